This design comes from an exercise in tuning for a short achievable clock period and few clock cycles on the open sky130 flow, not from production work.
Where RTL was checked, it was by simulation tests only, not by an equivalence proof against the original.
Order is by start time. A run may have started before the one above it ended, and the first run may already hold edits.
Not every run is shown, and edits may drop behaviour that the tests do not exercise.
For runs 1 to 3, 5, 6, 14 and 15, only the layout was checked, not whether the RTL still works.
No activity file was given, so power comes from the tool's default toggle rates.

$ cat flow/run.sh
#!/bin/bash
# synth_recipe.tcl (not shown) runs the flow's synth.tcl, then flattens the netlist and writes it again
# the make line also repeats each setting of config.mk as NAME=value (left out here)
make -C /OpenROAD-flow-scripts/flow DESIGN_CONFIG=/design/flow/config.mk WORK_HOME=/design/flow/orfs CLKGATE_MAP_FILE= SYNTH_SCRIPT=/design/flow/synth_recipe.tcl finish
$ cat flow/config.mk
export PLATFORM = sky130hd
export DESIGN_NAME = memory_writer
export DESIGN_NICKNAME = memory_writer
export VERILOG_FILES = /design/flow/design.v
export SDC_FILE = /design/flow/constraint.sdc
export NUM_CORES = 4
export LEC_CHECK = 0
export CAP_MARGIN = 20
export CORE_MARGIN = 2
export CORE_UTILIZATION = 40
export SLEW_MARGIN = 20
$ cat flow/design.v
package mw_pkg;
    typedef logic [32-1:0] addr_t;
    typedef logic [32-1:0] word_t;
    typedef logic [31:0]               bytes_t;
    typedef logic [31:0]               words_t;
    typedef logic [8:0]                beats_t;    
    typedef logic [7:0]                axlen_t;
    localparam int BYTES_PER_WORD = 32 / 8;
    localparam logic [2:0] AXI_AWSIZE = 3'($clog2(BYTES_PER_WORD));
    localparam logic [1:0] AXI_AWBURST_INCR = 2'b01;
    localparam logic [BYTES_PER_WORD-1:0] AXI_WSTRB_ALL = '1;
    typedef struct packed {
        addr_t  base_addr;
        addr_t  high_addr;     
        bytes_t portion_size;
    } mem_cfg_t;
    typedef struct packed {
        addr_t  awaddr;
        axlen_t awlen;
    } aw_beat_t;
    typedef struct packed {
        word_t wdata;
        logic  wlast;
    } w_beat_t;
    typedef struct packed {
        words_t fifo_words;
        words_t remain_words;
        addr_t  cur_addr;
    } plan_in_t;
    typedef enum logic [2:0] {
        IDLE,
        WAIT_DATA,
        PLAN,
        WRITE,
        WAIT_B
    } engine_state_e;
endpackage
`timescale 1ns/10ps
module memory_writer (
    input  logic                                CLK,
    input  logic                                RESET,
    input  mw_pkg::word_t                       s_tdata,
    input  logic                                s_tvalid,
    output logic                                s_tready,
    output mw_pkg::aw_beat_t                    aw,
    output logic                                awvalid,
    input  logic                                awready,
    output logic [2:0]                          awsize,
    output logic [1:0]                          awburst,
    output mw_pkg::w_beat_t                     w,
    output logic                                wvalid,
    input  logic                                wready,
    output logic [mw_pkg::BYTES_PER_WORD-1:0]   wstrb,
    input  logic                                bvalid,
    output logic                                bready,
    input  mw_pkg::mem_cfg_t                    cfg,
    input  logic                                run,
    input  logic                                stop,
    output logic                                status,
    output logic                                done,
    output mw_pkg::bytes_t                      transmitted_bytes,
    output mw_pkg::addr_t                       current_address
);
    localparam int DEPTH = 32;
    localparam int PTR_W = $clog2(DEPTH);
    localparam int CNT_W = $clog2(DEPTH + 1);
    localparam int LIM   = 16;              
    assign awsize  = mw_pkg::AXI_AWSIZE;
    assign awburst = mw_pkg::AXI_AWBURST_INCR;
    assign wstrb   = mw_pkg::AXI_WSTRB_ALL;
    logic        start;
    logic        fin;
    logic        stop_seen;
    logic [29:0] cur;           
    logic [29:0] rem;           
    logic [29:0] base_q, high_q;
    logic [31:0] portion_q;
    logic        in_range;
    logic [29:0] cfg_base_w, cfg_high_w;
    assign start      = run && !status;
    assign cfg_base_w = cfg.base_addr[31:2];
    assign cfg_high_w = cfg.high_addr[31:2];
    assign in_range   = (rem >= cfg_base_w) && (rem < cfg_high_w);
    always_ff @(posedge CLK) begin
        base_q    <= cfg_base_w;
        high_q    <= cfg_high_w;
        portion_q <= cfg.portion_size;
    end
    logic [31:0]      mem [0:DEPTH-1];
    logic [PTR_W-1:0] wr_ptr, rd_ptr;
    logic [CNT_W-1:0] count, count_nx;
    logic             push, pop;
    assign push = s_tvalid && s_tready;
    always_ff @(posedge CLK) begin
        if (s_tready) mem[wr_ptr] <= s_tdata;
    end
    always_comb begin
        count_nx = count;
        case ({push, pop})
            2'b10:   count_nx = count + 1'b1;
            2'b01:   count_nx = count - 1'b1;
            default: count_nx = count;
        endcase
    end
    localparam logic [1:0] P_IDLE = 2'd0, P_INIT = 2'd1, P_A = 2'd2, P_B = 2'd3;
    logic [1:0]  pst;
    logic [29:0] pa;            
    logic [29:0] ph;            
    logic [30:0] pr;            
    logic [29:0] ring;          
    logic [4:0]  pc, hc, rc, pl, pl_q;
    logic        pwrap, pwrap_q;
    logic [29:0] pa_nx;
    logic [29:0] pq_addr [0:3];
    logic [29:0] pq_na   [0:3];
    logic [4:0]  pq_len  [0:3];
    logic [2:0]  pq_w, pq_a, pq_r;
    logic [2:0]  pq_used_a, pq_used_r;
    logic        pq_space;
    assign pq_used_a = pq_w - pq_a;
    assign pq_used_r = pq_w - pq_r;
    assign pq_space  = !pq_used_a[2] && !pq_used_r[2];
    always_comb begin
        pc = (pa[9:4] == 6'h3F) ? (5'd16 - {1'b0, pa[3:0]}) : 5'd16;
        hc = (ph[29:4] == '0) ? {1'b0, ph[3:0]} : 5'd16;
        rc = (pr[30:4] == '0) ? {1'b0, pr[3:0]} : 5'd16;
        pl = pc;
        if (hc < pl) pl = hc;
        if (rc < pl) pl = rc;
        pwrap = (ph[29:5] == '0) && (ph[4:0] == pl);
        pa_nx = pwrap_q ? base_q : pa + 30'(pl_q);
    end
    logic [5:0]  aw_cnt, ws_cnt, b_cnt;    
    logic [5:0]  aw_out, ws_out;
    logic [11:0] avail;                    
    logic        aw_load, w_load, aw_ok, w_ok, w_new;
    logic [4:0]  w_rem;                    
    logic [4:0]  w_len;
    logic [29:0] aw_addr;
    logic [3:0]  aw_len;
    logic [31:0] w_data;
    logic        w_last;
    logic [29:0] words_sent;
    logic        all_planned, quiet;
    assign aw_out = aw_cnt - b_cnt;
    assign ws_out = ws_cnt - b_cnt;
    always_comb begin
        aw_ok   = status && (pq_w != pq_a) && !avail[11] && (avail != '0)
                  && (aw_out < 6'(LIM)) && (!stop_seen || ws_cnt != aw_cnt);
        aw_load = aw_ok && (!awvalid || awready);
        w_new   = (w_rem == '0);
        w_ok    = status && (count != '0)
                  && (!w_new || ((pq_w != pq_r) && (ws_out < 6'(LIM))
                                 && (!stop_seen || aw_cnt != ws_cnt)));
        w_load  = w_ok && (!wvalid || wready);
        pop     = w_load;
        w_len   = w_new ? pq_len[pq_r[1:0]] : w_rem;
        all_planned = (pst == P_A) && (pr == '0) && (pq_w == pq_a) && (pq_w == pq_r);
        quiet   = !awvalid && !wvalid && w_new && (aw_cnt == ws_cnt) && (ws_cnt == b_cnt);
        fin     = status && quiet && (all_planned || stop_seen);
    end
    assign aw.awaddr = {aw_addr, 2'b00};
    assign aw.awlen  = {4'd0, aw_len};
    assign w.wdata   = w_data;
    assign w.wlast   = w_last;
    assign current_address   = {cur, 2'b00};
    assign transmitted_bytes = {words_sent, 2'b00};
    always_ff @(posedge CLK) begin
        if (pst == P_INIT) begin
            pa   <= cur;
            ph   <= high_q - cur;
            pr   <= {1'b0, portion_q[31:2]} + 31'(portion_q[1:0] != 2'b00);
            ring <= high_q - base_q;
        end else if (pst == P_B) begin
            pa <= pa_nx;
            ph <= pwrap_q ? ring : ph - 30'(pl_q);
            pr <= pr - 31'(pl_q);
        end
        if (pst == P_A) begin
            pl_q    <= pl;
            pwrap_q <= pwrap;
        end
        if (pst == P_B) begin
            pq_addr[pq_w[1:0]] <= pa;
            pq_na[pq_w[1:0]]   <= pa_nx;
            pq_len[pq_w[1:0]]  <= pl_q;
        end
        if (aw_load) begin
            aw_addr <= pq_addr[pq_a[1:0]];
            aw_len  <= 4'(pq_len[pq_a[1:0]] - 1'b1);
        end
        if (w_load) begin
            w_data <= mem[rd_ptr];
            w_last <= (w_len == 5'd1);
        end
    end
    always_ff @(posedge CLK) begin
        if (RESET) begin
            status     <= 1'b0;
            done       <= 1'b0;
            s_tready   <= 1'b0;
            bready     <= 1'b0;
            stop_seen  <= 1'b0;
            rem        <= '0;
            cur        <= '0;
            words_sent <= '0;
            pst        <= P_IDLE;
            wr_ptr     <= '0;
            rd_ptr     <= '0;
            count      <= '0;
            pq_w       <= '0;
            pq_a       <= '0;
            pq_r       <= '0;
            aw_cnt     <= '0;
            ws_cnt     <= '0;
            b_cnt      <= '0;
            avail      <= '0;
            awvalid    <= 1'b0;
            wvalid     <= 1'b0;
            w_rem      <= '0;
        end else begin
            done <= 1'b0;
            if (start) begin
                cur        <= in_range ? rem : cfg_base_w;
                status     <= 1'b1;
                bready     <= 1'b1;
                s_tready   <= 1'b1;
                stop_seen  <= 1'b0;
                words_sent <= '0;
                pst        <= P_INIT;
                wr_ptr     <= '0;
                rd_ptr     <= '0;
                count      <= '0;
                pq_w       <= '0;
                pq_a       <= '0;
                pq_r       <= '0;
                avail      <= '0;
            end else begin
                if (fin) begin
                    status <= 1'b0;
                    bready <= 1'b0;
                    done   <= all_planned;
                end
                s_tready <= status && !fin && (count_nx < CNT_W'(DEPTH));
                if (stop && status) stop_seen <= 1'b1;
                case (pst)
                    P_INIT: begin
                        rem <= cur;
                        pst <= P_A;
                    end
                    P_A: if (pr != '0 && pq_space) pst <= P_B;
                    P_B: begin
                        pq_w <= pq_w + 1'b1;
                        pst  <= P_A;
                    end
                    default: ;
                endcase
                if (push) wr_ptr <= wr_ptr + 1'b1;
                if (pop)  rd_ptr <= rd_ptr + 1'b1;
                count <= count_nx;
                if (aw_load) begin
                    awvalid <= 1'b1;
                    pq_a    <= pq_a + 1'b1;
                    aw_cnt  <= aw_cnt + 1'b1;
                    rem     <= pq_na[pq_a[1:0]];
                end else if (awready) begin
                    awvalid <= 1'b0;
                end
                avail <= avail + 12'(push) - (aw_load ? 12'(pq_len[pq_a[1:0]]) : 12'd0);
                if (w_load) begin
                    wvalid <= 1'b1;
                    w_rem  <= w_len - 1'b1;
                    if (w_new) begin
                        pq_r   <= pq_r + 1'b1;
                        ws_cnt <= ws_cnt + 1'b1;
                    end
                end else if (wready) begin
                    wvalid <= 1'b0;
                end
                if (wvalid && wready) words_sent <= words_sent + 1'b1;
                if (bvalid && bready) b_cnt <= b_cnt + 1'b1;
            end
        end
    end
endmodule
$ cat flow/constraint.sdc
create_clock -name core_clock -period 6.0 [get_ports {CLK}]
set_input_delay 1.2000 -clock core_clock [delete_from_list [all_inputs] [get_ports {CLK}]]
set_output_delay 1.2000 -clock core_clock [all_outputs]
set_load 0.01 [all_outputs]
==> summary.md, run 1 <==
| Metric | Value |
|---|---|
| Status | timing/DRC/antenna clean |
| Ports | 288 |
| Max Freq | 178.8 MHz |
| Max cap viols | 0 |
| Final critical-path share of the clock period | 0.9321 |
| Core region area | 181100 sq um |
| Pre-Repair DR Iteration Count | 7 |
| CP Capture Type | register |
| Initial antenna violation count | 7 |
| WHS | 0.5030 ns |
| Min-delay src | words_sent[15] |
| Hold path depth | 2 |
| Setup CP Type | reg -> reg |
| Worst R2R End | pwrap_q |
| Crit path launch type | register |
| Root Driver | clkbuf_16 |
| Pleak | 0.02803 uW |
| Number of global-route vias before repair | 40470 |
| Die width | 431.5 um |
| Post-synthesis register bit count | 1732 |
| Area occupied by multi-input gates | 22390 sq um |
| Nets | 5100 |
| Mapped cell area | 73120 sq um |
| Yosys top cell area share | 0.6070 |
| Placer Congestion | 0.8637 |
| Clock sinks | 1732 |
| CTS Buf Count | 184 |
| Hold EP | words_sent[15] |
| Worst-path clk slew | 0.06 ns |
| Count of cell types in the netlist | 82 |
| Max Slew Vio Count | 0 |
| Hold Violations, Final | 0 |
| DRC | 0 |
| Share of post-route cells with drive strength above 1 | 0.1755 |
| Synth warn | 1 |
| Min-Delay Path Class | reg -> reg |
| Maximum vdd drop | 0.2727 mV |
| Via density | 5.448 |
| GR Util All Layers | 0.1896 |
| EDFF count, synth | 1478 |
| Register area | 49490 sq um |
| RSZ-0062 raised after global routing | false |
| Starting Density | 0.4037 |
| Latest clock arrival within the worst-skew pair | 0.83 ns |
| CTS tree | done |
| Layout fillers | 15410 |
| First-pass GRT wire length | 263500 um |
| R2r setup slk | 0.41 ns |
| Remaining Overflow, GRT | 0 |
| Post-synth top flop | edfxtp_1 |
| Routed WL | 177200 um |
| Slew of the pin with the lowest slew margin | 1.079 ns |
| Worst-path maximum fanout | 12 |
| Number of H-tree levels | 4 |
| Worst EP required | 6.63 ns |
| Largest net degree at the start of global routing | 79 |
| Setup TNS | 0 ns |
| Port Buf Inserts | 264 |
| DRT antenna net count | 0 |
| Post-Syn Instances | 4420 |
| Seq/Total Area, Yosys | 0.6765 |
| Die height | 431.5 um |
| Routed WL per cell | 24.33 um |
| RR Startpoint | ph[15] |
| Worst R2R Path Depth | 21 |
| Die Footprint | 186200 sq um |
| Synthesized area per cell | 16.54 sq um |
| Normalized max-slew margin | 0.2782 |
| Fin util | 0.4687 |
| Clock skew | 0.05509 ns |
| Setup violations, final | 0 |
| Min cycle time layout | 5.593 ns |
| Post-synth ARST share | 0 |
| Postcts setup bufs | 0 |
| Main area contributors after synthesis | edfxtp_1 61%, mux4_2 12%, dfxtp_1 7.0% |
| Leading area contributor after synthesis | edfxtp_1 |
| HPWL after detailed placement | 108600 um |
| DR iter-0 viols | 3307 |
| Worst-case clock buffer depth | 3 |
| Area growth from synthesis to final layout | 16.10% |
| Placement row count | 156 |
| Worst EP arrival | 6.22 ns |
| Via count | 39690 |
| Pwr dens | 307.6 nW/um^2 |
-- sequential cells by signal, summed over array words and instances (netlist names), 12 cells and up, named ones only --
| register | cells |
|---|---|
| cur | 30 |
| portion_q | 32 |
| avail | 12 |
| pa | 30 |
| mem | 1024 |
| base_q | 30 |
| pq_addr | 120 |
| pq_na | 120 |
| ring | 30 |
| words_sent | 30 |
| rem | 30 |
| w_data | 32 |
| pr | 31 |
| aw_addr | 30 |
| pq_len | 20 |
| high_q | 30 |
| ph | 30 |
-- report_power, final --
group / switching [uW] / internal, uW
Combinational: 864 / 626
Clock: 4750 / 6410
Sequential: 193 / 13300
-- worst max-delay path, cell delays in order, from the launching register on --
cell       delay [ns]
edfxtp_1         0.45
or4_1            0.70
nor3_4           0.29
nand3_2          0.18
nor2_4           0.17
inv_2            0.09
nor2_1           0.15
ha_1             0.16
a32oi_1          0.12
o211a_4          0.27
or2_2            0.35
a21oi_2          0.24
ha_1             0.29
a21o_1           0.16
a21o_1           0.17
a21o_1           0.20
a21o_1           0.20
or4_4            0.43
o311ai_4         0.19
mux2i_1          0.29
o2111ai_1        0.13
nor3_1           0.19
-- layout make-up --
type	instances	share of cell area
flip-flops and latches	1732	0.5830
multi-input cells	2299	0.2637
clock buffers	239	0.05785
repair buffers	340	0.03912
well taps	2370	0.03493
clock inverters	98	0.01229
inverters	203	0.008991
diodes	4	0.0001179
-- cell families (layout without fill, tap and decap cells) --
group	after synthesis	count (layout)	synth area share
flops	1732	1732	0.6765
simple gates	806	806	0.05255
mux	525	525	0.1395
compound gates	520	520	0.04653
buf+inv	406	880	0.02216
xor+xnor	225	225	0.02695
fa+ha+maj	204	204	0.03563
other cells	2	23	0.0001027
-- through the flow --
| stage | power [uW] | instances | instance area (sq um) | setup WS, ns |
|---|---|---|---|---|
| floorplan | 14600 | 4437 | 73180 | 0.2874 |
| CTS | 26380 | 7281 | 84910 | 0.2764 |
| finish | 26110 | 7285 | 84890 | 0.4075 |
| detailed placement | 15210 | 6944 | 78950 | 0.3290 |
| global placement | 15180 | 6940 | 78860 | 0.3051 |
| global route | 27010 | 7284 | 84890 | 0.05882 |
-- worst max path at each step --
stage | endpoint | start | cells after the start
6_report | pwrap_q | ph[15] | 21
5_1_grt | pwrap_q | ph[15] | 21
4_1_cts | pwrap_q | ph[15] | 21
3_5_place_dp | pwrap_q | ph[15] | 21
3_3_place_gp | pwrap_q | ph[15] | 21
2_1_floorplan | avail[10] | pq_a[1] | 22
-- routing by layer --
layer  track usage  up-vias  share of wire
met5             0        -       0.000073
met4       0.05119        2          0.022
met3       0.02985      234          0.051
met2        0.3138     1047           0.49
met1        0.2608    20530           0.44
li1              -    17880              -
-- synth_stat cells (24+ instances only) --
library cell  number
a211oi_1          82
xnor2_1          111
xor2_1           114
mux2_2            55
a21o_1            67
nand3_1           47
edfxtp_1        1478
nor3_1            41
a21oi_1          101
nor2b_1           25
buf_1             46
o21ai_0          137
and3_1            29
nor2_1           288
mux4_2           390
or3_1             24
ha_1             197
nand4_1           44
clkbuf_1         132
inv_1            200
nand2_1          200
dfxtp_1          254
mux2i_1           80
-- cells in the final DEF, fill, tap and decap left out, types with 9 or more instances in the layout --
cell,instances
nand2b_1,19
nand3_1,47
xor2_1,114
clkinv_2,26
mux2i_1,80
o21a_1,16
dfxtp_1,245
nor3_1,41
and2_1,13
edfxtp_1,1478
or4_1,13
o211ai_1,15
xnor2_1,111
clkinv_1,37
nor4_1,15
a21oi_1,100
o31ai_1,16
nor2_1,256
a21o_1,66
a211oi_1,82
clkdlybuf4s50_1,257
a31oi_1,10
o21bai_1,15
clkbuf_1,46
or3_1,24
ha_1,197
nand2_1,200
mux2_2,55
conb_1,19
nor2b_1,24
nor2_4,33
o21ai_0,137
and4_1,9
clkbuf_16,186
inv_1,200
nand4_1,44
mux4_2,390
and3_1,25
bufinv_16,14
buf_4,67
-- what timing repair did --
action	CTS	global route
hold endpoints to repair	0	0
hold buffers	0	0
resized for setup	0	1
setup endpoints to repair	0	1
==> run 2, diff against run 1 <==
--- a/flow/design.v
+++ b/flow/design.v
@@ -61,7 +61,7 @@
     output mw_pkg::bytes_t                      transmitted_bytes,
     output mw_pkg::addr_t                       current_address
 );
-    localparam int DEPTH = 32;
+    localparam int DEPTH = 16;
     localparam int PTR_W = $clog2(DEPTH);
     localparam int CNT_W = $clog2(DEPTH + 1);
     localparam int LIM   = 16;              
@@ -142,16 +142,18 @@
     logic        w_last;
     logic [29:0] words_sent;
     logic        all_planned, quiet;
+    logic [5:0]  w_lead;                   
     assign aw_out = aw_cnt - b_cnt;
     assign ws_out = ws_cnt - b_cnt;
+    assign w_lead = ws_cnt - aw_cnt;
     always_comb begin
         aw_ok   = status && (pq_w != pq_a) && !avail[11] && (avail != '0)
-                  && (aw_out < 6'(LIM)) && (!stop_seen || ws_cnt != aw_cnt);
+                  && (aw_out < 6'(LIM)) && (!stop_seen || (w_lead != '0 && !w_lead[5]));
         aw_load = aw_ok && (!awvalid || awready);
         w_new   = (w_rem == '0);
         w_ok    = status && (count != '0)
                   && (!w_new || ((pq_w != pq_r) && (ws_out < 6'(LIM))
-                                 && (!stop_seen || aw_cnt != ws_cnt)));
+                                 && (!stop_seen || w_lead[5])));
         w_load  = w_ok && (!wvalid || wready);
         pop     = w_load;
         w_len   = w_new ? pq_len[pq_r[1:0]] : w_rem;
--- a/flow/config.mk
+++ b/flow/config.mk
@@ -5,7 +5,9 @@
 export SDC_FILE = /design/flow/constraint.sdc
 export NUM_CORES = 4
 export LEC_CHECK = 0
+export ABC_CLOCK_PERIOD_IN_PS = 2000
 export CAP_MARGIN = 20
 export CORE_MARGIN = 2
-export CORE_UTILIZATION = 40
+export CORE_UTILIZATION = 55
+export SETUP_SLACK_MARGIN = 3.6
 export SLEW_MARGIN = 20
==> run 2 against run 1 <==
Wire length is 12% lower; first-iteration DRC count is 0.88% lower; final area is 17% lower; flip-flop and latch count is 515 lower; final cell count is 17% lower; synthesized cell count is 9.4% lower; area after synthesis is 26% lower; clock skew is 0.032 ns lower; sequential share of layout area is 9.8 points lower.
==> summary.md, run 2 <==
| Metric | Value |
|---|---|
| Max Freq | 177.5 MHz (-0.72%) |
| Via count | 36520 (-8.0%) |
| Min cycle time layout | 5.633 ns (+0.04040 ns) |
| Clock skew | 0.02261 ns (-0.03248 ns) |
| Hold Violations, Final | 0 (unchanged) |
| Largest net degree at the start of global routing | 82 (+3.8%) |
| Share of post-route cells with drive strength above 1 | 0.3466 (+0.1711) |
| Synthesized area per cell | 13.47 sq um (-19%) |
| Routed WL per cell | 25.58 um (+5.1%) |
| Latest clock arrival within the worst-skew pair | 0.75 ns (-0.08 ns) |
| DR iter-0 viols | 3278 (-0.88%) |
| HPWL after detailed placement | 86250 um (-21%) |
| Adder-cell share of the synthesized area | 0.04961 (+0.01399) |
| Most instantiated cells after synthesis | 966 x edfxtp_1, 275 x nand2_1, 251 x dfxtp_1 |
| Main combinational cell family by area after synthesis | multiplexers |
| Max cap viols | 0 (unchanged) |
| Leading area contributor after synthesis | edfxtp_1 |
| Most common cell after layout, fill and taps aside | edfxtp_1 |
| Post-synth top flop | edfxtp_1 |
| Crit path launch type | register |
| Largest reg by FF count | mem |
| GR Util All Layers | 0.3028 (+0.1132) |
| Post-synthesis register bit count | 1217 (-30%) |
| Port Buf Inserts | 264 (unchanged) |
| Normalized max-slew margin | 0.1968 (-0.08141) |
| Post-synthesis compound-gate area fraction | 0.08748 (+0.04096) |
| First-pass GRT wire length | 224400 um (-15%) |
| Gate power share | 0.115 (+0.058) |
| Post-Syn Instances | 4003 (-9.4%) |
| Synth warn | 1 (unchanged) |
| Max reg flops | 512 (-50%) |
| Core region area | 96990 sq um (-46%) |
| EDFF count, synth | 966 (-35%) |
| Die height | 317.1 um (-27%) |
| CTS Hold Buffers Added | 0 (unchanged) |
| Number of global-route vias before repair | 35730 (-12%) |
| DRT antenna net count | 0 (unchanged) |
| Register area | 34290 sq um (-31%) |
| Placement-stage cell area | 59000 sq um (-25%) |
| Final critical-path share of the clock period | 0.9388 (+0.006734) |
| Count of cell types in the netlist | 76 (-7.3%) |
| Maximum vdd drop | 0.3128 mV (+15%) |
| Hold path depth | 2 (unchanged) |
| Fin area | 70660 sq um (-17%) |
| Pleak | 0.02535 uW (-9.6%) |
| Xor and xnor area share after synthesis | 0.03655 (+0.009597) |
| Worst EP arrival | 6.23 ns (about the same) |
| Nets | 5028 (-1.4%) |
| Area growth from synthesis to final layout | 31.04% |
| Setup TNS | 0 ns (unchanged) |
| Mux contribution to synthesized area | 0.08853 (-0.05102) |
| CP Capture Type | register |
| Root Driver | clkbuf_16 |
| Sw Share | 0.2401 (+0.01777) |
| Area occupied by multi-input gates | 22140 sq um (-1.1%) |
| Placer Congestion | 0.8596 (-0.47%) |
| Setup CP Type | reg -> reg |
| Placement row count | 114 (-27%) |
| Clock network fraction of design power | 0.402 (-0.025) |
| Worst EP required | 6.60 ns (-0.03 ns) |
| Post-synth ARST share | 0 (unchanged) |
| Commonest non-fill, non-tap cells in the layout | 966 x edfxtp_1, 253 x nand2_1, 248 x buf_4, 199 x nor2_1, 183 x buf_6 |
| Worst-path clk slew | 0.06 ns (about the same) |
| Ports | 288 (unchanged) |
| Mapped cell area | 53920 sq um (-26%) |
| Min-Delay Path Class | reg -> reg |
| Worst R2R Path Depth | 21 (unchanged) |
| Die Footprint | 100600 sq um (-46%) |
| Pwr dens | 277.6 nW/um^2 (-9.8%) |
| Number of H-tree levels | 4 (unchanged) |
| CTS Buf Count | 130 (-29%) |
| Status | timing/DRC/antenna clean |
| Starting Density | 0.5559 (+0.1522) |
| Internal | 14900 uW (-27%) |
| Clock sinks | 1217 (-30%) |
| Yosys top cell area share | 0.5380 (-0.06901) |
| Remaining Overflow, GRT | 0 (unchanged) |
| Most common cell in the netlist | edfxtp_1 |
| Simple-gate portion of the synthesized area | 0.07690 (+0.02435) |
| Setup violations, final | 0 (unchanged) |
| Main area contributors after synthesis | edfxtp_1 54%, dfxtp_1 9.3%, mux4_2 5.6% |
| Via density | 6.016 (+10%) |
| Initial antenna violation count | 11 (+4) |
| Flop pwr share | 0.483 (-0.033) |
| Layout fillers | 6349 (-59%) |
| Slew of the pin with the lowest slew margin | 1.205 ns (+0.1255 ns) |
| CTS tree | done |
| Seq/Total Area, Yosys | 0.6312 (-0.04536) |
| Pre-Repair DR Iteration Count | 5 (-2) |
| DRC | 0 (unchanged) |
| Worst-case clock buffer depth | 3 (unchanged) |
| Routed WL | 155200 um (-12%) |
| P_sw | 4708 uW (-19%) |
| RSZ-0062 raised after global routing | true |
| Worst-path maximum fanout | 4 (-8) |
| Die width | 317.1 um (-27%) |
| Max Slew Vio Count | 0 (unchanged) |
## run 2: routing by layer
layer  global-route usage  vias up  wire length, um
li1                     -    16410                -
met1               0.3988    18480            61890
met2               0.5080     1314            77260
met3              0.04441      310            10040
met4               0.1233        4             6033
met5                    0        -               23
## run 2: logic make-up after synthesis
kind of cell,count (synthesis)
DFF,1217
buffers and inverters,403
other,2
xor gates and xnor gates,225
adders and majority gates,209
and+or+nand+nor,884
AOI/OAI and AO/OA,760
muxes,303
## run 2: final cells by class
class                   instances  share of cell area
diodes                          8           0.0002833
clock buffers                 174             0.05174
clock inverters                61            0.007490
inverters                     213             0.01266
multi-input cells            2402              0.3134
flip-flops and latches       1217              0.4852
well taps                    1276             0.02260
repair buffers                713              0.1051
repair inverters                6            0.001576
## run 2: worst paths after layout
kind / from / to / slack (ns)
worst max register to register: ph[25] / pwrap_q / 0.37
worst max-delay path: ph[25] / pwrap_q / 0.37
worst min-delay path: w_rem[4] / w_rem[4] / 0.48
worst min register to register: w_rem[4] / w_rem[4] / 0.48
## run 2: timing repair
item | in CTS | in global routing
setup endpoints to repair | 589 | 541
gates cloned | 32 | 3
pin swaps | 274 | 192
setup buffers | 269 | 95
gates resized for setup | 1360 | 310
## run 2: critical path: stages, from the launching register on
cell,delay [ns]
edfxtp_1,0.40
or4_4,0.57
or4_4,0.54
nor3_4,0.21
inv_2,0.08
nor2_2,0.08
ha_1,0.25
o21a_1,0.18
o221a_2,0.26
o221a_1,0.22
o21a_2,0.24
mux2_4,0.33
ha_4,0.22
a21o_1,0.15
a21o_1,0.17
a21o_1,0.20
a21o_1,0.17
o311a_4,0.38
mux2i_2,0.17
xor2_1,0.17
nor4_2,0.26
and4_1,0.22
## run 2: power groups by stage
stage	Sequential [uW]	Combinational [uW]	Clock, uW
3_3_place_gp	9660	1490	0
2_1_floorplan	9590	1040	0
4_1_cts	9470	2000	7980
3_5_place_dp	9660	1510	0
6_report	9480	2250	7880
5_1_grt	9490	2410	8300
## run 2: through the flow
step           hold WS (ns)  instances  worst slack [ns]  utilization  power [uW]
2_1_floorplan        0.4391       4020            0.4763            -       10630
3_3_place_gp         0.4522       5428            0.1477       0.6083       11150
3_5_place_dp         0.4657       5428           0.09763       0.6083       11170
4_1_cts              0.4736       5964            0.4604       0.7052       19450
5_1_grt              0.4888       6067            0.2516       0.7284       20190
6_report             0.4788       6070            0.3671       0.7285       19610
==> run 3, diff against run 2 <==
--- a/flow/design.v
+++ b/flow/design.v
@@ -64,27 +64,38 @@
     localparam int DEPTH = 16;
     localparam int PTR_W = $clog2(DEPTH);
     localparam int CNT_W = $clog2(DEPTH + 1);
-    localparam int LIM   = 16;              
     assign awsize  = mw_pkg::AXI_AWSIZE;
     assign awburst = mw_pkg::AXI_AWBURST_INCR;
     assign wstrb   = mw_pkg::AXI_WSTRB_ALL;
+    function automatic logic [4:0] clip16(input logic [30:0] x);
+        clip16 = ((x[30:5] != '0) || (x[4] && x[3:0] != '0)) ? 5'd16 : x[4:0];
+    endfunction
+    function automatic logic over16(input logic [30:0] x);
+        over16 = (x[30:5] != '0) || (x[4] && x[3:0] != '0);
+    endfunction
+    function automatic logic [4:0] page16(input logic [29:0] a);
+        page16 = (a[9:4] == 6'h3F) ? (5'd16 - {1'b0, a[3:0]}) : 5'd16;
+    endfunction
     logic        start;
     logic        fin;
     logic        stop_seen;
     logic [29:0] cur;           
     logic [29:0] rem;           
-    logic [29:0] base_q, high_q;
-    logic [31:0] portion_q;
-    logic        in_range;
     logic [29:0] cfg_base_w, cfg_high_w;
+    logic        in_range, in_range_q;
+    logic [29:0] base_q;
+    logic [29:0] hd_rem, hd_base;    
+    logic [31:0] portion_q;
     assign start      = run && !status;
     assign cfg_base_w = cfg.base_addr[31:2];
     assign cfg_high_w = cfg.high_addr[31:2];
     assign in_range   = (rem >= cfg_base_w) && (rem < cfg_high_w);
     always_ff @(posedge CLK) begin
-        base_q    <= cfg_base_w;
-        high_q    <= cfg_high_w;
-        portion_q <= cfg.portion_size;
+        in_range_q <= in_range;
+        base_q     <= cfg_base_w;
+        hd_rem     <= cfg_high_w - rem;
+        hd_base    <= cfg_high_w - cfg_base_w;
+        portion_q  <= cfg.portion_size;
     end
     logic [31:0]      mem [0:DEPTH-1];
     logic [PTR_W-1:0] wr_ptr, rd_ptr;
@@ -95,22 +106,24 @@
         if (s_tready) mem[wr_ptr] <= s_tdata;
     end
     always_comb begin
-        count_nx = count;
         case ({push, pop})
             2'b10:   count_nx = count + 1'b1;
             2'b01:   count_nx = count - 1'b1;
             default: count_nx = count;
         endcase
     end
-    localparam logic [1:0] P_IDLE = 2'd0, P_INIT = 2'd1, P_A = 2'd2, P_B = 2'd3;
-    logic [1:0]  pst;
+    localparam logic [2:0] P_IDLE = 3'd0, P_INIT = 3'd1, P_A1 = 3'd2,
+                           P_A2 = 3'd3, P_B = 3'd4;
+    logic [2:0]  pst;
     logic [29:0] pa;            
     logic [29:0] ph;            
     logic [30:0] pr;            
-    logic [29:0] ring;          
-    logic [4:0]  pc, hc, rc, pl, pl_q;
-    logic        pwrap, pwrap_q;
+    logic [4:0]  pc_q, hc_q, rc_q, pl_q;
+    logic        hbig_q, rbig_q;
+    logic        pwrap_q, plast_q, pdone;
+    logic [4:0]  pl;
     logic [29:0] pa_nx;
+    logic [30:0] run_words;
     logic [29:0] pq_addr [0:3];
     logic [29:0] pq_na   [0:3];
     logic [4:0]  pq_len  [0:3];
@@ -121,45 +134,44 @@
     assign pq_used_r = pq_w - pq_r;
     assign pq_space  = !pq_used_a[2] && !pq_used_r[2];
     always_comb begin
-        pc = (pa[9:4] == 6'h3F) ? (5'd16 - {1'b0, pa[3:0]}) : 5'd16;
-        hc = (ph[29:4] == '0) ? {1'b0, ph[3:0]} : 5'd16;
-        rc = (pr[30:4] == '0) ? {1'b0, pr[3:0]} : 5'd16;
-        pl = pc;
-        if (hc < pl) pl = hc;
-        if (rc < pl) pl = rc;
-        pwrap = (ph[29:5] == '0) && (ph[4:0] == pl);
+        run_words = {1'b0, portion_q[31:2]} + 31'(portion_q[1:0] != 2'b00);
+        pl = pc_q;
+        if (hc_q < pl) pl = hc_q;
+        if (rc_q < pl) pl = rc_q;
         pa_nx = pwrap_q ? base_q : pa + 30'(pl_q);
     end
-    logic [5:0]  aw_cnt, ws_cnt, b_cnt;    
-    logic [5:0]  aw_out, ws_out;
-    logic [11:0] avail;                    
-    logic        aw_load, w_load, aw_ok, w_ok, w_new;
-    logic [4:0]  w_rem;                    
+    logic [5:0]  aw_out;        
+    logic [5:0]  ws_out;        
+    logic [5:0]  w_lead;        
+    logic [11:0] avail, avail_nx;    
+    logic        avail_pos;
+    logic        aw_load, w_load, w_start, aw_ok, w_ok, w_new, b_hs;
+    logic [4:0]  w_rem;         
     logic [4:0]  w_len;
     logic [29:0] aw_addr;
     logic [3:0]  aw_len;
     logic [31:0] w_data;
     logic        w_last;
     logic [29:0] words_sent;
-    logic        all_planned, quiet;
-    logic [5:0]  w_lead;                   
-    assign aw_out = aw_cnt - b_cnt;
-    assign ws_out = ws_cnt - b_cnt;
-    assign w_lead = ws_cnt - aw_cnt;
+    logic        all_planned, quiet, status_nx;
     always_comb begin
-        aw_ok   = status && (pq_w != pq_a) && !avail[11] && (avail != '0)
-                  && (aw_out < 6'(LIM)) && (!stop_seen || (w_lead != '0 && !w_lead[5]));
+        b_hs    = bvalid && bready;
+        aw_ok   = status && (pq_w != pq_a) && avail_pos && !aw_out[5] && !aw_out[4]
+                  && (!stop_seen || (w_lead != '0 && !w_lead[5]));
         aw_load = aw_ok && (!awvalid || awready);
         w_new   = (w_rem == '0);
         w_ok    = status && (count != '0)
-                  && (!w_new || ((pq_w != pq_r) && (ws_out < 6'(LIM))
+                  && (!w_new || ((pq_w != pq_r) && !ws_out[5] && !ws_out[4]
                                  && (!stop_seen || w_lead[5])));
         w_load  = w_ok && (!wvalid || wready);
+        w_start = w_load && w_new;
         pop     = w_load;
         w_len   = w_new ? pq_len[pq_r[1:0]] : w_rem;
-        all_planned = (pst == P_A) && (pr == '0) && (pq_w == pq_a) && (pq_w == pq_r);
-        quiet   = !awvalid && !wvalid && w_new && (aw_cnt == ws_cnt) && (ws_cnt == b_cnt);
+        avail_nx = avail + 12'(push) - (aw_load ? 12'(pq_len[pq_a[1:0]]) : 12'd0);
+        all_planned = pdone && (pq_w == pq_a) && (pq_w == pq_r);
+        quiet   = !awvalid && !wvalid && w_new && (aw_out == '0) && (ws_out == '0);
         fin     = status && quiet && (all_planned || stop_seen);
+        status_nx = start || (status && !fin);
     end
     assign aw.awaddr = {aw_addr, 2'b00};
     assign aw.awlen  = {4'd0, aw_len};
@@ -169,18 +181,30 @@
     assign transmitted_bytes = {words_sent, 2'b00};
     always_ff @(posedge CLK) begin
         if (pst == P_INIT) begin
-            pa   <= cur;
-            ph   <= high_q - cur;
-            pr   <= {1'b0, portion_q[31:2]} + 31'(portion_q[1:0] != 2'b00);
-            ring <= high_q - base_q;
+            pa     <= cur;
+            ph     <= in_range_q ? hd_rem : hd_base;
+            pr     <= run_words;
+            pc_q   <= page16(cur);
+            hc_q   <= in_range_q ? clip16({1'b0, hd_rem}) : clip16({1'b0, hd_base});
+            hbig_q <= in_range_q ? over16({1'b0, hd_rem}) : over16({1'b0, hd_base});
+            rbig_q <= (portion_q[31:7] != '0) || (portion_q[6] && portion_q[5:0] != '0);
+            rc_q   <= ((portion_q[31:7] != '0) || (portion_q[6] && portion_q[5:0] != '0))
+                      ? 5'd16 : portion_q[6:2] + 5'(portion_q[1:0] != 2'b00);
+        end else if (pst == P_A1) begin
+            pc_q   <= page16(pa);
+            hc_q   <= clip16({1'b0, ph});
+            hbig_q <= over16({1'b0, ph});
+            rc_q   <= clip16(pr);
+            rbig_q <= over16(pr);
         end else if (pst == P_B) begin
             pa <= pa_nx;
-            ph <= pwrap_q ? ring : ph - 30'(pl_q);
+            ph <= pwrap_q ? hd_base : ph - 30'(pl_q);
             pr <= pr - 31'(pl_q);
         end
-        if (pst == P_A) begin
+        if (pst == P_A2) begin
             pl_q    <= pl;
-            pwrap_q <= pwrap;
+            pwrap_q <= !hbig_q && (hc_q <= pc_q) && (hc_q <= rc_q);
+            plast_q <= !rbig_q && (rc_q <= pc_q) && (rc_q <= hc_q);
         end
         if (pst == P_B) begin
             pq_addr[pq_w[1:0]] <= pa;
@@ -207,29 +231,32 @@
             cur        <= '0;
             words_sent <= '0;
             pst        <= P_IDLE;
+            pdone      <= 1'b0;
             wr_ptr     <= '0;
             rd_ptr     <= '0;
             count      <= '0;
             pq_w       <= '0;
             pq_a       <= '0;
             pq_r       <= '0;
-            aw_cnt     <= '0;
-            ws_cnt     <= '0;
-            b_cnt      <= '0;
+            aw_out     <= '0;
+            ws_out     <= '0;
+            w_lead     <= '0;
             avail      <= '0;
+            avail_pos  <= 1'b0;
             awvalid    <= 1'b0;
             wvalid     <= 1'b0;
             w_rem      <= '0;
         end else begin
-            done <= 1'b0;
+            done     <= 1'b0;
+            s_tready <= status_nx && (count_nx < CNT_W'(DEPTH));
             if (start) begin
                 cur        <= in_range ? rem : cfg_base_w;
                 status     <= 1'b1;
                 bready     <= 1'b1;
-                s_tready   <= 1'b1;
                 stop_seen  <= 1'b0;
                 words_sent <= '0;
                 pst        <= P_INIT;
+                pdone      <= 1'b0;
                 wr_ptr     <= '0;
                 rd_ptr     <= '0;
                 count      <= '0;
@@ -237,23 +264,25 @@
                 pq_a       <= '0;
                 pq_r       <= '0;
                 avail      <= '0;
+                avail_pos  <= 1'b0;
             end else begin
                 if (fin) begin
                     status <= 1'b0;
                     bready <= 1'b0;
                     done   <= all_planned;
                 end
-                s_tready <= status && !fin && (count_nx < CNT_W'(DEPTH));
                 if (stop && status) stop_seen <= 1'b1;
                 case (pst)
                     P_INIT: begin
                         rem <= cur;
-                        pst <= P_A;
+                        pst <= P_A2;
                     end
-                    P_A: if (pr != '0 && pq_space) pst <= P_B;
+                    P_A1: if (!pdone && pq_space) pst <= P_A2;
+                    P_A2: pst <= P_B;
                     P_B: begin
-                        pq_w <= pq_w + 1'b1;
-                        pst  <= P_A;
+                        pq_w  <= pq_w + 1'b1;
+                        pdone <= plast_q;
+                        pst   <= P_A1;
                     end
                     default: ;
                 endcase
@@ -263,24 +292,23 @@
                 if (aw_load) begin
                     awvalid <= 1'b1;
                     pq_a    <= pq_a + 1'b1;
-                    aw_cnt  <= aw_cnt + 1'b1;
                     rem     <= pq_na[pq_a[1:0]];
                 end else if (awready) begin
                     awvalid <= 1'b0;
                 end
-                avail <= avail + 12'(push) - (aw_load ? 12'(pq_len[pq_a[1:0]]) : 12'd0);
+                avail     <= avail_nx;
+                avail_pos <= !avail_nx[11] && (avail_nx != '0);
                 if (w_load) begin
                     wvalid <= 1'b1;
                     w_rem  <= w_len - 1'b1;
-                    if (w_new) begin
-                        pq_r   <= pq_r + 1'b1;
-                        ws_cnt <= ws_cnt + 1'b1;
-                    end
+                    if (w_new) pq_r <= pq_r + 1'b1;
                 end else if (wready) begin
                     wvalid <= 1'b0;
                 end
                 if (wvalid && wready) words_sent <= words_sent + 1'b1;
-                if (bvalid && bready) b_cnt <= b_cnt + 1'b1;
+                aw_out <= aw_out + 6'(aw_load) - 6'(b_hs);
+                ws_out <= ws_out + 6'(w_start) - 6'(b_hs);
+                w_lead <= w_lead + 6'(w_start) - 6'(aw_load);
             end
         end
     end
==> run 3 against run 2 <==
Non-clock buffer count decreased by 83; register-to-register slack better by 2.3 ns; critical path type unchanged; area after synthesis increased by 0.15%; highest routed layer unchanged.
==> summary.md, run 3 <==
| Metric | Value |
|---|---|
| Maximum vdd drop | 0.2767 mV (-12%) |
| Post-synth top flop | edfxtp_1 |
| Main area contributors after synthesis | edfxtp_1 53%, dfxtp_1 11%, mux4_2 5.6% |
| Clock skew | 0.02297 ns (+0.0003621 ns) |
| Placer Congestion | 0.8812 (+2.5%) |
| Largest net degree at the start of global routing | 68 (-17%) |
| Layout fillers | 6578 (+3.6%) |
| Synthesized area per cell | 13.72 sq um (+1.8%) |
| Via density | 5.914 (-1.7%) |
| Post-synthesis register bit count | 1239 (+1.8%) |
| Max Freq | 296.7 MHz (+67%) |
| Pleak | 0.02426 uW (-4.3%) |
| Pwr dens | 301.0 nW/um^2 (+8.4%) |
| Most common cell after layout, fill and taps aside | edfxtp_1 |
| Most instantiated cells after synthesis | 954 x edfxtp_1, 285 x dfxtp_1, 273 x nor2_1 |
| Root Driver | clkbuf_16 |
| Die height | 317.3 um (about the same) |
| Slew of the pin with the lowest slew margin | 1.046 ns (-0.1588 ns) |
| Area growth from synthesis to final layout | 27.94% |
| Via count | 35160 (-3.7%) |
| RSZ-0062 raised after global routing | true |
| Fin util | 0.7123 (-0.01621) |
| DR iter-0 viols | 2712 (-17%) |
| EDFF count, synth | 954 (-1.2%) |
| Largest reg by FF count | mem |
| Starting Density | 0.5567 (+0.0008256) |
| Die width | 317.3 um (about the same) |
| Normalized max-slew margin | 0.3026 (+0.1058) |
| CP Capture Type | register |
| Latest clock arrival within the worst-skew pair | 0.75 ns (about the same) |
| Min cycle time layout | 3.370 ns (-2.263 ns) |
| Clock sinks | 1239 (+1.8%) |
| Commonest non-fill, non-tap cells in the layout | 954 x edfxtp_1, 240 x buf_4, 235 x nand2_1, 213 x nor2_1, 196 x dfxtp_1 |
| Worst-path maximum fanout | 4 (unchanged) |
| Worst EP arrival | 4.04 ns (-2.19 ns) |
| CTS Buf Count | 134 (+3.1%) |
| Most common cell in the netlist | edfxtp_1 |
| Post-Syn Instances | 3937 (-1.6%) |
| Synth warn | 1 (unchanged) |
| Setup violations, final | 0 (unchanged) |
| Remaining Overflow, GRT | 0 (unchanged) |
| Hold Violations, Final | 0 (unchanged) |
| Routed WL | 144500 um (-6.9%) |
| HPWL after detailed placement | 82390 um (-4.5%) |
| CTS tree | done |
| Port Buf Inserts | 264 (unchanged) |
| Share of post-route cells with drive strength above 1 | 0.3258 (-0.02088) |
| Routed WL per cell | 24.31 um (-4.9%) |
| Setup crit start | w_lead[2] |
| GR Util All Layers | 0.2799 (-0.02294) |
| Leading area contributor after synthesis | edfxtp_1 |
| Core region area | 96990 sq um (unchanged) |
| Worst EP required | 6.67 ns (+0.07 ns) |
| Seq/Total Area, Yosys | 0.6362 (+0.004996) |
| Nets | 4889 (-2.8%) |
| Pre-Repair DR Iteration Count | 5 (unchanged) |
| Mapped cell area | 54000 sq um (+0.15%) |
| First-pass GRT wire length | 209900 um (-6.5%) |
| Die Footprint | 100700 sq um (+0.15%) |
| Number of H-tree levels | 4 (unchanged) |
| Worst-case clock buffer depth | 3 (unchanged) |
| Status | timing/DRC/antenna clean |
| Number of global-route vias before repair | 34240 (-4.2%) |
| DRT antenna net count | 0 (unchanged) |
| Setup CP Type | reg -> reg |
| Worst-path clk slew | 0.06 ns (about the same) |
| Setup TNS | 0 ns (unchanged) |
| Ports | 288 (unchanged) |
| Min-Delay Path Class | reg -> reg |
| RR Startpoint | w_lead[2] |
| Yosys top cell area share | 0.5305 (-0.007471) |
| Min-delay src | ws_out[4] |
| Max reg flops | 512 (unchanged) |
| Post-synth ARST share | 0 (unchanged) |
| Initial antenna violation count | 13 (+2) |
| Placement row count | 114 (unchanged) |
| DRC | 0 (unchanged) |
| Max cap viols | 0 (unchanged) |
| Final critical-path share of the clock period | 0.5617 (-0.3771) |
| Count of cell types in the netlist | 71 (-6.6%) |
| Max Slew Vio Count | 0 (unchanged) |
| Crit path launch type | register |
==> run 3: cell types whose count changed in the layout (fill, tap and decap cells not counted), moves of 21 or more <==
| cell | change |
|---|---|
| mux2i_1 | +69 |
| buf_12 | -21 |
| a211oi_1 | +38 |
| o22ai_1 | +24 |
| dfxtp_1 | +41 |
| nand3_1 | -32 |
| buf_6 | -24 |
| o21ai_2 | -38 |
| ha_4 | +21 |
| inv_1 | -36 |
| ha_1 | -40 |
| a311oi_1 | -23 |
| buf_16 | -26 |
| a21oi_4 | -24 |
==> run 3: logic make-up (layout without fill, tap and decap cells) <==
| logic type | Yosys count | in the layout | synth area share |
|---|---|---|---|
| simple gates | 862 | 865 | 0.07491 |
| other cells | 2 | 24 | 0.0001391 |
| fa+ha+maj | 199 | 199 | 0.04750 |
| mux | 354 | 354 | 0.09743 |
| xor+xnor | 223 | 223 | 0.03617 |
| flops | 1239 | 1239 | 0.6362 |
| buf+inv | 352 | 1058 | 0.02602 |
| compound gates | 706 | 706 | 0.08165 |
==> run 3: path summary, 6_finish.rpt <==
path	to	slack [ns]	cells past startpoint
worst max-delay path	avail_pos	2.63	20
worst min-delay path	ws_out[4]	0.45	2
worst max register to register	avail_pos	2.63	20
worst min register to register	ws_out[4]	0.45	2
==> run 3: timing repair <==
action                                  4_1_cts  5_1_grt
gates cloned                                 11        9
endpoints found under the setup margin      866      689
setup buffers                               232       67
hold buffers                                  0        0
pin swaps                                   240      221
gates resized for setup                    1407      260
hold endpoints to repair                      0        0
==> run 3: critical path, stage by stage, from the launching register on <==
cell	delay [ns]
dfxtp_2	0.34
inv_2	0.05
ha_4	0.16
a31oi_4	0.20
o211ai_1	0.17
a21o_4	0.24
buf_12	0.14
inv_16	0.05
nand2_4	0.05
ha_4	0.28
ha_4	0.19
a21o_1	0.16
a21oi_2	0.18
buf_4	0.15
o21ai_4	0.06
a21oi_4	0.15
o21ai_2	0.08
o41ai_2	0.25
xnor2_1	0.18
nand2_1	0.07
a31oi_1	0.16
==> run 3: report_power, final <==
part | switching [uW] | total (uW) | internal, uW
registers | 300 | 9900 | 9600
logic | 1440 | 2710 | 1280
clock network | 3430 | 8180 | 4750
==> run 3: per-layer routing <==
| metal | up-vias | wire (um) | track usage |
|---|---|---|---|
| li1 | 16070 | - | - |
| met1 | 17670 | 61000 | 0.3894 |
| met2 | 1124 | 68820 | 0.4489 |
| met3 | 271 | 9589 | 0.04728 |
| met4 | 14 | 5017 | 0.09720 |
| met5 | - | 87 | 0 |
==> run 3: per-stage QoR <==
step	worst slack, ns	total power [uW]	instance area, sq um	hold WS, ns	cells
after floorplan	2.298	11340	54690	0.4319	3954
after global placement	1.192	11980	58740	0.4378	5375
after detailed placement	1.128	12000	58740	0.4474	5375
after CTS	2.606	20580	67220	0.4551	5863
after global routing	2.471	21520	69080	0.4837	5943
final	2.630	20790	69090	0.4529	5944
==> run 3: cell type report <==
cell class | instances | area (sq um) | area share
tap | 1276 | 1597 | 0.02311
sequential | 1239 | 34590 | 0.5007
timing repair inverter | 2 | 17.52 | 0.0002536
antenna | 5 | 12.51 | 0.0001811
clock inverter | 77 | 760.7 | 0.01101
multi-input combinational | 2366 | 21750 | 0.3149
inverter | 181 | 755.7 | 0.01094
clock buffer | 168 | 3625 | 0.05247
timing repair buffer | 630 | 5971 | 0.08643
==> run 4, diff against run 3 <==
--- a/flow/design.v
+++ b/flow/design.v
@@ -67,8 +67,36 @@
     assign awsize  = mw_pkg::AXI_AWSIZE;
     assign awburst = mw_pkg::AXI_AWBURST_INCR;
     assign wstrb   = mw_pkg::AXI_WSTRB_ALL;
-    function automatic logic [4:0] clip16(input logic [30:0] x);
-        clip16 = ((x[30:5] != '0) || (x[4] && x[3:0] != '0)) ? 5'd16 : x[4:0];
+    function automatic logic lt30(input logic [29:0] a, input logic [29:0] b);
+        logic [31:0] l, g;
+        logic [31:0] l2, g2;
+        l = {2'b00, ~a & b};
+        g = {2'b00, a & ~b};
+        for (int w = 1; w < 32; w = w * 2) begin
+            l2 = '0;
+            g2 = '0;
+            for (int i = 0; i < 32; i = i + 2 * w) begin
+                l2[i] = l[i + w] | (~g[i + w] & l[i]);
+                g2[i] = g[i + w] | (~l[i + w] & g[i]);
+            end
+            l = l2;
+            g = g2;
+        end
+        lt30 = l[0];
+    endfunction
+    function automatic logic eqinc26(input logic [25:0] h, input logic [25:0] x);
+        logic [26:0] t;
+        logic        ok;
+        t  = {1'b0, h ^ x};
+        ok = t[0];
+        for (int i = 0; i < 26; i++) begin
+            ok = ok & (t[i] ? (x[i] == t[i + 1]) : !t[i + 1]);
+        end
+        eqinc26 = ok;
+    endfunction
+    function automatic logic far16(input logic [29:0] hi, input logic [29:0] x);
+        far16 = !((hi[29:4] == x[29:4])
+                  || (eqinc26(hi[29:4], x[29:4]) && (hi[3:0] <= x[3:0])));
     endfunction
     function automatic logic over16(input logic [30:0] x);
         over16 = (x[30:5] != '0) || (x[4] && x[3:0] != '0);
@@ -80,22 +108,31 @@
     logic        fin;
     logic        stop_seen;
     logic [29:0] cur;           
-    logic [29:0] rem;           
+    logic [29:0] aw_next;       
     logic [29:0] cfg_base_w, cfg_high_w;
     logic        in_range, in_range_q;
-    logic [29:0] base_q;
-    logic [29:0] hd_rem, hd_base;    
+    logic [29:0] base_q, high_q;
     logic [31:0] portion_q;
+    logic [4:0]  hc_rem, hc_base, pc_rem, pc_base, rc_first;
+    logic        hbig_rem, hbig_base, rbig_first;
     assign start      = run && !status;
     assign cfg_base_w = cfg.base_addr[31:2];
     assign cfg_high_w = cfg.high_addr[31:2];
-    assign in_range   = (rem >= cfg_base_w) && (rem < cfg_high_w);
+    assign in_range   = !lt30(aw_next, cfg_base_w) && lt30(aw_next, cfg_high_w);
     always_ff @(posedge CLK) begin
         in_range_q <= in_range;
         base_q     <= cfg_base_w;
-        hd_rem     <= cfg_high_w - rem;
-        hd_base    <= cfg_high_w - cfg_base_w;
+        high_q     <= cfg_high_w;
         portion_q  <= cfg.portion_size;
+        hbig_rem   <= far16(cfg_high_w, aw_next);
+        hc_rem     <= cfg_high_w[4:0] - aw_next[4:0];
+        hbig_base  <= far16(cfg_high_w, cfg_base_w);
+        hc_base    <= cfg_high_w[4:0] - cfg_base_w[4:0];
+        pc_rem     <= page16(aw_next);
+        pc_base    <= page16(cfg_base_w);
+        rbig_first <= (cfg.portion_size[31:7] != '0)
+                      || (cfg.portion_size[6] && cfg.portion_size[5:0] != '0);
+        rc_first   <= cfg.portion_size[6:2] + 5'(cfg.portion_size[1:0] != 2'b00);
     end
     logic [31:0]      mem [0:DEPTH-1];
     logic [PTR_W-1:0] wr_ptr, rd_ptr;
@@ -118,15 +155,15 @@
     logic [29:0] pa;            
     logic [29:0] ph;            
     logic [30:0] pr;            
+    logic [29:0] ring;          
     logic [4:0]  pc_q, hc_q, rc_q, pl_q;
     logic        hbig_q, rbig_q;
     logic        pwrap_q, plast_q, pdone;
     logic [4:0]  pl;
-    logic [29:0] pa_nx;
-    logic [30:0] run_words;
-    logic [29:0] pq_addr [0:3];
-    logic [29:0] pq_na   [0:3];
+    logic [4:0]  pc_i, hc_i, rc_i;
+    logic        hbig_i, rbig_i;
     logic [4:0]  pq_len  [0:3];
+    logic        pq_wrap [0:3];
     logic [2:0]  pq_w, pq_a, pq_r;
     logic [2:0]  pq_used_a, pq_used_r;
     logic        pq_space;
@@ -134,20 +171,32 @@
     assign pq_used_r = pq_w - pq_r;
     assign pq_space  = !pq_used_a[2] && !pq_used_r[2];
     always_comb begin
-        run_words = {1'b0, portion_q[31:2]} + 31'(portion_q[1:0] != 2'b00);
-        pl = pc_q;
-        if (hc_q < pl) pl = hc_q;
-        if (rc_q < pl) pl = rc_q;
-        pa_nx = pwrap_q ? base_q : pa + 30'(pl_q);
+        if (pst == P_INIT) begin
+            pc_i   = in_range_q ? pc_rem : pc_base;
+            hc_i   = in_range_q ? (hbig_rem ? 5'd16 : hc_rem) : (hbig_base ? 5'd16 : hc_base);
+            hbig_i = in_range_q ? hbig_rem : hbig_base;
+            rc_i   = rbig_first ? 5'd16 : rc_first;
+            rbig_i = rbig_first;
+        end else begin
+            pc_i   = pc_q;
+            hc_i   = hc_q;
+            hbig_i = hbig_q;
+            rc_i   = rc_q;
+            rbig_i = rbig_q;
+        end
+        pl = pc_i;
+        if (hc_i < pl) pl = hc_i;
+        if (rc_i < pl) pl = rc_i;
     end
     logic [5:0]  aw_out;        
     logic [5:0]  ws_out;        
     logic [5:0]  w_lead;        
-    logic [11:0] avail, avail_nx;    
-    logic        avail_pos;
     logic        aw_load, w_load, w_start, aw_ok, w_ok, w_new, b_hs;
+    logic        w_plan, w_byp, w_data_ok, b_last;
     logic [4:0]  w_rem;         
     logic [4:0]  w_len;
+    logic [4:0]  aw_l;
+    logic        aw_w;
     logic [29:0] aw_addr;
     logic [3:0]  aw_len;
     logic [31:0] w_data;
@@ -156,20 +205,26 @@
     logic        all_planned, quiet, status_nx;
     always_comb begin
         b_hs    = bvalid && bready;
-        aw_ok   = status && (pq_w != pq_a) && avail_pos && !aw_out[5] && !aw_out[4]
-                  && (!stop_seen || (w_lead != '0 && !w_lead[5]));
+        aw_l    = pq_len[pq_a[1:0]];
+        aw_w    = pq_wrap[pq_a[1:0]];
+        aw_ok   = status && (pq_w != pq_a) && !aw_out[5] && !aw_out[4]
+                  && ((w_lead != '0 && !w_lead[5])
+                      || (!stop_seen && w_lead == '0 && w_new && count != '0));
         aw_load = aw_ok && (!awvalid || awready);
         w_new   = (w_rem == '0);
-        w_ok    = status && (count != '0)
-                  && (!w_new || ((pq_w != pq_r) && !ws_out[5] && !ws_out[4]
+        w_plan  = (pq_w != pq_r) || (pst == P_B);
+        w_byp   = (count == '0);           
+        w_data_ok = !w_byp || push;
+        w_ok    = status && w_data_ok
+                  && (!w_new || (w_plan && !ws_out[5] && !ws_out[4]
                                  && (!stop_seen || w_lead[5])));
         w_load  = w_ok && (!wvalid || wready);
         w_start = w_load && w_new;
         pop     = w_load;
-        w_len   = w_new ? pq_len[pq_r[1:0]] : w_rem;
-        avail_nx = avail + 12'(push) - (aw_load ? 12'(pq_len[pq_a[1:0]]) : 12'd0);
+        w_len   = !w_new ? w_rem : (pq_w != pq_r) ? pq_len[pq_r[1:0]] : pl_q;
         all_planned = pdone && (pq_w == pq_a) && (pq_w == pq_r);
-        quiet   = !awvalid && !wvalid && w_new && (aw_out == '0) && (ws_out == '0);
+        b_last  = (aw_out == '0) || (aw_out == 6'd1 && bvalid);
+        quiet   = !awvalid && !wvalid && w_new && (w_lead == '0) && b_last;
         fin     = status && quiet && (all_planned || stop_seen);
         status_nx = start || (status && !fin);
     end
@@ -181,42 +236,36 @@
     assign transmitted_bytes = {words_sent, 2'b00};
     always_ff @(posedge CLK) begin
         if (pst == P_INIT) begin
-            pa     <= cur;
-            ph     <= in_range_q ? hd_rem : hd_base;
-            pr     <= run_words;
-            pc_q   <= page16(cur);
-            hc_q   <= in_range_q ? clip16({1'b0, hd_rem}) : clip16({1'b0, hd_base});
-            hbig_q <= in_range_q ? over16({1'b0, hd_rem}) : over16({1'b0, hd_base});
-            rbig_q <= (portion_q[31:7] != '0) || (portion_q[6] && portion_q[5:0] != '0);
-            rc_q   <= ((portion_q[31:7] != '0) || (portion_q[6] && portion_q[5:0] != '0))
-                      ? 5'd16 : portion_q[6:2] + 5'(portion_q[1:0] != 2'b00);
+            pa   <= cur;
+            ph   <= high_q - cur;
+            pr   <= {1'b0, portion_q[31:2]} + 31'(portion_q[1:0] != 2'b00);
+            ring <= high_q - base_q;
         end else if (pst == P_A1) begin
             pc_q   <= page16(pa);
-            hc_q   <= clip16({1'b0, ph});
+            hc_q   <= over16({1'b0, ph}) ? 5'd16 : ph[4:0];
             hbig_q <= over16({1'b0, ph});
-            rc_q   <= clip16(pr);
+            rc_q   <= over16(pr) ? 5'd16 : pr[4:0];
             rbig_q <= over16(pr);
         end else if (pst == P_B) begin
-            pa <= pa_nx;
-            ph <= pwrap_q ? hd_base : ph - 30'(pl_q);
+            pa <= pwrap_q ? base_q : pa + 30'(pl_q);
+            ph <= pwrap_q ? ring : ph - 30'(pl_q);
             pr <= pr - 31'(pl_q);
         end
-        if (pst == P_A2) begin
+        if (pst == P_A2 || pst == P_INIT) begin
             pl_q    <= pl;
-            pwrap_q <= !hbig_q && (hc_q <= pc_q) && (hc_q <= rc_q);
-            plast_q <= !rbig_q && (rc_q <= pc_q) && (rc_q <= hc_q);
+            pwrap_q <= !hbig_i && (hc_i <= pc_i) && (hc_i <= rc_i);
+            plast_q <= !rbig_i && (rc_i <= pc_i) && (rc_i <= hc_i);
         end
         if (pst == P_B) begin
-            pq_addr[pq_w[1:0]] <= pa;
-            pq_na[pq_w[1:0]]   <= pa_nx;
             pq_len[pq_w[1:0]]  <= pl_q;
+            pq_wrap[pq_w[1:0]] <= pwrap_q;
         end
         if (aw_load) begin
-            aw_addr <= pq_addr[pq_a[1:0]];
-            aw_len  <= 4'(pq_len[pq_a[1:0]] - 1'b1);
+            aw_addr <= aw_next;
+            aw_len  <= 4'(aw_l - 1'b1);
         end
         if (w_load) begin
-            w_data <= mem[rd_ptr];
+            w_data <= w_byp ? s_tdata : mem[rd_ptr];
             w_last <= (w_len == 5'd1);
         end
     end
@@ -227,7 +276,7 @@
             s_tready   <= 1'b0;
             bready     <= 1'b0;
             stop_seen  <= 1'b0;
-            rem        <= '0;
+            aw_next    <= '0;
             cur        <= '0;
             words_sent <= '0;
             pst        <= P_IDLE;
@@ -241,8 +290,6 @@
             aw_out     <= '0;
             ws_out     <= '0;
             w_lead     <= '0;
-            avail      <= '0;
-            avail_pos  <= 1'b0;
             awvalid    <= 1'b0;
             wvalid     <= 1'b0;
             w_rem      <= '0;
@@ -250,7 +297,7 @@
             done     <= 1'b0;
             s_tready <= status_nx && (count_nx < CNT_W'(DEPTH));
             if (start) begin
-                cur        <= in_range ? rem : cfg_base_w;
+                cur        <= in_range ? aw_next : cfg_base_w;
                 status     <= 1'b1;
                 bready     <= 1'b1;
                 stop_seen  <= 1'b0;
@@ -263,8 +310,6 @@
                 pq_w       <= '0;
                 pq_a       <= '0;
                 pq_r       <= '0;
-                avail      <= '0;
-                avail_pos  <= 1'b0;
             end else begin
                 if (fin) begin
                     status <= 1'b0;
@@ -274,8 +319,8 @@
                 if (stop && status) stop_seen <= 1'b1;
                 case (pst)
                     P_INIT: begin
-                        rem <= cur;
-                        pst <= P_A2;
+                        aw_next <= cur;
+                        pst     <= P_B;
                     end
                     P_A1: if (!pdone && pq_space) pst <= P_A2;
                     P_A2: pst <= P_B;
@@ -292,12 +337,10 @@
                 if (aw_load) begin
                     awvalid <= 1'b1;
                     pq_a    <= pq_a + 1'b1;
-                    rem     <= pq_na[pq_a[1:0]];
+                    aw_next <= aw_w ? base_q : aw_next + 30'(aw_l);
                 end else if (awready) begin
                     awvalid <= 1'b0;
                 end
-                avail     <= avail_nx;
-                avail_pos <= !avail_nx[11] && (avail_nx != '0);
                 if (w_load) begin
                     wvalid <= 1'b1;
                     w_rem  <= w_len - 1'b1;
==> run 4 against run 3 <==
Die area decreased by 11%; still clean on timing, DRC and antenna; global-route usage increased by 4.5 points; clock-buffer cell count decreased by 22; largest cell class unchanged; combinational power about the same; total power decreased by 17%; sequential power decreased by 21%; first-iteration DRC count increased by 14%; core utilization increased by 2.2 points; worst hold slack improved by 0.024 ns.
==> summary.md, run 4 <==
| Metric | Value |
|---|---|
| Min-delay src | aw_out[2] |
| Main area contributors after synthesis | edfxtp_1 45%, dfxtp_1 11%, mux4_2 7.9% |
| Register area | 27630 sq um (-20%) |
| Worst-case clock buffer depth | 3 (unchanged) |
| Worst EP arrival | 4.11 ns (+0.07 ns) |
| Maximum vdd drop | 0.2957 mV (+6.9%) |
| DR iter-0 viols | 3080 (+14%) |
| Post-synthesis register bit count | 1002 (-19%) |
| Pleak | 0.02281 uW (-6.0%) |
| Worst-path maximum fanout | 5 (+1) |
| Area occupied by multi-input gates | 23200 sq um (+6.7%) |
| Number of H-tree levels | 3 (-1) |
| Hold path depth | 2 (unchanged) |
| R2r setup slk | 2.33 ns (-0.30 ns) |
| Most instantiated cells after synthesis | 728 x edfxtp_1, 275 x nor2_1, 274 x dfxtp_1 |
| GR Util All Layers | 0.3251 (+0.04521) |
| CP Capture Type | register |
| First-pass GRT wire length | 218400 um (+4.0%) |
| Post-synthesis compound-gate area fraction | 0.08985 (+0.008201) |
| Worst-path clk slew | 0.06 ns (about the same) |
| Worst R2R Path Depth | 17 (-15%) |
| Area growth from synthesis to final layout | 32.30% |
| Routed WL per cell | 26.45 um (+8.8%) |
| Number of global-route vias before repair | 35120 (+2.6%) |
| Routed WL | 150700 um (+4.3%) |
| Most common cell in the netlist | edfxtp_1 |
| Die width | 300.1 um (-5.4%) |
| Remaining Overflow, GRT | 0 (unchanged) |
| Placer Congestion | 0.9365 (+6.3%) |
| Worst path buffer plus inverter count | 2 (-2) |
| DRT antenna net count | 0 (unchanged) |
| Normalized max-slew margin | 0.3577 (+0.05506) |
| P_sw | 4544 uW (-12%) |
| Largest net degree at the start of global routing | 74 (+8.8%) |
| Hold Violations, Final | 0 (unchanged) |
| Max reg flops | 512 (unchanged) |
| Most common cell after layout, fill and taps aside | edfxtp_1 |
| Pre-Repair DR Iteration Count | 5 (unchanged) |
| Max Slew Vio Count | 0 (unchanged) |
| EDFF count, synth | 728 (-24%) |
| Slowest CP cell | dfxtp_4 |
| Share of post-route cells with drive strength above 1 | 0.3728 (+0.04707) |
| Leading area contributor after synthesis | edfxtp_1 |
| Clock network fraction of design power | 0.386 (-0.007) |
| Hold EP | aw_out[2] |
| DRC | 0 (unchanged) |
| Min-Delay Path Class | reg -> reg |
| Max incr delay on CP | 0.36 ns (+0.02 ns) |
| Gate power share | 0.159 (+0.029) |
| Slew of the pin with the lowest slew margin | 0.9635 ns (-0.08260 ns) |
| Final critical-path share of the clock period | 0.6118 (+0.05011) |
| Core region area | 86890 sq um (-10%) |
| Via density | 6.147 (+3.9%) |
| Max cap viols | 0 (unchanged) |
| Port Buf Inserts | 264 (unchanged) |
| Adder-cell share of the synthesized area | 0.06204 (+0.01454) |
| Layout fillers | 5615 (-15%) |
| RSZ-0062 raised after global routing | true |
| Fin area | 63800 sq um (-7.7%) |
| Xor and xnor area share after synthesis | 0.04850 (+0.01233) |
| Simple-gate portion of the synthesized area | 0.09595 (+0.02104) |
| Yosys top cell area share | 0.4533 (-0.07717) |
| Count of cell types in the netlist | 93 (+31%) |
| WHS | 0.4773 ns (+0.02441 ns) |
| Clock sinks | 1002 (-19%) |
| Top Family by Delay on Critical Path | compound AO/OA/AOI/OAI gates |
| Main combinational cell family by area after synthesis | multiplexers |
| RR Startpoint | pst[1] |
| Seq/Total Area, Yosys | 0.5671 (-0.06907) |
| Clock skew | 0.04071 ns (+0.01774 ns) |
| Via count | 35030 (-0.37%) |
| Commonest non-fill, non-tap cells in the layout | 728 x edfxtp_1, 262 x buf_4, 224 x nor2_1, 206 x inv_1, 176 x nand2_1 |
| Critical Path, Cell by Cell | nor2_4, nand2_8, a221o_1, o21ai_2, inv_2, ha_4, nor2b_4, o21a_1, o21a_1, o21ai_2, nand2_4, mux2_4, ha_4, a21o_1, buf_4, a211oi_2, nor3_2 |
| Crit path launch type | register |
| Mapped cell area | 48220 sq um (-11%) |
| CTS Buf Count | 105 (-22%) |
| CTS tree | done |
| Post-synth top flop | edfxtp_1 |
| Worst EP required | 6.44 ns (-0.23 ns) |
| Post-synth ARST share | 0 (unchanged) |
| Min cycle time layout | 3.671 ns (+0.3006 ns) |
| Placement-stage cell area | 53040 sq um (-9.7%) |
| Flop pwr share | 0.456 (-0.020) |
| Synthesized area per cell | 12.68 sq um (-7.5%) |
| CTS Hold Buffers Added | 0 (unchanged) |
| Status | timing/DRC/antenna clean |
| Setup TNS | 0 ns (unchanged) |
| Latest clock arrival within the worst-skew pair | 0.72 ns (-0.03 ns) |
| Synth warn | 1 (unchanged) |
| Placement row count | 108 (-5.3%) |
| Max Freq | 272.4 MHz (-8.2%) |
| Worst R2R End | pl_q[2] |
| Mux contribution to synthesized area | 0.1009 (+0.003424) |
| Initial antenna violation count | 6 (-7) |
| Post-Syn Instances | 3802 (-3.4%) |
| Root Driver | clkbuf_16 |
| Die height | 300.1 um (-5.4%) |
| Nets | 4814 (-1.5%) |
| Ports | 288 (unchanged) |
| Die Footprint | 90060 sq um (-11%) |
| Starting Density | 0.5550 (-0.001754) |
| Setup violations, final | 0 (unchanged) |
| HPWL after detailed placement | 85140 um (+3.3%) |
| Setup CP Type | reg -> reg |
| Largest reg by FF count | mem |
| Pwr dens | 270.6 nW/um^2 (-10%) |
| Internal | 12720 uW (-19%) |
| Sw Share | 0.2632 (+0.01497) |
==> run 4: cell types whose count changed after synthesis, sizes merged, moves of 26 or more <==
cell / previous run / this run
o21ai: 178 / 139
nand2b: 23 / 56
mux4: 134 / 170
a22oi: 43 / 5
inv: 181 / 257
ha: 189 / 215
edfxtp: 954 / 728
xnor2: 126 / 159
o211ai: 5 / 37
nor3: 45 / 76
nand2: 256 / 201
mux2i: 187 / 55
==> run 4: per-stage QoR <==
| stage | util | power (uW) | std cells | setup slack [ns] |
|---|---|---|---|---|
| floorplan | - | 9251 | 3819 | 2.411 |
| finish | 0.7343 | 17260 | 5698 | 2.329 |
| global route | 0.7342 | 17820 | 5697 | 2.258 |
| CTS | 0.7084 | 16980 | 5594 | 2.439 |
| global placement | 0.6104 | 9874 | 5115 | 1.006 |
| detailed placement | 0.6105 | 9938 | 5115 | 0.9759 |
==> run 4: how the worst max path moves through the flow <==
stage	start	to	slack (ns)	cells after the start
final	pst[1]	pl_q[2]	2.33	17
after global routing	pst[1]	pl_q[2]	2.26	17
after CTS	pst[2]	pl_q[4]	2.44	16
after detailed placement	cfg[54]	cur[20]	0.98	13
after global placement	cfg[53]	cur[4]	1.01	13
after floorplan	pst[1]	pl_q[4]	2.41	17
==> run 4: logic make-up after synthesis <==
group | after synthesis
xor+xnor | 267
other cells | 2
compound gates | 671
flops | 1002
buf+inv | 425
mux | 268
simple gates | 934
fa+ha+maj | 233
==> run 4: final cells by class <==
| type | count | share of cell area |
|---|---|---|
| clock inverters | 51 | 0.009276 |
| clock buffers | 146 | 0.04681 |
| multi-input cells | 2399 | 0.3637 |
| diodes | 2 | 0.00007845 |
| inverters | 261 | 0.01630 |
| well taps | 1155 | 0.02265 |
| flip-flops and latches | 1002 | 0.4331 |
| repair buffers | 682 | 0.1081 |
==> run 4: worst reg2reg max path: stages, from the launching register on <==
cell and delay (ns):
dfxtp_4 0.36, nor2_4 0.17, nand2_8 0.09, a221o_1 0.29, o21ai_2 0.08, inv_2 0.06
ha_4 0.21, nor2b_4 0.12, o21a_1 0.16, o21a_1 0.18, o21ai_2 0.23, nand2_4 0.12
mux2_4 0.35, ha_4 0.23, a21o_1 0.21, buf_4 0.17, a211oi_2 0.27, nor3_2 0.08
==> run 4: metal layers <==
layer | vias to the layer above | global-route usage | part of all wire
met5 | - | 0 | 0.00029
met4 | 6 | 0.1239 | 0.044
met3 | 366 | 0.06323 | 0.079
met2 | 1518 | 0.5508 | 0.49
met1 | 17690 | 0.4151 | 0.38
li1 | 15450 | - | -
==> run 4: power by group through the flow <==
stage / logic [uW] / registers [uW] / clock network (uW)
floorplan: 1320 / 7930 / 0
global placement: 1870 / 8000 / 0
detailed placement: 1930 / 8010 / 0
CTS: 2390 / 7850 / 6740
global route: 2920 / 7880 / 7030
finish: 2740 / 7870 / 6660
==> run 4: timing repair <==
item | CTS | global route
setup buffers | 252 | 96
gates resized for setup | 1423 | 373
pin swaps | 198 | 165
setup endpoints to repair | 537 | 353
gates cloned | 30 | 6
Testbench counts for the RTL of run 4, summed over its fixed seeds: cycles 82,603.
==> run 5, diff against run 4 <==
--- a/flow/design.v
+++ b/flow/design.v
@@ -104,6 +104,16 @@
     function automatic logic [4:0] page16(input logic [29:0] a);
         page16 = (a[9:4] == 6'h3F) ? (5'd16 - {1'b0, a[3:0]}) : 5'd16;
     endfunction
+    function automatic logic [6:0] pick(input logic [4:0] pc, input logic [4:0] hc,
+                                        input logic hbig, input logic [4:0] rc,
+                                        input logic rbig);
+        logic sel_h, sel_r;
+        logic [4:0] l;
+        sel_h = (hc <= pc) && (hc <= rc);
+        sel_r = (rc <= pc) && (rc <= hc);
+        l = sel_h ? hc : sel_r ? rc : pc;
+        pick = {l, sel_h && !hbig, sel_r && !rbig};
+    endfunction
     logic        start;
     logic        fin;
     logic        stop_seen;
@@ -125,43 +135,39 @@
         high_q     <= cfg_high_w;
         portion_q  <= cfg.portion_size;
         hbig_rem   <= far16(cfg_high_w, aw_next);
-        hc_rem     <= cfg_high_w[4:0] - aw_next[4:0];
+        hc_rem     <= far16(cfg_high_w, aw_next) ? 5'd16 : cfg_high_w[4:0] - aw_next[4:0];
         hbig_base  <= far16(cfg_high_w, cfg_base_w);
-        hc_base    <= cfg_high_w[4:0] - cfg_base_w[4:0];
+        hc_base    <= far16(cfg_high_w, cfg_base_w) ? 5'd16 : cfg_high_w[4:0] - cfg_base_w[4:0];
         pc_rem     <= page16(aw_next);
         pc_base    <= page16(cfg_base_w);
         rbig_first <= (cfg.portion_size[31:7] != '0)
                       || (cfg.portion_size[6] && cfg.portion_size[5:0] != '0);
-        rc_first   <= cfg.portion_size[6:2] + 5'(cfg.portion_size[1:0] != 2'b00);
+        rc_first   <= ((cfg.portion_size[31:7] != '0)
+                       || (cfg.portion_size[6] && cfg.portion_size[5:0] != '0))
+                      ? 5'd16 : cfg.portion_size[6:2] + 5'(cfg.portion_size[1:0] != 2'b00);
     end
     logic [31:0]      mem [0:DEPTH-1];
     logic [PTR_W-1:0] wr_ptr, rd_ptr;
-    logic [CNT_W-1:0] count, count_nx;
+    logic [CNT_W-1:0] count;
+    logic             wne_q;        
     logic             push, pop;
+    logic             empty_nx, full_nx;
     assign push = s_tvalid && s_tready;
     always_ff @(posedge CLK) begin
         if (s_tready) mem[wr_ptr] <= s_tdata;
     end
-    always_comb begin
-        case ({push, pop})
-            2'b10:   count_nx = count + 1'b1;
-            2'b01:   count_nx = count - 1'b1;
-            default: count_nx = count;
-        endcase
-    end
-    localparam logic [2:0] P_IDLE = 3'd0, P_INIT = 3'd1, P_A1 = 3'd2,
-                           P_A2 = 3'd3, P_B = 3'd4;
+    localparam logic [2:0] P_IDLE = 3'd0, P_INIT = 3'd1, P_B = 3'd2, P_C = 3'd3,
+                           P_A1 = 3'd4, P_A2 = 3'd5;
     logic [2:0]  pst;
     logic [29:0] pa;            
-    logic [29:0] ph;            
     logic [30:0] pr;            
-    logic [29:0] ring;          
+    logic [24:0] pa_hi_inc;     
+    logic [25:0] pr_hi_dec;     
     logic [4:0]  pc_q, hc_q, rc_q, pl_q;
     logic        hbig_q, rbig_q;
     logic        pwrap_q, plast_q, pdone;
-    logic [4:0]  pl;
-    logic [4:0]  pc_i, hc_i, rc_i;
-    logic        hbig_i, rbig_i;
+    logic [5:0]  pa_lo, pr_lo;
+    logic [6:0]  pick_rem, pick_base, pick_a;
     logic [4:0]  pq_len  [0:3];
     logic        pq_wrap [0:3];
     logic [2:0]  pq_w, pq_a, pq_r;
@@ -171,62 +177,70 @@
     assign pq_used_r = pq_w - pq_r;
     assign pq_space  = !pq_used_a[2] && !pq_used_r[2];
     always_comb begin
-        if (pst == P_INIT) begin
-            pc_i   = in_range_q ? pc_rem : pc_base;
-            hc_i   = in_range_q ? (hbig_rem ? 5'd16 : hc_rem) : (hbig_base ? 5'd16 : hc_base);
-            hbig_i = in_range_q ? hbig_rem : hbig_base;
-            rc_i   = rbig_first ? 5'd16 : rc_first;
-            rbig_i = rbig_first;
-        end else begin
-            pc_i   = pc_q;
-            hc_i   = hc_q;
-            hbig_i = hbig_q;
-            rc_i   = rc_q;
-            rbig_i = rbig_q;
-        end
-        pl = pc_i;
-        if (hc_i < pl) pl = hc_i;
-        if (rc_i < pl) pl = rc_i;
+        pick_rem  = pick(pc_rem, hc_rem, hbig_rem, rbig_first ? 5'd16 : rc_first, rbig_first);
+        pick_base = pick(pc_base, hc_base, hbig_base, rbig_first ? 5'd16 : rc_first, rbig_first);
+        pick_a    = pick(pc_q, hc_q, hbig_q, rc_q, rbig_q);
+        pa_lo     = {1'b0, pa[4:0]} + {1'b0, pl_q};
+        pr_lo     = {1'b0, pr[4:0]} - {1'b0, pl_q};
     end
     logic [5:0]  aw_out;        
     logic [5:0]  ws_out;        
     logic [5:0]  w_lead;        
-    logic        aw_load, w_load, w_start, aw_ok, w_ok, w_new, b_hs;
-    logic        w_plan, w_byp, w_data_ok, b_last;
+    logic        aw_ok_q, aw_blk_q, aw_chg, aw_cond;
+    logic        aw_load, w_load, w_start, w_new, b_hs;
+    logic        wgo_q, plan_nx, room_nx, neg_nx, stopc_nx;
+    logic [2:0]  pw_r;
     logic [4:0]  w_rem;         
     logic [4:0]  w_len;
-    logic [4:0]  aw_l;
-    logic        aw_w;
+    logic [4:0]  hd_len;
+    logic        hd_wrap;
+    logic [5:0]  aw_lo;
+    logic [24:0] aw_hi_inc;     
+    logic [29:0] aw_nx_q;       
+    logic [3:0]  aw_lm1_q;      
     logic [29:0] aw_addr;
     logic [3:0]  aw_len;
     logic [31:0] w_data;
     logic        w_last;
     logic [29:0] words_sent;
-    logic        all_planned, quiet, status_nx;
+    logic        all_planned, status_nx;
     always_comb begin
         b_hs    = bvalid && bready;
-        aw_l    = pq_len[pq_a[1:0]];
-        aw_w    = pq_wrap[pq_a[1:0]];
-        aw_ok   = status && (pq_w != pq_a) && !aw_out[5] && !aw_out[4]
-                  && ((w_lead != '0 && !w_lead[5])
-                      || (!stop_seen && w_lead == '0 && w_new && count != '0));
-        aw_load = aw_ok && (!awvalid || awready);
+        hd_len  = pq_len[pq_a[1:0]];
+        hd_wrap = pq_wrap[pq_a[1:0]];
+        aw_lo   = {1'b0, aw_next[4:0]} + {1'b0, hd_len};
         w_new   = (w_rem == '0);
-        w_plan  = (pq_w != pq_r) || (pst == P_B);
-        w_byp   = (count == '0);           
-        w_data_ok = !w_byp || push;
-        w_ok    = status && w_data_ok
-                  && (!w_new || (w_plan && !ws_out[5] && !ws_out[4]
-                                 && (!stop_seen || w_lead[5])));
-        w_load  = w_ok && (!wvalid || wready);
+        aw_cond = status && (pq_w != pq_a) && !aw_out[5] && !aw_out[4]
+                  && ((w_lead != '0 && !w_lead[5])
+                      || (!stop_seen && w_lead == '0 && w_new && wne_q));
+        aw_load = aw_ok_q && (!awvalid || awready);
+        aw_chg  = aw_load || (pst == P_INIT);
+        w_load  = status && (wne_q || push) && (!w_new || wgo_q) && (!wvalid || wready);
         w_start = w_load && w_new;
         pop     = w_load;
         w_len   = !w_new ? w_rem : (pq_w != pq_r) ? pq_len[pq_r[1:0]] : pl_q;
         all_planned = pdone && (pq_w == pq_a) && (pq_w == pq_r);
-        b_last  = (aw_out == '0) || (aw_out == 6'd1 && bvalid);
-        quiet   = !awvalid && !wvalid && w_new && (w_lead == '0) && b_last;
-        fin     = status && quiet && (all_planned || stop_seen);
+        fin     = status && !awvalid && !wvalid && w_new && (w_lead == '0)
+                  && ((aw_out == '0) || (aw_out == 6'd1 && bvalid))
+                  && (all_planned || stop_seen);
         status_nx = start || (status && !fin);
+        pw_r    = pq_w - pq_r + 3'(pst == P_B);
+        plan_nx = (pst == P_INIT) || (pst == P_A2)
+                  || (w_start ? (pw_r != 3'd1) : (pw_r != 3'd0));
+        case ({w_start, b_hs})
+            2'b10:   room_nx = ws_out < 6'd15;
+            2'b01:   room_nx = ws_out <= 6'd16;
+            default: room_nx = ws_out < 6'd16;
+        endcase
+        case ({w_start, aw_load})
+            2'b10:   neg_nx = w_lead[5] && (w_lead != 6'h3F);    
+            2'b01:   neg_nx = w_lead[5] || (w_lead == '0);       
+            default: neg_nx = w_lead[5];
+        endcase
+        stopc_nx = !(stop_seen || (stop && status)) || neg_nx;
+        empty_nx = ((count == '0) && !(push && !pop)) || ((count == CNT_W'(1)) && pop && !push);
+        full_nx  = ((count == CNT_W'(DEPTH - 1)) && push && !pop)
+                   || ((count == CNT_W'(DEPTH)) && !pop);
     end
     assign aw.awaddr = {aw_addr, 2'b00};
     assign aw.awlen  = {4'd0, aw_len};
@@ -235,37 +249,41 @@
     assign current_address   = {cur, 2'b00};
     assign transmitted_bytes = {words_sent, 2'b00};
     always_ff @(posedge CLK) begin
-        if (pst == P_INIT) begin
-            pa   <= cur;
-            ph   <= high_q - cur;
-            pr   <= {1'b0, portion_q[31:2]} + 31'(portion_q[1:0] != 2'b00);
-            ring <= high_q - base_q;
-        end else if (pst == P_A1) begin
-            pc_q   <= page16(pa);
-            hc_q   <= over16({1'b0, ph}) ? 5'd16 : ph[4:0];
-            hbig_q <= over16({1'b0, ph});
-            rc_q   <= over16(pr) ? 5'd16 : pr[4:0];
-            rbig_q <= over16(pr);
-        end else if (pst == P_B) begin
-            pa <= pwrap_q ? base_q : pa + 30'(pl_q);
-            ph <= pwrap_q ? ring : ph - 30'(pl_q);
-            pr <= pr - 31'(pl_q);
-        end
-        if (pst == P_A2 || pst == P_INIT) begin
-            pl_q    <= pl;
-            pwrap_q <= !hbig_i && (hc_i <= pc_i) && (hc_i <= rc_i);
-            plast_q <= !rbig_i && (rc_i <= pc_i) && (rc_i <= hc_i);
-        end
+        pa_hi_inc <= pa[29:5] + 1'b1;
+        pr_hi_dec <= pr[30:5] - 1'b1;
+        aw_hi_inc <= aw_next[29:5] + 1'b1;
+        aw_nx_q   <= hd_wrap ? base_q : {aw_lo[5] ? aw_hi_inc : aw_next[29:5], aw_lo[4:0]};
+        aw_lm1_q  <= 4'(hd_len - 1'b1);
+        case (pst)
+            P_INIT: begin
+                pa <= cur;
+                pr <= {1'b0, portion_q[31:2]} + 31'(portion_q[1:0] != 2'b00);
+                {pl_q, pwrap_q, plast_q} <= in_range_q ? pick_rem : pick_base;
+            end
+            P_C: begin
+                pa <= pwrap_q ? base_q : {pa_lo[5] ? pa_hi_inc : pa[29:5], pa_lo[4:0]};
+                pr <= {pr_lo[5] ? pr_hi_dec : pr[30:5], pr_lo[4:0]};
+            end
+            P_A1: begin
+                pc_q   <= page16(pa);
+                hbig_q <= far16(high_q, pa);
+                hc_q   <= far16(high_q, pa) ? 5'd16 : high_q[4:0] - pa[4:0];
+                rbig_q <= over16(pr);
+                rc_q   <= over16(pr) ? 5'd16 : pr[4:0];
+            end
+            P_A2: {pl_q, pwrap_q, plast_q} <= pick_a;
+            default: ;
+        endcase
         if (pst == P_B) begin
             pq_len[pq_w[1:0]]  <= pl_q;
             pq_wrap[pq_w[1:0]] <= pwrap_q;
         end
         if (aw_load) begin
             aw_addr <= aw_next;
-            aw_len  <= 4'(aw_l - 1'b1);
+            aw_len  <= aw_lm1_q;
         end
         if (w_load) begin
-            w_data <= w_byp ? s_tdata : mem[rd_ptr];
+            w_data <= wne_q ? mem[rd_ptr] : s_tdata;
             w_last <= (w_len == 5'd1);
         end
     end
@@ -284,18 +302,23 @@
             wr_ptr     <= '0;
             rd_ptr     <= '0;
             count      <= '0;
+            wne_q      <= 1'b0;
             pq_w       <= '0;
             pq_a       <= '0;
             pq_r       <= '0;
             aw_out     <= '0;
             ws_out     <= '0;
             w_lead     <= '0;
+            aw_ok_q    <= 1'b0;
+            aw_blk_q   <= 1'b0;
+            wgo_q      <= 1'b0;
             awvalid    <= 1'b0;
             wvalid     <= 1'b0;
             w_rem      <= '0;
         end else begin
             done     <= 1'b0;
-            s_tready <= status_nx && (count_nx < CNT_W'(DEPTH));
+            s_tready <= status_nx && !full_nx;
+            aw_blk_q <= aw_chg;
             if (start) begin
                 cur        <= in_range ? aw_next : cfg_base_w;
                 status     <= 1'b1;
@@ -307,9 +330,12 @@
                 wr_ptr     <= '0;
                 rd_ptr     <= '0;
                 count      <= '0;
+                wne_q      <= 1'b0;
                 pq_w       <= '0;
                 pq_a       <= '0;
                 pq_r       <= '0;
+                aw_ok_q    <= 1'b0;
+                wgo_q      <= 1'b0;
             end else begin
                 if (fin) begin
                     status <= 1'b0;
@@ -322,25 +348,30 @@
                         aw_next <= cur;
                         pst     <= P_B;
                     end
-                    P_A1: if (!pdone && pq_space) pst <= P_A2;
-                    P_A2: pst <= P_B;
                     P_B: begin
                         pq_w  <= pq_w + 1'b1;
                         pdone <= plast_q;
-                        pst   <= P_A1;
+                        pst   <= P_C;
                     end
+                    P_C:  pst <= P_A1;
+                    P_A1: if (!pdone && pq_space) pst <= P_A2;
+                    P_A2: pst <= P_B;
                     default: ;
                 endcase
                 if (push) wr_ptr <= wr_ptr + 1'b1;
                 if (pop)  rd_ptr <= rd_ptr + 1'b1;
-                count <= count_nx;
+                if (push && !pop) count <= count + 1'b1;
+                if (pop && !push) count <= count - 1'b1;
+                wne_q <= !empty_nx;
+                aw_ok_q <= aw_cond && !aw_chg && !aw_blk_q;
                 if (aw_load) begin
                     awvalid <= 1'b1;
                     pq_a    <= pq_a + 1'b1;
-                    aw_next <= aw_w ? base_q : aw_next + 30'(aw_l);
+                    aw_next <= aw_nx_q;
                 end else if (awready) begin
                     awvalid <= 1'b0;
                 end
+                wgo_q <= plan_nx && room_nx && stopc_nx;
                 if (w_load) begin
                     wvalid <= 1'b1;
                     w_rem  <= w_len - 1'b1;
@@ -349,9 +380,21 @@
                     wvalid <= 1'b0;
                 end
                 if (wvalid && wready) words_sent <= words_sent + 1'b1;
-                aw_out <= aw_out + 6'(aw_load) - 6'(b_hs);
-                ws_out <= ws_out + 6'(w_start) - 6'(b_hs);
-                w_lead <= w_lead + 6'(w_start) - 6'(aw_load);
+                case ({aw_load, b_hs})
+                    2'b10:   aw_out <= aw_out + 1'b1;
+                    2'b01:   aw_out <= aw_out - 1'b1;
+                    default: ;
+                endcase
+                case ({w_start, b_hs})
+                    2'b10:   ws_out <= ws_out + 1'b1;
+                    2'b01:   ws_out <= ws_out - 1'b1;
+                    default: ;
+                endcase
+                case ({w_start, aw_load})
+                    2'b10:   w_lead <= w_lead + 1'b1;
+                    2'b01:   w_lead <= w_lead - 1'b1;
+                    default: ;
+                endcase
             end
         end
     end
==> flow/flow/run.sh (new file) <==
#!/bin/bash
# Own layout flow: the standard flow (standard.sh) with two changes to how
# the layout is made:
#  - every port buffer is a sky130_fd_sc_hd__buf_4 rather than the flow's
#    default pick (a delay cell);
#  - the slow many-input OR/NOR/AOI cells are added to the platform's
#    don't-use list, so synthesis and repair build logic from faster cells.
# Registers, their names and cell types are those of the standard synthesis.
# make's full output goes to flow_make.log here; ORFS keeps each step's log
# under orfs/logs/.
set -euo pipefail
PLATFORM_DONT_USE="$(sed -n '/^export DONT_USE_CELLS/,/^#/p' "$FLOW_HOME/platforms/sky130hd/config.mk" \
  | grep -o 'sky130_fd_sc_hd__[a-z0-9_]*' | tr '\n' ' ')"
SLOW=""
for c in $(cat flow/slow_cells.txt); do SLOW="$SLOW $c"; done
bash standard.sh \
  "BUFFER_PORTS_ARGS=-buffer_cell sky130_fd_sc_hd__buf_4" \
  "DONT_USE_CELLS=$PLATFORM_DONT_USE$SLOW" \
  ${OWN_TARGETS:-finish} > flow_make.log 2>&1
==> flow/flow/slow_cells.txt (new file) <==
sky130_fd_sc_hd__a2111o_1
sky130_fd_sc_hd__a2111o_2
sky130_fd_sc_hd__a2111o_4
sky130_fd_sc_hd__a2111oi_0
sky130_fd_sc_hd__a2111oi_1
sky130_fd_sc_hd__a2111oi_2
sky130_fd_sc_hd__a2111oi_4
sky130_fd_sc_hd__a311o_1
sky130_fd_sc_hd__a311o_2
sky130_fd_sc_hd__a311o_4
sky130_fd_sc_hd__a311oi_1
sky130_fd_sc_hd__a311oi_2
sky130_fd_sc_hd__a311oi_4
sky130_fd_sc_hd__a41o_1
sky130_fd_sc_hd__a41o_2
sky130_fd_sc_hd__a41o_4
sky130_fd_sc_hd__a41oi_1
sky130_fd_sc_hd__a41oi_2
sky130_fd_sc_hd__a41oi_4
sky130_fd_sc_hd__nor3_1
sky130_fd_sc_hd__nor3_2
sky130_fd_sc_hd__nor3_4
sky130_fd_sc_hd__nor3b_1
sky130_fd_sc_hd__nor3b_2
sky130_fd_sc_hd__nor3b_4
sky130_fd_sc_hd__nor4_1
sky130_fd_sc_hd__nor4_2
sky130_fd_sc_hd__nor4_4
sky130_fd_sc_hd__nor4b_1
sky130_fd_sc_hd__nor4b_2
sky130_fd_sc_hd__nor4b_4
sky130_fd_sc_hd__nor4bb_1
sky130_fd_sc_hd__nor4bb_2
sky130_fd_sc_hd__nor4bb_4
sky130_fd_sc_hd__o2111a_1
sky130_fd_sc_hd__o2111a_2
sky130_fd_sc_hd__o2111a_4
sky130_fd_sc_hd__o2111ai_1
sky130_fd_sc_hd__o2111ai_2
sky130_fd_sc_hd__o2111ai_4
sky130_fd_sc_hd__o311a_1
sky130_fd_sc_hd__o311a_2
sky130_fd_sc_hd__o311a_4
sky130_fd_sc_hd__o311ai_0
sky130_fd_sc_hd__o311ai_1
sky130_fd_sc_hd__o311ai_2
sky130_fd_sc_hd__o311ai_4
sky130_fd_sc_hd__o41a_1
sky130_fd_sc_hd__o41a_2
sky130_fd_sc_hd__o41a_4
sky130_fd_sc_hd__o41ai_1
sky130_fd_sc_hd__o41ai_2
sky130_fd_sc_hd__o41ai_4
sky130_fd_sc_hd__or3_1
sky130_fd_sc_hd__or3_2
sky130_fd_sc_hd__or3_4
sky130_fd_sc_hd__or3b_1
sky130_fd_sc_hd__or3b_2
sky130_fd_sc_hd__or3b_4
sky130_fd_sc_hd__or4_1
sky130_fd_sc_hd__or4_2
sky130_fd_sc_hd__or4_4
sky130_fd_sc_hd__or4b_1
sky130_fd_sc_hd__or4b_2
sky130_fd_sc_hd__or4b_4
sky130_fd_sc_hd__or4bb_1
sky130_fd_sc_hd__or4bb_2
sky130_fd_sc_hd__or4bb_4
==> flow/standard.sh (new file) <==
#!/bin/bash
# synth_recipe.tcl (not shown) runs the flow's synth.tcl, then flattens the netlist and writes it again
# the make line also repeats each setting of config.mk as NAME=value (left out here)
make -C /OpenROAD-flow-scripts/flow DESIGN_CONFIG=/design/flow/config.mk WORK_HOME=/design/flow/orfs CLKGATE_MAP_FILE= SYNTH_SCRIPT=/design/flow/synth_recipe.tcl "${@:-finish}"
removed: flow/run.sh
==> run 5 against run 4 <==
Critical path depth down 5; setup slack better by 0.55 ns; wire length down 15%; via count down 12%; sequential power up 5.1%; first-iteration DRC count down 22%.
==> summary.md, run 5 <==
| Metric | Value |
|---|---|
| Status | timing/DRC/antenna clean |
| HPWL after detailed placement | 77670 um (-8.8%) |
| Slew of the pin with the lowest slew margin | 0.8819 ns (-0.08160 ns) |
| RR Startpoint | aw_next[24] |
| Max Freq | 320.5 MHz (+18%) |
| Area growth from synthesis to final layout | 22.56% |
| Largest net degree at the start of global routing | 74 (unchanged) |
| Nets | 4429 (-8.0%) |
| Die height | 299.4 um (-0.24%) |
| Post-synth top flop | edfxtp_1 |
| WHS | 0.4063 ns (-0.07100 ns) |
| Die width | 299.4 um (-0.24%) |
| Dpl ws | 1.982 ns (+1.006 ns) |
| Clock sinks | 1076 (+7.4%) |
| Commonest non-fill, non-tap cells in the layout | 688 x edfxtp_1, 332 x nor2_1, 288 x dfxtp_1, 287 x buf_4, 221 x nand2_1 |
| Latest clock arrival within the worst-skew pair | 0.71 ns (about the same) |
| DRT antenna net count | 0 (unchanged) |
| Normalized max-slew margin | 0.4121 (+0.05440) |
| Largest reg by FF count | mem |
| Max incr delay on CP | 0.31 ns (-0.05 ns) |
| Pleak | 0.02165 uW (-5.1%) |
| Seq/Total Area, Yosys | 0.5924 (+0.02532) |
| Final total power | 16670 uW (-3.4%) |
| Most common cell after layout, fill and taps aside | edfxtp_1 |
| Root Driver | clkbuf_16 |
| Min-delay src | aw_lm1_q[0] |
| First-pass GRT wire length | 190300 um (-13%) |
| Post-synth ARST share | 0 (unchanged) |
| Share of post-route cells with drive strength above 1 | 0.2864 (-0.08640) |
| Die Footprint | 89620 sq um (-0.49%) |
| Number of H-tree levels | 3 (unchanged) |
| Post-Syn Instances | 3652 (-3.9%) |
| Hold Violations, Final | 0 (unchanged) |
| Worst-path clk slew | 0.06 ns (about the same) |
| Critical Path, Cell by Cell | buf_12, nor2b_4, o21a_1, maj3_2, maj3_2, maj3_2, a21o_1, o31ai_4, buf_6, buf_12, mux2i_2, a211oi_1 |
| Pwr dens | 283.4 nW/um^2 (+4.7%) |
| CP Capture Type | register |
| Initial antenna violation count | 4 (-2) |
| Final critical-path share of the clock period | 0.5200 (-0.09181) |
| Setup TNS | 0 ns (unchanged) |
| Worst R2R Path Depth | 11 (-6) |
| RSZ-0062 raised after global routing | true |
| Setup violations, final | 0 (unchanged) |
| DRC | 0 (unchanged) |
| Placer Congestion | 0.9263 (-1.1%) |
| GR Util All Layers | 0.2818 (-0.04328) |
| Worst-case clock buffer depth | 3 (unchanged) |
| Routed WL per cell | 24.08 um (-9.0%) |
| Worst-path maximum fanout | 8 (+3) |
| Synthesized area per cell | 13.14 sq um (+3.6%) |
| Core region area | 86620 sq um (-0.31%) |
| Count of cell types in the netlist | 73 (-22%) |
| EDFF count, synth | 688 (-5.5%) |
| CTS Buf Count | 111 (+5.7%) |
| Worst EP required | 6.53 ns (+0.09 ns) |
| CTS tree | done |
| Worst EP arrival | 3.65 ns (-0.46 ns) |
| Placement row count | 108 (unchanged) |
| Hold EP | aw_len[0] |
| Max cap viols | 0 (unchanged) |
| DR iter-0 viols | 2397 (-22%) |
| Crit path launch type | input pin |
| Via count | 30920 (-12%) |
| Post-synthesis register bit count | 1076 (+7.4%) |
| Clock skew | 0.04260 ns (+0.001881 ns) |
| Worst path most repeated cell | maj3_2 |
| CTS Hold Buffers Added | 0 (unchanged) |
| Remaining Overflow, GRT | 0 (unchanged) |
| Min cycle time layout | 3.120 ns (-0.5509 ns) |
| Max Slew Vio Count | 0 (unchanged) |
| Leading area contributor after synthesis | edfxtp_1 |
| Hold path depth | 0 (-2) |
| Mapped cell area | 47980 sq um (-0.49%) |
| Number of global-route vias before repair | 31080 (-12%) |
| Pre-Repair DR Iteration Count | 6 (+1) |
| Most instantiated cells after synthesis | 688 x edfxtp_1, 388 x dfxtp_1, 365 x nor2_1 |
| Worst R2R End | cur[15] |
| Max reg flops | 512 (unchanged) |
| Port Buf Inserts | 264 (unchanged) |
| Routed WL | 128800 um (-15%) |
| Via density | 5.779 (-6.0%) |
| Setup CP Type | in -> reg |
| Starting Density | 0.5540 (-0.0009985) |
| Maximum vdd drop | 0.2484 mV (-16%) |
| Ports | 288 (unchanged) |
| Most common cell in the netlist | edfxtp_1 |
| Main area contributors after synthesis | edfxtp_1 43%, dfxtp_1 16%, mux4_2 8.0% |
| Final setup margin | 2.880 ns (+0.5509 ns) |
| Slowest CP cell | maj3_2 |
| Synth warn | 1 (unchanged) |
| R2r setup slk | 3.00 ns (+0.67 ns) |
| Yosys top cell area share | 0.4305 (-0.02280) |
| Min-Delay Path Class | reg -> reg |
## run 5: cell types whose count changed after synthesis, sizes merged, moves of 29 or more
cell    delta
dfxtp    +114
mux2i     +96
nor2      +90
nor3      -76
a21oi     -71
inv       -63
edfxtp    -40
or3       -35
nor4      -32
ha        -29
o211ai    -29
## run 5: cell families (layout without fill, tap and decap cells)
kind of cell,count (synthesis),in the layout,synth area share
adders and majority gates,204,204,0.05426
buffers and inverters,355,876,0.03330
DFF,1076,1076,0.5924
other,2,22,0.0001565
AOI/OAI and AO/OA,435,436,0.05679
and+or+nand+nor,940,941,0.09092
xor gates and xnor gates,273,273,0.04983
muxes,367,368,0.1223
## run 5: metrics by stage
stage	instances	util	cell area, sq um
finish	5351	0.6790	58810
global route	5350	0.6789	58810
CTS	5301	0.6671	57780
detailed placement	4967	0.5966	51680
global placement	4967	0.5966	51680
floorplan	3669	-	48780
## run 5: worst max-delay path by stage
stage / start / endpoint / slack, ns / depth (start not counted)
2_1_floorplan: awready / w_lead[5] / 2.36 / 12
3_3_place_gp: cfg[87] / cur[13] / 2.02 / 11
3_5_place_dp: cfg[87] / cur[22] / 1.98 / 11
4_1_cts: cfg[90] / cur[12] / 2.95 / 12
5_1_grt: cfg[90] / cur[13] / 2.80 / 12
6_report: cfg[90] / cur[15] / 2.88 / 12
## run 5: repair_timing
action,in CTS,in global routing
resized for setup,360,147
setup endpoints to repair,421,323
setup buffers,115,42
pin swaps,55,77
gates cloned,11,5
## run 5: critical path: cells and delay by family
kind / cells / cell delay [ns]
multiplexers: 1 / 0.21
AND/OR/NAND/NOR: 1 / 0.11
AO/OA/AOI/OAI: 4 / 0.74
buffers and inverters: 3 / 0.46
adder cells (fa/ha/maj): 3 / 0.91
## run 5: power by group
group	switching [uW]	internal [uW]	total [uW]	leakage (uW)
logic	802	636	1440	0.0104
registers	193	8080	8270	0.00949
clock network	2950	4000	6960	0.00180
## run 5: layout make-up
class,count,area [sq um]
Antenna cell,3,7.507
Clock buffer,144,3014
Clock inverter,64,696.9
Fill cell,6136,27810
Inverter,195,798.3
Multi-Input combinational cell,2241,19520
Sequential cell,1076,28610
Tap cell,1155,1445
Timing Repair Buffer,473,4718
## run 5: routing by layer
metal,GRT usage,vias up,share of wire
met5,0,-,0.00019
met4,0.08119,4,0.029
met3,0.04037,248,0.055
met2,0.4913,981,0.51
met1,0.3684,15530,0.40
li1,-,14150,-
==> run 6, diff against run 5 <==
--- a/flow/design.v
+++ b/flow/design.v
@@ -84,6 +84,26 @@
         end
         lt30 = l[0];
     endfunction
+    function automatic logic lt30g(input logic [29:0] a, input logic [29:0] b);
+        logic [31:0] aa, bb;
+        logic [7:0]  gl, ge;
+        logic        r;
+        aa = {2'b00, a};
+        bb = {2'b00, b};
+        for (int k = 0; k < 8; k++) begin
+            gl[k] = aa[4*k +: 4] < bb[4*k +: 4];
+            ge[k] = aa[4*k +: 4] == bb[4*k +: 4];
+        end
+        r = gl[7]
+            | (ge[7] & gl[6])
+            | (ge[7] & ge[6] & gl[5])
+            | (ge[7] & ge[6] & ge[5] & gl[4])
+            | (ge[7] & ge[6] & ge[5] & ge[4] & gl[3])
+            | (ge[7] & ge[6] & ge[5] & ge[4] & ge[3] & gl[2])
+            | (ge[7] & ge[6] & ge[5] & ge[4] & ge[3] & ge[2] & gl[1])
+            | (ge[7] & ge[6] & ge[5] & ge[4] & ge[3] & ge[2] & ge[1] & gl[0]);
+        lt30g = r;
+    endfunction
     function automatic logic eqinc26(input logic [25:0] h, input logic [25:0] x);
         logic [26:0] t;
         logic        ok;
@@ -104,15 +124,25 @@
     function automatic logic [4:0] page16(input logic [29:0] a);
         page16 = (a[9:4] == 6'h3F) ? (5'd16 - {1'b0, a[3:0]}) : 5'd16;
     endfunction
-    function automatic logic [6:0] pick(input logic [4:0] pc, input logic [4:0] hc,
-                                        input logic hbig, input logic [4:0] rc,
-                                        input logic rbig);
-        logic sel_h, sel_r;
+    function automatic logic [15:0] therm(input logic [4:0] v);
+        for (int k = 0; k < 16; k++) therm[k] = (v > 5'(k));
+    endfunction
+    function automatic logic [4:0] unterm(input logic [15:0] t);
         logic [4:0] l;
-        sel_h = (hc <= pc) && (hc <= rc);
-        sel_r = (rc <= pc) && (rc <= hc);
-        l = sel_h ? hc : sel_r ? rc : pc;
-        pick = {l, sel_h && !hbig, sel_r && !rbig};
+        l[4] = t[15];
+        l[3] = t[7] & !t[15];
+        l[2] = (t[3] & !t[7]) | (t[11] & !t[15]);
+        l[1] = (t[1] & !t[3]) | (t[5] & !t[7]) | (t[9] & !t[11]) | (t[13] & !t[15]);
+        l[0] = (t[0] & !t[1]) | (t[2] & !t[3]) | (t[4] & !t[5]) | (t[6] & !t[7])
+             | (t[8] & !t[9]) | (t[10] & !t[11]) | (t[12] & !t[13]) | (t[14] & !t[15]);
+        unterm = l;
+    endfunction
+    function automatic logic [17:0] pickt(input logic [15:0] tp, input logic [15:0] th,
+                                          input logic hbig, input logic [15:0] tr,
+                                          input logic rbig);
+        pickt = {tp & th & tr,
+                 !hbig && ((th & ~tp) == '0) && ((th & ~tr) == '0),
+                 !rbig && ((tr & ~tp) == '0) && ((tr & ~th) == '0)};
     endfunction
     logic        start;
     logic        fin;
@@ -123,35 +153,44 @@
     logic        in_range, in_range_q;
     logic [29:0] base_q, high_q;
     logic [31:0] portion_q;
-    logic [4:0]  hc_rem, hc_base, pc_rem, pc_base, rc_first;
-    logic        hbig_rem, hbig_base, rbig_first;
+    logic [15:0] td_rem, td_base, tp_rem, tp_base, tr_first;
+    logic        eq_rem, eqi_rem, le_rem, eq_base, eqi_base, le_base, rbig_first;
+    logic        hbig_rem, hbig_base;
+    logic [15:0] th_rem, th_base;
     assign start      = run && !status;
     assign cfg_base_w = cfg.base_addr[31:2];
     assign cfg_high_w = cfg.high_addr[31:2];
-    assign in_range   = !lt30(aw_next, cfg_base_w) && lt30(aw_next, cfg_high_w);
+    assign in_range   = !lt30g(aw_next, cfg_base_w) && lt30g(aw_next, cfg_high_w);
     always_ff @(posedge CLK) begin
         in_range_q <= in_range;
         base_q     <= cfg_base_w;
         high_q     <= cfg_high_w;
         portion_q  <= cfg.portion_size;
-        hbig_rem   <= far16(cfg_high_w, aw_next);
-        hc_rem     <= far16(cfg_high_w, aw_next) ? 5'd16 : cfg_high_w[4:0] - aw_next[4:0];
-        hbig_base  <= far16(cfg_high_w, cfg_base_w);
-        hc_base    <= far16(cfg_high_w, cfg_base_w) ? 5'd16 : cfg_high_w[4:0] - cfg_base_w[4:0];
-        pc_rem     <= page16(aw_next);
-        pc_base    <= page16(cfg_base_w);
+        eq_rem     <= cfg_high_w[29:4] == aw_next[29:4];
+        eqi_rem    <= eqinc26(cfg_high_w[29:4], aw_next[29:4]);
+        le_rem     <= cfg_high_w[3:0] <= aw_next[3:0];
+        td_rem     <= therm(cfg_high_w[4:0] - aw_next[4:0]);
+        eq_base    <= cfg_high_w[29:4] == cfg_base_w[29:4];
+        eqi_base   <= eqinc26(cfg_high_w[29:4], cfg_base_w[29:4]);
+        le_base    <= cfg_high_w[3:0] <= cfg_base_w[3:0];
+        td_base    <= therm(cfg_high_w[4:0] - cfg_base_w[4:0]);
+        tp_rem     <= therm(page16(aw_next));
+        tp_base    <= therm(page16(cfg_base_w));
         rbig_first <= (cfg.portion_size[31:7] != '0)
                       || (cfg.portion_size[6] && cfg.portion_size[5:0] != '0);
-        rc_first   <= ((cfg.portion_size[31:7] != '0)
+        tr_first   <= ((cfg.portion_size[31:7] != '0)
                        || (cfg.portion_size[6] && cfg.portion_size[5:0] != '0))
-                      ? 5'd16 : cfg.portion_size[6:2] + 5'(cfg.portion_size[1:0] != 2'b00);
+                      ? 16'hFFFF
+                      : therm(cfg.portion_size[6:2] + 5'(cfg.portion_size[1:0] != 2'b00));
     end
     logic [31:0]      mem [0:DEPTH-1];
     logic [PTR_W-1:0] wr_ptr, rd_ptr;
-    logic [CNT_W-1:0] count;
+    logic [DEPTH-1:0] count_t;      
+    logic [DEPTH-1:0] count_t_nx;
     logic             wne_q;        
     logic             push, pop;
-    logic             empty_nx, full_nx;
+    logic             full_nx;
+    assign wne_q = count_t[0];
     assign push = s_tvalid && s_tready;
     always_ff @(posedge CLK) begin
         if (s_tready) mem[wr_ptr] <= s_tdata;
@@ -163,11 +202,12 @@
     logic [30:0] pr;            
     logic [24:0] pa_hi_inc;     
     logic [25:0] pr_hi_dec;     
-    logic [4:0]  pc_q, hc_q, rc_q, pl_q;
+    logic [15:0] tp_q, th_q, tr_q;
+    logic [4:0]  pl_q;
     logic        hbig_q, rbig_q;
     logic        pwrap_q, plast_q, pdone;
     logic [5:0]  pa_lo, pr_lo;
-    logic [6:0]  pick_rem, pick_base, pick_a;
+    logic [17:0] pick_rem, pick_base, pick_a, pick_i;
     logic [4:0]  pq_len  [0:3];
     logic        pq_wrap [0:3];
     logic [2:0]  pq_w, pq_a, pq_r;
@@ -177,23 +217,30 @@
     assign pq_used_r = pq_w - pq_r;
     assign pq_space  = !pq_used_a[2] && !pq_used_r[2];
     always_comb begin
-        pick_rem  = pick(pc_rem, hc_rem, hbig_rem, rbig_first ? 5'd16 : rc_first, rbig_first);
-        pick_base = pick(pc_base, hc_base, hbig_base, rbig_first ? 5'd16 : rc_first, rbig_first);
-        pick_a    = pick(pc_q, hc_q, hbig_q, rc_q, rbig_q);
+        hbig_rem  = !(eq_rem || (eqi_rem && le_rem));
+        hbig_base = !(eq_base || (eqi_base && le_base));
+        th_rem    = hbig_rem ? 16'hFFFF : td_rem;
+        th_base   = hbig_base ? 16'hFFFF : td_base;
+        pick_rem  = pickt(tp_rem, th_rem, hbig_rem, tr_first, rbig_first);
+        pick_base = pickt(tp_base, th_base, hbig_base, tr_first, rbig_first);
+        pick_a    = pickt(tp_q, th_q, hbig_q, tr_q, rbig_q);
+        pick_i    = (pst == P_INIT) ? (in_range_q ? pick_rem : pick_base) : pick_a;
         pa_lo     = {1'b0, pa[4:0]} + {1'b0, pl_q};
         pr_lo     = {1'b0, pr[4:0]} - {1'b0, pl_q};
     end
-    logic [5:0]  aw_out;        
-    logic [5:0]  ws_out;        
-    logic [5:0]  w_lead;        
+    logic [15:0] aw_out;        
+    logic [15:0] ws_out;        
+    logic [31:0] w_lead;        
+    logic        lead_pos, lead_zero;
     logic        aw_ok_q, aw_blk_q, aw_chg, aw_cond;
     logic        aw_load, w_load, w_start, w_new, b_hs;
     logic        wgo_q, plan_nx, room_nx, neg_nx, stopc_nx;
     logic [2:0]  pw_r;
     logic [4:0]  w_rem;         
     logic [4:0]  w_len;
-    logic [4:0]  hd_len;
-    logic        hd_wrap;
+    logic [4:0]  hd_len_q;      
+    logic        hd_wrap_q;
+    logic        hd_ok_q;       
     logic [5:0]  aw_lo;
     logic [24:0] aw_hi_inc;     
     logic [29:0] aw_nx_q;       
@@ -206,13 +253,12 @@
     logic        all_planned, status_nx;
     always_comb begin
         b_hs    = bvalid && bready;
-        hd_len  = pq_len[pq_a[1:0]];
-        hd_wrap = pq_wrap[pq_a[1:0]];
-        aw_lo   = {1'b0, aw_next[4:0]} + {1'b0, hd_len};
+        aw_lo   = {1'b0, aw_next[4:0]} + {1'b0, hd_len_q};
         w_new   = (w_rem == '0);
-        aw_cond = status && (pq_w != pq_a) && !aw_out[5] && !aw_out[4]
-                  && ((w_lead != '0 && !w_lead[5])
-                      || (!stop_seen && w_lead == '0 && w_new && wne_q));
+        lead_pos  = w_lead[16];
+        lead_zero = w_lead[15] && !w_lead[16];
+        aw_cond = status && (pq_w != pq_a) && !aw_out[15]
+                  && (lead_pos || (!stop_seen && lead_zero && w_new && wne_q));
         aw_load = aw_ok_q && (!awvalid || awready);
         aw_chg  = aw_load || (pst == P_INIT);
         w_load  = status && (wne_q || push) && (!w_new || wgo_q) && (!wvalid || wready);
@@ -220,27 +266,30 @@
         pop     = w_load;
         w_len   = !w_new ? w_rem : (pq_w != pq_r) ? pq_len[pq_r[1:0]] : pl_q;
         all_planned = pdone && (pq_w == pq_a) && (pq_w == pq_r);
-        fin     = status && !awvalid && !wvalid && w_new && (w_lead == '0)
-                  && ((aw_out == '0) || (aw_out == 6'd1 && bvalid))
+        fin     = status && !awvalid && !wvalid && w_new && lead_zero
+                  && (!aw_out[0] || (!aw_out[1] && bvalid))
                   && (all_planned || stop_seen);
         status_nx = start || (status && !fin);
         pw_r    = pq_w - pq_r + 3'(pst == P_B);
         plan_nx = (pst == P_INIT) || (pst == P_A2)
                   || (w_start ? (pw_r != 3'd1) : (pw_r != 3'd0));
         case ({w_start, b_hs})
-            2'b10:   room_nx = ws_out < 6'd15;
-            2'b01:   room_nx = ws_out <= 6'd16;
-            default: room_nx = ws_out < 6'd16;
+            2'b10:   room_nx = !ws_out[14];
+            2'b01:   room_nx = 1'b1;
+            default: room_nx = !ws_out[15];
         endcase
         case ({w_start, aw_load})
-            2'b10:   neg_nx = w_lead[5] && (w_lead != 6'h3F);    
-            2'b01:   neg_nx = w_lead[5] || (w_lead == '0);       
-            default: neg_nx = w_lead[5];
+            2'b10:   neg_nx = !w_lead[14];     
+            2'b01:   neg_nx = !w_lead[16];     
+            default: neg_nx = !w_lead[15];     
         endcase
         stopc_nx = !(stop_seen || (stop && status)) || neg_nx;
-        empty_nx = ((count == '0) && !(push && !pop)) || ((count == CNT_W'(1)) && pop && !push);
-        full_nx  = ((count == CNT_W'(DEPTH - 1)) && push && !pop)
-                   || ((count == CNT_W'(DEPTH)) && !pop);
+        case ({push, pop})
+            2'b10:   count_t_nx = {count_t[DEPTH-2:0], 1'b1};
+            2'b01:   count_t_nx = {1'b0, count_t[DEPTH-1:1]};
+            default: count_t_nx = count_t;
+        endcase
+        full_nx  = count_t_nx[DEPTH-1];
     end
     assign aw.awaddr = {aw_addr, 2'b00};
     assign aw.awlen  = {4'd0, aw_len};
@@ -252,39 +301,53 @@
         pa_hi_inc <= pa[29:5] + 1'b1;
         pr_hi_dec <= pr[30:5] - 1'b1;
         aw_hi_inc <= aw_next[29:5] + 1'b1;
-        aw_nx_q   <= hd_wrap ? base_q : {aw_lo[5] ? aw_hi_inc : aw_next[29:5], aw_lo[4:0]};
-        aw_lm1_q  <= 4'(hd_len - 1'b1);
+        hd_len_q  <= pq_len[pq_a[1:0]];
+        hd_wrap_q <= pq_wrap[pq_a[1:0]];
+        aw_nx_q   <= hd_wrap_q ? base_q : {aw_lo[5] ? aw_hi_inc : aw_next[29:5], aw_lo[4:0]};
+        aw_lm1_q  <= 4'(hd_len_q - 1'b1);
         case (pst)
             P_INIT: begin
                 pa <= cur;
                 pr <= {1'b0, portion_q[31:2]} + 31'(portion_q[1:0] != 2'b00);
-                {pl_q, pwrap_q, plast_q} <= in_range_q ? pick_rem : pick_base;
             end
             P_C: begin
                 pa <= pwrap_q ? base_q : {pa_lo[5] ? pa_hi_inc : pa[29:5], pa_lo[4:0]};
                 pr <= {pr_lo[5] ? pr_hi_dec : pr[30:5], pr_lo[4:0]};
             end
             P_A1: begin
-                pc_q   <= page16(pa);
+                tp_q   <= therm(page16(pa));
                 hbig_q <= far16(high_q, pa);
-                hc_q   <= far16(high_q, pa) ? 5'd16 : high_q[4:0] - pa[4:0];
+                th_q   <= far16(high_q, pa) ? 16'hFFFF : therm(high_q[4:0] - pa[4:0]);
                 rbig_q <= over16(pr);
-                rc_q   <= over16(pr) ? 5'd16 : pr[4:0];
+                tr_q   <= over16(pr) ? 16'hFFFF : therm(pr[4:0]);
             end
-            P_A2: {pl_q, pwrap_q, plast_q} <= pick_a;
             default: ;
         endcase
+        if (pst == P_INIT || pst == P_A2) begin
+            pl_q    <= unterm(pick_i[17:2]);
+            pwrap_q <= pick_i[1];
+            plast_q <= pick_i[0];
+        end
         if (pst == P_B) begin
             pq_len[pq_w[1:0]]  <= pl_q;
             pq_wrap[pq_w[1:0]] <= pwrap_q;
         end
-        if (aw_load) begin
-            aw_addr <= aw_next;
-            aw_len  <= aw_lm1_q;
-        end
-        if (w_load) begin
-            w_data <= wne_q ? mem[rd_ptr] : s_tdata;
-            w_last <= (w_len == 5'd1);
+    end
+    always_ff @(posedge CLK) begin
+        if (RESET) begin
+            aw_addr <= '0;
+            aw_len  <= '0;
+            w_data  <= '0;
+            w_last  <= 1'b0;
+        end else begin
+            if (aw_load) begin
+                aw_addr <= aw_next;
+                aw_len  <= aw_lm1_q;
+            end
+            if (w_load) begin
+                w_data <= wne_q ? mem[rd_ptr] : s_tdata;
+                w_last <= (w_len == 5'd1);
+            end
         end
     end
     always_ff @(posedge CLK) begin
@@ -301,16 +364,16 @@
             pdone      <= 1'b0;
             wr_ptr     <= '0;
             rd_ptr     <= '0;
-            count      <= '0;
-            wne_q      <= 1'b0;
+            count_t    <= '0;
             pq_w       <= '0;
             pq_a       <= '0;
             pq_r       <= '0;
             aw_out     <= '0;
             ws_out     <= '0;
-            w_lead     <= '0;
+            w_lead     <= 32'h0000_FFFF;
             aw_ok_q    <= 1'b0;
             aw_blk_q   <= 1'b0;
+            hd_ok_q    <= 1'b0;
             wgo_q      <= 1'b0;
             awvalid    <= 1'b0;
             wvalid     <= 1'b0;
@@ -329,12 +392,12 @@
                 pdone      <= 1'b0;
                 wr_ptr     <= '0;
                 rd_ptr     <= '0;
-                count      <= '0;
-                wne_q      <= 1'b0;
+                count_t    <= '0;
                 pq_w       <= '0;
                 pq_a       <= '0;
                 pq_r       <= '0;
                 aw_ok_q    <= 1'b0;
+                hd_ok_q    <= 1'b0;
                 wgo_q      <= 1'b0;
             end else begin
                 if (fin) begin
@@ -360,10 +423,9 @@
                 endcase
                 if (push) wr_ptr <= wr_ptr + 1'b1;
                 if (pop)  rd_ptr <= rd_ptr + 1'b1;
-                if (push && !pop) count <= count + 1'b1;
-                if (pop && !push) count <= count - 1'b1;
-                wne_q <= !empty_nx;
-                aw_ok_q <= aw_cond && !aw_chg && !aw_blk_q;
+                count_t <= count_t_nx;
+                aw_ok_q <= aw_cond && hd_ok_q && !aw_chg && !aw_blk_q;
+                hd_ok_q <= (pq_w != pq_a) && !aw_chg;
                 if (aw_load) begin
                     awvalid <= 1'b1;
                     pq_a    <= pq_a + 1'b1;
@@ -381,18 +443,18 @@
                 end
                 if (wvalid && wready) words_sent <= words_sent + 1'b1;
                 case ({aw_load, b_hs})
-                    2'b10:   aw_out <= aw_out + 1'b1;
-                    2'b01:   aw_out <= aw_out - 1'b1;
+                    2'b10:   aw_out <= {aw_out[14:0], 1'b1};
+                    2'b01:   aw_out <= {1'b0, aw_out[15:1]};
                     default: ;
                 endcase
                 case ({w_start, b_hs})
-                    2'b10:   ws_out <= ws_out + 1'b1;
-                    2'b01:   ws_out <= ws_out - 1'b1;
+                    2'b10:   ws_out <= {ws_out[14:0], 1'b1};
+                    2'b01:   ws_out <= {1'b0, ws_out[15:1]};
                     default: ;
                 endcase
                 case ({w_start, aw_load})
-                    2'b10:   w_lead <= w_lead + 1'b1;
-                    2'b01:   w_lead <= w_lead - 1'b1;
+                    2'b10:   w_lead <= {w_lead[30:0], 1'b1};
+                    2'b01:   w_lead <= {1'b0, w_lead[31:1]};
                     default: ;
                 endcase
             end
--- a/flow/flow/run.sh
+++ b/flow/flow/run.sh
@@ -16,4 +16,4 @@
 bash standard.sh \
   "BUFFER_PORTS_ARGS=-buffer_cell sky130_fd_sc_hd__buf_4" \
   "DONT_USE_CELLS=$PLATFORM_DONT_USE$SLOW" \
-  ${OWN_TARGETS:-finish} > flow_make.log 2>&1
+  finish > flow_make.log 2>&1
--- a/flow/flow/slow_cells.txt
+++ b/flow/flow/slow_cells.txt
@@ -66,3 +66,15 @@
 sky130_fd_sc_hd__or4bb_1
 sky130_fd_sc_hd__or4bb_2
 sky130_fd_sc_hd__or4bb_4
+sky130_fd_sc_hd__fa_1
+sky130_fd_sc_hd__fa_2
+sky130_fd_sc_hd__fa_4
+sky130_fd_sc_hd__fah_1
+sky130_fd_sc_hd__fahcin_1
+sky130_fd_sc_hd__fahcon_1
+sky130_fd_sc_hd__ha_1
+sky130_fd_sc_hd__ha_2
+sky130_fd_sc_hd__ha_4
+sky130_fd_sc_hd__maj3_1
+sky130_fd_sc_hd__maj3_2
+sky130_fd_sc_hd__maj3_4
==> run 6 against run 5 <==
Largest power group unchanged; die area increased by 10%; non-clock buffer count increased by 117; core utilization increased by 0.90 points; critical path type unchanged; synthesized cell count increased by 23%; area after synthesis increased by 10%; first-iteration DRC count increased by 57%; still clean on timing, DRC and antenna; sequential share of layout area decreased by 0.51 points; maximum frequency increased by 21%; total power increased by 16%; via count increased by 22%; flip-flop and latch count increased by 153; wire length increased by 18%.
==> summary.md, run 6 <==
| Metric | Value |
|---|---|
| Status | timing/DRC/antenna clean |
| Die height | 314.2 um (+5.0%) |
| Count of cell types in the netlist | 80 (+9.6%) |
| Max Freq | 389.4 MHz (+21%) |
| Maximum vdd drop | 0.2829 mV (+14%) |
| Area growth from synthesis to final layout | 23.68% |
| Max Slew Vio Count | 0 (unchanged) |
| Share of post-route cells with drive strength above 1 | 0.2847 (-0.001703) |
| Setup violations, final | 0 (unchanged) |
| Clock sinks | 1229 (+14%) |
| Min cycle time layout | 2.568 ns (-0.5519 ns) |
| Worst-case clock buffer depth | 3 (unchanged) |
| Latest clock arrival within the worst-skew pair | 0.76 ns (+0.05 ns) |
| Die Footprint | 98720 sq um (+10%) |
| Max incr delay on CP | 0.27 ns (-0.04 ns) |
| Most common cell in the netlist | edfxtp_1 |
| Pwr dens | 296.6 nW/um^2 (+4.6%) |
| Normalized max-slew margin | 0.3817 (-0.03038) |
| Yosys top cell area share | 0.3711 (-0.05949) |
| Most common cell after layout, fill and taps aside | edfxtp_1 |
| Placement row count | 113 (+4.6%) |
| Initial antenna violation count | 3 (-1) |
| Diode count | 0 (-3) |
| Placer Congestion | 0.9338 (+0.81%) |
| First-pass GRT wire length | 225700 um (+19%) |
| Via count | 37580 (+22%) |
| Critical Path, Cell by Cell | buf_12, xnor2_4, and3_4, and4_4, and4_4, a221oi_4, o211ai_4, buf_12, buf_12, buf_16, a21o_1, a211oi_2 |
| HPWL after detailed placement | 91210 um (+17%) |
| Slowest CP cell | a221oi_4 |
| Final total power | 19410 uW (+16%) |
| Seq/Total Area, Yosys | 0.5886 (-0.003865) |
| Pleak | 0.02324 uW (+7.4%) |
| CTS Buf Count | 133 (+20%) |
| Setup TNS | 0 ns (unchanged) |
| Synth warn | 1 (unchanged) |
| Register area | 31510 sq um (+10%) |
| Main area contributors after synthesis | edfxtp_1 37%, dfxtp_1 22%, mux4_2 7.3% |
| Layout fillers | 6888 (+12%) |
| DRC | 0 (unchanged) |
| GR Util All Layers | 0.3040 (+0.02221) |
| Remaining Overflow, GRT | 0 (unchanged) |
| Via density | 5.941 (+2.8%) |
| Starting Density | 0.5562 (+0.002239) |
| Worst EP required | 6.66 ns (+0.13 ns) |
| Post-synthesis register bit count | 1229 (+14%) |
| Post-synth top flop | edfxtp_1 |
| CTS tree | done |
| Nets | 5087 (+15%) |
| Ports | 288 (unchanged) |
| Crit path launch type | input pin |
| CTS Hold Buffers Added | 0 (unchanged) |
| Worst path buffer plus inverter count | 4 (+1) |
| EDFF count, synth | 654 (-4.9%) |
| Largest net degree at the start of global routing | 80 (+8.1%) |
| Worst path most repeated cell | buf_12 |
| Setup CP Type | in -> reg |
| Final setup margin | 3.432 ns (+0.5519 ns) |
| Clock skew | 0.02370 ns (-0.01890 ns) |
| RSZ-0062 raised after global routing | true |
| Slew of the pin with the lowest slew margin | 0.9275 ns (+0.04557 ns) |
| Number of global-route vias before repair | 36010 (+16%) |
| Pre-Repair DR Iteration Count | 6 (unchanged) |
| Port Buf Inserts | 264 (unchanged) |
| Worst-path clk slew | 0.06 ns (about the same) |
| Min-Delay Path Class | reg -> reg |
| Core region area | 95150 sq um (+9.9%) |
| CP Capture Type | register |
| Commonest non-fill, non-tap cells in the layout | 654 x edfxtp_1, 465 x nand2_1, 413 x dfxtp_1, 397 x nor2_1, 365 x buf_4 |
| Die width | 314.2 um (+5.0%) |
| Top Family by Delay on Critical Path | compound AO/OA/AOI/OAI gates |
| Post-Syn Instances | 4494 (+23%) |
| Worst-path maximum fanout | 6 (-2) |
| Final critical-path share of the clock period | 0.4280 (-0.09198) |
| Number of H-tree levels | 4 (+1) |
| Synthesized area per cell | 11.78 sq um (-10%) |
| Mapped cell area | 52930 sq um (+10%) |
| Most instantiated cells after synthesis | 654 x edfxtp_1, 575 x dfxtp_1, 473 x nand2_1 |
| Hold Violations, Final | 0 (unchanged) |
| Post-synth ARST share | 0 (unchanged) |
| Max reg flops | 512 (unchanged) |
| Leading area contributor after synthesis | edfxtp_1 |
| DRT antenna net count | 0 (unchanged) |
| Max cap viols | 0 (unchanged) |
| Largest reg by FF count | mem |
| Routed WL | 152600 um (+18%) |
| Root Driver | clkbuf_16 |
| Area occupied by multi-input gates | 21690 sq um (+11%) |
| Routed WL per cell | 24.13 um (+0.21%) |
| Dpl ws | 1.971 ns (-0.01127 ns) |
| DR iter-0 viols | 3752 (+57%) |
| Worst EP arrival | 3.22 ns (-0.43 ns) |
[run 6: stage by stage]
stage,utilization,area (sq um),std cells,hold slack [ns]
floorplan,-,53690,4514,0.4174
global placement,0.5925,56380,5813,0.4437
detailed placement,0.5925,56380,5813,0.4477
CTS,0.6756,64290,6245,0.4542
global route,0.6879,65460,6326,0.4704
finish,0.6879,65460,6326,0.4562
[run 6: final timing paths]
| check | start | to | slack [ns] | cells after the start |
|---|---|---|---|---|
| setup / recovery | cfg[59] | cur[21] | 3.43 | 12 |
| hold / removal | aw_lm1_q[0] | aw_len[0] | 0.46 | 2 |
| setup reg to reg | aw_next[3] | cur[21] | 3.46 | 12 |
| hold reg to reg | aw_lm1_q[0] | aw_len[0] | 0.46 | 2 |
[run 6: where the power goes]
group / internal (uW) / total [uW] / leakage (uW) / switching, uW
Combinational: 869 / 1980 / 0.0105 / 1110
Sequential: 9110 / 9340 / 0.0107 / 236
Clock: 4680 / 8090 / 0.00211 / 3420
[run 6: routing by layer]
metal / track usage / part of all wire / vias up
li1: - / - / 17320
met1: 0.4223 / 0.42 / 18630
met2: 0.4867 / 0.48 / 1354
met3: 0.05567 / 0.074 / 277
met4: 0.09754 / 0.028 / 0
met5: 0 / 0 / -
[run 6: layout make-up]
| cell class | count | area share |
|---|---|---|
| Sequential cell | 1229 | 0.4814 |
| Inverter | 101 | 0.005945 |
| Clock buffer | 193 | 0.05767 |
| Clock inverter | 52 | 0.008544 |
| Tap cell | 1265 | 0.02418 |
| Timing Repair Buffer | 590 | 0.09097 |
| Multi-Input combinational cell | 2896 | 0.3313 |
[run 6: logic make-up after synthesis]
| kind of cell | count (synthesis) | share of synthesized area |
|---|---|---|
| flip-flops | 1229 | 0.5886 |
| XOR/XNOR | 308 | 0.05125 |
| AND/OR/NAND/NOR | 1390 | 0.1226 |
| other | 2 | 0.0001419 |
| AO/OA/AOI/OAI | 891 | 0.1117 |
| buffers and inverters | 399 | 0.03303 |
| multiplexers | 275 | 0.09262 |
[run 6: worst register-to-register path: cells and delay by family, from the launching register on]
family	cells	cell delay, ns
flip-flops	1	0.30
buffers and inverters	4	0.72
AO/OA/AOI/OAI	6	1.12
AND/OR/NAND/NOR	2	0.31
[run 6: repair_timing]
action,in CTS,in global routing
gates resized for setup,561,106
gates cloned,14,4
pin swaps,62,44
setup buffers,173,75
endpoints found under the setup margin,510,343
==> run 7, diff against run 6 <==
--- a/flow/design.v
+++ b/flow/design.v
@@ -183,8 +183,9 @@
                       ? 16'hFFFF
                       : therm(cfg.portion_size[6:2] + 5'(cfg.portion_size[1:0] != 2'b00));
     end
-    logic [31:0]      mem [0:DEPTH-1];
-    logic [PTR_W-1:0] wr_ptr, rd_ptr;
+    logic [DEPTH-1:0][31:0] mem;    
+    logic [DEPTH-1:0] wr_oh;        
+    logic [PTR_W-1:0] rd_ptr;
     logic [DEPTH-1:0] count_t;      
     logic [DEPTH-1:0] count_t_nx;
     logic             wne_q;        
@@ -193,7 +194,9 @@
     assign wne_q = count_t[0];
     assign push = s_tvalid && s_tready;
     always_ff @(posedge CLK) begin
-        if (s_tready) mem[wr_ptr] <= s_tdata;
+        for (int i = 0; i < DEPTH; i++) begin
+            if (s_tready && wr_oh[i]) mem[i] <= s_tdata;
+        end
     end
     localparam logic [2:0] P_IDLE = 3'd0, P_INIT = 3'd1, P_B = 3'd2, P_C = 3'd3,
                            P_A1 = 3'd4, P_A2 = 3'd5;
@@ -208,8 +211,8 @@
     logic        pwrap_q, plast_q, pdone;
     logic [5:0]  pa_lo, pr_lo;
     logic [17:0] pick_rem, pick_base, pick_a, pick_i;
-    logic [4:0]  pq_len  [0:3];
-    logic        pq_wrap [0:3];
+    logic [3:0][4:0] pq_len;
+    logic [3:0]      pq_wrap;
     logic [2:0]  pq_w, pq_a, pq_r;
     logic [2:0]  pq_used_a, pq_used_r;
     logic        pq_space;
@@ -362,7 +365,7 @@
             words_sent <= '0;
             pst        <= P_IDLE;
             pdone      <= 1'b0;
-            wr_ptr     <= '0;
+            wr_oh      <= DEPTH'(1);
             rd_ptr     <= '0;
             count_t    <= '0;
             pq_w       <= '0;
@@ -390,7 +393,7 @@
                 words_sent <= '0;
                 pst        <= P_INIT;
                 pdone      <= 1'b0;
-                wr_ptr     <= '0;
+                wr_oh      <= DEPTH'(1);
                 rd_ptr     <= '0;
                 count_t    <= '0;
                 pq_w       <= '0;
@@ -421,7 +424,7 @@
                     P_A2: pst <= P_B;
                     default: ;
                 endcase
-                if (push) wr_ptr <= wr_ptr + 1'b1;
+                if (push) wr_oh <= {wr_oh[DEPTH-2:0], wr_oh[DEPTH-1]};
                 if (pop)  rd_ptr <= rd_ptr + 1'b1;
                 count_t <= count_t_nx;
                 aw_ok_q <= aw_cond && hd_ok_q && !aw_chg && !aw_blk_q;
==> run 7 against run 6 <==
Final cell count fell by 0.54%; total power shrank 2.2%; synthesized cell count is 0.56% higher; wire length down 5.5%; final area shrank 1.9%; still clean; critical path type unchanged; die area hardly changed; area after synthesis barely moved; combinational power decreased by 16%; maximum frequency down 2.9%; sequential share of layout area up 1.1 points; flip-flop and latch count grew 6; critical endpoint is now cur[10].
==> summary.md, run 7 <==
| Metric | Value |
|---|---|
| Clock sinks | 1235 (+0.49%) |
| Routed WL | 144200 um (-5.5%) |
| RSZ-0062 raised after global routing | true |
| Most common cell after layout, fill and taps aside | edfxtp_1 |
| Post-synthesis register bit count | 1235 (+0.49%) |
| Area growth from synthesis to final layout | 21.26% |
| Count of cell types in the netlist | 79 (-1.3%) |
| Via count | 36610 (-2.6%) |
| Critical Path, Cell by Cell | buf_12, and2b_2, o221ai_4, a211oi_2, o31a_2, o21ai_4, a211oi_4, buf_6, buf_12, mux2i_1, a211oi_1 |
| CP Capture Type | register |
| Synthesized area per cell | 11.72 sq um (-0.45%) |
| CTS tree | done |
| DR iter-0 viols | 3038 (-19%) |
| Max Freq | 378.0 MHz (-2.9%) |
| Slew of the pin with the lowest slew margin | 0.9420 ns (+0.01450 ns) |
| Setup CP Type | in -> reg |
| Min-Delay Path Class | reg -> reg |
| Seq/Total Area, Yosys | 0.5902 (+0.001683) |
| Max Slew Vio Count | 0 (unchanged) |
| EDFF count, synth | 654 (unchanged) |
| Number of global-route vias before repair | 35060 (-2.6%) |
| Crit path launch type | input pin |
| Most instantiated cells after synthesis | 654 x edfxtp_1, 581 x dfxtp_1, 521 x nand2_1 |
| Root Driver | clkbuf_16 |
| Fin area | 64240 sq um (-1.9%) |
| Worst-path clk slew | 0.06 ns (about the same) |
| Worst EP arrival | 3.23 ns (about the same) |
| Setup TNS | 0 ns (unchanged) |
| Main area contributors after synthesis | edfxtp_1 37%, dfxtp_1 22%, mux4_2 7.3% |
| Normalized max-slew margin | 0.3714 (-0.01034) |
| Remaining Overflow, GRT | 0 (unchanged) |
| Clock skew | 0.02810 ns (+0.004403 ns) |
| Worst path most repeated cell | buf_12 |
| HPWL after detailed placement | 84830 um (-7.0%) |
| Fin util | 0.6742 (-0.01376) |
| Largest net degree at the start of global routing | 100 (+25%) |
| Mapped cell area | 52980 sq um (about the same) |
| Via density | 5.818 (-2.1%) |
| Routed WL per cell | 22.92 um (-5.0%) |
| Final total power | 18980 uW (-2.2%) |
| Max incr delay on CP | 0.32 ns (+0.05 ns) |
| Placement-stage cell area | 56030 sq um (-0.61%) |
| Initial antenna violation count | 6 (+3) |
| First-pass GRT wire length | 213700 um (-5.3%) |
| GR Util All Layers | 0.2864 (-0.01760) |
| Ports | 288 (unchanged) |
| DRT antenna net count | 0 (unchanged) |
| Number of H-tree levels | 4 (unchanged) |
| Maximum vdd drop | 0.2460 mV (-13%) |
| Pre-Repair DR Iteration Count | 6 (unchanged) |
| Placement row count | 113 (unchanged) |
| Placer Congestion | 0.9087 (-2.7%) |
| Core region area | 95290 sq um (+0.15%) |
| Min cycle time layout | 2.646 ns (+0.07758 ns) |
| Slowest CP cell | a211oi_2 |
| Die height | 314.4 um (about the same) |
| Top Family by Delay on Critical Path | compound AO/OA/AOI/OAI gates |
| CTS Buf Count | 132 (-0.75%) |
| Post-Syn Instances | 4519 (+0.56%) |
| Most common cell in the netlist | edfxtp_1 |
| Max reg flops | 512 (unchanged) |
| Synth warn | 1 (unchanged) |
| Worst-case clock buffer depth | 3 (unchanged) |
| Worst EP required | 6.58 ns (-0.08 ns) |
| Pwr dens | 295.5 nW/um^2 (-0.38%) |
| Die width | 314.4 um (about the same) |
| Die Footprint | 98820 sq um (about the same) |
| Latest clock arrival within the worst-skew pair | 0.75 ns (about the same) |
| Nets | 5054 (-0.65%) |
| Worst-path maximum fanout | 6 (unchanged) |
| Starting Density | 0.5559 (about the same) |
| Leading area contributor after synthesis | edfxtp_1 |
| Final critical-path share of the clock period | 0.4409 (+0.01293) |
| DRC | 0 (unchanged) |
| Post-synth ARST share | 0 (unchanged) |
| Commonest non-fill, non-tap cells in the layout | 654 x edfxtp_1, 507 x nand2_1, 411 x dfxtp_1, 378 x nor2_1, 337 x buf_4 |
| Pleak | 0.02279 uW (-1.9%) |
| Port Buf Inserts | 264 (unchanged) |
| Max cap viols | 0 (unchanged) |
| Share of post-route cells with drive strength above 1 | 0.2691 (-0.01562) |
| Yosys top cell area share | 0.3707 (about the same) |
| Setup violations, final | 0 (unchanged) |
| Post-synth top flop | edfxtp_1 |
| Worst path buffer plus inverter count | 3 (-1) |
| Hold Violations, Final | 0 (unchanged) |
| Largest reg by FF count | mem |
| Status | timing/DRC/antenna clean |
-- run 7: cell types whose count changed after synthesis, moves of 25 or more --
cell / change
nand2_1: +48
a211oi_2: -47
o21ai_0: +38
mux2i_1: +37
o22ai_1: -31
nor2_1: -25
-- run 7: path summary, 6_finish.rpt --
| kind | depth (start not counted) | slack [ns] | from | to |
|---|---|---|---|---|
| hold / removal | 2 | 0.43 | aw_lm1_q[0] | aw_len[0] |
| setup / recovery | 11 | 3.35 | cfg[35] | cur[10] |
| hold reg to reg | 2 | 0.43 | aw_lm1_q[0] | aw_len[0] |
| setup reg to reg | 8 | 3.40 | pa[16] | th_q[4] |
-- run 7: area by class of cell --
type / count / area (sq um)
Inverter: 117 / 439.2
Clock buffer: 189 / 3701
Multi-Input combinational cell: 2902 / 21400
Sequential cell: 1235 / 31610
Timing Repair Buffer: 530 / 5036
Tap cell: 1265 / 1583
Antenna cell: 3 / 7.507
Clock inverter: 51 / 476.7
Fill cell: 7166 / 31050
-- run 7: cell families after synthesis --
kind of cell	after synthesis	share of synthesized area
and+or+nand+nor	1412	0.1241
other	2	0.0001418
buffers and inverters	409	0.03384
xor gates and xnor gates	315	0.05264
muxes	334	0.1042
AOI/OAI and AO/OA	812	0.09480
DFF	1235	0.5902
-- run 7: timing repair --
action	in CTS	in global routing
endpoints found under the hold margin	0	0
endpoints found under the setup margin	558	367
setup buffers	136	80
pin swaps	55	85
cloned	11	2
gates resized for setup	456	165
hold buffers	0	0
-- run 7: tightest hold or removal path, cell delays in order, from the launching register on --
cell	delay [ns]
dfxtp_1	0.30
nand2_1	0.05
a21oi_1	0.05
-- run 7: metal layers --
layer	GRT usage	wire length (um)
met1	0.3866	60790
met2	0.4645	69510
met3	0.05382	9509
met4	0.1048	4363
met5	0	25
-- run 7: power breakdown --
part           switching, uW  leakage (uW)  internal [uW]
Clock                   3350       0.00204           4580
Combinational            934        0.0100            723
Sequential               253        0.0107           9150
-- run 7: through the flow --
stage	cells	hold WS [ns]	setup WS, ns
after detailed placement	5820	0.4313	2.021
after global routing	6291	0.4677	3.299
after floorplan	4539	0.4174	3.024
after CTS	6207	0.4333	3.403
final	6292	0.4348	3.354
after global placement	5820	0.4346	2.054
Testbench counts for the RTL of run 7, summed over its fixed seeds: cycles 82,609.
==> run 8, diff against run 7 <==
--- a/flow/design.v
+++ b/flow/design.v
@@ -114,10 +114,6 @@
         end
         eqinc26 = ok;
     endfunction
-    function automatic logic far16(input logic [29:0] hi, input logic [29:0] x);
-        far16 = !((hi[29:4] == x[29:4])
-                  || (eqinc26(hi[29:4], x[29:4]) && (hi[3:0] <= x[3:0])));
-    endfunction
     function automatic logic over16(input logic [30:0] x);
         over16 = (x[30:5] != '0) || (x[4] && x[3:0] != '0);
     endfunction
@@ -205,9 +201,12 @@
     logic [30:0] pr;            
     logic [24:0] pa_hi_inc;     
     logic [25:0] pr_hi_dec;     
-    logic [15:0] tp_q, th_q, tr_q;
+    logic [15:0] tp_q, td_q, trr_q;
+    logic        eq_q, eqi_q, le_q;
+    logic        hbig_a;
+    logic [15:0] th_a, tr_a;
     logic [4:0]  pl_q;
-    logic        hbig_q, rbig_q;
+    logic        rbig_q;
     logic        pwrap_q, plast_q, pdone;
     logic [5:0]  pa_lo, pr_lo;
     logic [17:0] pick_rem, pick_base, pick_a, pick_i;
@@ -226,7 +225,10 @@
         th_base   = hbig_base ? 16'hFFFF : td_base;
         pick_rem  = pickt(tp_rem, th_rem, hbig_rem, tr_first, rbig_first);
         pick_base = pickt(tp_base, th_base, hbig_base, tr_first, rbig_first);
-        pick_a    = pickt(tp_q, th_q, hbig_q, tr_q, rbig_q);
+        hbig_a    = !(eq_q || (eqi_q && le_q));
+        th_a      = hbig_a ? 16'hFFFF : td_q;
+        tr_a      = rbig_q ? 16'hFFFF : trr_q;
+        pick_a    = pickt(tp_q, th_a, hbig_a, tr_a, rbig_q);
         pick_i    = (pst == P_INIT) ? (in_range_q ? pick_rem : pick_base) : pick_a;
         pa_lo     = {1'b0, pa[4:0]} + {1'b0, pl_q};
         pr_lo     = {1'b0, pr[4:0]} - {1'b0, pl_q};
@@ -319,10 +321,12 @@
             end
             P_A1: begin
                 tp_q   <= therm(page16(pa));
-                hbig_q <= far16(high_q, pa);
-                th_q   <= far16(high_q, pa) ? 16'hFFFF : therm(high_q[4:0] - pa[4:0]);
+                eq_q   <= high_q[29:4] == pa[29:4];
+                eqi_q  <= eqinc26(high_q[29:4], pa[29:4]);
+                le_q   <= high_q[3:0] <= pa[3:0];
+                td_q   <= therm(high_q[4:0] - pa[4:0]);
                 rbig_q <= over16(pr);
-                tr_q   <= over16(pr) ? 16'hFFFF : therm(pr[4:0]);
+                trr_q  <= therm(pr[4:0]);
             end
             default: ;
         endcase
==> run 8 against run 7 <==
Register-to-register slack improved by 0.10 ns; non-clock buffer count is 17 higher; via count grew 3.8%; critical path type unchanged.
==> summary.md, run 8 <==
| Metric | Value |
|---|---|
| Synth warn | 1 (unchanged) |
| Hold Violations, Final | 0 (unchanged) |
| Worst EP arrival | 3.19 ns (-0.04 ns) |
| Routed WL | 156800 um (+8.7%) |
| Commonest non-fill, non-tap cells in the layout | 656 x edfxtp_1, 517 x nand2_1, 412 x dfxtp_1, 396 x nor2_1, 346 x buf_4 |
| Post-synthesis register bit count | 1237 (+0.16%) |
| Pre-Repair DR Iteration Count | 6 (unchanged) |
| Worst R2R Path Depth | 9 (+1) |
| Worst EP required | 6.66 ns (+0.08 ns) |
| Final critical-path share of the clock period | 0.4230 (-0.01791) |
| Slew of the pin with the lowest slew margin | 0.9496 ns (+0.007632 ns) |
| Min-Delay Path Class | reg -> reg |
| EDFF count, synth | 656 (+0.31%) |
| Most instantiated cells after synthesis | 656 x edfxtp_1, 581 x dfxtp_1, 529 x nand2_1 |
| Normalized max-slew margin | 0.3669 (-0.004413) |
| Pleak | 0.02334 uW (+2.4%) |
| First-pass GRT wire length | 229800 um (+7.5%) |
| Count of cell types in the netlist | 79 (unchanged) |
| Max reg flops | 512 (unchanged) |
| Met1 Wirelength | 63880 um (+5.1%) |
| Metal3 WL | 10270 um (+8.0%) |
| Max cap viols | 0 (unchanged) |
| DRC | 0 (unchanged) |
| DRT antenna net count | 0 (unchanged) |
| Die height | 316.2 um (+0.57%) |
| RR Startpoint | aw_next[13] |
| Hold EP | aw_nx_q[10] |
| Worst-case clock buffer depth | 3 (unchanged) |
| Fin util | 0.6759 (+0.001776) |
| Routed WL per cell | 24.41 um (+6.5%) |
| Met2 Routed Length | 77020 um (+11%) |
| Via density | 5.914 (+1.7%) |
| Largest reg by FF count | mem |
| Hold path depth | 2 (unchanged) |
| Layout fillers | 7166 (unchanged) |
| Clock skew | 0.02267 ns (-0.005428 ns) |
| Starting Density | 0.5550 (-0.0009697) |
| Number of H-tree levels | 4 (unchanged) |
| RSZ-0062 raised after global routing | true |
| Most common cell in the netlist | edfxtp_1 |
| Post-synth ARST share | 0 (unchanged) |
| Main area contributors after synthesis | edfxtp_1 37%, dfxtp_1 22%, mux4_2 7.2% |
| Port Buf Inserts | 264 (unchanged) |
| Setup violations, final | 0 (unchanged) |
| Crit path launch type | input pin |
| Pwr dens | 299.0 nW/um^2 (+1.2%) |
| Root Driver | clkbuf_16 |
| Area growth from synthesis to final layout | 21.80% |
| Most common cell after layout, fill and taps aside | edfxtp_1 |
| Mapped cell area | 53590 sq um (+1.2%) |
| Yosys top cell area share | 0.3676 (-0.003120) |
| Min-delay src | base_q[10] |
| Share of post-route cells with drive strength above 1 | 0.2711 (+0.001992) |
| DR iter-0 viols | 3542 (+17%) |
| Worst-path maximum fanout | 7 (+1) |
| R2r setup slk | 3.50 ns (+0.10 ns) |
| Fin area | 65270 sq um (+1.6%) |
| HPWL after detailed placement | 94310 um (+11%) |
| CP Capture Type | register |
| CTS Buf Count | 133 (+0.76%) |
| Max Slew Vio Count | 0 (unchanged) |
| Die width | 316.2 um (+0.57%) |
| Post-Syn Instances | 4632 (+2.5%) |
| Leading area contributor after synthesis | edfxtp_1 |
| Placer Congestion | 0.9315 (+2.5%) |
| Die Footprint | 99950 sq um (+1.1%) |
| Seq/Total Area, Yosys | 0.5846 (-0.005632) |
| Post-synth top flop | edfxtp_1 |
| Worst R2R End | cur[28] |
| Max Freq | 394.0 MHz (+4.2%) |
| Min cycle time layout | 2.538 ns (-0.1075 ns) |
| Initial antenna violation count | 8 (+2) |
| Worst-path clk slew | 0.06 ns (about the same) |
| Placement-stage cell area | 56840 sq um (+1.4%) |
| Ports | 288 (unchanged) |
| Maximum vdd drop | 0.4395 mV (+79%) |
| Setup TNS | 0 ns (unchanged) |
| Setup CP Type | in -> reg |
| Placement row count | 114 (+0.88%) |
| Top Metal Used | met5 |
| Status | timing/DRC/antenna clean |
| CTS Hold Buffers Added | 0 (unchanged) |
| Remaining Overflow, GRT | 0 (unchanged) |
| CTS tree | done |
| Latest clock arrival within the worst-skew pair | 0.75 ns (about the same) |
| Clock sinks | 1237 (+0.16%) |
| Largest net degree at the start of global routing | 151 (+51%) |
| Synthesized area per cell | 11.57 sq um (-1.3%) |
| Number of global-route vias before repair | 36500 (+4.1%) |
| GR Util All Layers | 0.3087 (+0.02222) |
| Via count | 37990 (+3.8%) |
| Nets | 5168 (+2.3%) |
| Core region area | 96570 sq um (+1.3%) |
run 8: cell types whose count changed in the layout (fill, tap and decap cells not counted), sizes merged, moves of 17 or more:
cell | before | now
and4 | 28 | 52
mux2i | 133 | 108
nand3 | 133 | 110
o22ai | 40 | 64
nand4 | 41 | 58
clkbuf | 193 | 211
o21bai | 2 | 32
nor2 | 405 | 427
nor2b | 62 | 39
o21ai | 246 | 277
run 8: cell type report:
type                            instances  area, sq um  area share
Multi-Input combinational cell       2992        21700      0.3324
Sequential cell                      1237        31650      0.4849
Clock buffer                          203         4010     0.06144
Antenna cell                            5        12.51   0.0001917
Tap cell                             1276         1597     0.02446
Inverter                              121        466.7    0.007150
Timing Repair Buffer                  547         5373     0.08231
Clock inverter                         42        469.2    0.007188
run 8: layer usage:
metal  vias up  global-route usage
met3       282             0.05206
met5         -                   0
met2      1284              0.5185
met1     18830              0.4046
met4         6              0.1130
li1      17590                   -
run 8: cells by family (layout without fill, tap and decap cells):
logic type      count (synthesis)  after routing  synth area share
xor+xnor                      309            309           0.05050
other cells                     2             27         0.0001401
buf+inv                       435            913           0.03490
compound gates                911            915            0.1065
simple gates                 1430           1438            0.1252
flops                        1237           1237            0.5846
mux                           308            308           0.09813
run 8: worst max path at each step:
stage	start	end	slack [ns]	cells after the start
floorplan	cfg[42]	cur[27]	3.16	10
global placement	cfg[63]	cur[0]	1.98	10
detailed placement	cfg[63]	cur[5]	1.94	10
CTS	aw_next[22]	cur[26]	3.52	9
global route	aw_next[4]	cur[15]	3.39	10
finish	cfg[83]	cur[28]	3.46	11
run 8: report_power, final:
group | internal [uW] | switching (uW) | total [uW]
Sequential | 9180 | 257 | 9430
Combinational | 746 | 989 | 1740
Clock | 4940 | 3410 | 8350
run 8: metrics by stage:
step           setup WS (ns)  std cells  hold slack [ns]  power (uW)
5_1_grt                3.394       6423           0.4688       20130
4_1_cts                3.516       6339           0.4430       19520
6_report               3.462       6423           0.4381       19520
3_3_place_gp           1.977       5928           0.4343       11030
3_5_place_dp           1.944       5928           0.4442       11050
2_1_floorplan          3.159       4652           0.4174       10510
run 8: critical path, stage by stage:
cell and delay [ns]:
buf_4 0.15, nand2b_4 0.15, a31oi_1 0.17, o221ai_1 0.13, and3_1 0.22, o21ai_2 0.20, and4_4 0.31, buf_4 0.14
nand3_4 0.14, clkbuf_16 0.21, a211oi_2 0.17
run 8: what timing repair did:
action                                  CTS  global route
pin swaps                                21            45
endpoints found under the setup margin  521           401
cloned                                   17             9
setup buffers                           149            70
endpoints found under the hold margin     0             0
resized for setup                       439            93
Testbench counts for the RTL of run 8, summed over its fixed seeds: cycles 82,609.
==> run 9, diff against run 8 <==
--- a/flow/config.mk
+++ b/flow/config.mk
@@ -8,6 +8,6 @@
 export ABC_CLOCK_PERIOD_IN_PS = 2000
 export CAP_MARGIN = 20
 export CORE_MARGIN = 2
-export CORE_UTILIZATION = 55
+export CORE_UTILIZATION = 45
 export SETUP_SLACK_MARGIN = 3.6
 export SLEW_MARGIN = 20
==> run 9 against run 8 <==
Area after synthesis stayed put; flip-flop and latch count stayed put; combinational power hardly changed; critical path depth stayed put; critical path type unchanged; critical endpoint is now cur[27]; largest cell class unchanged.
==> summary.md, run 9 <==
| Metric | Value |
|---|---|
| Post-Place Cells | 6185 (+4.3%) |
| Pre-Repair DR Iteration Count | 5 (-1) |
| Setup TNS | 0 ns (unchanged) |
| Most instantiated cells after synthesis | 656 x edfxtp_1, 581 x dfxtp_1, 529 x nand2_1 |
| Post-Syn Instances | 4632 (unchanged) |
| WHS | 0.4264 ns (-0.01172 ns) |
| Grt met2 use | 0.4375 (-0.08103) |
| Area occupied by multi-input gates | 21930 sq um (+1.1%) |
| P_sw | 4719 uW (+1.4%) |
| Met3 usage | 0.04290 (-0.009160) |
| DR iter-0 viols | 3134 (-12%) |
| Crit path to | cur[27] |
| Largest net degree at the start of global routing | 116 (-23%) |
| CTS Hold Buffers Added | 0 (unchanged) |
| Worst-case clock buffer depth | 3 (unchanged) |
| Initial antenna violation count | 6 (-2) |
| Largest reg by FF count | mem |
| Synth warn | 1 (unchanged) |
| Ports | 288 (unchanged) |
| Post-synthesis register bit count | 1237 (unchanged) |
| Routed WL | 159700 um (+1.8%) |
| Register area | 31700 sq um (+0.17%) |
| Layout fillers | 9885 (+38%) |
| Count of cell types in the netlist | 79 (unchanged) |
| GR Util All Layers | 0.2562 (-0.05243) |
| Number of global-route vias before repair | 36690 (+0.54%) |
| Max Slew Vio Count | 0 (unchanged) |
| Sw Share | 0.2405 (+0.002035) |
| RSZ-0062 raised after global routing | true |
| Nets | 5169 (+0.019%) |
| Min cycle time layout | 2.518 ns (-0.02047 ns) |
| Root Driver | clkbuf_16 |
| Clock network fraction of design power | 0.429 (about the same) |
| R2r setup slk | 3.56 ns (+0.06 ns) |
| Synthesized area per cell | 11.57 sq um (unchanged) |
| Slew of the pin with the lowest slew margin | 0.9429 ns (-0.006671 ns) |
| Placement-stage cell area | 57140 sq um (+0.53%) |
| Remaining Overflow, GRT | 0 (unchanged) |
| Clock skew | 0.02151 ns (-0.001159 ns) |
| Fin area | 65900 sq um (+0.95%) |
| Pleak | 0.02335 uW (about the same) |
| Worst-path maximum fanout | 8 (+1) |
| Worst R2R End | cur[5] |
| Setup violations, final | 0 (unchanged) |
| Most common cell in the netlist | edfxtp_1 |
| CTS Buf Count | 134 (+0.75%) |
| Starting Density | 0.4539 (-0.1011) |
| Setup crit start | cfg[69] |
| Placer Congestion | 0.9386 (+0.76%) |
| Gate power share | 0.090 (about the same) |
| Crit path launch type | input pin |
| Worst EP required | 6.68 ns (+0.02 ns) |
| Worst R2R Path Depth | 11 (+2) |
| Final setup margin | 3.482 ns (+0.02047 ns) |
| Port Buf Inserts | 264 (unchanged) |
| Latest clock arrival within the worst-skew pair | 0.77 ns (+0.02 ns) |
| Pwr dens | 297.7 nW/um^2 (-0.43%) |
| Via density | 5.674 (-4.1%) |
| Leading area contributor after synthesis | edfxtp_1 |
| Via count | 37910 (-0.21%) |
| Max cap viols | 0 (unchanged) |
| Core region area | 118100 sq um (+22%) |
| Routed WL per cell | 23.90 um (-2.1%) |
| Number of H-tree levels | 4 (unchanged) |
| Flop pwr share | 0.481 (-0.002) |
| DRC | 0 (unchanged) |
| EDFF count, synth | 656 (unchanged) |
| Dpl ws | 1.935 ns (-0.009590 ns) |
| Hold Violations, Final | 0 (unchanged) |
| Most Used Layer, Global Route | met2 |
| Normalized max-slew margin | 0.3714 (+0.004448) |
| CP Capture Type | register |
| Mapped cell area | 53590 sq um (unchanged) |
| Share of post-route cells with drive strength above 1 | 0.2778 (+0.006699) |
| Worst-path clk slew | 0.06 ns (about the same) |
| Setup CP Type | in -> reg |
| Die height | 349.1 um (+10%) |
| Area growth from synthesis to final layout | 22.96% |
| RR Startpoint | aw_next[23] |
| Die width | 349.1 um (+10%) |
| Post-synth top flop | edfxtp_1 |
| Finished Layout Cells | 6681 (+4.0%) |
| Status | timing/DRC/antenna clean |
| Maximum vdd drop | 0.3284 mV (-25%) |
| Worst EP arrival | 3.20 ns (about the same) |
| Final critical-path share of the clock period | 0.4196 (-0.003412) |
| Die Footprint | 121900 sq um (+22%) |
| First-pass GRT wire length | 234100 um (+1.9%) |
| Met1 Use GR | 0.3332 (-0.07135) |
| Clock sinks | 1237 (unchanged) |
| Yosys top cell area share | 0.3676 (unchanged) |
| Main area contributors after synthesis | edfxtp_1 37%, dfxtp_1 22%, mux4_2 7.2% |
| Seq/Total Area, Yosys | 0.5846 (unchanged) |
| Placement row count | 126 (+11%) |
| DRT antenna net count | 0 (unchanged) |
| CTS tree | done |
| HPWL after detailed placement | 95320 um (+1.1%) |
| Post-synth ARST share | 0 (unchanged) |
| Min-Delay Path Class | reg -> reg |
| Max reg flops | 512 (unchanged) |
| Max Freq | 397.2 MHz (+0.81%) |
| Commonest non-fill, non-tap cells in the layout | 656 x edfxtp_1, 514 x nand2_1, 405 x dfxtp_1, 395 x nor2_1, 343 x buf_4 |
| Internal | 14900 uW (+0.25%) |
| Most common cell after layout, fill and taps aside | edfxtp_1 |
-- run 9: cell counts after synthesis --
Identical to the previous run, type by type.
-- run 9: metrics by stage --
step	util	power, uW
2_1_floorplan	-	10510
3_3_place_gp	0.4839	11040
5_1_grt	0.5581	20240
4_1_cts	0.5462	19590
6_report	0.5581	19620
3_5_place_dp	0.4839	11050
-- run 9: layout make-up --
class	count	share of cell area
flip-flops and latches	1237	0.4811
multi-input cells	2990	0.3328
repair buffers	549	0.08189
clock buffers	190	0.05784
well taps	1536	0.02916
clock inverters	57	0.009912
inverters	121	0.007272
diodes	1	0.00003798
-- run 9: power by group through the flow --
stage	logic, uW	clock network, uW	registers [uW]
2_1_floorplan	1030	0	9490
3_3_place_gp	1410	0	9630
3_5_place_dp	1420	0	9630
4_1_cts	1610	8550	9420
5_1_grt	1910	8870	9450
6_report	1770	8420	9430
-- run 9: critical path: stages --
cell	delay (ns)
buf_12	0.09
inv_8	0.03
o22ai_2	0.13
a31oi_1	0.06
a222oi_1	0.63
o21ai_4	0.13
a21o_4	0.29
buf_6	0.14
buf_12	0.14
a31o_1	0.21
a31oi_1	0.14
-- run 9: worst min-delay path by stage --
stage | startpoint | cells after the start | to
after CTS | aw_lm1_q[3] | 2 | aw_len[3]
after detailed placement | aw_lm1_q[3] | 2 | aw_len[3]
after floorplan | aw_lm1_q[0] | 2 | aw_len[0]
after global routing | aw_lm1_q[3] | 2 | aw_len[3]
after global placement | aw_lm1_q[3] | 2 | aw_len[3]
final | aw_lm1_q[3] | 2 | aw_len[3]
-- run 9: cells by family (layout without fill, tap and decap cells) --
group	after synthesis	count (layout)	share of synthesized area
and+or+nand+nor	1430	1435	0.1252
DFF	1237	1237	0.5846
AOI/OAI and AO/OA	911	916	0.1065
buffers and inverters	435	917	0.03490
xor gates and xnor gates	309	309	0.05050
muxes	308	308	0.09813
other	2	23	0.0001401
-- run 9: metal layers --
metal / routed length [um] / vias to the layer above / share of wire
met5: 23 / - / 0.00014
met1: 66690 / 18930 / 0.42
li1: - / 17580 / -
met4: 4173 / 4 / 0.026
met3: 9599 / 230 / 0.060
met2: 79160 / 1169 / 0.50
-- run 9: repair_timing --
action | 4_1_cts | 5_1_grt
pin swaps | 28 | 60
setup buffers | 152 | 77
setup endpoints to repair | 538 | 374
resized for setup | 458 | 153
gates cloned | 13 | 6
==> run 10, diff against run 9 <==
--- a/flow/flow/slow_cells.txt
+++ b/flow/flow/slow_cells.txt
@@ -78,3 +78,21 @@
 sky130_fd_sc_hd__maj3_1
 sky130_fd_sc_hd__maj3_2
 sky130_fd_sc_hd__maj3_4
+sky130_fd_sc_hd__and4_1
+sky130_fd_sc_hd__and4_2
+sky130_fd_sc_hd__and4_4
+sky130_fd_sc_hd__and4b_1
+sky130_fd_sc_hd__and4b_2
+sky130_fd_sc_hd__and4b_4
+sky130_fd_sc_hd__and4bb_1
+sky130_fd_sc_hd__and4bb_2
+sky130_fd_sc_hd__and4bb_4
+sky130_fd_sc_hd__nand4_1
+sky130_fd_sc_hd__nand4_2
+sky130_fd_sc_hd__nand4_4
+sky130_fd_sc_hd__nand4b_1
+sky130_fd_sc_hd__nand4b_2
+sky130_fd_sc_hd__nand4b_4
+sky130_fd_sc_hd__nand4bb_1
+sky130_fd_sc_hd__nand4bb_2
+sky130_fd_sc_hd__nand4bb_4
--- a/flow/config.mk
+++ b/flow/config.mk
@@ -8,6 +8,6 @@
 export ABC_CLOCK_PERIOD_IN_PS = 2000
 export CAP_MARGIN = 20
 export CORE_MARGIN = 2
-export CORE_UTILIZATION = 45
+export CORE_UTILIZATION = 55
 export SETUP_SLACK_MARGIN = 3.6
 export SLEW_MARGIN = 20
==> run 10 against run 9 <==
Area after synthesis up 0.54%; synthesized cell count up 1.6%; final area down 1.4%; total power down 1.8%; largest cell class unchanged.
==> summary.md, run 10 <==
| Metric | Value |
|---|---|
| Register area | 31670 sq um (-0.11%) |
| RSZ-0062 raised after global routing | true |
| Number of H-tree levels | 4 (unchanged) |
| Largest net degree at the start of global routing | 84 (-28%) |
| Setup violations, final | 0 (unchanged) |
| Max Slew Vio Count | 0 (unchanged) |
| Latest clock arrival within the worst-skew pair | 0.77 ns (about the same) |
| Worst EP required | 6.67 ns (about the same) |
| Area growth from synthesis to final layout | 20.55% |
| Most common cell after layout, fill and taps aside | edfxtp_1 |
| DRC | 0 (unchanged) |
| Max reg flops | 512 (unchanged) |
| Status | timing/DRC/antenna clean |
| Remaining Overflow, GRT | 0 (unchanged) |
| Max cap viols | 0 (unchanged) |
| Core region area | 96850 sq um (-18%) |
| Slew of the pin with the lowest slew margin | 1.001 ns (+0.05816 ns) |
| Routed WL | 155800 um (-2.4%) |
| Placement row count | 114 (-9.5%) |
| Hold Violations, Final | 0 (unchanged) |
| Pre-Repair DR Iteration Count | 10 (+5) |
| Count of cell types in the netlist | 74 (-6.3%) |
| HPWL after detailed placement | 92420 um (-3.1%) |
| Synthesized area per cell | 11.45 sq um (-1.0%) |
| Yosys top cell area share | 0.3656 (-0.001989) |
| Fin area | 64960 sq um (-1.4%) |
| Commonest non-fill, non-tap cells in the layout | 656 x edfxtp_1, 584 x nand2_1, 429 x nor2_1, 409 x dfxtp_1, 317 x buf_4 |
| Largest reg by FF count | mem |
| Via count | 37930 (+0.061%) |
| Seq/Total Area, Yosys | 0.5814 (-0.003163) |
| Starting Density | 0.5564 (+0.1025) |
| Synth warn | 1 (unchanged) |
| Via density | 5.878 (+3.6%) |
| Min-Delay Path Class | reg -> reg |
| Most instantiated cells after synthesis | 656 x edfxtp_1, 587 x nand2_1, 581 x dfxtp_1 |
| Ports | 288 (unchanged) |
| Worst-path maximum fanout | 5 (-3) |
| EDFF count, synth | 656 (unchanged) |
| Worst-path clk slew | 0.06 ns (about the same) |
| Maximum vdd drop | 0.2858 mV (-13%) |
| Root Driver | clkbuf_16 |
| Worst EP arrival | 3.22 ns (+0.02 ns) |
| Top Family by Delay on Critical Path | compound AO/OA/AOI/OAI gates |
| Worst path most repeated cell | buf_12 |
| Clock skew | 0.02978 ns (+0.008264 ns) |
| Placer Congestion | 0.9405 (+0.20%) |
| Die width | 317 um (-9.2%) |
| Slowest CP cell | a211oi_4 |
| Setup CP Type | in -> reg |
| CTS Hold Buffers Added | 0 (unchanged) |
| Share of post-route cells with drive strength above 1 | 0.2575 (-0.02026) |
| Setup TNS | 0 ns (unchanged) |
| Post-synth top flop | edfxtp_1 |
| Port Buf Inserts | 264 (unchanged) |
| Die height | 317 um (-9.2%) |
| Final critical-path share of the clock period | 0.4262 (+0.006633) |
| Dpl ws | 2.027 ns (+0.09274 ns) |
| CTS Buf Count | 132 (-1.5%) |
| Leading area contributor after synthesis | edfxtp_1 |
| Worst-case clock buffer depth | 3 (unchanged) |
| Placement-stage cell area | 56840 sq um (-0.52%) |
| DRT antenna net count | 0 (unchanged) |
| Final setup margin | 3.443 ns (-0.03980 ns) |
| Max Freq | 391.0 MHz (-1.6%) |
| Post-Place Cells | 6006 (-2.9%) |
| Number of global-route vias before repair | 36440 (-0.68%) |
| Die Footprint | 100500 sq um (-18%) |
| Pleak | 0.02323 uW (-0.50%) |
| Layout fillers | 7292 (-26%) |
| Main area contributors after synthesis | edfxtp_1 37%, dfxtp_1 22%, mux4_2 7.1% |
| Initial antenna violation count | 6 (unchanged) |
| Min cycle time layout | 2.557 ns (+0.03980 ns) |
| Pwr dens | 296.5 nW/um^2 (-0.40%) |
| Critical Path, Cell by Cell | buf_12, nor2b_4, a211oi_4, o21ai_1, a32oi_1, o21a_1, o211ai_2, buf_12, and3_4, buf_12, buf_12, a211oi_2 |
| Clock sinks | 1237 (unchanged) |
| Most common cell in the netlist | edfxtp_1 |
| GR Util All Layers | 0.3062 (+0.04999) |
| Mapped cell area | 53880 sq um (+0.54%) |
| Normalized max-slew margin | 0.3326 (-0.03877) |
| CP Capture Type | register |
| CTS tree | done |
| Post-synthesis register bit count | 1237 (unchanged) |
| Post-Syn Instances | 4706 (+1.6%) |
| Area occupied by multi-input gates | 21860 sq um (-0.33%) |
| Post-synth ARST share | 0 (unchanged) |
| WHS | 0.4392 ns (+0.01276 ns) |
| DR iter-0 viols | 3519 (+12%) |
| Finished Layout Cells | 6453 (-3.4%) |
| Nets | 5210 (+0.79%) |
| First-pass GRT wire length | 228200 um (-2.5%) |
| Crit path launch type | input pin |
| Routed WL per cell | 24.15 um (+1.0%) |
| Max incr delay on CP | 0.30 ns (-0.33 ns) |
| Worst path buffer plus inverter count | 4 (unchanged) |
## run 10: final timing paths
kind	from	endpoint	slack [ns]	cells past startpoint
max	cfg[42]	cur[14]	3.44	12
min	aw_lm1_q[0]	aw_len[0]	0.44	2
max reg2reg	aw_next[8]	cur[14]	3.52	11
min reg2reg	aw_lm1_q[0]	aw_len[0]	0.44	2
## run 10: final cells by class
type	instances	share of cell area
clock inverters	49	0.008148
repair buffers	512	0.07790
well taps	1276	0.02458
clock buffers	187	0.05779
diodes	1	0.00003852
multi-input cells	3065	0.3365
flip-flops and latches	1237	0.4875
inverters	126	0.007570
## run 10: per-stage QoR
stage / total power (uW) / util
final: 19260 / 0.6707
after global routing: 19890 / 0.6707
after CTS: 19260 / 0.6586
after detailed placement: 11050 / 0.5869
after global placement: 11040 / 0.5869
after floorplan: 10520 / -
## run 10: worst register-to-register path: cells and delay by family (launching register included)
family | cells | cell delay, ns
buffers and inverters | 3 | 0.42
AOI/OAI and AO/OA | 6 | 1.18
and+or+nand+nor | 2 | 0.26
DFF | 1 | 0.52
## run 10: timing repair
item	in CTS	in global routing
setup buffers	137	54
gates resized for setup	413	147
pin swaps	14	33
setup endpoints to repair	451	449
endpoints found under the hold margin	0	0
gates cloned	15	4
## run 10: cells by family after synthesis
| logic type | share of synthesized area |
|---|---|
| and+or+nand+nor | 0.1268 |
| AOI/OAI and AO/OA | 0.1067 |
| other | 0.0001394 |
| buffers and inverters | 0.03543 |
| xor gates and xnor gates | 0.04855 |
| DFF | 0.5814 |
| muxes | 0.1009 |
## run 10: routing by layer
metal  vias up  global-route usage  wire length [um]
li1      17610                   -                 -
met3       286             0.05022             10000
met1     18820              0.3975             63630
met4        10              0.1230              5966
met5         -                   0                58
met2      1203              0.5146             76150
## run 10: power by group
group | leakage [uW] | internal [uW] | switching (uW) | total (uW)
clock network | 0.00212 | 4720 | 3370 | 8090
registers | 0.0108 | 9180 | 260 | 9440
logic | 0.0104 | 733 | 999 | 1730
total | 0.0232 | 14600 | 4630 | 19300
==> run 11, diff against run 10 <==
--- a/flow/flow/slow_cells.txt
+++ b/flow/flow/slow_cells.txt
@@ -78,21 +78,3 @@
 sky130_fd_sc_hd__maj3_1
 sky130_fd_sc_hd__maj3_2
 sky130_fd_sc_hd__maj3_4
-sky130_fd_sc_hd__and4_1
-sky130_fd_sc_hd__and4_2
-sky130_fd_sc_hd__and4_4
-sky130_fd_sc_hd__and4b_1
-sky130_fd_sc_hd__and4b_2
-sky130_fd_sc_hd__and4b_4
-sky130_fd_sc_hd__and4bb_1
-sky130_fd_sc_hd__and4bb_2
-sky130_fd_sc_hd__and4bb_4
-sky130_fd_sc_hd__nand4_1
-sky130_fd_sc_hd__nand4_2
-sky130_fd_sc_hd__nand4_4
-sky130_fd_sc_hd__nand4b_1
-sky130_fd_sc_hd__nand4b_2
-sky130_fd_sc_hd__nand4b_4
-sky130_fd_sc_hd__nand4bb_1
-sky130_fd_sc_hd__nand4bb_2
-sky130_fd_sc_hd__nand4bb_4
--- a/flow/config.mk
+++ b/flow/config.mk
@@ -8,6 +8,6 @@
 export ABC_CLOCK_PERIOD_IN_PS = 2000
 export CAP_MARGIN = 20
 export CORE_MARGIN = 2
-export CORE_UTILIZATION = 55
-export SETUP_SLACK_MARGIN = 3.6
+export CORE_UTILIZATION = 45
+export SETUP_SLACK_MARGIN = 3.8
 export SLEW_MARGIN = 20
==> run 11 against run 10 <==
Critical path type unchanged; maximum frequency shrank 1.4%; final cell count grew 5.7%; clock-buffer cell count grew 6; core utilization shrank 9.1 points; sequential share of layout area shrank 2.4 points; die area grew 21%; worst hold slack lost 0.0077 ns.
==> summary.md, run 11 <==
| Metric | Value |
|---|---|
| Status | timing/DRC/antenna clean |
| DRC | 0 (unchanged) |
| Grt met2 use | 0.4219 (-0.09267) |
| Starting Density | 0.4539 (-0.1025) |
| Latest clock arrival within the worst-skew pair | 0.78 ns (about the same) |
| Most instantiated cells after synthesis | 656 x edfxtp_1, 581 x dfxtp_1, 529 x nand2_1 |
| Final critical-path share of the clock period | 0.4322 (+0.005910) |
| Clock network fraction of design power | 0.429 (+0.009) |
| P_sw | 4876 uW (+5.4%) |
| Via density | 5.704 (-3.0%) |
| Port Buf Inserts | 264 (unchanged) |
| RSZ-0062 raised after global routing | true |
| Max cap viols | 0 (unchanged) |
| First-pass GRT wire length | 237500 um (+4.1%) |
| Max reg flops | 512 (unchanged) |
| Max Freq | 385.7 MHz (-1.4%) |
| Pleak | 0.02442 uW (+5.1%) |
| Setup violations, final | 0 (unchanged) |
| Sw Share | 0.2444 (+0.004222) |
| Post-synth ARST share | 0 (unchanged) |
| Leading area contributor after synthesis | edfxtp_1 |
| Number of H-tree levels | 4 (unchanged) |
| Routed WL per cell | 23.98 um (-0.68%) |
| Worst EP required | 6.68 ns (about the same) |
| Commonest non-fill, non-tap cells in the layout | 656 x edfxtp_1, 507 x nand2_1, 401 x dfxtp_1, 396 x buf_4, 387 x nor2_1 |
| Seq/Total Area, Yosys | 0.5846 (+0.003163) |
| Ports | 288 (unchanged) |
| Main area contributors after synthesis | edfxtp_1 37%, dfxtp_1 22%, mux4_2 7.2% |
| Die Footprint | 121900 sq um (+21%) |
| Flop pwr share | 0.473 (-0.017) |
| Max Slew Vio Count | 0 (unchanged) |
| Nets | 5297 (+1.7%) |
| Die width | 349.1 um (+10%) |
| Met3 usage | 0.04966 (-0.0005559) |
| Maximum vdd drop | 0.3442 mV (+20%) |
| Die height | 349.1 um (+10%) |
| Initial antenna violation count | 11 (+5) |
| Core region area | 118100 sq um (+22%) |
| Clock sinks | 1237 (unchanged) |
| EDFF count, synth | 656 (unchanged) |
| Worst-path maximum fanout | 6 (+1) |
| Min cycle time layout | 2.593 ns (+0.03546 ns) |
| Setup TNS | 0 ns (unchanged) |
| R2r setup slk | 3.49 ns (-0.03 ns) |
| Remaining Overflow, GRT | 0 (unchanged) |
| Synth warn | 1 (unchanged) |
| Most common cell after layout, fill and taps aside | edfxtp_1 |
| Routed WL | 163500 um (+5.0%) |
| Most Used Layer, Global Route | met2 |
| Met1 Use GR | 0.3488 (-0.04867) |
| Worst EP arrival | 3.27 ns (+0.05 ns) |
| Post-synthesis register bit count | 1237 (unchanged) |
| Via count | 38890 (+2.5%) |
| Largest net degree at the start of global routing | 70 (-17%) |
| Worst-case clock buffer depth | 3 (unchanged) |
| Mapped cell area | 53590 sq um (-0.54%) |
| Area growth from synthesis to final layout | 27.63% |
| Slew of the pin with the lowest slew margin | 1.187 ns (+0.1862 ns) |
| Count of cell types in the netlist | 79 (+6.8%) |
| Pwr dens | 291.6 nW/um^2 (-1.7%) |
| CTS Buf Count | 138 (+4.5%) |
| Post-Syn Instances | 4632 (-1.6%) |
| Worst-path clk slew | 0.06 ns (about the same) |
| Setup CP Type | in -> reg |
| Internal | 15070 uW (+3.0%) |
| Share of post-route cells with drive strength above 1 | 0.3159 (+0.05836) |
| Most common cell in the netlist | edfxtp_1 |
| DR iter-0 viols | 3666 (+4.2%) |
| Yosys top cell area share | 0.3676 (+0.001989) |
| Normalized max-slew margin | 0.2085 (-0.1241) |
| Number of global-route vias before repair | 37370 (+2.5%) |
| Clock skew | 0.02153 ns (-0.008245 ns) |
| Root Driver | clkbuf_16 |
| WHS | 0.4315 ns (-0.007668 ns) |
| CP Capture Type | register |
| Largest reg by FF count | mem |
| HPWL after detailed placement | 92630 um (+0.23%) |
| Gate power share | 0.098 (+0.008) |
| Crit path launch type | input pin |
| DRT antenna net count | 0 (unchanged) |
| Hold Violations, Final | 0 (unchanged) |
| Placement row count | 126 (+11%) |
| Placer Congestion | 0.9124 (-3.0%) |
| Min-Delay Path Class | reg -> reg |
| CTS tree | done |
| Post-synth top flop | edfxtp_1 |
| Synthesized area per cell | 11.57 sq um (+1.0%) |
| Pre-Repair DR Iteration Count | 8 (-2) |
| GR Util All Layers | 0.2590 (-0.04717) |
## run 11: cell types whose count changed in the layout (fill, tap and decap cells not counted), sizes merged, moves of 41 or more
cell   change
buf      +151
nand4     +58
nand2     -57
and4      +51
and3      -50
nand3     -44
a21oi     +41
## run 11: power by group through the flow
stage / sequential, uW / combinational (uW) / clock [uW]
global placement: 9640 / 1400 / 0
CTS: 9420 / 1780 / 8700
finish: 9440 / 1960 / 8550
detailed placement: 9630 / 1410 / 0
floorplan: 9490 / 1030 / 0
global route: 9460 / 2100 / 9050
## run 11: kinds of logic (layout without fill, tap and decap cells)
family | Yosys count | in the layout | share of synthesized area
compound gates | 911 | 919 | 0.1065
buf+inv | 435 | 1045 | 0.03490
other cells | 2 | 28 | 0.0001401
simple gates | 1430 | 1437 | 0.1252
xor+xnor | 309 | 309 | 0.05050
mux | 308 | 308 | 0.09813
flops | 1237 | 1237 | 0.5846
## run 11: what timing repair did
item,4_1_cts,5_1_grt
endpoints found under the setup margin,540,457
resized for setup,598,220
cloned,39,9
hold buffers,0,0
pin swaps,71,154
setup buffers,213,109
## run 11: worst paths after layout
| kind | start | cells after the start | endpoint |
|---|---|---|---|
| worst min register to register | aw_lm1_q[1] | 2 | aw_len[1] |
| worst max register to register | aw_next[2] | 10 | cur[0] |
| worst min-delay path | aw_lm1_q[1] | 2 | aw_len[1] |
| worst max-delay path | cfg[69] | 11 | cur[0] |
## run 11: routing by layer
metal,wire length (um),vias up
met1,67940,19280
met4,4546,10
met3,12360,293
met5,53,-
met2,78630,1436
li1,-,17870
## run 11: worst max-delay path, cell delays in order
cell	delay, ns
buf_12	0.09
inv_8	0.03
o22ai_2	0.13
a31oi_1	0.06
a222oi_1	0.65
o21ai_4	0.14
a21o_4	0.30
buf_12	0.16
buf_16	0.13
and4_1	0.19
a211oi_2	0.15
## run 11: cell type report
cell class / count / area, sq um
multi-input combinational: 2995 / 22620
clock buffer: 193 / 3905
sequential: 1237 / 31700
fill: 9636 / 49680
timing repair inverter: 1 / 5.005
clock inverter: 63 / 695.7
inverter: 121 / 496.7
timing repair buffer: 667 / 7034
antenna: 6 / 15.01
tap: 1536 / 1922
## run 11: through the flow
stage / setup slack, ns / cell area [sq um] / cells / power [uW] / util
after floorplan: 3.159 / 54670 / 4652 / 10520 / -
after global placement: 1.982 / 57250 / 6187 / 11030 / 0.4848
after detailed placement: 1.954 / 57250 / 6187 / 11050 / 0.4848
after CTS: 3.451 / 66360 / 6695 / 19900 / 0.5620
after global routing: 3.417 / 68390 / 6816 / 20610 / 0.5792
final: 3.407 / 68400 / 6819 / 19950 / 0.5793
==> run 12, diff against run 11 <==
--- a/flow/config.mk
+++ b/flow/config.mk
@@ -8,6 +8,6 @@
 export ABC_CLOCK_PERIOD_IN_PS = 2000
 export CAP_MARGIN = 20
 export CORE_MARGIN = 2
-export CORE_UTILIZATION = 45
-export SETUP_SLACK_MARGIN = 3.8
+export CORE_UTILIZATION = 50
+export SETUP_SLACK_MARGIN = 4.0
 export SLEW_MARGIN = 20
==> run 12 against run 11 <==
Setup slack improved by 0.098 ns; maximum frequency increased by 3.9%; clock-buffer cell count increased by 3; final area increased by 2.5%; sequential power about the same; total power decreased by 0.25%; clock power decreased by 2.3%; via count increased by 2.6%; combinational power increased by 8%; flip-flop and latch count unchanged; area after synthesis unchanged; critical path type unchanged; critical endpoint is now cur[13]; largest cell class unchanged.
==> summary.md, run 12 <==
| Metric | Value |
|---|---|
| Most Used Layer, Global Route | met2 |
| DRT antenna net count | 0 (unchanged) |
| Main combinational cell family by area after synthesis | simple AND/OR/NAND/NOR gates |
| Worst-path maximum fanout | 7 (+1) |
| Worst R2R End | cur[13] |
| Post-Syn Instances | 4632 (unchanged) |
| P_sw | 4943 uW (+1.4%) |
| Hold Violations, Final | 0 (unchanged) |
| Area growth from synthesis to final layout | 30.84% |
| Number of global-route vias before repair | 37700 (+0.90%) |
| DR iter-0 viols | 3536 (-3.5%) |
| Synthesized area per cell | 11.57 sq um (unchanged) |
| Clock network fraction of design power | 0.420 (-0.009) |
| Main area contributors after synthesis | edfxtp_1 37%, dfxtp_1 22%, mux4_2 7.2% |
| RSZ-0062 raised after global routing | true |
| Critical Path, Cell by Cell | buf_4, xor2_1, nor2b_4, o211ai_1, a31oi_1, a21oi_4, o211ai_4, buf_6, clkbuf_16, a31o_1, a31oi_1 |
| Via count | 39920 (+2.6%) |
| Hold EP | aw_len[0] |
| Mux contribution to synthesized area | 0.09813 (unchanged) |
| Max Slew Vio Count | 0 (unchanged) |
| Post-synthesis compound-gate area fraction | 0.1065 (unchanged) |
| Post-synth top flop | edfxtp_1 |
| Routed WL per cell | 25.57 um (+6.6%) |
| Remaining Overflow, GRT | 0 (unchanged) |
| Min-Delay Path Class | reg -> reg |
| Pre-Repair DR Iteration Count | 6 (-2) |
| Most common cell in the netlist | edfxtp_1 |
| Max cap viols | 0 (unchanged) |
| Placer Congestion | 0.9292 (+1.8%) |
| CP Capture Type | register |
| Sw Share | 0.2484 (+0.004008) |
| EDFF count, synth | 656 (unchanged) |
| Register area | 31700 sq um (about the same) |
| Worst path most repeated cell | a31oi_1 |
| Clock skew | 0.03540 ns (+0.01387 ns) |
| Simple-gate portion of the synthesized area | 0.1252 (unchanged) |
| Area occupied by multi-input gates | 23690 sq um (+4.7%) |
| Die width | 331.4 um (-5.1%) |
| Pwr dens | 283.8 nW/um^2 (-2.7%) |
| Final critical-path share of the clock period | 0.4157 (-0.01642) |
| Root Driver | clkbuf_16 |
| Worst R2R Path Depth | 10 (unchanged) |
| Starting Density | 0.5020 (+0.04816) |
| Max incr delay on CP | 0.38 ns (-0.27 ns) |
| Share of post-route cells with drive strength above 1 | 0.3583 (+0.04236) |
| Mapped cell area | 53590 sq um (unchanged) |
| Min-delay src | aw_lm1_q[0] |
| Most instantiated cells after synthesis | 656 x edfxtp_1, 581 x dfxtp_1, 529 x nand2_1 |
| Worst-path clk slew | 0.06 ns (about the same) |
| Port Buf Inserts | 264 (unchanged) |
| Commonest non-fill, non-tap cells in the layout | 656 x edfxtp_1, 469 x nand2_1, 409 x buf_4, 390 x dfxtp_1, 366 x nor2_1 |
| Count of cell types in the netlist | 79 (unchanged) |
| Flop pwr share | 0.475 (+0.002) |
| Synth warn | 1 (unchanged) |
| Max reg flops | 512 (unchanged) |
| Yosys top cell area share | 0.3676 (unchanged) |
| Setup violations, final | 0 (unchanged) |
| Slew of the pin with the lowest slew margin | 1.187 ns (-0.0006716 ns) |
| Clock sinks | 1237 (unchanged) |
| Die Footprint | 109800 sq um (-9.9%) |
| Internal | 14950 uW (-0.78%) |
| Maximum vdd drop | 0.2683 mV (-22%) |
| DRC | 0 (unchanged) |
| Most common cell after layout, fill and taps aside | edfxtp_1 |
| Largest net degree at the start of global routing | 116 (+66%) |
| Post-synthesis register bit count | 1237 (unchanged) |
| Worst EP arrival | 3.17 ns (-0.10 ns) |
| Initial antenna violation count | 8 (-3) |
| GR Util All Layers | 0.2939 (+0.03485) |
| Leading area contributor after synthesis | edfxtp_1 |
| Status | timing/DRC/antenna clean |
| Slowest CP cell | xor2_1 |
| Hold path depth | 2 (unchanged) |
| Xor and xnor area share after synthesis | 0.05050 (unchanged) |
| CTS Buf Count | 136 (-1.4%) |
| Via density | 5.896 (+3.4%) |
| Largest reg by FF count | mem |
| Placement row count | 120 (-4.8%) |
| Crit path launch type | input pin |
| Gate power share | 0.106 (+0.008) |
| Normalized max-slew margin | 0.2089 (+0.0004470) |
| Ports | 288 (unchanged) |
| Number of H-tree levels | 4 (unchanged) |
| Nets | 5384 (+1.6%) |
| Seq/Total Area, Yosys | 0.5846 (unchanged) |
| Routed WL | 173100 um (+5.9%) |
| Setup TNS | 0 ns (unchanged) |
| R2r setup slk | 3.57 ns (+0.08 ns) |
| Fin util | 0.6568 (+0.07757) |
| Min cycle time layout | 2.494 ns (-0.09849 ns) |
| Adder-cell share of the synthesized area | 0 (unchanged) |
| Pleak | 0.02508 uW (+2.7%) |
| Latest clock arrival within the worst-skew pair | 0.76 ns (-0.02 ns) |
| Worst EP required | 6.67 ns (about the same) |
| Setup CP Type | in -> reg |
| Grt met2 use | 0.4945 (+0.07257) |
| Met1 Use GR | 0.3774 (+0.02859) |
| Worst-case clock buffer depth | 3 (unchanged) |
| Post-synth ARST share | 0 (unchanged) |
| Met3 usage | 0.05443 (+0.004769) |
| Core region area | 106800 sq um (-9.6%) |
| Layout fillers | 8037 (-17%) |
| Max Freq | 400.9 MHz (+3.9%) |
| RR Startpoint | aw_next[28] |
| HPWL after detailed placement | 94780 um (+2.3%) |
| Die height | 331.4 um (-5.1%) |
| CTS tree | done |
| First-pass GRT wire length | 243000 um (+2.3%) |
==> run 12: cell counts after synthesis <==
Identical to the previous run, type by type.
==> run 12: cell type report <==
| cell class | count | area share |
|---|---|---|
| inverters | 121 | 0.006995 |
| flip-flops and latches | 1237 | 0.4522 |
| well taps | 1403 | 0.02504 |
| diodes | 5 | 0.0001784 |
| clock buffers | 196 | 0.05478 |
| multi-input cells | 3007 | 0.3379 |
| clock inverters | 56 | 0.008690 |
| repair buffers | 745 | 0.1143 |
==> run 12: cell families (layout without fill, tap and decap cells) <==
group / Yosys count / in the layout
compound gates: 911 / 921
xor+xnor: 309 / 310
buf+inv: 435 / 1118
flops: 1237 / 1237
mux: 308 / 308
other cells: 2 / 27
simple gates: 1430 / 1446
==> run 12: worst max-delay path by stage <==
stage                     startpoint                   to  slack [ns]  depth (start not counted)
after floorplan              cfg[42]              cur[27]        3.16                         10
after global placement       cfg[68]               cur[0]        1.86                          9
after detailed placement     cfg[68]               cur[6]        1.83                          9
after CTS                    cur[28]  current_address[30]        3.50                          1
after global routing         cfg[62]               cur[0]        3.48                         11
final                        cfg[62]              cur[13]        3.51                         11
==> run 12: power by group through the flow <==
stage	clock network, uW	logic (uW)	registers, uW
2_1_floorplan	0	1070	9490
3_3_place_gp	0	1430	9630
3_5_place_dp	0	1450	9630
4_1_cts	8450	1840	9420
5_1_grt	8790	2230	9460
6_report	8350	2110	9440
==> run 12: worst max-delay path, delay by kind of cell <==
family | cells | cell delay (ns)
buf+inv | 3 | 0.47
compound gates | 6 | 1.02
simple gates | 1 | 0.08
xor+xnor | 1 | 0.38
==> run 12: metrics by stage <==
step                total power (uW)  setup WS, ns  cells  area (sq um)  hold WS (ns)
floorplan                      10560         3.159   4652         55240        0.4174
global placement               11060         1.863   6055         57370        0.4317
detailed placement             11080         1.826   6056         57400        0.4372
CTS                            19720         3.500   6625         67250        0.4376
global route                   20490         3.477   6769         70120        0.4568
finish                         19900         3.506   6770         70120        0.4315
==> run 12: what timing repair did <==
| item | in CTS | in global routing |
|---|---|---|
| setup buffers | 274 | 122 |
| pin swaps | 136 | 205 |
| setup endpoints to repair | 662 | 530 |
| cloned | 43 | 18 |
| hold buffers | 0 | 0 |
| resized for setup | 700 | 398 |
==> run 12: layer usage <==
metal / share of wire / up-vias
met5: 0.00019 / -
met4: 0.041 / 6
met1: 0.40 / 19910
li1: - / 18080
met2: 0.49 / 1555
met3: 0.072 / 373
==> run 13, diff against run 12 <==
--- a/flow/config.mk
+++ b/flow/config.mk
@@ -8,6 +8,6 @@
 export ABC_CLOCK_PERIOD_IN_PS = 2000
 export CAP_MARGIN = 20
 export CORE_MARGIN = 2
-export CORE_UTILIZATION = 50
-export SETUP_SLACK_MARGIN = 4.0
+export CORE_UTILIZATION = 55
+export SETUP_SLACK_MARGIN = 3.8
 export SLEW_MARGIN = 20
==> run 13 against run 12 <==
Sequential power about the same; area after synthesis unchanged; total power down 1.8%; worst hold slack better by 0.0022 ns; setup slack worse by 0.025 ns; critical path depth unchanged; register-to-register slack about the same; flip-flop and latch count unchanged; largest power group unchanged; wire length down 8.2%; critical path type unchanged; first-iteration DRC count up 10%; die area down 9.0%.
==> summary.md, run 13 <==
| Metric | Value |
|---|---|
| Ports | 288 (unchanged) |
| Area growth from synthesis to final layout | 25.32% |
| Worst path most repeated cell | buf_12 |
| RSZ-0062 raised after global routing | true |
| Worst R2R End | cur[0] |
| Setup TNS | 0 ns (unchanged) |
| Hold Violations, Final | 0 (unchanged) |
| Sw Share | 0.2401 (-0.008340) |
| Worst-path clk slew | 0.06 ns (about the same) |
| Number of H-tree levels | 4 (unchanged) |
| Most instantiated cells after synthesis | 656 x edfxtp_1, 581 x dfxtp_1, 529 x nand2_1 |
| Register area | 31690 sq um (about the same) |
| Routed WL | 159000 um (-8.2%) |
| Final total power | 19540 uW (-1.8%) |
| Final critical-path share of the clock period | 0.4198 (+0.004112) |
| CTS tree | done |
| Pleak | 0.02405 uW (-4.1%) |
| Via density | 5.952 (+0.95%) |
| Xor and xnor area share after synthesis | 0.05050 (unchanged) |
| Placement-stage cell area | 56930 sq um (-0.82%) |
| Core region area | 96570 sq um (-9.5%) |
| Main area contributors after synthesis | edfxtp_1 37%, dfxtp_1 22%, mux4_2 7.2% |
| CTS Hold Buffers Added | 0 (unchanged) |
| Largest net degree at the start of global routing | 67 (-42%) |
| Worst-path maximum fanout | 6 (-1) |
| Setup crit start | cfg[45] |
| Commonest non-fill, non-tap cells in the layout | 656 x edfxtp_1, 506 x nand2_1, 401 x dfxtp_1, 392 x nor2_1, 384 x buf_4 |
| Worst R2R Path Depth | 9 (-1) |
| Port Buf Inserts | 264 (unchanged) |
| GR Util All Layers | 0.3071 (+0.01317) |
| Placer Congestion | 0.9285 (about the same) |
| Slew of the pin with the lowest slew margin | 0.8414 ns (-0.3452 ns) |
| Leading area contributor after synthesis | edfxtp_1 |
| RR Startpoint | aw_next[23] |
| Worst-case clock buffer depth | 3 (unchanged) |
| Layout fillers | 6953 (-13%) |
| Worst EP arrival | 3.17 ns (about the same) |
| Flop pwr share | 0.483 (+0.008) |
| Yosys top cell area share | 0.3676 (unchanged) |
| Via count | 38830 (-2.7%) |
| Max cap viols | 0 (unchanged) |
| Clock sinks | 1237 (unchanged) |
| Setup violations, final | 0 (unchanged) |
| Die Footprint | 99950 sq um (-9.0%) |
| HPWL after detailed placement | 90270 um (-4.8%) |
| Min cycle time layout | 2.519 ns (+0.02467 ns) |
| Synth warn | 1 (unchanged) |
| Internal | 14850 uW (-0.68%) |
| Mux contribution to synthesized area | 0.09813 (unchanged) |
| Crit path launch type | input pin |
| Largest reg by FF count | mem |
| Max Slew Vio Count | 0 (unchanged) |
| Crit path to | cur[21] |
| Max Freq | 397.0 MHz (-0.98%) |
| Maximum vdd drop | 0.3176 mV (+18%) |
| Status | timing/DRC/antenna clean |
| Post-synthesis register bit count | 1237 (unchanged) |
| Starting Density | 0.5550 (+0.05296) |
| Area occupied by multi-input gates | 22330 sq um (-5.8%) |
| Die height | 316.2 um (-4.6%) |
| Gate power share | 0.096 (-0.010) |
| Initial antenna violation count | 11 (+3) |
| Synthesized area per cell | 11.57 sq um (unchanged) |
| Clock skew | 0.02515 ns (-0.01025 ns) |
| CTS Buf Count | 133 (-2.2%) |
| P_sw | 4693 uW (-5.1%) |
| Mapped cell area | 53590 sq um (unchanged) |
| Post-synth top flop | edfxtp_1 |
| Root Driver | clkbuf_16 |
| Latest clock arrival within the worst-skew pair | 0.75 ns (about the same) |
| Remaining Overflow, GRT | 0 (unchanged) |
| Fin area | 67160 sq um (-4.2%) |
| Most common cell in the netlist | edfxtp_1 |
| Share of post-route cells with drive strength above 1 | 0.3016 (-0.05668) |
| Die width | 316.2 um (-4.6%) |
| Pwr dens | 291.0 nW/um^2 (+2.6%) |
| Clock network fraction of design power | 0.421 (about the same) |
| Seq/Total Area, Yosys | 0.5846 (unchanged) |
| Slowest CP cell | o31ai_4 |
| EDFF count, synth | 656 (unchanged) |
| Normalized max-slew margin | 0.4390 (+0.2301) |
| Simple-gate portion of the synthesized area | 0.1252 (unchanged) |
| Main combinational cell family by area after synthesis | simple AND/OR/NAND/NOR gates |
| DRT antenna net count | 0 (unchanged) |
| Pre-Repair DR Iteration Count | 6 (unchanged) |
| Routed WL per cell | 24.37 um (-4.7%) |
| Post-Syn Instances | 4632 (unchanged) |
| Count of cell types in the netlist | 79 (unchanged) |
| First-pass GRT wire length | 230300 um (-5.2%) |
| Max incr delay on CP | 0.31 ns (-0.07 ns) |
| Adder-cell share of the synthesized area | 0 (unchanged) |
| Setup CP Type | in -> reg |
| Min-Delay Path Class | reg -> reg |
| CP Capture Type | register |
| Most common cell after layout, fill and taps aside | edfxtp_1 |
| Post-synthesis compound-gate area fraction | 0.1065 (unchanged) |
| R2r setup slk | 3.56 ns (about the same) |
| DR iter-0 viols | 3889 (+10%) |
| Max reg flops | 512 (unchanged) |
| Critical Path, Cell by Cell | buf_12, xnor2_4, and4_4, and3_4, and3_4, o31ai_4, o211ai_4, buf_12, buf_12, a31o_1, a31oi_1 |
| Worst EP required | 6.65 ns (-0.02 ns) |
| DRC | 0 (unchanged) |
| Post-synth ARST share | 0 (unchanged) |
| Placement row count | 114 (-5.0%) |
| Nets | 5266 (-2.2%) |
| Number of global-route vias before repair | 36940 (-2.0%) |
==> run 13: cell counts after synthesis <==
Identical to the previous run, type by type.
==> run 13: per-layer routing <==
| layer | GRT usage | vias up | part of all wire |
|---|---|---|---|
| li1 | - | 17780 | - |
| met1 | 0.4137 | 19260 | 0.41 |
| met4 | 0.1080 | 4 | 0.035 |
| met5 | 0 | - | 0.00014 |
| met2 | 0.5082 | 1470 | 0.49 |
| met3 | 0.04820 | 316 | 0.070 |
==> run 13: per-stage QoR <==
stage	utilization	setup slack (ns)	hold WS (ns)	std cells
6_report	0.6955	3.481	0.4338	6523
5_1_grt	0.6954	3.446	0.4526	6522
4_1_cts	0.6769	3.503	0.4289	6413
3_5_place_dp	0.5895	1.875	0.4270	5927
3_3_place_gp	0.5893	1.936	0.4274	5926
2_1_floorplan	-	3.159	0.4174	4652
==> run 13: cells by family after synthesis <==
kind of cell | Yosys count
multiplexers | 308
XOR/XNOR | 309
buffers and inverters | 435
other | 2
AO/OA/AOI/OAI | 911
AND/OR/NAND/NOR | 1430
flip-flops | 1237
==> run 13: power by group through the flow <==
stage               Clock, uW  Sequential [uW]  Combinational (uW)
floorplan                   0             9490                1030
global placement            0             9630                1400
detailed placement          0             9630                1410
CTS                      8340             9420                1710
global route             8660             9460                2030
finish                   8230             9430                1890
==> run 13: worst min-delay path by stage <==
stage	slack, ns	to	depth (start not counted)	from
3_3_place_gp	0.43	aw_len[0]	2	aw_lm1_q[0]
5_1_grt	0.45	aw_len[1]	2	aw_lm1_q[1]
6_report	0.43	aw_len[2]	2	aw_lm1_q[2]
2_1_floorplan	0.42	aw_len[0]	2	aw_lm1_q[0]
3_5_place_dp	0.43	aw_len[1]	2	aw_lm1_q[1]
4_1_cts	0.43	aw_len[1]	2	aw_lm1_q[1]
==> run 13: cell type report <==
type,instances,share of cell area
tap,1276,0.02377
timing repair buffer,642,0.09951
antenna,8,0.0002981
multi-input combinational,2995,0.3325
inverter,121,0.006949
sequential,1237,0.4718
clock inverter,38,0.006633
clock buffer,206,0.05854
==> run 13: timing repair <==
item | CTS | global route
setup buffers | 216 | 84
pin swaps | 49 | 95
cloned | 26 | 18
gates resized for setup | 563 | 178
setup endpoints to repair | 585 | 457
==> run 13: worst max-delay path: cells and delay by family <==
kind            cells  cell delay, ns
buf+inv             3            0.45
xor+xnor            1            0.15
compound gates      4            0.83
simple gates        3            0.53
==> run 14, diff against run 13 <==
--- a/flow/design.v
+++ b/flow/design.v
@@ -146,38 +146,17 @@
     logic [29:0] cur;           
     logic [29:0] aw_next;       
     logic [29:0] cfg_base_w, cfg_high_w;
-    logic        in_range, in_range_q;
+    logic        in_range;
     logic [29:0] base_q, high_q;
     logic [31:0] portion_q;
-    logic [15:0] td_rem, td_base, tp_rem, tp_base, tr_first;
-    logic        eq_rem, eqi_rem, le_rem, eq_base, eqi_base, le_base, rbig_first;
-    logic        hbig_rem, hbig_base;
-    logic [15:0] th_rem, th_base;
     assign start      = run && !status;
     assign cfg_base_w = cfg.base_addr[31:2];
     assign cfg_high_w = cfg.high_addr[31:2];
     assign in_range   = !lt30g(aw_next, cfg_base_w) && lt30g(aw_next, cfg_high_w);
     always_ff @(posedge CLK) begin
-        in_range_q <= in_range;
         base_q     <= cfg_base_w;
         high_q     <= cfg_high_w;
         portion_q  <= cfg.portion_size;
-        eq_rem     <= cfg_high_w[29:4] == aw_next[29:4];
-        eqi_rem    <= eqinc26(cfg_high_w[29:4], aw_next[29:4]);
-        le_rem     <= cfg_high_w[3:0] <= aw_next[3:0];
-        td_rem     <= therm(cfg_high_w[4:0] - aw_next[4:0]);
-        eq_base    <= cfg_high_w[29:4] == cfg_base_w[29:4];
-        eqi_base   <= eqinc26(cfg_high_w[29:4], cfg_base_w[29:4]);
-        le_base    <= cfg_high_w[3:0] <= cfg_base_w[3:0];
-        td_base    <= therm(cfg_high_w[4:0] - cfg_base_w[4:0]);
-        tp_rem     <= therm(page16(aw_next));
-        tp_base    <= therm(page16(cfg_base_w));
-        rbig_first <= (cfg.portion_size[31:7] != '0)
-                      || (cfg.portion_size[6] && cfg.portion_size[5:0] != '0);
-        tr_first   <= ((cfg.portion_size[31:7] != '0)
-                       || (cfg.portion_size[6] && cfg.portion_size[5:0] != '0))
-                      ? 16'hFFFF
-                      : therm(cfg.portion_size[6:2] + 5'(cfg.portion_size[1:0] != 2'b00));
     end
     logic [DEPTH-1:0][31:0] mem;    
     logic [DEPTH-1:0] wr_oh;        
@@ -209,7 +188,7 @@
     logic        rbig_q;
     logic        pwrap_q, plast_q, pdone;
     logic [5:0]  pa_lo, pr_lo;
-    logic [17:0] pick_rem, pick_base, pick_a, pick_i;
+    logic [17:0] pick_a;
     logic [3:0][4:0] pq_len;
     logic [3:0]      pq_wrap;
     logic [2:0]  pq_w, pq_a, pq_r;
@@ -219,17 +198,10 @@
     assign pq_used_r = pq_w - pq_r;
     assign pq_space  = !pq_used_a[2] && !pq_used_r[2];
     always_comb begin
-        hbig_rem  = !(eq_rem || (eqi_rem && le_rem));
-        hbig_base = !(eq_base || (eqi_base && le_base));
-        th_rem    = hbig_rem ? 16'hFFFF : td_rem;
-        th_base   = hbig_base ? 16'hFFFF : td_base;
-        pick_rem  = pickt(tp_rem, th_rem, hbig_rem, tr_first, rbig_first);
-        pick_base = pickt(tp_base, th_base, hbig_base, tr_first, rbig_first);
         hbig_a    = !(eq_q || (eqi_q && le_q));
         th_a      = hbig_a ? 16'hFFFF : td_q;
         tr_a      = rbig_q ? 16'hFFFF : trr_q;
         pick_a    = pickt(tp_q, th_a, hbig_a, tr_a, rbig_q);
-        pick_i    = (pst == P_INIT) ? (in_range_q ? pick_rem : pick_base) : pick_a;
         pa_lo     = {1'b0, pa[4:0]} + {1'b0, pl_q};
         pr_lo     = {1'b0, pr[4:0]} - {1'b0, pl_q};
     end
@@ -276,7 +248,7 @@
                   && (all_planned || stop_seen);
         status_nx = start || (status && !fin);
         pw_r    = pq_w - pq_r + 3'(pst == P_B);
-        plan_nx = (pst == P_INIT) || (pst == P_A2)
+        plan_nx = (pst == P_A2)
                   || (w_start ? (pw_r != 3'd1) : (pw_r != 3'd0));
         case ({w_start, b_hs})
             2'b10:   room_nx = !ws_out[14];
@@ -312,8 +284,15 @@
         aw_lm1_q  <= 4'(hd_len_q - 1'b1);
         case (pst)
             P_INIT: begin
-                pa <= cur;
-                pr <= {1'b0, portion_q[31:2]} + 31'(portion_q[1:0] != 2'b00);
+                pa     <= cur;
+                pr     <= {1'b0, portion_q[31:2]} + 31'(portion_q[1:0] != 2'b00);
+                tp_q   <= therm(page16(cur));
+                eq_q   <= high_q[29:4] == cur[29:4];
+                eqi_q  <= eqinc26(high_q[29:4], cur[29:4]);
+                le_q   <= high_q[3:0] <= cur[3:0];
+                td_q   <= therm(high_q[4:0] - cur[4:0]);
+                rbig_q <= (portion_q[31:7] != '0) || (portion_q[6] && portion_q[5:0] != '0);
+                trr_q  <= therm(portion_q[6:2] + 5'(portion_q[1:0] != 2'b00));
             end
             P_C: begin
                 pa <= pwrap_q ? base_q : {pa_lo[5] ? pa_hi_inc : pa[29:5], pa_lo[4:0]};
@@ -330,10 +309,10 @@
             end
             default: ;
         endcase
-        if (pst == P_INIT || pst == P_A2) begin
-            pl_q    <= unterm(pick_i[17:2]);
-            pwrap_q <= pick_i[1];
-            plast_q <= pick_i[0];
+        if (pst == P_A2) begin
+            pl_q    <= unterm(pick_a[17:2]);
+            pwrap_q <= pick_a[1];
+            plast_q <= pick_a[0];
         end
         if (pst == P_B) begin
             pq_len[pq_w[1:0]]  <= pl_q;
@@ -416,7 +395,7 @@
                 case (pst)
                     P_INIT: begin
                         aw_next <= cur;
-                        pst     <= P_B;
+                        pst     <= P_A2;
                     end
                     P_B: begin
                         pq_w  <= pq_w + 1'b1;
==> run 14 against run 13 <==
Sequential share of layout area rose by 0.37 points; combinational power rose by 11%; total power fell by 5.8%; synthesized cell count fell by 8.4%; critical endpoint is now cur[3]; highest routed layer unchanged.
==> summary.md, run 14 <==
| Metric | Value |
|---|---|
| Pleak | 0.02205 uW (-8.3%) |
| Via density | 5.969 (+0.27%) |
| GR Util All Layers | 0.2946 (-0.01242) |
| Placement-stage cell area | 53480 sq um (-6.1%) |
| Pwr dens | 292.0 nW/um^2 (+0.35%) |
| DR iter-0 viols | 3489 (-10%) |
| Post-synth top flop | edfxtp_1 |
| Routed WL | 143000 um (-10%) |
| CP Capture Type | register |
| Main combinational cell family by area after synthesis | simple AND/OR/NAND/NOR gates |
| Max reg flops | 512 (unchanged) |
| Fin util | 0.6981 (+0.002673) |
| Largest reg by FF count | mem |
| Worst EP arrival | 3.24 ns (+0.07 ns) |
| Via count | 35760 (-7.9%) |
| Post-synth ARST share | 0 (unchanged) |
| DRT antenna net count | 0 (unchanged) |
| RR Startpoint | aw_next[18] |
| Final critical-path share of the clock period | 0.4382 (+0.01831) |
| Yosys top cell area share | 0.3915 (+0.02396) |
| Placer Congestion | 0.8977 (-3.3%) |
| Clock sinks | 1149 (-7.1%) |
| Routed WL per cell | 23.87 um (-2.0%) |
| Max incr delay on CP | 0.34 ns (+0.03 ns) |
| Hold Violations, Final | 0 (unchanged) |
| Slew of the pin with the lowest slew margin | 1.006 ns (+0.1650 ns) |
| Ports | 288 (unchanged) |
| RSZ-0062 raised after global routing | true |
| Max Slew Vio Count | 0 (unchanged) |
| Mapped cell area | 50310 sq um (-6.1%) |
| Die height | 306.5 um (-3.1%) |
| Die Footprint | 93910 sq um (-6.0%) |
| Crit path launch type | input pin |
| Fin area | 63030 sq um (-6.1%) |
| Max cap viols | 0 (unchanged) |
| Most instantiated cells after synthesis | 656 x edfxtp_1, 493 x dfxtp_1, 470 x nand2_1 |
| Core region area | 90290 sq um (-6.5%) |
| First-pass GRT wire length | 211000 um (-8.4%) |
| Starting Density | 0.5572 (+0.002271) |
| Nets | 4846 (-8.0%) |
| Crit path to | cur[3] |
| Adder-cell share of the synthesized area | 0 (unchanged) |
| Leading area contributor after synthesis | edfxtp_1 |
| Setup crit start | cfg[53] |
| Setup violations, final | 0 (unchanged) |
| Largest net degree at the start of global routing | 83 (+24%) |
| Count of cell types in the netlist | 77 (-2.5%) |
| Worst-case clock buffer depth | 3 (unchanged) |
| CTS tree | done |
| HPWL after detailed placement | 78290 um (-13%) |
| Max Freq | 380.4 MHz (-4.2%) |
| Post-synthesis register bit count | 1149 (-7.1%) |
| Synth warn | 1 (unchanged) |
| Dpl ws | 1.943 ns (+0.06801 ns) |
| Post-synthesis compound-gate area fraction | 0.1037 (-0.002808) |
| Most common cell in the netlist | edfxtp_1 |
| Initial antenna violation count | 6 (-5) |
| Worst R2R End | cur[3] |
| Port Buf Inserts | 264 (unchanged) |
| Remaining Overflow, GRT | 0 (unchanged) |
| Root Driver | clkbuf_16 |
| Worst-path clk slew | 0.06 ns (about the same) |
| EDFF count, synth | 656 (unchanged) |
| Number of global-route vias before repair | 34340 (-7.0%) |
| Main area contributors after synthesis | edfxtp_1 39%, dfxtp_1 20%, mux4_2 7.7% |
| CTS Buf Count | 117 (-12%) |
| Worst EP required | 6.61 ns (-0.04 ns) |
| Clock skew | 0.03781 ns (+0.01266 ns) |
| Post-Place Cells | 5454 (-8.0%) |
| Slowest CP cell | a31oi_4 |
| Latest clock arrival within the worst-skew pair | 0.72 ns (-0.03 ns) |
| Critical Path, Cell by Cell | buf_4, xnor2_2, nand4_1, nor2_2, o211ai_1, a31oi_4, o21ai_4, a21o_4, buf_12, a211oi_2 |
| DRC | 0 (unchanged) |
| Min cycle time layout | 2.629 ns (+0.1098 ns) |
| Layout fillers | 6465 (-7.0%) |
| Final setup margin | 3.371 ns (-0.1098 ns) |
| Synthesized area per cell | 11.86 sq um (+2.5%) |
| Die width | 306.5 um (-3.1%) |
| Simple-gate portion of the synthesized area | 0.1165 (-0.008773) |
| Status | timing/DRC/antenna clean |
| Seq/Total Area, Yosys | 0.5877 (+0.003090) |
| Number of H-tree levels | 3 (-1) |
| Worst-path maximum fanout | 9 (+3) |
| CTS Hold Buffers Added | 0 (unchanged) |
| Most common cell after layout, fill and taps aside | edfxtp_1 |
| Worst R2R Path Depth | 9 (unchanged) |
| Xor and xnor area share after synthesis | 0.05165 (+0.001153) |
| Area growth from synthesis to final layout | 25.28% (about the same) |
| Setup CP Type | in -> reg |
| Mux contribution to synthesized area | 0.1071 (+0.008933) |
| Min-Delay Path Class | reg -> reg |
| Placement row count | 110 (-3.5%) |
| Finished Layout Cells | 5992 (-8.1%) |
| Share of post-route cells with drive strength above 1 | 0.3085 (+0.006891) |
| Post-Syn Instances | 4242 (-8.4%) |
| Commonest non-fill, non-tap cells in the layout | 656 x edfxtp_1, 466 x nand2_1, 368 x buf_4, 357 x nor2_1, 310 x dfxtp_1 |
| Maximum vdd drop | 0.2944 mV (-7.3%) |
| R2r setup slk | 3.46 ns (-0.10 ns) |
| Hold path depth | 2 (unchanged) |
| Setup TNS | 0 ns (unchanged) |
| Pre-Repair DR Iteration Count | 8 (+2) |
| Normalized max-slew margin | 0.3291 (-0.1100) |
[run 14: timing repair]
| action | 4_1_cts | 5_1_grt |
|---|---|---|
| cloned | 29 | 11 |
| endpoints found under the setup margin | 579 | 376 |
| resized for setup | 560 | 169 |
| pin swaps | 48 | 101 |
| setup buffers | 197 | 76 |
[run 14: worst max-delay path: cells and delay by family]
| family | cells | cell delay [ns] |
|---|---|---|
| AO/OA/AOI/OAI | 5 | 1.16 |
| XOR/XNOR | 1 | 0.15 |
| AND/OR/NAND/NOR | 2 | 0.39 |
| buffers and inverters | 2 | 0.32 |
[run 14: cells by family after synthesis]
group                     after synthesis
and+or+nand+nor                      1272
DFF                                  1149
xor gates and xnor gates              295
AOI/OAI and AO/OA                     816
buffers and inverters                 386
muxes                                 322
other                                   2
[run 14: power by group]
group | switching [uW] | internal, uW | total (uW) | leakage (uW)
Combinational | 1170 | 915 | 2090 | 0.0101
Sequential | 304 | 8640 | 8940 | 0.0100
Clock | 3160 | 4210 | 7380 | 0.00191
[run 14: metrics by stage]
step / hold WS, ns / power [uW]
floorplan: 0.4174 / 10130
global placement: 0.4388 / 10670
detailed placement: 0.4440 / 10680
CTS: 0.4393 / 18300
global route: 0.4659 / 19000
finish: 0.4364 / 18410
[run 14: metal layers]
layer	global-route usage	share of wire
met5	0	0.00016
met4	0.07524	0.027
met3	0.04493	0.064
met2	0.4968	0.49
met1	0.4014	0.42
[run 14: how the worst min path moves through the flow]
stage,start,to
2_1_floorplan,aw_lm1_q[0],aw_len[0]
3_3_place_gp,aw_lm1_q[2],aw_len[2]
3_5_place_dp,aw_lm1_q[2],aw_len[2]
4_1_cts,aw_lm1_q[2],aw_len[2]
5_1_grt,aw_lm1_q[2],aw_len[2]
6_report,aw_lm1_q[2],aw_len[2]
[run 14: layout make-up]
cell class | count | area (sq um) | area share
antenna | 2 | 5.005 | 0.00007940
clock buffer | 165 | 3348 | 0.05312
clock inverter | 58 | 581.8 | 0.009230
inverter | 94 | 356.6 | 0.005657
multi-input combinational | 2735 | 20900 | 0.3315
sequential | 1149 | 29970 | 0.4755
tap | 1176 | 1471 | 0.02334
timing repair buffer | 613 | 6400 | 0.1015
==> run 15, diff against run 14 <==
--- a/flow/design.v
+++ b/flow/design.v
@@ -146,17 +146,47 @@
     logic [29:0] cur;           
     logic [29:0] aw_next;       
     logic [29:0] cfg_base_w, cfg_high_w;
-    logic        in_range;
+    logic        in_range, in_range_q;
     logic [29:0] base_q, high_q;
     logic [31:0] portion_q;
+    logic [15:0] td_rem, td_base, tp_rem, tp_base, tr_first;
+    logic        eq_rem, eqi_rem, le_rem, eq_base, eqi_base, le_base, rbig_first;
+    logic        hbig_rem, hbig_base;
+    logic [15:0] th_rem, th_base;
     assign start      = run && !status;
     assign cfg_base_w = cfg.base_addr[31:2];
     assign cfg_high_w = cfg.high_addr[31:2];
     assign in_range   = !lt30g(aw_next, cfg_base_w) && lt30g(aw_next, cfg_high_w);
     always_ff @(posedge CLK) begin
+        in_range_q <= in_range;
         base_q     <= cfg_base_w;
         high_q     <= cfg_high_w;
         portion_q  <= cfg.portion_size;
+        eq_rem     <= cfg_high_w[29:4] == aw_next[29:4];
+        eqi_rem    <= eqinc26(cfg_high_w[29:4], aw_next[29:4]);
+        le_rem     <= cfg_high_w[3:0] <= aw_next[3:0];
+        td_rem     <= therm(cfg_high_w[4:0] - aw_next[4:0]);
+        eq_base    <= cfg_high_w[29:4] == cfg_base_w[29:4];
+        eqi_base   <= eqinc26(cfg_high_w[29:4], cfg_base_w[29:4]);
+        le_base    <= cfg_high_w[3:0] <= cfg_base_w[3:0];
+        td_base    <= therm(cfg_high_w[4:0] - cfg_base_w[4:0]);
+        tp_rem     <= therm(page16(aw_next));
+        tp_base    <= therm(page16(cfg_base_w));
+        rbig_first <= (cfg.portion_size[31:7] != '0)
+                      || (cfg.portion_size[6] && cfg.portion_size[5:0] != '0);
+        tr_first   <= ((cfg.portion_size[31:7] != '0)
+                       || (cfg.portion_size[6] && cfg.portion_size[5:0] != '0))
+                      ? 16'hFFFF
+                      : therm(cfg.portion_size[6:2] + 5'(cfg.portion_size[1:0] != 2'b00));
+    end
+    logic [29:0] cur_keep, cur_in, cur_out;
+    always_comb begin
+        cur_keep = (!RESET && !start) ? cur : '0;
+        cur_in   = (!RESET && start) ? aw_next : '0;
+        cur_out  = (!RESET && start) ? cfg_base_w : '0;
+    end
+    always_ff @(posedge CLK) begin
+        cur <= in_range ? (cur_in | cur_keep) : (cur_out | cur_keep);
     end
     logic [DEPTH-1:0][31:0] mem;    
     logic [DEPTH-1:0] wr_oh;        
@@ -188,7 +218,7 @@
     logic        rbig_q;
     logic        pwrap_q, plast_q, pdone;
     logic [5:0]  pa_lo, pr_lo;
-    logic [17:0] pick_a;
+    logic [17:0] pick_rem, pick_base, pick_a, pick_i;
     logic [3:0][4:0] pq_len;
     logic [3:0]      pq_wrap;
     logic [2:0]  pq_w, pq_a, pq_r;
@@ -198,10 +228,17 @@
     assign pq_used_r = pq_w - pq_r;
     assign pq_space  = !pq_used_a[2] && !pq_used_r[2];
     always_comb begin
+        hbig_rem  = !(eq_rem || (eqi_rem && le_rem));
+        hbig_base = !(eq_base || (eqi_base && le_base));
+        th_rem    = hbig_rem ? 16'hFFFF : td_rem;
+        th_base   = hbig_base ? 16'hFFFF : td_base;
+        pick_rem  = pickt(tp_rem, th_rem, hbig_rem, tr_first, rbig_first);
+        pick_base = pickt(tp_base, th_base, hbig_base, tr_first, rbig_first);
         hbig_a    = !(eq_q || (eqi_q && le_q));
         th_a      = hbig_a ? 16'hFFFF : td_q;
         tr_a      = rbig_q ? 16'hFFFF : trr_q;
         pick_a    = pickt(tp_q, th_a, hbig_a, tr_a, rbig_q);
+        pick_i    = (pst == P_INIT) ? (in_range_q ? pick_rem : pick_base) : pick_a;
         pa_lo     = {1'b0, pa[4:0]} + {1'b0, pl_q};
         pr_lo     = {1'b0, pr[4:0]} - {1'b0, pl_q};
     end
@@ -248,7 +285,7 @@
                   && (all_planned || stop_seen);
         status_nx = start || (status && !fin);
         pw_r    = pq_w - pq_r + 3'(pst == P_B);
-        plan_nx = (pst == P_A2)
+        plan_nx = (pst == P_INIT) || (pst == P_A2)
                   || (w_start ? (pw_r != 3'd1) : (pw_r != 3'd0));
         case ({w_start, b_hs})
             2'b10:   room_nx = !ws_out[14];
@@ -284,15 +321,8 @@
         aw_lm1_q  <= 4'(hd_len_q - 1'b1);
         case (pst)
             P_INIT: begin
-                pa     <= cur;
-                pr     <= {1'b0, portion_q[31:2]} + 31'(portion_q[1:0] != 2'b00);
-                tp_q   <= therm(page16(cur));
-                eq_q   <= high_q[29:4] == cur[29:4];
-                eqi_q  <= eqinc26(high_q[29:4], cur[29:4]);
-                le_q   <= high_q[3:0] <= cur[3:0];
-                td_q   <= therm(high_q[4:0] - cur[4:0]);
-                rbig_q <= (portion_q[31:7] != '0) || (portion_q[6] && portion_q[5:0] != '0);
-                trr_q  <= therm(portion_q[6:2] + 5'(portion_q[1:0] != 2'b00));
+                pa <= cur;
+                pr <= {1'b0, portion_q[31:2]} + 31'(portion_q[1:0] != 2'b00);
             end
             P_C: begin
                 pa <= pwrap_q ? base_q : {pa_lo[5] ? pa_hi_inc : pa[29:5], pa_lo[4:0]};
@@ -309,10 +339,10 @@
             end
             default: ;
         endcase
-        if (pst == P_A2) begin
-            pl_q    <= unterm(pick_a[17:2]);
-            pwrap_q <= pick_a[1];
-            plast_q <= pick_a[0];
+        if (pst == P_INIT || pst == P_A2) begin
+            pl_q    <= unterm(pick_i[17:2]);
+            pwrap_q <= pick_i[1];
+            plast_q <= pick_i[0];
         end
         if (pst == P_B) begin
             pq_len[pq_w[1:0]]  <= pl_q;
@@ -344,7 +374,6 @@
             bready     <= 1'b0;
             stop_seen  <= 1'b0;
             aw_next    <= '0;
-            cur        <= '0;
             words_sent <= '0;
             pst        <= P_IDLE;
             pdone      <= 1'b0;
@@ -369,7 +398,6 @@
             s_tready <= status_nx && !full_nx;
             aw_blk_q <= aw_chg;
             if (start) begin
-                cur        <= in_range ? aw_next : cfg_base_w;
                 status     <= 1'b1;
                 bready     <= 1'b1;
                 stop_seen  <= 1'b0;
@@ -395,7 +423,7 @@
                 case (pst)
                     P_INIT: begin
                         aw_next <= cur;
-                        pst     <= P_A2;
+                        pst     <= P_B;
                     end
                     P_B: begin
                         pq_w  <= pq_w + 1'b1;
==> run 15 against run 14 <==
Area after synthesis grew 6.4%; setup slack improved by 0.014 ns; clock skew decreased by 0.016 ns; via count up 8.2%; sequential share of layout area down 0.48 points; maximum frequency is 0.53% higher; largest power group unchanged.
==> summary.md, run 15 <==
| Metric | Value |
|---|---|
| Maximum vdd drop | 0.4023 mV (+37%) |
| Remaining Overflow, GRT | 0 (unchanged) |
| Max Freq | 382.4 MHz (+0.53%) |
| Via density | 5.960 (-0.15%) |
| Worst path buffer plus inverter count | 3 (+1) |
| Mapped cell area | 53520 sq um (+6.4%) |
| Core region area | 96570 sq um (+7.0%) |
| Placement row count | 114 (+3.6%) |
| Pleak | 0.02398 uW (+8.8%) |
| Starting Density | 0.5542 (-0.003035) |
| Count of cell types in the netlist | 79 (+2.6%) |
| Min cycle time layout | 2.615 ns (-0.01378 ns) |
| Final setup margin | 3.385 ns (+0.01378 ns) |
| Status | timing/DRC/antenna clean |
| Worst-path clk slew | 0.06 ns (about the same) |
| Via count | 38690 (+8.2%) |
| Pwr dens | 293.6 nW/um^2 (+0.53%) |
| Yosys top cell area share | 0.3681 (-0.02345) |
| Seq/Total Area, Yosys | 0.5854 (-0.002284) |
| EDFF count, synth | 656 (unchanged) |
| CP Capture Type | register |
| Number of H-tree levels | 4 (+1) |
| Slowest CP cell | nand4_1 |
| Initial antenna violation count | 3 (-3) |
| Normalized max-slew margin | 0.4328 (+0.1037) |
| Ports | 288 (unchanged) |
| Routed WL | 156800 um (+9.6%) |
| CTS tree | done |
| Clock sinks | 1237 (+7.7%) |
| Root Driver | clkbuf_16 |
| GR Util All Layers | 0.3040 (+0.009344) |
| Pre-Repair DR Iteration Count | 6 (-2) |
| Placer Congestion | 0.9433 (+5.1%) |
| Largest net degree at the start of global routing | 100 (+20%) |
| Commonest non-fill, non-tap cells in the layout | 656 x edfxtp_1, 494 x nand2_1, 398 x dfxtp_1, 386 x nor2_1, 370 x buf_4 |
| Post-synth top flop | edfxtp_1 |
| DR iter-0 viols | 3737 (+7.1%) |
| Die width | 315.9 um (+3.1%) |
| Clock skew | 0.02226 ns (-0.01555 ns) |
| Max incr delay on CP | 0.31 ns (-0.03 ns) |
| RSZ-0062 raised after global routing | true |
| Setup TNS | 0 ns (unchanged) |
| Most common cell after layout, fill and taps aside | edfxtp_1 |
| Most instantiated cells after synthesis | 656 x edfxtp_1, 581 x dfxtp_1, 521 x nand2_1 |
| Die Footprint | 99810 sq um (+6.3%) |
| Post-synthesis register bit count | 1237 (+7.7%) |
| Worst-path maximum fanout | 5 (-4) |
| Main area contributors after synthesis | edfxtp_1 37%, dfxtp_1 22%, mux4_2 7.2% |
| Hold Violations, Final | 0 (unchanged) |
| Top Family by Delay on Critical Path | compound AO/OA/AOI/OAI gates |
| Die height | 315.9 um (+3.1%) |
| Setup violations, final | 0 (unchanged) |
| Share of post-route cells with drive strength above 1 | 0.3058 (-0.002701) |
| Final critical-path share of the clock period | 0.4359 (-0.002297) |
| Leading area contributor after synthesis | edfxtp_1 |
| Most common cell in the netlist | edfxtp_1 |
| Slew of the pin with the lowest slew margin | 0.8508 ns (-0.1555 ns) |
| Nets | 5239 (+8.1%) |
| Worst EP required | 6.63 ns (+0.02 ns) |
| CTS Hold Buffers Added | 0 (unchanged) |
| Setup CP Type | in -> reg |
| Max reg flops | 512 (unchanged) |
| Max cap viols | 0 (unchanged) |
| Number of global-route vias before repair | 36870 (+7.3%) |
| Worst-case clock buffer depth | 3 (unchanged) |
| Largest reg by FF count | mem |
| Synthesized area per cell | 11.61 sq um (-2.1%) |
| Port Buf Inserts | 264 (unchanged) |
| Worst EP arrival | 3.24 ns (about the same) |
| Synth warn | 1 (unchanged) |
| Placement-stage cell area | 56890 sq um (+6.4%) |
| DRT antenna net count | 0 (unchanged) |
| Routed WL per cell | 24.15 um (+1.2%) |
| First-pass GRT wire length | 228000 um (+8.1%) |
| Post-Syn Instances | 4610 (+8.7%) |
| CTS Buf Count | 135 (+15%) |
| HPWL after detailed placement | 89070 um (+14%) |
| Min-Delay Path Class | reg -> reg |
| Latest clock arrival within the worst-skew pair | 0.75 ns (+0.03 ns) |
| Critical Path, Cell by Cell | buf_12, nor2b_4, o21ai_4, o221ai_2, a32oi_1, nand4_1, a21oi_4, buf_6, buf_12, a21oi_4, o31a_1 |
| Dpl ws | 2.293 ns (+0.3500 ns) |
| Area growth from synthesis to final layout | 25.93% |
| Crit path launch type | input pin |
| Max Slew Vio Count | 0 (unchanged) |
| DRC | 0 (unchanged) |
| Post-synth ARST share | 0 (unchanged) |
| Fin area | 67390 sq um (+6.9%) |
## run 15: changes by cell type after synthesis, sizes merged, moves of 34 or more
cell    before  now
dfxtp      493  581
o21ai      202  290
nand2      470  522
xnor2      183  221
a211oi     130   93
o22ai       25   59
## run 15: final timing paths
check         startpoint        end  slack, ns  cells after the start
min          aw_lm1_q[0]  aw_len[0]       0.43                      2
max              cfg[79]    cur[28]       3.38                     11
max reg2reg  aw_next[21]     cur[3]       3.46                     11
min reg2reg  aw_lm1_q[0]  aw_len[0]       0.43                      2
## run 15: area by class of cell
class / instances / area (sq um)
antenna: 2 / 5.005
inverter: 122 / 491.7
timing repair inverter: 1 / 5.005
sequential: 1237 / 31720
clock buffer: 186 / 3786
clock inverter: 61 / 674.4
fill: 7029 / 29170
multi-input combinational: 2985 / 22580
tap: 1276 / 1597
timing repair buffer: 621 / 6529
## run 15: cell families (layout without fill, tap and decap cells)
family	Yosys count	in the layout	share of synthesized area
other	2	24	0.0001403
multiplexers	315	315	0.09964
XOR/XNOR	306	306	0.05008
buffers and inverters	421	991	0.03383
AO/OA/AOI/OAI	883	888	0.1033
flip-flops	1237	1237	0.5854
AND/OR/NAND/NOR	1446	1454	0.1276
## run 15: power breakdown
part	switching [uW]	leakage [uW]	internal (uW)
combinational	1130	0.0110	911
sequential	253	0.0108	9180
clock	3430	0.00218	4880
## run 15: layer usage
| metal | vias to the layer above | wire length, um | global-route usage | part of all wire |
|---|---|---|---|---|
| li1 | 17690 | - | - | - |
| met1 | 19250 | 64670 | 0.4078 | 0.41 |
| met2 | 1418 | 75910 | 0.5004 | 0.48 |
| met3 | 327 | 10370 | 0.04880 | 0.066 |
| met4 | 4 | 5781 | 0.1144 | 0.037 |
| met5 | - | 25 | 0 | 0.00016 |
## run 15: tightest hold or removal path: stages (launching register included)
cell and delay (ns):
dfxtp_1 0.29, nand2_1 0.04, a21oi_1 0.05
## run 15: through the flow
| step | total power, uW | instances | utilization | hold slack, ns |
|---|---|---|---|---|
| 2_1_floorplan | 10540 | 4630 | - | 0.4174 |
| 3_3_place_gp | 11050 | 5922 | 0.5891 | 0.4300 |
| 3_5_place_dp | 11070 | 5922 | 0.5891 | 0.4341 |
| 4_1_cts | 19690 | 6380 | 0.6762 | 0.4343 |
| 5_1_grt | 20410 | 6490 | 0.6979 | 0.4632 |
| 6_report | 19790 | 6491 | 0.6979 | 0.4292 |
## run 15: timing repair
item                       in CTS  in global routing
setup endpoints to repair     532                507
cloned                         25                 17
resized for setup             589                240
setup buffers                 186                 92
pin swaps                      83                107

[what the ideal ports hide]
No port has a modelled driver above. Below, the same layouts with a new extraction and two added sets of constraints. Step 1 sets driving cells, clkbuf_16 on the clock port and buf_2 on the other inputs (assumed; they add their load-dependent delay and slew). Step 2, shift: input delay + t, output delay - t, t = (earliest + latest rising clock arrival at the registers) / 2. This alone moves slack from input paths to output paths. Three values: ideal, step 1, step 2; two values: the first two.
run	t (ns)	slack for setup (ns)	worst setup path after step 2	slew at the worst register clock pin (ns)	worst data-port slew with drivers (ns)
run 1	0.888	0.408 / 0.408 / 0.408	register to register	0.06 / 0.06	0.15
run 2	0.816	0.367 / 0.367 / 0.367	register to register	0.07 / 0.07	0.16
run 3	0.815	2.630 / 2.630 / 1.974	input to register	0.06 / 0.06	0.15
run 4	0.766	2.329 / 2.329 / 1.659	input to register	0.07 / 0.07	0.11
run 5	0.770	2.880 / 2.883 / 2.113	input to register	0.07 / 0.07	0.11
run 6	0.816	3.432 / 3.449 / 2.633	input to register	0.06 / 0.06	0.12
run 7	0.804	3.354 / 3.361 / 2.557	input to register	0.07 / 0.07	0.11
run 8	0.810	3.462 / 3.448 / 2.638	input to register	0.06 / 0.06	0.13
run 9	0.838	3.482 / 3.444 / 2.623	input to register	0.07 / 0.07	0.15
run 10	0.830	3.443 / 3.451 / 2.621	input to register	0.07 / 0.07	0.13
run 11	0.836	3.407 / 3.414 / 2.578	input to register	0.06 / 0.06	0.20
run 12	0.821	3.506 / 3.464 / 2.648	input to register	0.06 / 0.06	0.14
run 13	0.815	3.481 / 3.457 / 2.672	input to register	0.07 / 0.07	0.18
run 14	0.776	3.371 / 3.416 / 2.639	input to register	0.07 / 0.07	0.16
run 15	0.818	3.385 / 3.413 / 2.595	input to register	0.07 / 0.07	0.11
After both steps every run listed still meets setup and hold. The setup slack of run 9, which loses most, moves by -0.038 ns with the drivers and by -0.859 ns with both steps.
